What follows belongs to an exercise in optimizing a design on an open flow for small area, a short achievable clock period and few clock cycles per item; a production flow would make more cautious choices. The RTL was checked by simulation tests, not by an equivalence proof against the original design. Runs are listed by start time; runs that overlapped did not see each other's results, and the first one shown may already differ from the original design. Not every run is shown, and edits may drop behaviour that the tests do not exercise. Power is estimated from default activity; no workload was simulated.

$ cat flow/config.mk
export PLATFORM = sky130hd
export DESIGN_NAME = vector_clock_table_unit
export DESIGN_NICKNAME = vector_clock_table_unit
export VERILOG_FILES = /design/flow/design.v
export SDC_FILE = /design/flow/constraint.sdc
export NUM_CORES = 4
export LEC_CHECK = 0
export CAP_MARGIN = 20
export CORE_MARGIN = 2
export CORE_UTILIZATION = 40
export PLACE_DENSITY = 0.6
export SETUP_SLACK_MARGIN = 0.4
export SLEW_MARGIN = 20
$ cat flow/constraint.sdc
create_clock -name core_clock -period 6.0 [get_ports {clk}]
set_input_delay 1.2000 -clock core_clock [delete_from_list [all_inputs] [get_ports {clk}]]
set_output_delay 1.2000 -clock core_clock [all_outputs]
set_load 0.01 [all_outputs]
$ cat flow/design.v
package vct_pkg;
    localparam int ID_W     = 64;
    localparam int CLOCK_W  = 64;
    localparam int STATUS_W = 2;
    localparam logic [STATUS_W-1:0] ST_OK         = 2'd0;
    localparam logic [STATUS_W-1:0] ST_NOT_FOUND  = 2'd1;
    localparam logic [STATUS_W-1:0] ST_TABLE_FULL = 2'd2;
    localparam logic MODE_TICK  = 1'b0;
    localparam logic MODE_MERGE = 1'b1;
endpackage
import vct_pkg::*;
module vct_ctrl
(
    input  logic                clk,
    input  logic                rst_n,
    output logic                adv,
    output logic                in_ready,
    input  logic                res_valid,
    input  logic [STATUS_W-1:0] res_status,
    input  logic [CLOCK_W-1:0]  res_clock,
    output logic                out_valid,
    input  logic                out_ready,
    output logic [STATUS_W-1:0] out_status,
    output logic [CLOCK_W-1:0]  out_clock_value
);
    logic                out_v;
    logic [STATUS_W-1:0] out_st;
    logic [CLOCK_W-1:0]  out_clk;
    logic                skid_v;
    logic [STATUS_W-1:0] skid_st;
    logic [CLOCK_W-1:0]  skid_clk;
    logic                ready_reg;
    logic                adv_reg;
    logic push;
    logic out_free;
    logic skid_v_next;
    assign push     = adv_reg && res_valid;
    assign out_free = !out_v || out_ready;
    always_comb
    begin
        if (skid_v)
        begin
            skid_v_next = !out_free;
        end
        else
        begin
            skid_v_next = push && !out_free;
        end
    end
    always_ff @(posedge clk or negedge rst_n)
    begin
        if (!rst_n)
        begin
            out_v     <= 1'b0;
            skid_v    <= 1'b0;
            ready_reg <= 1'b1;
            adv_reg   <= 1'b1;
        end
        else
        begin
            if (out_free)
            begin
                out_v <= skid_v || push;
            end
            skid_v    <= skid_v_next;
            ready_reg <= !skid_v_next;
            adv_reg   <= !skid_v_next;
        end
    end
    always_ff @(posedge clk)
    begin
        if (out_free)
        begin
            out_st  <= skid_v ? skid_st  : res_status;
            out_clk <= skid_v ? skid_clk : res_clock;
        end
        if (!skid_v)
        begin
            skid_st  <= res_status;
            skid_clk <= res_clock;
        end
    end
    assign adv             = adv_reg;
    assign in_ready        = ready_reg;
    assign out_valid       = out_v;
    assign out_status      = out_st;
    assign out_clock_value = out_clk;
endmodule
import vct_pkg::*;
module vct_datapath
#(
    parameter int CAPACITY = 16
)
(
    input  logic                clk,
    input  logic                rst_n,
    input  logic                adv,
    input  logic                cfg_wr_en,
    input  logic [ID_W-1:0]     cfg_wr_data,
    input  logic                in_valid,
    input  logic                in_mode,
    input  logic [ID_W-1:0]     in_actor_key,
    input  logic [CLOCK_W-1:0]  in_peer_clock,
    output logic                res_valid,
    output logic [STATUS_W-1:0] res_status,
    output logic [CLOCK_W-1:0]  res_clock
);
    logic [ID_W-1:0]     own_id;
    logic [ID_W-1:0]     actor_tab [CAPACITY];
    logic [CLOCK_W-1:0]  clock_tab [CAPACITY];
    logic [CAPACITY-1:0] occ;
    logic                zero0;
    logic                v0;
    logic                m0;
    logic [ID_W-1:0]     k0;
    logic [CLOCK_W-1:0]  p0;
    logic                v2;
    logic                m2;
    logic                wr2;
    logic [STATUS_W-1:0] st2;
    logic [CAPACITY-1:0] rsel2;
    logic [CAPACITY-1:0] wsel2;
    logic [CLOCK_W-1:0]  p2;
    logic                v3;
    logic                m3;
    logic                inc3;
    logic                same3;
    logic [STATUS_W-1:0] st3;
    logic [CAPACITY-1:0] wsel3;
    logic [CLOCK_W-1:0]  p3;
    logic [CLOCK_W-1:0]  c3;
    logic                v4;
    logic [STATUS_W-1:0] st4;
    logic [CAPACITY-1:0] wsel4;
    logic [CLOCK_W-1:0]  n4;
    always_ff @(posedge clk or negedge rst_n)
    begin
        if (!rst_n)
        begin
            v0 <= 1'b0;
        end
        else if (adv)
        begin
            v0 <= in_valid;
        end
    end
    always_ff @(posedge clk)
    begin
        if (adv)
        begin
            m0 <= in_mode;
            k0 <= in_actor_key;
            p0 <= in_peer_clock;
        end
    end
    logic [CAPACITY-1:0] match;
    logic [CAPACITY-1:0] free_slot;
    logic                hit1;
    logic                full1;
    logic                ins1;
    logic                wr1;
    logic [STATUS_W-1:0] st1;
    always_comb
    begin
        for (int i = 0; i < CAPACITY; i++)
        begin
            if (i == 0)
            begin
                match[i]     = (own_id == k0);
                free_slot[i] = 1'b0;
            end
            else
            begin
                match[i]     = occ[i] && (actor_tab[i] == k0);
                free_slot[i] = occ[i-1] && !occ[i];
            end
        end
    end
    assign hit1  = |match;
    assign full1 = occ[CAPACITY-1];
    assign ins1  = v0 && (m0 == MODE_MERGE) && !hit1 && !full1;
    assign wr1   = v0 && (hit1 || ((m0 == MODE_MERGE) && !full1));
    assign st1   = hit1                ? ST_OK :
                   (m0 == MODE_TICK)   ? ST_NOT_FOUND :
                   full1               ? ST_TABLE_FULL : ST_OK;
    always_ff @(posedge clk)
    begin
        for (int i = 1; i < CAPACITY; i++)
        begin
            if (free_slot[i])
            begin
                actor_tab[i] <= k0;
            end
        end
    end
    always_ff @(posedge clk or negedge rst_n)
    begin
        if (!rst_n)
        begin
            own_id <= '0;
            occ    <= CAPACITY'(1);
        end
        else if (cfg_wr_en)
        begin
            own_id <= cfg_wr_data;
            occ    <= CAPACITY'(1);
        end
        else if (adv && ins1)
        begin
            occ <= occ | free_slot;
        end
    end
    always_ff @(posedge clk or negedge rst_n)
    begin
        if (!rst_n)
        begin
            v2    <= 1'b0;
            wsel2 <= '0;
        end
        else if (adv)
        begin
            v2    <= v0;
            wsel2 <= wr1 ? (match | (ins1 ? free_slot : '0)) : '0;
        end
    end
    always_ff @(posedge clk)
    begin
        if (adv)
        begin
            m2    <= m0;
            wr2   <= wr1;
            st2   <= st1;
            rsel2 <= v0 ? match : '0;
            p2    <= p0;
        end
    end
    logic [CLOCK_W-1:0]  rd2;
    logic                fwd2;
    always_comb
    begin
        rd2 = '0;
        for (int i = 0; i < CAPACITY; i++)
        begin
            if (i == 0)
            begin
                rd2 = rd2 | ((rsel2[i] && !zero0) ? clock_tab[i] : '0);
            end
            else
            begin
                rd2 = rd2 | (rsel2[i] ? clock_tab[i] : '0);
            end
        end
    end
    assign fwd2 = |(rsel2 & wsel4);
    always_ff @(posedge clk or negedge rst_n)
    begin
        if (!rst_n)
        begin
            v3    <= 1'b0;
            wsel3 <= '0;
        end
        else if (adv)
        begin
            v3    <= v2;
            wsel3 <= wsel2;
        end
    end
    always_ff @(posedge clk)
    begin
        if (adv)
        begin
            m3    <= m2;
            inc3  <= wr2;
            same3 <= |(rsel2 & wsel3);
            st3   <= st2;
            p3    <= wr2 ? p2 : '0;
            c3    <= fwd2 ? n4 : rd2;
        end
    end
    logic [CLOCK_W-1:0]  cur3;
    logic [CLOCK_W-1:0]  new3;
    assign cur3 = same3 ? n4 : c3;
    always_comb
    begin
        if (m3 == MODE_TICK)
        begin
            new3 = cur3 + CLOCK_W'(inc3);
        end
        else
        begin
            new3 = (p3 > cur3) ? p3 : cur3;
        end
    end
    always_ff @(posedge clk or negedge rst_n)
    begin
        if (!rst_n)
        begin
            v4    <= 1'b0;
            wsel4 <= '0;
        end
        else if (adv)
        begin
            v4    <= v3;
            wsel4 <= wsel3;
        end
    end
    always_ff @(posedge clk)
    begin
        if (adv)
        begin
            st4   <= st3;
            n4    <= new3;
        end
    end
    always_ff @(posedge clk)
    begin
        for (int i = 0; i < CAPACITY; i++)
        begin
            if (wsel4[i])
            begin
                clock_tab[i] <= n4;
            end
        end
    end
    always_ff @(posedge clk or negedge rst_n)
    begin
        if (!rst_n)
        begin
            zero0 <= 1'b1;
        end
        else if (cfg_wr_en)
        begin
            zero0 <= 1'b1;
        end
        else if (wsel4[0])
        begin
            zero0 <= 1'b0;
        end
    end
    assign res_valid  = v4;
    assign res_status = st4;
    assign res_clock  = n4;
endmodule
import vct_pkg::*;
module vector_clock_table_unit
#(
    parameter int CAPACITY = 16
)
(
    input  logic                clk,
    input  logic                rst_n,
    input  logic                item_valid,
    output logic                item_ready,
    input  logic                item_mode,
    input  logic [ID_W-1:0]     item_actor_key,
    input  logic [CLOCK_W-1:0]  item_peer_clock,
    output logic                result_valid,
    input  logic                result_ready,
    output logic [STATUS_W-1:0] result_status,
    output logic [CLOCK_W-1:0]  result_clock_value,
    input  logic                cfg_wr_en,
    input  logic [ID_W-1:0]     cfg_wr_data
);
    logic                adv;
    logic                res_valid;
    logic [STATUS_W-1:0] res_status;
    logic [CLOCK_W-1:0]  res_clock;
    vct_datapath #(
        .CAPACITY (CAPACITY)
    ) u_datapath
    (
        .clk           (clk),
        .rst_n         (rst_n),
        .adv           (adv),
        .cfg_wr_en     (cfg_wr_en),
        .cfg_wr_data   (cfg_wr_data),
        .in_valid      (item_valid),
        .in_mode       (item_mode),
        .in_actor_key  (item_actor_key),
        .in_peer_clock (item_peer_clock),
        .res_valid     (res_valid),
        .res_status    (res_status),
        .res_clock     (res_clock)
    );
    vct_ctrl u_ctrl
    (
        .clk             (clk),
        .rst_n           (rst_n),
        .adv             (adv),
        .in_ready        (item_ready),
        .res_valid       (res_valid),
        .res_status      (res_status),
        .res_clock       (res_clock),
        .out_valid       (result_valid),
        .out_ready       (result_ready),
        .out_status      (result_status),
        .out_clock_value (result_clock_value)
    );
endmodule
$ cat flow/run.sh
#!/bin/bash
# synth_recipe.tcl (not shown) runs the flow's synth.tcl, then flattens the netlist and writes it again
# the make line also repeats each setting of config.mk as NAME=value (left out here)
make -C /OpenROAD-flow-scripts/flow DESIGN_CONFIG=/design/flow/config.mk WORK_HOME=/design/flow/orfs CLKGATE_MAP_FILE= SYNTH_SCRIPT=/design/flow/synth_recipe.tcl finish
==> metrics.md, run 1 <==
| Metric | Value |
|---|---|
| Status | `complete, no violations` |
| Die Y | `516 um` |
| Syn_area_per_cell | `16.8 um^2` |
| Final number of max-transition violations | `0` |
| Cell Area, Synth | `0.105 mm^2` |
| Remaining DRCs | `0` |
| Worst-skew pair later-pin latency | `0.95 ns` |
| Post-synthesis async set-or-reset flop share | `0.0511` |
| Post-CTS Hold Fix Bufs | `0` |
| Final setup viols | `0` |
| CTS tree | `built` |
| Pwr dens | `480 mW/mm^2` |
| Core footprint | `0.262 mm^2` |
| Total iterations of the first detailed-routing run | `6` |
| Via count | `60.8k` |
| Minimum clock period after layout | `5.13 ns` |
| Total grt overflow | `0` |
| Fin util | `0.467` |
| Tot Pwr | `0.0587 W` |
| Tcrit/Tclk final | `0.855` |
| Count of cell types in the netlist | `78` |
| Clock root cell | `clkbuf_16` |
| Top flop regs | `u_datapath.clock_tab (1024), u_datapath.actor_tab (960)` |
| EDFF count, synth | `2462` |
| Final worst slack | `0.870 ns` |
| # clock sinks | `2664` |
| Layout net count | `6999` |
| #FFs+latches synth | `2664` |
| Warnings, synthesis | `4` |
| CP required | `6.72 ns` |
| Dpl ws | `0.945 ns` |
| Top reg by flops | `u_datapath.clock_tab` |
| Syn Nets | `6529` |
| Post-DRT Antenna Nets | `0` |
| CP cell instances | `buf_4, mux2i_1, a211o_1, nor4_1, nand4_1, buf_4, nor2_2, and4bb_1, xnor2_1, a22o_1` |
| Maximum buffer depth of the clock tree | `4` |
| Dominant synthesized flop cell | `edfxtp_1` |
| Drt wl/cell | `30.1 um` |
| Worst slew margin | `0.234` |
| CP Class | `reg -> reg` |
| Number of global-route vias before repair | `59.8k` |
| Hold Fails Final Rpt | `0` |
| Postcts setup bufs | `0` |
| Fmax | `195 MHz` |
| GRT Util Overall | `0.232` |
| Skew final | `0.103 ns` |
| Critical-path top delay cell | `edfxtp_1` |
| Row cnt | `188` |
| Seq/Total Area, Yosys | `0.749` |
| Initial antenna violation count | `8` |
| Initial cell density of the core | `0.401` |
| Worst Hold Class | `in -> async` |
| Largest register FFs | `1024` |
| CP delay by family, top | `simple AND/OR/NAND/NOR gates` |
| Placed cell area | `0.113 mm^2` |
| Reg2reg setup slack | `0.87 ns` |
| Die W | `516 um` |
| Routability Congestion | `0.889` |
| Setup TNS | `0 ns` |
| Total wire length | `315000 um` |
| Num CTS Buffers | `299` |
| DRT iter0 DRCs | `7526` |
| Dpl hpwl | `187000 um` |
| Post_cts resized | `0` |
| DR vias/cell | `5.80` |
| Leak | `40.6 nW` |
| Port-buffer cells | `265` |
| CP Capture Type | `register` |
| Worst path most repeated cell | `buf_4` |
| Area delta synth->final | `16.5%` |
| Crit path launch type | `register` |
| Cells after synthesis | `6265` |
| Buffers and inverters on the worst path | `2` |
| Pin count of the biggest net entering global routing | `146` |
| Crit path max fanout | `56` |
| Level count of the clock H-tree | `5` |
| RSZ-0062 raised after global routing | `no` |
| Max_cap viols | `0` |
| Slowest stage delay, CP | `0.99 ns` |
| Clock Pin Slew Worst Setup and Hold Paths | `0.07 ns` |
| Ports | `266` |
| Maximum vdd drop | `346 uV` |
| Total die area | `0.267 mm^2` |
| First-pass GRT wire length | `444000 um` |
| Final instance area | `0.122 mm^2` |
| Crit path arrival time | `5.85 ns` |
| Share of layout cells above drive strength 1 | `0.129` |
| Worst-Margin Slew | `1.14 ns` |
==> cell usage after synthesis (6+ instances only) <==
master | number | area share
nor2_1 | 128 | 0.0046
dfxtp_1 | 66 | 0.013
a2111oi_0 | 10 | 0.00083
a221oi_1 | 204 | 0.017
and3_1 | 7 | 0.00042
nor3_1 | 33 | 0.0016
o32ai_1 | 15 | 0.0013
nor2b_1 | 38 | 0.0023
a21oi_1 | 206 | 0.0098
o22ai_1 | 104 | 0.0062
mux2i_1 | 48 | 0.0046
and2_1 | 86 | 0.0051
o2111ai_1 | 20 | 0.0017
nand2_1 | 30 | 0.0011
or2_2 | 6 | 0.00036
a22o_1 | 252 | 0.021
a22oi_1 | 16 | 0.0011
nor4_1 | 159 | 0.0095
buf_2 | 100 | 0.0048
xnor2_1 | 433 | 0.036
buf_6 | 6 | 0.00064
ha_1 | 66 | 0.0079
a21boi_0 | 31 | 0.0022
mux2_2 | 175 | 0.019
or4_1 | 7 | 0.00050
nand4_1 | 213 | 0.013
and4_1 | 6 | 0.00050
dfrtp_1 | 133 | 0.032
nand3b_1 | 11 | 0.00079
buf_1 | 30 | 0.0011
inv_1 | 129 | 0.0046
clkbuf_1 | 204 | 0.0073
o2bb2ai_1 | 35 | 0.0029
o31ai_1 | 41 | 0.0029
nand3_1 | 38 | 0.0018
o21ai_0 | 56 | 0.0027
nand2b_1 | 61 | 0.0036
a222oi_1 | 73 | 0.0070
edfxtp_1 | 2462 | 0.70
xor2_1 | 436 | 0.036
a21o_1 | 30 | 0.0021
==> per-layer routing <==
layer	wire [um]	global-route usage	part of all wire	vias to the layer above
li1	-	-	-	25700
met1	129000	0.315	0.41	31800
met2	152000	0.383	0.48	2790
met3	23400	0.0339	0.074	536
met4	10800	0.0778	0.034	0
met5	0	0	0	-
==> area by class of cell <==
class / count / area [um^2]
Fill cell: 22300 / 139000
Sequential cell: 2664 / 78700
Multi-Input combinational cell: 3125 / 24500
Clock buffer: 398 / 8150
Timing Repair Buffer: 511 / 4820
Tap cell: 3515 / 4400
Clock inverter: 122 / 1130
Inverter: 134 / 503
Antenna cell: 4 / 10.0
==> per-stage QoR <==
stage	hold WS (ns)	cells
floorplan	0.400	6265
global placement	0.408	9945
detailed placement	0.405	9947
CTS	0.203	10500
global route	0.236	10500
finish	0.214	10500
==> report_power, final <==
part,internal [W],switching (W)
Sequential,0.0248,0.00288
Clock,0.0103,0.00725
Combinational,0.00494,0.00854
==> logic make-up after synthesis <==
group	Yosys count	synth area share
AOI/OAI and AO/OA	1120	0.0812
xor gates and xnor gates	869	0.0725
adders and majority gates	66	0.00787
buffers and inverters	476	0.0187
DFF	2664	0.749
muxes	223	0.0234
and+or+nand+nor	847	0.0470
==> cells in the final DEF, fill, tap and decap left out, drive strengths merged, types with 73 or more instances in the layout <==
| cell type | netlist | routed |
|---|---|---|
| clkbuf | 205 | 398 |
| xor2 | 436 | 436 |
| buf | 137 | 248 |
| o22ai | 104 | 104 |
| a221oi | 204 | 204 |
| nor4 | 160 | 160 |
| mux2 | 175 | 175 |
| clkdlybuf4s50 | 0 | 263 |
| a22o | 252 | 252 |
| inv | 132 | 143 |
| a222oi | 73 | 73 |
| a21oi | 207 | 207 |
| nand4 | 213 | 213 |
| dfrtp | 133 | 133 |
| and2 | 86 | 86 |
| clkinv | 2 | 91 |
| edfxtp | 2462 | 2462 |
| nor2 | 130 | 130 |
| xnor2 | 433 | 433 |
==> final timing paths <==
check,start,end,depth (start not counted)
worst max-delay path,u_datapath.same3,u_datapath.n4[53],10
worst min-delay path,rst_n,u_datapath.own_id[24],1
worst max register to register,u_datapath.same3,u_datapath.n4[53],10
worst min register to register,u_datapath.p0[51],u_datapath.p2[51],0
max in group asynchronous,rst_n,u_datapath.wsel4[14],2
min in group core_clock,u_datapath.p0[51],u_datapath.p2[51],0
Testbench counts, summed over its fixed seeds: cycles 4,840, items 4,800.
==> run 2: changes to the inputs <==
--- a/flow/config.mk
+++ b/flow/config.mk
@@ -5,9 +5,10 @@
 export SDC_FILE = /design/flow/constraint.sdc
 export NUM_CORES = 4
 export LEC_CHECK = 0
+export ABC_CLOCK_PERIOD_IN_PS = 2200
 export CAP_MARGIN = 20
 export CORE_MARGIN = 2
 export CORE_UTILIZATION = 40
 export PLACE_DENSITY = 0.6
-export SETUP_SLACK_MARGIN = 0.4
+export SETUP_SLACK_MARGIN = 3.6
 export SLEW_MARGIN = 20
==> run 2 against run 1 <==
Against the previous run:
- largest power group unchanged
- power is 6.7% higher
- cell area is 7.0% higher
- largest cell class unchanged
- clock power hardly changed
- critical endpoint is now u_datapath.n4[1]
- sequential share of layout area is 4.2 points lower
==> metrics.md, run 2 <==
| Metric | Value |
|---|---|
| Via count | `64.1k (+5.5%)` |
| Reg power frac | `0.431 (-0.041)` |
| Placed cell area | `0.113 mm^2 (+0.28%)` |
| Crit path launch type | `register` |
| Reg2reg setup slack | `2.20 ns (+1.33 ns)` |
| Max_cap viols | `0 (unchanged)` |
| First-pass GRT wire length | `468000 um (+5.4%)` |
| GRT Util Overall | `0.246 (+0.0134)` |
| CTS tree | `built` |
| Syn_area_per_cell | `16.8 um^2 (unchanged)` |
| CP Capture Type | `register` |
| Pin count of the biggest net entering global routing | `104 (-29%)` |
| Cells after synthesis | `6265 (unchanged)` |
| Hold Fails Final Rpt | `0 (unchanged)` |
| Worst Hold Class | `in -> async` |
| Clk network pwr share | `0.280 (-0.018)` |
| Post-synthesis async set-or-reset flop share | `0.0511 (unchanged)` |
| Status | `complete, no violations` |
| Level count of the clock H-tree | `5 (unchanged)` |
| Top reg by flops | `u_datapath.clock_tab` |
| Cell depth of the worst setup path | `17 (+7)` |
| Reg2Reg Launch Point | `u_datapath.same3` |
| Reg area | `0.0787 mm^2 (unchanged)` |
| Final instance area | `0.131 mm^2 (+7.0%)` |
| Cell Area, Synth | `0.105 mm^2 (unchanged)` |
| Combinational fraction of design power | `0.289 (+0.059)` |
| Critical-path top delay cell | `edfxtp_1` |
| Synth area leader | `edfxtp_1` |
| Routability Congestion | `0.933 (+4.9%)` |
| Power Internal | `0.0421 W (+5.2%)` |
| Slowest stage delay, CP | `0.43 ns (-0.56 ns)` |
| Layout net count | `7425 (+6.1%)` |
| Core footprint | `0.262 mm^2 (unchanged)` |
| Clock Pin Slew Worst Setup and Hold Paths | `0.06 ns (about the same)` |
| Crit path max fanout | `8 (-86%)` |
| Worst-Margin Slew | `1.22 ns (+0.0844 ns)` |
| Tcrit/Tclk final | `0.633 (-0.222)` |
| Crit path arrival time | `4.40 ns (-1.45 ns)` |
| Drt wl/cell | `31.5 um (+4.6%)` |
| Share of layout cells above drive strength 1 | `0.241 (+0.112)` |
| Buffers and inverters on the worst path | `6 (+4)` |
| Top flop regs | `u_datapath.clock_tab (1024), u_datapath.actor_tab (960)` |
| Count of cell types in the netlist | `78 (unchanged)` |
| Top cell type's share of synthesized area | `0.704 (unchanged)` |
| Reg2Reg Depth | `17 (+7)` |
| Dpl hpwl | `186000 um (-0.70%)` |
| Post-Layout Cell Count | `10.9k (+4.2%)` |
| Fmax | `263 MHz (+35%)` |
| Initial cell density of the core | `0.401 (unchanged)` |
| # clock sinks | `2664 (unchanged)` |
| Syn Nets | `6529 (unchanged)` |
| Synth top cells by count | `2462 x edfxtp_1, 436 x xor2_1, 433 x xnor2_1, 252 x a22o_1, 213 x nand4_1` |
| Post-CTS Hold Fix Bufs | `0 (unchanged)` |
| Post-DRT Antenna Nets | `0 (unchanged)` |
| Warnings, synthesis | `4 (unchanged)` |
| Clock root cell | `clkbuf_16` |
| Total die area | `0.267 mm^2 (unchanged)` |
| Die W | `516 um (unchanged)` |
| Maximum buffer depth of the clock tree | `4 (unchanged)` |
| Fin util | `0.500 (+0.0329)` |
| Final setup viols | `0 (unchanged)` |
| EDFF count, synth | `2462 (unchanged)` |
| Number of global-route vias before repair | `61.7k (+3.3%)` |
| Num CTS Buffers | `292 (-2.3%)` |
| Switching pwr | `0.0205 W (+9.9%)` |
| CP cell instances | `buf_6, buf_8, buf_6, mux2i_4, ha_1, and4_4, nand3_2, or4_4, nand3b_1, buf_6, nor2b_4, o21ai_4, o211ai_1, buf_4, buf_12, a21oi_4, a22o_1` |
| Die Y | `516 um (unchanged)` |
| Number of fill cells | `21.3k (-4.2%)` |
| Port-buffer cells | `265 (unchanged)` |
| Most frequent cells in the layout | `2462 x edfxtp_1, 430 x xor2_1, 386 x xnor2_1` |
| Setup TNS | `0 ns (unchanged)` |
| Area of the multi-input gates | `0.0275 mm^2 (+12%)` |
| Largest cells by area after synthesis | `edfxtp_1 70%, xor2_1 3.6%, xnor2_1 3.6%` |
| Total iterations of the first detailed-routing run | `8 (+2)` |
| #FFs+latches synth | `2664 (unchanged)` |
| Seq/Total Area, Yosys | `0.749 (unchanged)` |
| Final number of max-transition violations | `0 (unchanged)` |
| CP Class | `reg -> reg` |
| Total wire length | `343000 um (+8.9%)` |
| Commonest non-fill, non-tap cell in the layout | `edfxtp_1` |
| CP required | `6.60 ns (-0.12 ns)` |
| Worst path most repeated cell | `buf_6` |
| Dominant synthesized flop cell | `edfxtp_1` |
| Remaining DRCs | `0 (unchanged)` |
| Leak | `44.6 nW (+9.7%)` |
| Placed cells | `9948 (+0.010%)` |
| DRT iter0 DRCs | `8587 (+14%)` |
| Largest register FFs | `1024 (unchanged)` |
| Ports | `266 (unchanged)` |
| Total grt overflow | `0 (unchanged)` |
| Pwr dens | `479 mW/mm^2 (-0.32%)` |
| Maximum vdd drop | `373 uV (+7.7%)` |
| Worst hold slack | `0.220 ns (+0.00639 ns)` |
| Initial antenna violation count | `18 (+10)` |
| Reg2reg end | `u_datapath.n4[1]` |
| Count leader, synth | `edfxtp_1` |
| Worst slew margin | `0.184 (-0.0499)` |
| Worst-skew pair later-pin latency | `0.88 ns (-0.07 ns)` |
| Row cnt | `188 (unchanged)` |
| Sw frac | `0.328 (+0.00951)` |
| CP delay by family, top | `simple AND/OR/NAND/NOR gates` |
| Area delta synth->final | `24.7%` |
| Minimum clock period after layout | `3.80 ns (-1.33 ns)` |
| DR vias/cell | `5.88 (+1.3%)` |
| Skew final | `0.0827 ns (-0.0202 ns)` |
| RSZ-0062 raised after global routing | `yes` |
run 2: cell counts after synthesis:
Identical to the previous run, type by type.
run 2: logic make-up after synthesis:
group | count (synthesis) | share of synthesized area
muxes | 223 | 0.0234
xor gates and xnor gates | 869 | 0.0725
and+or+nand+nor | 847 | 0.0470
DFF | 2664 | 0.749
buffers and inverters | 476 | 0.0187
adders and majority gates | 66 | 0.00787
AOI/OAI and AO/OA | 1120 | 0.0812
run 2: area by class of cell:
type	instances	share of cell area
well taps	3515	0.0336
multi-input cells	3135	0.210
repair buffers	934	0.0795
flip-flops and latches	2664	0.602
inverters	134	0.00457
clock inverters	144	0.00985
clock buffers	379	0.0605
diodes	7	0.000134
run 2: worst max path at each step:
stage                           to              from  slack [ns]
2_1_floorplan  u_datapath.wsel4[2]    u_ctrl.adv_reg        1.77
6_report          u_datapath.n4[1]  u_datapath.same3        2.20
5_1_grt           u_datapath.n4[1]  u_datapath.same3        2.10
4_1_cts          u_datapath.n4[44]  u_datapath.same3        2.28
3_5_place_dp     u_datapath.n4[29]  u_datapath.same3        1.18
3_3_place_gp     u_datapath.n4[25]  u_datapath.same3        1.15
run 2: per-stage QoR:
| step | setup slack (ns) | power, W |
|---|---|---|
| 6_report | 2.20 | 0.0626 |
| 5_1_grt | 2.10 | 0.0645 |
| 4_1_cts | 2.28 | 0.0612 |
| 3_5_place_dp | 1.18 | 0.0415 |
| 3_3_place_gp | 1.15 | 0.0412 |
| 2_1_floorplan | 1.77 | 0.0349 |
run 2: power by group through the flow:
stage	clock, W	sequential [W]	combinational [W]
2_1_floorplan	0	0.0271	0.00780
3_3_place_gp	0	0.0280	0.0132
3_5_place_dp	0	0.0281	0.0134
4_1_cts	0.0177	0.0271	0.0165
5_1_grt	0.0184	0.0272	0.0190
6_report	0.0175	0.0270	0.0181
run 2: worst register-to-register path, stage by stage, from the launching register on:
cell,delay [ns]
edfxtp_1,0.43
buf_6,0.18
buf_8,0.14
buf_6,0.12
mux2i_4,0.18
ha_1,0.28
and4_4,0.23
nand3_2,0.07
or4_4,0.42
nand3b_1,0.19
buf_6,0.16
nor2b_4,0.13
o21ai_4,0.09
o211ai_1,0.20
buf_4,0.25
buf_12,0.16
a21oi_4,0.06
a22o_1,0.22
run 2: layer usage:
layer  GRT usage  vias to the layer above  part of all wire
li1            -                    26600                 -
met1       0.332                    33300              0.39
met2       0.403                     3512              0.48
met3      0.0359                      679             0.085
met4      0.0902                        2             0.042
met5           0                        -          0.000038
run 2: what timing repair did:
action,4_1_cts,5_1_grt
gates resized for setup,818,263
endpoints found under the hold margin,0,0
setup endpoints to repair,576,384
pin swaps,191,144
setup buffers,286,106
cloned,24,17
==> run 3: changes to the inputs <==
--- a/flow/design.v
+++ b/flow/design.v
@@ -15,6 +15,7 @@
     input  logic                rst_n,
     output logic                adv,
     output logic                in_ready,
+    input  logic                hold_next,
     input  logic                res_valid,
     input  logic [STATUS_W-1:0] res_status,
     input  logic [CLOCK_W-1:0]  res_clock,
@@ -63,7 +64,7 @@
                 out_v <= skid_v || push;
             end
             skid_v    <= skid_v_next;
-            ready_reg <= !skid_v_next;
+            ready_reg <= !skid_v_next && !hold_next;
             adv_reg   <= !skid_v_next;
         end
     end
@@ -95,6 +96,8 @@
     input  logic                clk,
     input  logic                rst_n,
     input  logic                adv,
+    input  logic                in_ready,
+    output logic                hold_next,
     input  logic                cfg_wr_en,
     input  logic [ID_W-1:0]     cfg_wr_data,
     input  logic                in_valid,
@@ -124,7 +127,6 @@
     logic                v3;
     logic                m3;
     logic                inc3;
-    logic                same3;
     logic [STATUS_W-1:0] st3;
     logic [CAPACITY-1:0] wsel3;
     logic [CLOCK_W-1:0]  p3;
@@ -133,20 +135,31 @@
     logic [STATUS_W-1:0] st4;
     logic [CAPACITY-1:0] wsel4;
     logic [CLOCK_W-1:0]  n4;
+    logic bub;
+    logic hz_next;
+    logic adv0;
+    assign hz_next   = in_valid && in_ready && v0 && (in_actor_key == k0);
+    assign hold_next = adv ? hz_next : bub;
+    assign adv0      = adv && !bub;
     always_ff @(posedge clk or negedge rst_n)
     begin
         if (!rst_n)
         begin
-            v0 <= 1'b0;
+            v0  <= 1'b0;
+            bub <= 1'b0;
         end
-        else if (adv)
+        else
         begin
-            v0 <= in_valid;
+            if (adv0)
+            begin
+                v0 <= in_valid;
+            end
+            bub <= hold_next;
         end
     end
     always_ff @(posedge clk)
     begin
-        if (adv)
+        if (adv0)
         begin
             m0 <= in_mode;
             k0 <= in_actor_key;
@@ -205,7 +218,7 @@
             own_id <= cfg_wr_data;
             occ    <= CAPACITY'(1);
         end
-        else if (adv && ins1)
+        else if (adv0 && ins1)
         begin
             occ <= occ | free_slot;
         end
@@ -219,8 +232,8 @@
         end
         else if (adv)
         begin
-            v2    <= v0;
-            wsel2 <= wr1 ? (match | (ins1 ? free_slot : '0)) : '0;
+            v2    <= adv0 && v0;
+            wsel2 <= (adv0 && wr1) ? (match | (ins1 ? free_slot : '0)) : '0;
         end
     end
     always_ff @(posedge clk)
@@ -230,7 +243,7 @@
             m2    <= m0;
             wr2   <= wr1;
             st2   <= st1;
-            rsel2 <= v0 ? match : '0;
+            rsel2 <= (adv0 && v0) ? match : '0;
             p2    <= p0;
         end
     end
@@ -271,7 +284,6 @@
         begin
             m3    <= m2;
             inc3  <= wr2;
-            same3 <= |(rsel2 & wsel3);
             st3   <= st2;
             p3    <= wr2 ? p2 : '0;
             c3    <= fwd2 ? n4 : rd2;
@@ -279,7 +291,7 @@
     end
     logic [CLOCK_W-1:0]  cur3;
     logic [CLOCK_W-1:0]  new3;
-    assign cur3 = same3 ? n4 : c3;
+    assign cur3 = c3;
     always_comb
     begin
         if (m3 == MODE_TICK)
@@ -362,6 +374,7 @@
     input  logic [ID_W-1:0]     cfg_wr_data
 );
     logic                adv;
+    logic                hold_next;
     logic                res_valid;
     logic [STATUS_W-1:0] res_status;
     logic [CLOCK_W-1:0]  res_clock;
@@ -372,6 +385,8 @@
         .clk           (clk),
         .rst_n         (rst_n),
         .adv           (adv),
+        .in_ready      (item_ready),
+        .hold_next     (hold_next),
         .cfg_wr_en     (cfg_wr_en),
         .cfg_wr_data   (cfg_wr_data),
         .in_valid      (item_valid),
@@ -388,6 +403,7 @@
         .rst_n           (rst_n),
         .adv             (adv),
         .in_ready        (item_ready),
+        .hold_next       (hold_next),
         .res_valid       (res_valid),
         .res_status      (res_status),
         .res_clock       (res_clock),
==> flow/config.mk (replaced) <==
export PLATFORM = sky130hd
export DESIGN_NAME = vector_clock_table_unit
export DESIGN_NICKNAME = vector_clock_table_unit
export VERILOG_FILES = /design/flow/design.v
export SDC_FILE = /design/flow/constraint.sdc
export NUM_CORES = 4
export LEC_CHECK = 0
export CAP_MARGIN = 20
export CORE_MARGIN = 2
export CORE_UTILIZATION = 55
export PLACE_DENSITY = 0.7
export SETUP_SLACK_MARGIN = 3.4
export SLEW_MARGIN = 20
==> run 3 against run 2 <==
Against the previous run:
- via count hardly changed
- critical path depth is 1 lower
- clock power is 5% lower
- die area is 28% lower
- global-route usage is 8.7 points higher
- count of clock-buffer cells in the layout is 12 lower
- clock skew is 0.034 ns lower
- critical path type unchanged
- critical endpoint is now u_datapath.wsel2[10]
==> metrics.md, run 3 <==
| Metric | Value |
|---|---|
| Switching pwr | `0.0179 W (-13%)` |
| Count leader, synth | `edfxtp_1` |
| Dominant synthesized flop cell | `edfxtp_1` |
| Row cnt | `159 (-15%)` |
| Top reg by flops | `u_datapath.clock_tab` |
| Total wire length | `330000 um (-3.7%)` |
| DR vias/cell | `6.62 (+13%)` |
| Leak | `43.3 nW (-2.7%)` |
| First-pass GRT wire length | `453000 um (-3.2%)` |
| #FFs+latches synth | `2665 (+0.038%)` |
| Count of cell types in the netlist | `69 (-12%)` |
| GRT Util Overall | `0.333 (+0.0875)` |
| Remaining DRCs | `0 (unchanged)` |
| Placed cell area | `0.111 mm^2 (-2.2%)` |
| Sw frac | `0.313 (-0.0143)` |
| Crit path arrival time | `4.28 ns (-0.12 ns)` |
| Die Y | `439 um (-15%)` |
| Dpl ws | `1.51 ns (+0.328 ns)` |
| Combinational fraction of design power | `0.243 (-0.046)` |
| Final instance area | `0.126 mm^2 (-4.0%)` |
| Post-synthesis async set-or-reset flop share | `0.0518 (+0.000731)` |
| Reg power frac | `0.466 (+0.035)` |
| Cells after synthesis | `6164 (-1.6%)` |
| CP required | `6.81 ns (+0.21 ns)` |
| Reg2Reg Launch Point | `u_datapath.k0[56]` |
| Max_cap viols | `0 (unchanged)` |
| Share of layout cells above drive strength 1 | `0.214 (-0.0268)` |
| Via count | `64.1k (+0.0078%)` |
| Syn Nets | `6428 (-1.5%)` |
| Largest cells by area after synthesis | `edfxtp_1 71%, xor2_1 3.9%, xnor2_1 3.7%` |
| Pin count of the biggest net entering global routing | `176 (+69%)` |
| Top cell type's share of synthesized area | `0.710 (+0.00572)` |
| CP Capture Type | `register` |
| Crit path launch type | `register` |
| Setup TNS | `0 ns (unchanged)` |
| Crit path max fanout | `10 (+2)` |
| Seq/Total Area, Yosys | `0.756 (+0.00659)` |
| Minimum clock period after layout | `3.47 ns (-0.330 ns)` |
| Status | `complete, no violations` |
| Drt wl/cell | `34.1 um (+8.5%)` |
| Die W | `439 um (-15%)` |
| Commonest non-fill, non-tap cell in the layout | `edfxtp_1` |
| RSZ-0062 raised after global routing | `yes` |
| Most frequent cells in the layout | `2461 x edfxtp_1, 459 x xor2_1, 416 x xnor2_1` |
| Layout net count | `7253 (-2.3%)` |
| DRT iter0 DRCs | `9535 (+11%)` |
| Largest register FFs | `1024 (unchanged)` |
| Post-DRT Antenna Nets | `0 (unchanged)` |
| Total iterations of the first detailed-routing run | `9 (+1)` |
| Maximum vdd drop | `436 uV (+17%)` |
| Synth area leader | `edfxtp_1` |
| Level count of the clock H-tree | `5 (unchanged)` |
| Dpl hpwl | `177000 um (-4.6%)` |
| Synth top cells by count | `2461 x edfxtp_1, 467 x xor2_1, 434 x xnor2_1, 230 x nand4_1` |
| Total grt overflow | `0 (unchanged)` |
| Number of fill cells | `12.2k (-43%)` |
| EDFF count, synth | `2461 (-0.041%)` |
| Placed cells | `8836 (-11%)` |
| Final setup viols | `0 (unchanged)` |
| Worst-Margin Slew | `1.14 ns (-0.0886 ns)` |
| Routability Congestion | `0.953 (+2.1%)` |
| Syn_area_per_cell | `16.9 um^2 (+0.78%)` |
| Ports | `266 (unchanged)` |
| Area delta synth->final | `20.6%` |
| Worst slew margin | `0.243 (+0.0591)` |
| Clock root cell | `clkbuf_16` |
| Num CTS Buffers | `278 (-4.8%)` |
| CTS tree | `built` |
| Post-Layout Cell Count | `9681 (-11%)` |
| Final worst slack | `2.53 ns (+0.330 ns)` |
| Pwr dens | `456 mW/mm^2 (-4.7%)` |
| Final number of max-transition violations | `0 (unchanged)` |
| Hold Fails Final Rpt | `0 (unchanged)` |
| Top flop regs | `u_datapath.clock_tab (1024), u_datapath.actor_tab (960)` |
| Clk network pwr share | `0.290 (+0.010)` |
| Number of global-route vias before repair | `61.6k (-0.28%)` |
| CP Class | `reg -> reg` |
| Clock Pin Slew Worst Setup and Hold Paths | `0.06 ns (about the same)` |
| Initial cell density of the core | `0.554 (+0.152)` |
| Tcrit/Tclk final | `0.578 (-0.0550)` |
| Fmax | `288 MHz (+9.5%)` |
| Worst-skew pair later-pin latency | `0.92 ns (+0.04 ns)` |
| Maximum buffer depth of the clock tree | `4 (unchanged)` |
| Initial antenna violation count | `9 (-9)` |
| Critical Path Source | `u_datapath.k0[56]` |
| Core footprint | `0.188 mm^2 (-28%)` |
| Port-buffer cells | `265 (unchanged)` |
| Skew final | `0.0489 ns (-0.0338 ns)` |
| Warnings, synthesis | `4 (unchanged)` |
| Cell Area, Synth | `0.104 mm^2 (-0.85%)` |
| Worst Hold Class | `in -> async` |
| Total die area | `0.193 mm^2 (-28%)` |
| Power Internal | `0.0393 W (-6.6%)` |
| # clock sinks | `2665 (+0.038%)` |
[run 3: cell count changes after synthesis, moves of 24 or more]
cell,change
a21boi_0,-30
nand3_1,+25
nand2b_1,-44
nand2_1,+25
a22o_1,-38
o21ai_0,-24
clkbuf_1,-72
mux2i_1,-46
inv_1,+31
o31ai_1,-41
o22ai_1,-36
buf_4,+29
xor2_1,+31
[run 3: per-stage QoR]
stage          total power (W)   util  hold slack, ns
5_1_grt                 0.0587  0.668           0.410
2_1_floorplan           0.0327      -           0.400
3_3_place_gp            0.0383  0.589           0.405
3_5_place_dp            0.0385  0.589           0.405
6_report                0.0573  0.668           0.384
4_1_cts                 0.0562  0.656           0.387
[run 3: per-layer routing]
layer  GRT usage  vias to the layer above  wire length (um)  share of wire
met4       0.198                        0             23400          0.071
met1       0.426                    32300            114000           0.35
met2       0.530                     4877            156000           0.47
met5           0                        -                 0              0
li1            -                    25900                 -              -
met3      0.0676                     1079             37100           0.11
[run 3: final cells by class]
| type | count | area, um^2 | share of cell area |
|---|---|---|---|
| Clock inverter | 103 | 986 | 0.00785 |
| Antenna cell | 7 | 17.5 | 0.000140 |
| Timing Repair Buffer | 845 | 8660 | 0.0690 |
| Tap cell | 2495 | 3120 | 0.0249 |
| Multi-Input combinational cell | 3028 | 25700 | 0.205 |
| Sequential cell | 2665 | 78700 | 0.627 |
| Inverter | 171 | 696 | 0.00554 |
| Clock buffer | 367 | 7590 | 0.0605 |
[run 3: repair_timing]
item                       4_1_cts  5_1_grt
hold endpoints to repair         0        0
setup endpoints to repair      369      209
hold buffers                     0        0
cloned                          25        3
setup buffers                  237      102
gates resized for setup        589      228
pin swaps                      119      113
[run 3: cells by family after synthesis]
kind of cell,Yosys count,synth area share
flip-flops,2665,0.756
AO/OA/AOI/OAI,991,0.0740
adder cells (fa/ha/maj),66,0.00793
AND/OR/NAND/NOR,897,0.0485
multiplexers,166,0.0179
buffers and inverters,478,0.0198
XOR/XNOR,901,0.0758
[run 3: worst paths after layout]
path / endpoint / slack, ns / cells past startpoint
hold reg to reg: u_datapath.p2[63] / 0.40 / 0
hold / removal: u_datapath.own_id[31] / 0.38 / 1
setup reg to reg: u_datapath.wsel2[10] / 2.53 / 16
max in group asynchronous: u_ctrl.skid_v / 4.26 / 2
min in group core_clock: u_datapath.p2[63] / 0.40 / 0
setup / recovery: u_datapath.wsel2[10] / 2.53 / 16
[run 3: worst max-delay path, stage by stage (launching register included)]
cell and delay (ns):
edfxtp_1 0.44, buf_6 0.16, buf_12 0.13, buf_12 0.15, buf_12 0.14, xnor2_1 0.13
nand4_1 0.12, nor4_2 0.06, nand3_2 0.16, nor4_4 0.06, buf_4 0.16, or4_4 0.58
buf_6 0.14, buf_6 0.11, nor3_4 0.46, a31oi_1 0.18, o2bb2ai_1 0.19
[run 3: power by group through the flow]
| stage | clock [W] | combinational [W] | sequential (W) |
|---|---|---|---|
| final | 0.0166 | 0.0139 | 0.0267 |
| after global routing | 0.0174 | 0.0145 | 0.0269 |
| after CTS | 0.0167 | 0.0129 | 0.0266 |
| after detailed placement | 0 | 0.0112 | 0.0273 |
| after global placement | 0 | 0.0111 | 0.0272 |
| after floorplan | 0 | 0.00629 | 0.0265 |
Testbench counts for the RTL of run 3, summed over its fixed seeds: cycles 5,035, items 4,800.
==> run 4: changes to the inputs <==
--- a/flow/config.mk
+++ b/flow/config.mk
@@ -9,5 +9,5 @@
 export CORE_MARGIN = 2
 export CORE_UTILIZATION = 55
 export PLACE_DENSITY = 0.7
-export SETUP_SLACK_MARGIN = 3.4
+export SETUP_SLACK_MARGIN = 3.0
 export SLEW_MARGIN = 20
==> run 4 against run 3 <==
Against the previous run:
- wire length fell by 1.6%
- sequential share of layout area rose by 0.66 points
- still clean
- cell area fell by 1.0%
- global-route usage fell by 0.18 points
- register-to-register slack barely moved
- count of clock-buffer cells in the layout rose by 5
- largest cell class unchanged
- sequential power barely moved
- synthesized area did not move
==> metrics.md, run 4 <==
| Metric | Value |
|---|---|
| Largest cells by area after synthesis | `edfxtp_1 71%, xor2_1 3.9%, xnor2_1 3.7%` |
| Top flop regs | `u_datapath.clock_tab (1024), u_datapath.actor_tab (960)` |
| Maximum buffer depth of the clock tree | `4 (unchanged)` |
| RSZ-0062 raised after global routing | `yes` |
| Clock Pin Slew Worst Setup and Hold Paths | `0.06 ns (about the same)` |
| EDFF count, synth | `2461 (unchanged)` |
| Layout net count | `7163 (-1.2%)` |
| Seq/Total Area, Yosys | `0.756 (unchanged)` |
| Largest register FFs | `1024 (unchanged)` |
| Cell Area, Synth | `0.104 mm^2 (unchanged)` |
| Pin count of the biggest net entering global routing | `165 (-6.3%)` |
| Via count | `63.4k (-1.2%)` |
| Maximum vdd drop | `353 uV (-19%)` |
| Area of the multi-input gates | `0.0254 mm^2 (-1.4%)` |
| DR vias/cell | `6.60 (-0.36%)` |
| Final setup viols | `0 (unchanged)` |
| Reg area | `0.0787 mm^2 (unchanged)` |
| Num CTS Buffers | `282 (+1.4%)` |
| Worst slew margin | `0.226 (-0.0163)` |
| Commonest non-fill, non-tap cell in the layout | `edfxtp_1` |
| Most frequent cells in the layout | `2461 x edfxtp_1, 463 x xor2_1, 422 x xnor2_1` |
| Die Y | `439 um (unchanged)` |
| Final worst slack | `2.52 ns (-0.0119 ns)` |
| Drt wl/cell | `33.9 um (-0.77%)` |
| Post-synthesis async set-or-reset flop share | `0.0518 (unchanged)` |
| CTS tree | `built` |
| Count of cell types in the netlist | `69 (unchanged)` |
| Syn Nets | `6428 (unchanged)` |
| Area delta synth->final | `19.4%` |
| Reg2reg setup slack | `2.52 ns (about the same)` |
| Dominant synthesized flop cell | `edfxtp_1` |
| Routability Congestion | `0.951 (-0.21%)` |
| First-pass GRT wire length | `452000 um (-0.24%)` |
| Dpl hpwl | `182000 um (+3.0%)` |
| Minimum clock period after layout | `3.48 ns (+0.0119 ns)` |
| Crit path max fanout | `6 (-4)` |
| Status | `complete, no violations` |
| CP Class | `reg -> reg` |
| Dpl ws | `1.43 ns (-0.0818 ns)` |
| DRT iter0 DRCs | `9894 (+3.8%)` |
| Count leader, synth | `edfxtp_1` |
| Total grt overflow | `0 (unchanged)` |
| # clock sinks | `2665 (unchanged)` |
| Port-buffer cells | `265 (unchanged)` |
| CP Capture Type | `register` |
| Clock root cell | `clkbuf_16` |
| Top cell type's share of synthesized area | `0.710 (unchanged)` |
| Pwr dens | `458 mW/mm^2 (+0.46%)` |
| Max_cap viols | `0 (unchanged)` |
| Remaining DRCs | `0 (unchanged)` |
| Number of fill cells | `12.5k (+2.9%)` |
| Leak | `42.6 nW (-1.7%)` |
| Crit path launch type | `register` |
| Crit path arrival time | `4.15 ns (-0.13 ns)` |
| Synth area leader | `edfxtp_1` |
| CP required | `6.67 ns (-0.14 ns)` |
| GRT Util Overall | `0.331 (-0.00183)` |
| Cells after synthesis | `6164 (unchanged)` |
| Warnings, synthesis | `4 (unchanged)` |
| #FFs+latches synth | `2665 (unchanged)` |
| Final number of max-transition violations | `0 (unchanged)` |
| Setup TNS | `0 ns (unchanged)` |
| Worst-skew pair later-pin latency | `0.93 ns (about the same)` |
| Fmax | `287 MHz (-0.34%)` |
| Worst Hold Class | `reg -> reg` |
| Post-CTS Hold Fix Bufs | `0 (unchanged)` |
| Core footprint | `0.188 mm^2 (unchanged)` |
| Tcrit/Tclk final | `0.580 (+0.00198)` |
| Die W | `439 um (unchanged)` |
| Share of layout cells above drive strength 1 | `0.187 (-0.0271)` |
| Level count of the clock H-tree | `5 (unchanged)` |
| Post-DRT Antenna Nets | `0 (unchanged)` |
| Hold Fails Final Rpt | `0 (unchanged)` |
| Initial antenna violation count | `7 (-2)` |
| Number of global-route vias before repair | `61.9k (+0.51%)` |
| Total die area | `0.193 mm^2 (unchanged)` |
| Synth top cells by count | `2461 x edfxtp_1, 467 x xor2_1, 434 x xnor2_1, 230 x nand4_1` |
| Ports | `266 (unchanged)` |
| Total iterations of the first detailed-routing run | `9 (unchanged)` |
| Syn_area_per_cell | `16.9 um^2 (unchanged)` |
| Initial cell density of the core | `0.554 (unchanged)` |
| Row cnt | `159 (unchanged)` |
| Top reg by flops | `u_datapath.clock_tab` |
| Total wire length | `325000 um (-1.6%)` |
| Worst-Margin Slew | `1.16 ns (+0.0220 ns)` |
| Skew final | `0.0421 ns (-0.00681 ns)` |
run 4: cell counts after synthesis:
No cell type changed its count.
run 4: layout make-up:
cell class              instances  area share
diodes                          5    0.000101
clock buffers                 372      0.0614
clock inverters               113     0.00760
inverters                     171     0.00547
multi-input cells            3027       0.204
flip-flops and latches       2665       0.634
well taps                    2495      0.0251
repair buffers                752      0.0624
run 4: cell families after synthesis:
family          count (synthesis)  share of synthesized area
buf+inv                       478                     0.0198
flops                        2665                      0.756
compound gates                991                     0.0740
xor+xnor                      901                     0.0758
simple gates                  897                     0.0485
mux                           166                     0.0179
fa+ha+maj                      66                    0.00793
run 4: final timing paths:
kind                                   startpoint                    end  cells past startpoint
worst max-delay path            u_datapath.c3[48]      u_datapath.n4[52]                     14
worst min-delay path            u_datapath.p0[57]      u_datapath.p2[57]                      0
worst max register to register  u_datapath.c3[48]      u_datapath.n4[52]                     14
worst min register to register  u_datapath.p0[57]      u_datapath.p2[57]                      0
max in group asynchronous                   rst_n   u_datapath.wsel4[10]                      2
min in group asynchronous                   rst_n  u_datapath.own_id[61]                      1
run 4: timing repair:
item	CTS	global route
setup buffers	222	30
gates cloned	20	5
gates resized for setup	388	136
endpoints found under the setup margin	358	238
pin swaps	106	48
hold endpoints to repair	0	0
run 4: worst max-delay path, stage by stage, from the launching register on:
cell and delay, ns:
edfxtp_1 0.40, inv_1 0.10, ha_1 0.28, nand4_1 0.21, or4_4 0.55, or3_1 0.31
o211ai_1 0.26, nor4_2 0.10, nand2_2 0.19, buf_6 0.13, buf_6 0.10, nand3_4 0.13
buf_12 0.22, mux2i_1 0.18, nor2_1 0.07
run 4: metal layers:
layer  vias to the layer above  share of wire  GRT usage
li1                      25800              -          -
met1                     32000           0.35      0.423
met4                         4          0.068      0.188
met3                      1019           0.11     0.0667
met5                         -       0.000074          0
met2                      4569           0.48      0.533
run 4: through the flow:
step / total power, W / instance area, um^2 / std cells / hold slack [ns] / util
3_3_place_gp: 0.0383 / 111000 / 8829 / 0.404 / 0.588
3_5_place_dp: 0.0386 / 111000 / 8832 / 0.405 / 0.589
2_1_floorplan: 0.0327 / 104000 / 6164 / 0.400 / -
4_1_cts: 0.0562 / 123000 / 9559 / 0.396 / 0.655
6_report: 0.0569 / 124000 / 9600 / 0.398 / 0.661
5_1_grt: 0.0585 / 124000 / 9598 / 0.416 / 0.661
run 4: where the power goes:
group          switching [W]  internal (W)
Clock                0.00696       0.00960
Combinational        0.00855       0.00508
Sequential           0.00231        0.0244
Total                 0.0178        0.0391
==> run 5: changes to the inputs <==
--- a/flow/design.v
+++ b/flow/design.v
@@ -108,6 +108,8 @@
     output logic [STATUS_W-1:0] res_status,
     output logic [CLOCK_W-1:0]  res_clock
 );
+    localparam int GW = 8;
+    localparam int NG = CLOCK_W / GW;
     logic [ID_W-1:0]     own_id;
     logic [ID_W-1:0]     actor_tab [CAPACITY];
     logic [CLOCK_W-1:0]  clock_tab [CAPACITY];
@@ -119,22 +121,20 @@
     logic [CLOCK_W-1:0]  p0;
     logic                v2;
     logic                m2;
-    logic                wr2;
-    logic [STATUS_W-1:0] st2;
-    logic [CAPACITY-1:0] rsel2;
-    logic [CAPACITY-1:0] wsel2;
+    logic [CAPACITY-1:0] match2;
+    logic [CAPACITY-1:0] free2;
+    logic                full2;
     logic [CLOCK_W-1:0]  p2;
     logic                v3;
     logic                m3;
-    logic                inc3;
+    logic                wr3;
     logic [STATUS_W-1:0] st3;
     logic [CAPACITY-1:0] wsel3;
     logic [CLOCK_W-1:0]  p3;
     logic [CLOCK_W-1:0]  c3;
-    logic                v4;
-    logic [STATUS_W-1:0] st4;
-    logic [CAPACITY-1:0] wsel4;
-    logic [CLOCK_W-1:0]  n4;
+    logic [NG-1:0]       ggt3;
+    logic [NG-1:0]       glt3;
+    logic [NG-1:0]       gone3;
     logic bub;
     logic hz_next;
     logic adv0;
@@ -166,41 +166,32 @@
             p0 <= in_peer_clock;
         end
     end
-    logic [CAPACITY-1:0] match;
-    logic [CAPACITY-1:0] free_slot;
-    logic                hit1;
-    logic                full1;
-    logic                ins1;
-    logic                wr1;
-    logic [STATUS_W-1:0] st1;
+    logic                ins2;
+    logic [CAPACITY-1:0] occ1;
+    logic [CAPACITY-1:0] match1;
+    logic [CAPACITY-1:0] free1;
     always_comb
     begin
+        occ1 = occ | (ins2 ? free2 : '0);
         for (int i = 0; i < CAPACITY; i++)
         begin
             if (i == 0)
             begin
-                match[i]     = (own_id == k0);
-                free_slot[i] = 1'b0;
+                match1[i] = (own_id == k0);
+                free1[i]  = 1'b0;
             end
             else
             begin
-                match[i]     = occ[i] && (actor_tab[i] == k0);
-                free_slot[i] = occ[i-1] && !occ[i];
+                match1[i] = occ1[i] && (actor_tab[i] == k0);
+                free1[i]  = occ1[i-1] && !occ1[i];
             end
         end
     end
-    assign hit1  = |match;
-    assign full1 = occ[CAPACITY-1];
-    assign ins1  = v0 && (m0 == MODE_MERGE) && !hit1 && !full1;
-    assign wr1   = v0 && (hit1 || ((m0 == MODE_MERGE) && !full1));
-    assign st1   = hit1                ? ST_OK :
-                   (m0 == MODE_TICK)   ? ST_NOT_FOUND :
-                   full1               ? ST_TABLE_FULL : ST_OK;
     always_ff @(posedge clk)
     begin
         for (int i = 1; i < CAPACITY; i++)
         begin
-            if (free_slot[i])
+            if (free1[i])
             begin
                 actor_tab[i] <= k0;
             end
@@ -210,45 +201,56 @@
     begin
         if (!rst_n)
         begin
-            own_id <= '0;
-            occ    <= CAPACITY'(1);
+            v2 <= 1'b0;
         end
-        else if (cfg_wr_en)
+        else if (adv)
         begin
-            own_id <= cfg_wr_data;
-            occ    <= CAPACITY'(1);
+            v2 <= adv0 && v0;
         end
-        else if (adv0 && ins1)
+    end
+    always_ff @(posedge clk)
+    begin
+        if (adv)
         begin
-            occ <= occ | free_slot;
+            m2     <= m0;
+            match2 <= match1;
+            free2  <= free1;
+            full2  <= occ1[CAPACITY-1];
+            p2     <= p0;
         end
     end
+    logic                hit2;
+    logic                wr2;
+    logic [STATUS_W-1:0] st2;
+    logic [CAPACITY-1:0] wsel2;
+    logic [CLOCK_W-1:0]  rd2;
+    logic [NG-1:0]       ggt2;
+    logic [NG-1:0]       glt2;
+    logic [NG-1:0]       gone2;
+    assign hit2  = |match2;
+    assign ins2  = v2 && (m2 == MODE_MERGE) && !hit2 && !full2;
+    assign wr2   = v2 && (hit2 || ((m2 == MODE_MERGE) && !full2));
+    assign st2   = hit2                ? ST_OK :
+                   (m2 == MODE_TICK)   ? ST_NOT_FOUND :
+                   full2               ? ST_TABLE_FULL : ST_OK;
+    assign wsel2 = !wr2 ? '0 : hit2 ? match2 : free2;
     always_ff @(posedge clk or negedge rst_n)
     begin
         if (!rst_n)
         begin
-            v2    <= 1'b0;
-            wsel2 <= '0;
+            own_id <= '0;
+            occ    <= CAPACITY'(1);
         end
-        else if (adv)
+        else if (cfg_wr_en)
         begin
-            v2    <= adv0 && v0;
-            wsel2 <= (adv0 && wr1) ? (match | (ins1 ? free_slot : '0)) : '0;
+            own_id <= cfg_wr_data;
+            occ    <= CAPACITY'(1);
         end
-    end
-    always_ff @(posedge clk)
-    begin
-        if (adv)
+        else if (adv && ins2)
         begin
-            m2    <= m0;
-            wr2   <= wr1;
-            st2   <= st1;
-            rsel2 <= (adv0 && v0) ? match : '0;
-            p2    <= p0;
+            occ <= occ | free2;
         end
     end
-    logic [CLOCK_W-1:0]  rd2;
-    logic                fwd2;
     always_comb
     begin
         rd2 = '0;
@@ -256,15 +258,31 @@
         begin
             if (i == 0)
             begin
-                rd2 = rd2 | ((rsel2[i] && !zero0) ? clock_tab[i] : '0);
+                rd2 = rd2 | ((match2[i] && !zero0) ? clock_tab[i] : '0);
             end
             else
             begin
-                rd2 = rd2 | (rsel2[i] ? clock_tab[i] : '0);
+                rd2 = rd2 | (match2[i] ? clock_tab[i] : '0);
             end
         end
     end
-    assign fwd2 = |(rsel2 & wsel4);
+    always_comb
+    begin
+        for (int j = 0; j < NG; j++)
+        begin
+            gone2[j] = &rd2[j*GW +: GW];
+        end
+    end
+    for (genvar j = 0; j < NG; j++)
+    begin : g_cmp
+        vct_gt #(.W (GW)) u_gt
+        (
+            .g  (p2[j*GW +: GW] & ~rd2[j*GW +: GW]),
+            .l  (~p2[j*GW +: GW] & rd2[j*GW +: GW]),
+            .gt (ggt2[j]),
+            .lt (glt2[j])
+        );
+    end
     always_ff @(posedge clk or negedge rst_n)
     begin
         if (!rst_n)
@@ -283,54 +301,65 @@
         if (adv)
         begin
             m3    <= m2;
-            inc3  <= wr2;
+            wr3   <= wr2;
             st3   <= st2;
-            p3    <= wr2 ? p2 : '0;
-            c3    <= fwd2 ? n4 : rd2;
+            p3    <= p2;
+            c3    <= rd2;
+            ggt3  <= ggt2;
+            glt3  <= glt2;
+            gone3 <= gone2;
         end
     end
-    logic [CLOCK_W-1:0]  cur3;
+    logic                gt3;
+    logic [NG-1:0]       gcin3;
+    logic [CLOCK_W-1:0]  inc_val3;
     logic [CLOCK_W-1:0]  new3;
-    assign cur3 = c3;
-    always_comb
-    begin
-        if (m3 == MODE_TICK)
-        begin
-            new3 = cur3 + CLOCK_W'(inc3);
-        end
-        else
-        begin
-            new3 = (p3 > cur3) ? p3 : cur3;
-        end
+    vct_gt #(.W (NG)) u_gt3
+    (
+        .g  (ggt3),
+        .l  (glt3),
+        .gt (gt3),
+        .lt ()
+    );
+    vct_inc #(.W (NG)) u_gcin
+    (
+        .x   (gone3),
+        .cin (1'b1),
+        .c   (gcin3),
+        .y   ()
+    );
+    for (genvar j = 0; j < NG; j++)
+    begin : g_inc
+        vct_inc #(.W (GW)) u_inc
+        (
+            .x   (c3[j*GW +: GW]),
+            .cin (gcin3[j]),
+            .c   (),
+            .y   (inc_val3[j*GW +: GW])
+        );
     end
-    always_ff @(posedge clk or negedge rst_n)
+    always_comb
     begin
-        if (!rst_n)
+        if (!wr3)
         begin
-            v4    <= 1'b0;
-            wsel4 <= '0;
+            new3 = '0;
         end
-        else if (adv)
+        else if (m3 == MODE_TICK)
         begin
-            v4    <= v3;
-            wsel4 <= wsel3;
+            new3 = inc_val3;
         end
-    end
-    always_ff @(posedge clk)
-    begin
-        if (adv)
+        else
         begin
-            st4   <= st3;
-            n4    <= new3;
+            new3 = gt3 ? p3 : c3;
         end
     end
     always_ff @(posedge clk)
     begin
         for (int i = 0; i < CAPACITY; i++)
         begin
-            if (wsel4[i])
+            if (wsel3[i])
             begin
-                clock_tab[i] <= n4;
+                clock_tab[i] <= new3;
             end
         end
     end
@@ -344,14 +373,82 @@
         begin
             zero0 <= 1'b1;
         end
-        else if (wsel4[0])
+        else if (wsel3[0])
         begin
             zero0 <= 1'b0;
         end
     end
-    assign res_valid  = v4;
-    assign res_status = st4;
-    assign res_clock  = n4;
+    assign res_valid  = v3;
+    assign res_status = st3;
+    assign res_clock  = new3;
+endmodule
+module vct_gt
+#(
+    parameter int W = 8
+)
+(
+    input  logic [W-1:0] g,
+    input  logic [W-1:0] l,
+    output logic         gt,
+    output logic         lt
+);
+    localparam int L = $clog2(W);
+    logic [W-1:0] tg [L+1];
+    logic [W-1:0] tl [L+1];
+    always_comb
+    begin
+        tg[0] = g;
+        tl[0] = l;
+        for (int l = 0; l < L; l++)
+        begin
+            tg[l+1] = '0;
+            tl[l+1] = '0;
+            for (int i = 0; i < (W >> (l + 1)); i++)
+            begin
+                tg[l+1][i] = tg[l][2*i+1] | (!tl[l][2*i+1] & tg[l][2*i]);
+                tl[l+1][i] = tl[l][2*i+1] | (!tg[l][2*i+1] & tl[l][2*i]);
+            end
+        end
+    end
+    assign gt = tg[L][0];
+    assign lt = tl[L][0];
+endmodule
+module vct_inc
+#(
+    parameter int W = 8
+)
+(
+    input  logic [W-1:0] x,
+    input  logic         cin,
+    output logic [W-1:0] c,
+    output logic [W-1:0] y
+);
+    localparam int L = $clog2(W);
+    logic [W-1:0] p [L+1];
+    always_comb
+    begin
+        p[0] = x;
+        for (int l = 0; l < L; l++)
+        begin
+            for (int i = 0; i < W; i++)
+            begin
+                if (((i >> l) & 1) == 1)
+                begin
+                    p[l+1][i] = p[l][i] & p[l][((i >> l) << l) - 1];
+                end
+                else
+                begin
+                    p[l+1][i] = p[l][i];
+                end
+            end
+        end
+        c[0] = cin;
+        for (int i = 1; i < W; i++)
+        begin
+            c[i] = cin & p[L][i-1];
+        end
+    end
+    assign y = x ^ c;
 endmodule
 import vct_pkg::*;
 module vector_clock_table_unit
--- a/flow/config.mk
+++ b/flow/config.mk
@@ -9,5 +9,5 @@
 export CORE_MARGIN = 2
 export CORE_UTILIZATION = 55
 export PLACE_DENSITY = 0.7
-export SETUP_SLACK_MARGIN = 3.0
+export SETUP_SLACK_MARGIN = 3.3
 export SLEW_MARGIN = 20
==> run 5 against run 4 <==
Against the previous run:
- still clean on timing, DRC and antenna
- fmax is 9.1% higher
- die area is 2.9% lower
- clock skew is 0.022 ns higher
- final cell count is 0.29% higher
- sequential share of layout area is 2.7 points lower
- utilization is 3.3 points higher
- highest routed layer unchanged
==> metrics.md, run 5 <==
| Metric | Value |
|---|---|
| Status | `complete, no violations` |
| Syn_area_per_cell | `17.1 um^2 (+1.5%)` |
| Layout net count | `7161 (-0.028%)` |
| Top reg by flops | `u_datapath.clock_tab` |
| Remaining DRCs | `0 (unchanged)` |
| Largest register FFs | `1024 (unchanged)` |
| Synth top cells by count | `2430 x edfxtp_1, 1029 x xnor2_1, 345 x nand4_1, 296 x a22oi_1, 191 x clkbuf_1` |
| Routability Congestion | `0.838 (-12%)` |
| Num CTS Buffers | `275 (-2.5%)` |
| Setup TNS | `0 ns (unchanged)` |
| Placed cells | `8528 (-3.4%)` |
| Warnings, synthesis | `9 (+5)` |
| Via count | `64.3k (+1.5%)` |
| Post-DRT Antenna Nets | `0 (unchanged)` |
| Reg2reg end | `u_ctrl.out_clk[50]` |
| Fmax | `313 MHz (+9.1%)` |
| CP delay by family, top | `compound AO/OA/AOI/OAI gates` |
| Number of global-route vias before repair | `59.9k (-3.1%)` |
| DRT iter0 DRCs | `10.7k (+7.7%)` |
| Number of fill cells | `11.1k (-11%)` |
| Worst path most repeated cell | `buf_12` |
| Initial antenna violation count | `20 (+13)` |
| Critical Path Sink | `u_ctrl.out_clk[50]` |
| Seq/Total Area, Yosys | `0.761 (+0.00520)` |
| Buffers and inverters on the worst path | `5 (+1)` |
| Reg2reg setup slack | `2.81 ns (+0.29 ns)` |
| Max_cap viols | `0 (unchanged)` |
| Initial cell density of the core | `0.553 (-0.00103)` |
| Worst-skew pair later-pin latency | `0.93 ns (about the same)` |
| Maximum vdd drop | `466 uV (+32%)` |
| Die W | `433 um (-1.4%)` |
| Count of cell types in the netlist | `61 (-12%)` |
| Crit path launch type | `register` |
| Crit path max fanout | `7 (+1)` |
| Critical Path Source | `u_datapath.glt3[1]` |
| CP Class | `reg -> reg` |
| Tcrit/Tclk final | `0.532 (-0.0486)` |
| Most frequent cells in the layout | `2430 x edfxtp_1, 1029 x xnor2_1, 360 x clkbuf_16` |
| Total die area | `0.187 mm^2 (-2.9%)` |
| CP Capture Type | `register` |
| Cell depth of the worst setup path | `13 (-1)` |
| First-pass GRT wire length | `453000 um (+0.16%)` |
| Syn Nets | `6105 (-5.0%)` |
| Worst slew margin | `0.112 (-0.115)` |
| Post-Layout Cell Count | `9628 (+0.29%)` |
| Largest cells by area after synthesis | `edfxtp_1 72%, xnor2_1 8.9%, dfrtp_1 2.5%` |
| Top flop regs | `u_datapath.clock_tab (1024), u_datapath.actor_tab (960)` |
| Hold Fails Final Rpt | `0 (unchanged)` |
| Post-synthesis async set-or-reset flop share | `0.0404 (-0.0114)` |
| DR vias/cell | `6.68 (+1.2%)` |
| Cells after synthesis | `5897 (-4.3%)` |
| Reg2Reg Depth | `13 (-1)` |
| Total grt overflow | `0 (unchanged)` |
| Pwr dens | `545 mW/mm^2 (+19%)` |
| Share of layout cells above drive strength 1 | `0.235 (+0.0484)` |
| Total wire length | `350000 um (+7.7%)` |
| Count leader, synth | `edfxtp_1` |
| Reg2Reg Launch Point | `u_datapath.glt3[1]` |
| # clock sinks | `2601 (-2.4%)` |
| Maximum buffer depth of the clock tree | `4 (unchanged)` |
| #FFs+latches synth | `2601 (-2.4%)` |
| GRT Util Overall | `0.349 (+0.0177)` |
| Worst-Margin Slew | `1.33 ns (+0.174 ns)` |
| Commonest non-fill, non-tap cell in the layout | `edfxtp_1` |
| Die Y | `433 um (-1.4%)` |
| Row cnt | `157 (-1.3%)` |
| CP cell instances | `nor2b_4, o21bai_1, a21oi_2, o41ai_2, buf_4, o31ai_4, buf_12, buf_12, buf_8, buf_16, mux2i_4, nand2_2, a22o_4` |
| Port-buffer cells | `265 (unchanged)` |
| RSZ-0062 raised after global routing | `yes` |
| Drt wl/cell | `36.3 um (+7.3%)` |
| Core footprint | `0.183 mm^2 (-2.7%)` |
| Worst Hold Class | `reg -> reg` |
| Pin count of the biggest net entering global routing | `147 (-11%)` |
| Crit path arrival time | `3.81 ns (-0.34 ns)` |
| Top cell type's share of synthesized area | `0.722 (+0.0120)` |
| CTS tree | `built` |
| Ports | `266 (unchanged)` |
| EDFF count, synth | `2430 (-1.3%)` |
| Final setup viols | `0 (unchanged)` |
| Slowest stage delay, CP | `0.44 ns (-0.11 ns)` |
| Dpl hpwl | `163000 um (-11%)` |
| Critical-path top delay cell | `edfxtp_1` |
| Minimum clock period after layout | `3.19 ns (-0.292 ns)` |
| Final number of max-transition violations | `0 (unchanged)` |
| Dominant synthesized flop cell | `edfxtp_1` |
| Leak | `42.6 nW (about the same)` |
| Level count of the clock H-tree | `5 (unchanged)` |
| Area delta synth->final | `25.6%` |
| Skew final | `0.0645 ns (+0.0224 ns)` |
| Clock root cell | `clkbuf_16` |
| Cell Area, Synth | `0.101 mm^2 (-2.9%)` |
| Total iterations of the first detailed-routing run | `13 (+4)` |
| CP required | `6.62 ns (-0.05 ns)` |
| Clock Pin Slew Worst Setup and Hold Paths | `0.06 ns (about the same)` |
| Synth area leader | `edfxtp_1` |
[run 5: changes by cell type in the layout (fill, tap and decap cells not counted), moves of 55 or more]
cell           delta
dlygate4sd2_1    -58
a22oi_1         +278
clkbuf_16        +66
buf_2            +60
ha_1             -55
xnor2_1         +607
buf_6           +105
nand4_1         +115
a22o_1          -159
inv_1            -65
xor2_1          -373
a21oi_1         -118
mux2_2           -72
a221oi_1        -171
[run 5: metal layers]
metal	wire length, um	global-route usage	part of all wire	vias to the layer above
met4	30100	0.235	0.086	8
met2	159000	0.549	0.46	5575
li1	-	-	-	25200
met1	114000	0.429	0.33	32100
met3	45900	0.0866	0.13	1417
met5	98	0	0.00028	-
[run 5: area by class of cell]
type / instances / area, um^2 / area share
Antenna cell: 24 / 60.1 / 0.000473
Clock buffer: 352 / 7430 / 0.0585
Clock inverter: 112 / 1010 / 0.00792
Inverter: 92 / 345 / 0.00272
Multi-Input combinational cell: 2933 / 24700 / 0.194
Sequential cell: 2601 / 77000 / 0.606
Tap cell: 2464 / 3080 / 0.0243
Timing Repair Buffer: 1050 / 13400 / 0.106
[run 5: power breakdown]
part / total (W) / internal [W] / leakage [nW] / switching (W)
Sequential: 0.0294 / 0.0265 / 24.6 / 0.00287
Combinational: 0.0233 / 0.00900 / 13.8 / 0.0143
Clock: 0.0165 / 0.00949 / 4.15 / 0.00696
Total: 0.0691 / 0.0450 / 42.6 / 0.0241
[run 5: metrics by stage]
step | hold slack (ns) | power, W | worst slack (ns) | area [um^2] | util
2_1_floorplan | 0.400 | 0.0377 | 1.06 | 101000 | -
3_3_place_gp | 0.403 | 0.0446 | 1.61 | 108000 | 0.588
3_5_place_dp | 0.405 | 0.0451 | 1.92 | 108000 | 0.588
4_1_cts | 0.415 | 0.0650 | 3.08 | 121000 | 0.663
5_1_grt | 0.421 | 0.0703 | 2.85 | 127000 | 0.694
6_report | 0.411 | 0.0691 | 2.81 | 127000 | 0.694
[run 5: how the worst min path moves through the flow]
stage	from	to	slack, ns	depth (start not counted)
global placement	u_datapath.p0[4]	u_datapath.p2[4]	0.40	0
floorplan	u_datapath.m0	u_datapath.m2	0.40	0
CTS	u_datapath.p0[8]	u_datapath.p2[8]	0.42	0
finish	u_datapath.p0[8]	u_datapath.p2[8]	0.41	0
global route	u_datapath.p0[33]	u_datapath.p2[33]	0.42	0
detailed placement	u_datapath.p0[53]	u_datapath.p2[53]	0.41	0
[run 5: what timing repair did]
item,CTS,global route
cloned,73,118
pin swaps,74,153
endpoints found under the setup margin,2272,2143
hold buffers,0,0
resized for setup,751,385
setup buffers,212,209
[run 5: logic make-up (layout without fill, tap and decap cells)]
family / count (synthesis) / count (layout) / synth area share
AO/OA/AOI/OAI: 784 / 784 / 0.0583
XOR/XNOR: 1119 / 1119 / 0.0970
adder cells (fa/ha/maj): 48 / 48 / 0.00506
buffers and inverters: 390 / 1606 / 0.0169
flip-flops: 2601 / 2601 / 0.761
multiplexers: 155 / 155 / 0.0165
other: 0 / 24 / 0
AND/OR/NAND/NOR: 800 / 827 / 0.0451
[run 5: worst reg2reg max path: stages, from the launching register on]
cell and delay (ns):
edfxtp_1 0.44, nor2b_4 0.14, o21bai_1 0.10, a21oi_2 0.33, o41ai_2 0.10, buf_4 0.20, o31ai_4 0.27, buf_12 0.16
buf_12 0.12, buf_8 0.13, buf_16 0.18, mux2i_4 0.25, nand2_2 0.11, a22o_4 0.36
Testbench counts for the RTL of run 5, summed over its fixed seeds: cycles 5,027, items 4,800.
==> run 6: changes to the inputs <==
==> flow/flow/run.sh (new file) <==
#!/bin/bash
set -o pipefail
cp standard.sh standard.sh.txt 2>/dev/null
export BUFFER_PORTS_ARGS="-buffer_cell sky130_fd_sc_hd__buf_4"
bash standard.sh > standard.log 2>&1
==> flow/standard.sh (new file) <==
#!/bin/bash
# synth_recipe.tcl (not shown) runs the flow's synth.tcl, then flattens the netlist and writes it again
# the make line also repeats each setting of config.mk as NAME=value (left out here)
make -C /OpenROAD-flow-scripts/flow DESIGN_CONFIG=/design/flow/config.mk WORK_HOME=/design/flow/orfs CLKGATE_MAP_FILE= SYNTH_SCRIPT=/design/flow/synth_recipe.tcl "${@:-finish}"
removed: flow/run.sh
==> run 6 against run 5 <==
Against the previous run:
- still clean
- cell area fell by 0.74%
- clock power fell by 5%
- via count fell by 0.95%
- register-to-register slack improved by 0.02 ns
- non-clock buffer count fell by 1
- first-iteration DRC count fell by 1.5%
- critical path type unchanged
- largest power group unchanged
==> metrics.md, run 6 <==
| Metric | Value |
|---|---|
| Buffers and inverters on the worst path | `2 (-3)` |
| Cell Area, Synth | `0.101 mm^2 (unchanged)` |
| Level count of the clock H-tree | `4 (-1)` |
| Die Y | `433 um (unchanged)` |
| Minimum clock period after layout | `3.18 ns (-0.0151 ns)` |
| Skew final | `0.0697 ns (+0.00521 ns)` |
| Highest Signal Layer | `met5` |
| Ports | `266 (unchanged)` |
| CTS tree | `built` |
| Reg2Reg Launch Point | `u_datapath.match2[7]` |
| Routability Congestion | `0.845 (+0.85%)` |
| #FFs+latches synth | `2601 (unchanged)` |
| CP delay by family, top | `compound AO/OA/AOI/OAI gates` |
| Hold Fails Final Rpt | `0 (unchanged)` |
| # clock sinks | `2601 (unchanged)` |
| Simple-gate area share of the yosys netlist | `0.0451 (unchanged)` |
| Layout net count | `7128 (-0.46%)` |
| Top flop regs | `u_datapath.clock_tab (1024), u_datapath.actor_tab (960)` |
| Share of layout cells above drive strength 1 | `0.263 (+0.0281)` |
| Total die area | `0.187 mm^2 (unchanged)` |
| Top cell type's share of synthesized area | `0.722 (unchanged)` |
| Count leader, synth | `edfxtp_1` |
| CP required | `6.64 ns (+0.02 ns)` |
| Pin count of the biggest net entering global routing | `139 (-5.4%)` |
| Fmax | `315 MHz (+0.47%)` |
| CP Class | `reg -> reg` |
| Reg2Reg Depth | `10 (-3)` |
| Status | `complete, no violations` |
| Compound-Gate Fraction of Synth Area | `0.0583 (unchanged)` |
| Worst-skew pair later-pin latency | `0.90 ns (-0.03 ns)` |
| Reg2reg setup slack | `2.82 ns (+0.02 ns)` |
| Count of cell types in the netlist | `61 (unchanged)` |
| Maximum vdd drop | `445 uV (-4.5%)` |
| Remaining DRCs | `0 (unchanged)` |
| Crit path max fanout | `17 (+10)` |
| Reg area | `0.0770 mm^2 (unchanged)` |
| Largest register FFs | `1024 (unchanged)` |
| Leak | `42.5 nW (-0.32%)` |
| Final number of max-transition violations | `0 (unchanged)` |
| Setup TNS | `0 ns (unchanged)` |
| Area delta synth->final | `24.7%` |
| Syn_area_per_cell | `17.1 um^2 (unchanged)` |
| Tcrit/Tclk final | `0.529 (-0.00251)` |
| Number of global-route vias before repair | `59.9k (-0.067%)` |
| Warnings, synthesis | `9 (unchanged)` |
| Post-synthesis async set-or-reset flop share | `0.0404 (unchanged)` |
| Total wire length | `343000 um (-2.0%)` |
| Pwr dens | `546 mW/mm^2 (+0.23%)` |
| DR vias/cell | `6.63 (-0.78%)` |
| Total grt overflow | `0 (unchanged)` |
| Max_cap viols | `0 (unchanged)` |
| Synth area leader | `edfxtp_1` |
| Syn Nets | `6105 (unchanged)` |
| Cells after synthesis | `5897 (unchanged)` |
| Port-buffer cells | `265 (unchanged)` |
| Commonest non-fill, non-tap cell in the layout | `edfxtp_1` |
| Slowest stage delay, CP | `0.49 ns (+0.05 ns)` |
| CP Capture Type | `register` |
| Top reg by flops | `u_datapath.clock_tab` |
| Post-DRT Antenna Nets | `0 (unchanged)` |
| Dpl ws | `1.82 ns (-0.105 ns)` |
| Drt wl/cell | `35.7 um (-1.9%)` |
| DRT iter0 DRCs | `10.5k (-1.5%)` |
| Post-CTS Hold Fix Bufs | `0 (unchanged)` |
| Final worst slack | `2.82 ns (+0.0151 ns)` |
| Synth top cells by count | `2430 x edfxtp_1, 1029 x xnor2_1, 345 x nand4_1, 296 x a22oi_1, 191 x clkbuf_1` |
| Critical-path top delay cell | `a221oi_2` |
| Crit path arrival time | `3.81 ns (about the same)` |
| Fraction of synthesized area in multiplexers | `0.0165 (unchanged)` |
| Worst-Margin Slew | `1.24 ns (-0.0901 ns)` |
| Core footprint | `0.183 mm^2 (unchanged)` |
| Clock Pin Slew Worst Setup and Hold Paths | `0.07 ns (about the same)` |
| Clock root cell | `clkbuf_16` |
| First-pass GRT wire length | `453000 um (+0.12%)` |
| CP cell instances | `buf_4, bufbuf_16, a22o_1, a221oi_2, nand4_1, a21oi_4, and2_4, a21oi_1, a211oi_2, o21ai_2` |
| Num CTS Buffers | `239 (-13%)` |
| Reg2reg end | `u_datapath.glt3[5]` |
| Row cnt | `157 (unchanged)` |
| Met2 routed WL | `157000 um (-1.5%)` |
| Worst Hold Class | `in -> async` |
| Largest family of logic cells by synthesized area | `XOR/XNOR gates` |
| XOR/XNOR share of the synthesized area | `0.0970 (unchanged)` |
| GRT Util Overall | `0.349 (about the same)` |
| Maximum buffer depth of the clock tree | `3 (-1)` |
| Synthesized-area fraction occupied by adder cells | `0.00506 (unchanged)` |
| Die W | `433 um (unchanged)` |
| Most frequent cells in the layout | `2430 x edfxtp_1, 1029 x xnor2_1, 562 x buf_4` |
| Initial antenna violation count | `18 (-10%)` |
| Seq/Total Area, Yosys | `0.761 (unchanged)` |
| Largest cells by area after synthesis | `edfxtp_1 72%, xnor2_1 8.9%, dfrtp_1 2.5%` |
| Dominant synthesized flop cell | `edfxtp_1` |
| Final setup viols | `0 (unchanged)` |
| Tot Pwr | `0.0688 W (-0.51%)` |
| Crit path launch type | `register` |
| Number of fill cells | `11.3k (+1.5%)` |
| Met3 wire length | `43300 um (-5.6%)` |
| RSZ-0062 raised after global routing | `yes` |
| Dpl hpwl | `160000 um (-1.3%)` |
| Wl on met1 | `112000 um (-1.8%)` |
| Via count | `63.7k (-0.95%)` |
| Area of the multi-input gates | `0.0248 mm^2 (+0.62%)` |
| Worst slew margin | `0.172 (+0.0600)` |
| Initial cell density of the core | `0.553 (unchanged)` |
| Total iterations of the first detailed-routing run | `10 (-3)` |
| EDFF count, synth | `2430 (unchanged)` |
## run 6: repair_timing
item,4_1_cts,5_1_grt
setup endpoints to repair,2225,2160
gates resized for setup,542,329
cloned,92,79
setup buffers,279,167
pin swaps,74,168
## run 6: metrics by stage
step / util / cells / cell area [um^2] / hold slack (ns)
2_1_floorplan: - / 5897 / 101000 / 0.400
3_3_place_gp: 0.585 / 8525 / 107000 / 0.403
3_5_place_dp: 0.585 / 8526 / 107000 / 0.405
4_1_cts: 0.666 / 9349 / 122000 / 0.366
5_1_grt: 0.689 / 9603 / 126000 / 0.425
6_report: 0.689 / 9612 / 126000 / 0.380
## run 6: final cells by class
type / count / share of cell area
Antenna cell: 17 / 0.000338
Clock buffer: 298 / 0.0502
Clock inverter: 154 / 0.0135
Inverter: 92 / 0.00274
Multi-Input combinational cell: 2937 / 0.197
Sequential cell: 2601 / 0.611
Tap cell: 2464 / 0.0245
Timing Repair Buffer: 1049 / 0.101
## run 6: cell families (layout without fill, tap and decap cells)
| logic type | Yosys count | count (layout) |
|---|---|---|
| muxes | 155 | 155 |
| other | 0 | 17 |
| buffers and inverters | 390 | 1593 |
| AOI/OAI and AO/OA | 784 | 784 |
| DFF | 2601 | 2601 |
| adders and majority gates | 48 | 48 |
| xor gates and xnor gates | 1119 | 1119 |
| and+or+nand+nor | 800 | 831 |
## run 6: worst max path at each step
stage                    startpoint                           to  slack [ns]  depth (start not counted)
6_report       u_datapath.match2[7]           u_datapath.glt3[5]        2.82                         10
5_1_grt          u_datapath.glt3[1]           u_ctrl.out_clk[49]        2.85                         14
4_1_cts          u_ctrl.out_clk[51]       result_clock_value[51]        3.03                          1
3_5_place_dp   u_datapath.match2[3]  u_datapath.actor_tab[8][44]        1.82                          7
3_3_place_gp   u_datapath.match2[3]   u_datapath.actor_tab[8][7]        1.89                          7
2_1_floorplan        u_ctrl.adv_reg                u_datapath.v0        1.06                          3
## run 6: power breakdown
group / switching [W] / total [W] / internal, W
logic: 0.0143 / 0.0236 / 0.00936
clock network: 0.00687 / 0.0157 / 0.00882
registers: 0.00293 / 0.0295 / 0.0265
## run 6: routing by layer
metal  track usage  up-vias
met4         0.232        6
met1         0.434    31800
li1              -    25100
met3        0.0848     1410
met5             0        -
met2         0.546     5336
==> run 7: changes to the inputs <==
--- a/flow/design.v
+++ b/flow/design.v
@@ -108,20 +108,17 @@
     output logic [STATUS_W-1:0] res_status,
     output logic [CLOCK_W-1:0]  res_clock
 );
-    localparam int GW = 8;
+    localparam int GW = 4;
     localparam int NG = CLOCK_W / GW;
     logic [ID_W-1:0]     own_id;
     logic [ID_W-1:0]     actor_tab [CAPACITY];
     logic [CLOCK_W-1:0]  clock_tab [CAPACITY];
     logic [CAPACITY-1:0] occ;
     logic                zero0;
-    logic                v0;
-    logic                m0;
-    logic [ID_W-1:0]     k0;
-    logic [CLOCK_W-1:0]  p0;
     logic                v2;
     logic                m2;
     logic [CAPACITY-1:0] match2;
+    logic                hit2;
     logic [CAPACITY-1:0] free2;
     logic                full2;
     logic [CLOCK_W-1:0]  p2;
@@ -135,38 +132,8 @@
     logic [NG-1:0]       ggt3;
     logic [NG-1:0]       glt3;
     logic [NG-1:0]       gone3;
-    logic bub;
-    logic hz_next;
-    logic adv0;
-    assign hz_next   = in_valid && in_ready && v0 && (in_actor_key == k0);
-    assign hold_next = adv ? hz_next : bub;
-    assign adv0      = adv && !bub;
-    always_ff @(posedge clk or negedge rst_n)
-    begin
-        if (!rst_n)
-        begin
-            v0  <= 1'b0;
-            bub <= 1'b0;
-        end
-        else
-        begin
-            if (adv0)
-            begin
-                v0 <= in_valid;
-            end
-            bub <= hold_next;
-        end
-    end
-    always_ff @(posedge clk)
-    begin
-        if (adv0)
-        begin
-            m0 <= in_mode;
-            k0 <= in_actor_key;
-            p0 <= in_peer_clock;
-        end
-    end
     logic                ins2;
+    logic [CAPACITY-1:0] wsel2;
     logic [CAPACITY-1:0] occ1;
     logic [CAPACITY-1:0] match1;
     logic [CAPACITY-1:0] free1;
@@ -177,12 +144,12 @@
         begin
             if (i == 0)
             begin
-                match1[i] = (own_id == k0);
+                match1[i] = (own_id == in_actor_key);
                 free1[i]  = 1'b0;
             end
             else
             begin
-                match1[i] = occ1[i] && (actor_tab[i] == k0);
+                match1[i] = occ1[i] && (actor_tab[i] == in_actor_key);
                 free1[i]  = occ1[i-1] && !occ1[i];
             end
         end
@@ -193,41 +160,50 @@
         begin
             if (free1[i])
             begin
-                actor_tab[i] <= k0;
+                actor_tab[i] <= in_actor_key;
             end
         end
     end
+    logic bub;
+    logic hz_next;
+    logic adv2;
+    assign hz_next   = in_valid && in_ready && (|(match1 & wsel2));
+    assign hold_next = adv ? hz_next : bub;
+    assign adv2      = adv && !bub;
     always_ff @(posedge clk or negedge rst_n)
     begin
         if (!rst_n)
         begin
-            v2 <= 1'b0;
+            v2  <= 1'b0;
+            bub <= 1'b0;
         end
-        else if (adv)
+        else
         begin
-            v2 <= adv0 && v0;
+            if (adv2)
+            begin
+                v2 <= in_valid;
+            end
+            bub <= hold_next;
         end
     end
     always_ff @(posedge clk)
     begin
-        if (adv)
+        if (adv2)
         begin
-            m2     <= m0;
+            m2     <= in_mode;
             match2 <= match1;
+            hit2   <= |match1;
             free2  <= free1;
             full2  <= occ1[CAPACITY-1];
-            p2     <= p0;
+            p2     <= in_peer_clock;
         end
     end
-    logic                hit2;
     logic                wr2;
     logic [STATUS_W-1:0] st2;
-    logic [CAPACITY-1:0] wsel2;
     logic [CLOCK_W-1:0]  rd2;
     logic [NG-1:0]       ggt2;
     logic [NG-1:0]       glt2;
     logic [NG-1:0]       gone2;
-    assign hit2  = |match2;
     assign ins2  = v2 && (m2 == MODE_MERGE) && !hit2 && !full2;
     assign wr2   = v2 && (hit2 || ((m2 == MODE_MERGE) && !full2));
     assign st2   = hit2                ? ST_OK :
@@ -246,7 +222,7 @@
             own_id <= cfg_wr_data;
             occ    <= CAPACITY'(1);
         end
-        else if (adv && ins2)
+        else if (adv2 && ins2)
         begin
             occ <= occ | free2;
         end
@@ -292,8 +268,8 @@
         end
         else if (adv)
         begin
-            v3    <= v2;
-            wsel3 <= wsel2;
+            v3    <= adv2 && v2;
+            wsel3 <= adv2 ? wsel2 : '0;
         end
     end
     always_ff @(posedge clk)
--- a/flow/config.mk
+++ b/flow/config.mk
@@ -8,6 +8,8 @@
 export CAP_MARGIN = 20
 export CORE_MARGIN = 2
 export CORE_UTILIZATION = 55
+export CTS_CLUSTER_DIAMETER = 60
+export CTS_CLUSTER_SIZE = 25
 export PLACE_DENSITY = 0.7
-export SETUP_SLACK_MARGIN = 3.3
+export SETUP_SLACK_MARGIN = 3.1
 export SLEW_MARGIN = 20
==> run 7 against run 6 <==
Against the previous run:
- cell area decreased by 11%
- setup slack improved by 0.19 ns
- synthesized cell count increased by 1.3%
- wire length decreased by 15%
- count of clock-buffer cells in the layout decreased by 133
- first-iteration DRC count decreased by 22%
- worst hold slack got worse by 0.076 ns
- global-route usage decreased by 3.5 points
- via count decreased by 9.6%
- register-to-register slack improved by 0.19 ns
- sequential power decreased by 9.5%
- critical endpoint is now u_ctrl.ready_reg
- largest cell class unchanged
==> metrics.md, run 7 <==
| Metric | Value |
|---|---|
| Status | `complete, no violations` |
| RSZ-0062 raised after global routing | `yes` |
| Cells after synthesis | `5971 (+1.3%)` |
| Tcrit/Tclk final | `0.498 (-0.0312)` |
| Leak | `36.9 nW (-13%)` |
| Total wire length | `292000 um (-15%)` |
| Initial antenna violation count | `7 (-11)` |
| Crit path arrival time | `3.77 ns (-0.04 ns)` |
| CP Capture Type | `register` |
| #FFs+latches synth | `2496 (-4.0%)` |
| GRT Util Overall | `0.313 (-0.0353)` |
| Setup TNS | `0 ns (unchanged)` |
| Worst-skew pair later-pin latency | `0.85 ns (-0.05 ns)` |
| Layout net count | `6588 (-7.6%)` |
| Max_cap viols | `0 (unchanged)` |
| Area delta synth->final | `13.4%` |
| Maximum buffer depth of the clock tree | `3 (unchanged)` |
| Initial cell density of the core | `0.553 (about the same)` |
| Remaining DRCs | `0 (unchanged)` |
| Drt wl/cell | `33.0 um (-7.5%)` |
| Commonest non-fill, non-tap cell in the layout | `edfxtp_1` |
| Fmax | `335 MHz (+6.3%)` |
| Placed cell area | `0.104 mm^2 (-3.1%)` |
| Final instance area | `0.112 mm^2 (-11%)` |
| Share of layout cells above drive strength 1 | `0.171 (-0.0925)` |
| DR vias/cell | `6.50 (-1.9%)` |
| Crit path max fanout | `25 (+8)` |
| Hold Fails Final Rpt | `0 (unchanged)` |
| Most frequent cells in the layout | `2326 x edfxtp_1, 813 x xnor2_1, 404 x buf_4` |
| Skew final | `0.0577 ns (-0.0121 ns)` |
| Pin count of the biggest net entering global routing | `106 (-24%)` |
| Worst Hold Class | `in -> async` |
| Die W | `427 um (-1.3%)` |
| Top cell type's share of synthesized area | `0.709 (-0.0128)` |
| Cell Area, Synth | `0.0985 mm^2 (-2.6%)` |
| Level count of the clock H-tree | `4 (unchanged)` |
| EDFF count, synth | `2326 (-4.3%)` |
| First-pass GRT wire length | `404000 um (-11%)` |
| Count of cell types in the netlist | `65 (+6.6%)` |
| Fin util | `0.626 (-0.0627)` |
| Row cnt | `155 (-1.3%)` |
| Top reg by flops | `u_datapath.clock_tab` |
| Pwr dens | `471 mW/mm^2 (-14%)` |
| Number of global-route vias before repair | `55.7k (-7.0%)` |
| Port-buffer cells | `265 (unchanged)` |
| CP Class | `in -> reg` |
| Syn Nets | `6186 (+1.3%)` |
| Synth top cells by count | `2326 x edfxtp_1, 818 x xnor2_1, 243 x nand4_1, 238 x xor2_1, 222 x a22oi_1` |
| Total die area | `0.182 mm^2 (-2.5%)` |
| Worst slew margin | `0.268 (+0.0962)` |
| Final worst slack | `3.01 ns (+0.187 ns)` |
| Dpl hpwl | `163000 um (+2.0%)` |
| Die Y | `427 um (-1.3%)` |
| Final number of max-transition violations | `0 (unchanged)` |
| CTS tree | `built` |
| Synth area leader | `edfxtp_1` |
| Via count | `57.6k (-9.6%)` |
| # clock sinks | `2496 (-4.0%)` |
| Syn_area_per_cell | `16.5 um^2 (-3.8%)` |
| Total iterations of the first detailed-routing run | `6 (-4)` |
| CP required | `6.79 ns (+0.15 ns)` |
| Seq/Total Area, Yosys | `0.749 (-0.0120)` |
| Count leader, synth | `edfxtp_1` |
| Routability Congestion | `0.894 (+5.8%)` |
| Num CTS Buffers | `152 (-36%)` |
| Largest register FFs | `1024 (unchanged)` |
| Ports | `266 (unchanged)` |
| Top flop regs | `u_datapath.clock_tab (1024), u_datapath.actor_tab (960)` |
| DRT iter0 DRCs | `8142 (-22%)` |
| Dominant synthesized flop cell | `edfxtp_1` |
| Final setup viols | `0 (unchanged)` |
| Total grt overflow | `0 (unchanged)` |
| Maximum vdd drop | `428 uV (-3.8%)` |
| Warnings, synthesis | `14 (+5)` |
| Worst-Margin Slew | `1.09 ns (-0.149 ns)` |
| Clock Pin Slew Worst Setup and Hold Paths | `0.09 ns (+0.02 ns)` |
| Core footprint | `0.178 mm^2 (-2.5%)` |
| Post-DRT Antenna Nets | `0 (unchanged)` |
| Clock root cell | `clkbuf_16` |
| Largest cells by area after synthesis | `edfxtp_1 71%, xnor2_1 7.3%, dfrtp_1 2.5%` |
| Post-synthesis async set-or-reset flop share | `0.0417 (+0.00130)` |
| Dpl ws | `1.31 ns (-0.511 ns)` |
| Minimum clock period after layout | `2.99 ns (-0.187 ns)` |
| Crit path launch type | `primary input` |
| Number of fill cells | `12.5k (+11%)` |
## run 7: power breakdown
group          total, W  switching [W]  leakage (nW)  internal [W]
clock            0.0116        0.00623          2.55       0.00536
sequential       0.0267        0.00209          23.6        0.0246
combinational    0.0144        0.00944          10.7       0.00491
total            0.0526         0.0178          36.9        0.0348
## run 7: logic make-up (layout without fill, tap and decap cells)
group | count (synthesis) | after routing | share of synthesized area
xor+xnor | 1056 | 1056 | 0.0939
simple gates | 980 | 989 | 0.0543
other cells | 0 | 4 | 0
buf+inv | 462 | 978 | 0.0215
mux | 81 | 81 | 0.00921
compound gates | 816 | 816 | 0.0633
fa+ha+maj | 80 | 80 | 0.00856
flops | 2496 | 2496 | 0.749
## run 7: layer usage
metal,wire [um],vias to the layer above,global-route usage
li1,-,23800,-
met4,13300,4,0.127
met2,141000,3739,0.520
met5,32,-,0
met1,107000,29400,0.415
met3,30900,611,0.0506
## run 7: repair_timing
item / 4_1_cts / 5_1_grt
hold buffers: 0 / 0
endpoints found under the setup margin: 2215 / 1525
gates cloned: 14 / 19
pin swaps: 13 / 22
setup buffers: 36 / 46
gates resized for setup: 234 / 144
## run 7: worst paths after layout
check	from	endpoint	slack [ns]	cells past startpoint
setup / recovery	item_actor_key[19]	u_ctrl.ready_reg	3.01	10
hold / removal	rst_n	u_datapath.own_id[7]	0.30	1
setup reg to reg	u_datapath.ggt3[5]	u_datapath.clock_tab[12][26]	3.01	13
hold reg to reg	u_datapath.bub	u_datapath.v3	0.45	1
max in group asynchronous	rst_n	u_datapath.wsel3[10]	4.70	2
min in group core_clock	u_datapath.bub	u_datapath.v3	0.45	1
## run 7: worst max-delay path: stages
cell and delay (ns):
buf_4 0.18, buf_6 0.34, xnor2_1 0.17, nand4_1 0.18, nor4_1 0.42, nand4_1 0.15, or4_1 0.54, o2111ai_2 0.15
o31ai_4 0.14, and3_1 0.20
## run 7: stage by stage
step / power, W / instances / hold WS (ns)
after floorplan: 0.0338 / 5971 / 0.418
after global placement: 0.0391 / 8459 / 0.437
after detailed placement: 0.0395 / 8459 / 0.441
after CTS: 0.0516 / 8786 / 0.266
after global routing: 0.0543 / 8852 / 0.302
final: 0.0526 / 8855 / 0.303
## run 7: cell type report
class                           count  area, um^2  area share
Antenna cell                        4        10.0   0.0000897
Clock inverter                    112        1270      0.0114
Inverter                          146         563     0.00504
Sequential cell                  2496       73800       0.661
Tap cell                         2355        2950      0.0264
Multi-Input combinational cell   3022       23800       0.214
Timing Repair Buffer              555        5200      0.0466
Clock buffer                      165        3970      0.0355
Testbench counts for the RTL of run 7, summed over its fixed seeds: cycles 4,957, items 4,800.
==> run 8: changes to the inputs <==
==> flow/run.sh (new file) <==
#!/bin/bash
# synth_recipe.tcl (not shown) runs the flow's synth.tcl, then flattens the netlist and writes it again
# the make line also repeats each setting of config.mk as NAME=value (left out here)
make -C /OpenROAD-flow-scripts/flow DESIGN_CONFIG=/design/flow/config.mk WORK_HOME=/design/flow/orfs CLKGATE_MAP_FILE= SYNTH_SCRIPT=/design/flow/synth_recipe.tcl finish
removed: flow/flow/run.sh
removed: flow/standard.sh
==> run 8 against run 7 <==
Against the previous run:
- still clean on timing, DRC and antenna
- utilization up 0.86 points
- via count up 1.2%
- cell area up 1.4%
- synthesized cell count unchanged
- sequential power about the same
- power up 2.2%
- combinational power about the same
- clock power up 7%
- fmax down 1.8%
- worst hold slack better by 0.15 ns
==> metrics.md, run 8 <==
| Metric | Value |
|---|---|
| Final worst slack | `2.96 ns (-0.0536 ns)` |
| Core footprint | `0.178 mm^2 (unchanged)` |
| Num CTS Buffers | `159 (+4.6%)` |
| Crit path arrival time | `3.75 ns (-0.02 ns)` |
| Count of cell types in the netlist | `65 (unchanged)` |
| Initial antenna violation count | `7 (unchanged)` |
| Post-synthesis async set-or-reset flop share | `0.0417 (unchanged)` |
| Via count | `58.2k (+1.2%)` |
| Seq/Total Area, Yosys | `0.749 (unchanged)` |
| Minimum clock period after layout | `3.04 ns (+0.0536 ns)` |
| CP cell instances | `nand2b_4, a21oi_2, a211oi_2, o21ai_4, a2111oi_4, or2_4, buf_12, buf_16, a21oi_2, nor3b_2, buf_4, buf_4` |
| Total iterations of the first detailed-routing run | `9 (+3)` |
| Remaining DRCs | `0 (unchanged)` |
| Maximum vdd drop | `358 uV (-16%)` |
| Total die area | `0.182 mm^2 (unchanged)` |
| Routability Congestion | `0.921 (+3.0%)` |
| RSZ-0062 raised after global routing | `yes` |
| Setup TNS | `0 ns (unchanged)` |
| Share of layout cells above drive strength 1 | `0.150 (-0.0204)` |
| Sw frac | `0.340 (+0.00283)` |
| CP Class | `reg -> reg` |
| Commonest non-fill, non-tap cell in the layout | `edfxtp_1` |
| Power Internal | `0.0355 W (+1.7%)` |
| Fmax | `329 MHz (-1.8%)` |
| Reg area | `0.0738 mm^2 (about the same)` |
| Row cnt | `155 (unchanged)` |
| Syn_area_per_cell | `16.5 um^2 (unchanged)` |
| Worst slew margin | `0.270 (+0.00204)` |
| Worst-skew pair later-pin latency | `0.87 ns (+0.02 ns)` |
| EDFF count, synth | `2326 (unchanged)` |
| Pin count of the biggest net entering global routing | `129 (+22%)` |
| Tcrit/Tclk final | `0.507 (+0.00894)` |
| Buffers and inverters on the worst path | `4 (+2)` |
| Synth top cells by count | `2326 x edfxtp_1, 818 x xnor2_1, 243 x nand4_1, 238 x xor2_1, 222 x a22oi_1` |
| Slowest stage delay, CP | `0.40 ns (-0.14 ns)` |
| DRT iter0 DRCs | `9156 (+12%)` |
| Skew final | `0.0419 ns (-0.0158 ns)` |
| Crit path max fanout | `23 (-8.0%)` |
| Maximum buffer depth of the clock tree | `3 (unchanged)` |
| CP delay by family, top | `compound AO/OA/AOI/OAI gates` |
| Clock root cell | `clkbuf_16` |
| Status | `complete, no violations` |
| CP required | `6.70 ns (-0.09 ns)` |
| Final setup viols | `0 (unchanged)` |
| Post-DRT Antenna Nets | `0 (unchanged)` |
| Top flop regs | `u_datapath.clock_tab (1024), u_datapath.actor_tab (960)` |
| Level count of the clock H-tree | `4 (unchanged)` |
| DR vias/cell | `6.54 (+0.60%)` |
| Drt wl/cell | `34.1 um (+3.3%)` |
| Crit path launch type | `register` |
| Largest cells by area after synthesis | `edfxtp_1 71%, xnor2_1 7.3%, dfrtp_1 2.5%` |
| First-pass GRT wire length | `409000 um (+1.4%)` |
| Initial cell density of the core | `0.553 (unchanged)` |
| Cell Area, Synth | `0.0985 mm^2 (unchanged)` |
| Largest register FFs | `1024 (unchanged)` |
| Dominant synthesized flop cell | `edfxtp_1` |
| Critical-path top delay cell | `edfxtp_1` |
| Area of the multi-input gates | `0.0238 mm^2 (about the same)` |
| Count leader, synth | `edfxtp_1` |
| Reg power frac | `0.496 (-0.011)` |
| Synth area leader | `edfxtp_1` |
| Warnings, synthesis | `14 (unchanged)` |
| Clk network pwr share | `0.231 (+0.011)` |
| Die W | `427 um (unchanged)` |
| Dpl ws | `1.24 ns (-0.0702 ns)` |
| Number of global-route vias before repair | `55.0k (-1.2%)` |
| #FFs+latches synth | `2496 (unchanged)` |
| GRT Util Overall | `0.319 (+0.00585)` |
| Total wire length | `304000 um (+4.0%)` |
| Area delta synth->final | `14.9%` |
| Hold Fails Final Rpt | `0 (unchanged)` |
| Die Y | `427 um (unchanged)` |
| Layout net count | `6633 (+0.68%)` |
| Clock Pin Slew Worst Setup and Hold Paths | `0.09 ns (about the same)` |
| Fin util | `0.635 (+0.00859)` |
| Worst-Margin Slew | `1.09 ns (+0.00189 ns)` |
| Post-CTS Hold Fix Bufs | `0 (unchanged)` |
| Syn Nets | `6186 (unchanged)` |
| Cells after synthesis | `5971 (unchanged)` |
| Worst Hold Class | `in -> async` |
| Top cell type's share of synthesized area | `0.709 (unchanged)` |
| Dpl hpwl | `170000 um (+4.1%)` |
| Ports | `266 (unchanged)` |
| Pwr dens | `475 mW/mm^2 (+0.80%)` |
| Leak | `37.5 nW (+1.5%)` |
| Combinational fraction of design power | `0.273 (about the same)` |
| Port-buffer cells | `265 (unchanged)` |
| Final number of max-transition violations | `0 (unchanged)` |
| Total grt overflow | `0 (unchanged)` |
| Number of fill cells | `12.4k (-0.60%)` |
| Top reg by flops | `u_datapath.clock_tab` |
| Max_cap viols | `0 (unchanged)` |
| CTS tree | `built` |
| CP Capture Type | `register` |
| Switching pwr | `0.0183 W (+3.0%)` |
| # clock sinks | `2496 (unchanged)` |
| Most frequent cells in the layout | `2326 x edfxtp_1, 813 x xnor2_1, 243 x nand4_1` |
-- run 8: cell count changes in the layout (fill, tap and decap cells not counted), sizes merged, moves of 2 or more --
cell / previous run / this run
clkinv: 54 / 51
diode: 4 / 1
dlygate4sd2: 0 / 60
clkdlybuf4s50: 0 / 131
nor2b: 19 / 15
inv: 191 / 195
clkbuf: 173 / 188
bufinv: 6 / 15
clkinvlp: 7 / 10
clkdlybuf4s15: 1 / 3
buf: 544 / 384
and4bb: 3 / 1
-- run 8: worst paths after layout --
path | start | endpoint | slack [ns] | depth (start not counted)
max | u_datapath.ggt3[5] | u_datapath.clock_tab[15][45] | 2.96 | 12
min in group core_clock | u_ctrl.skid_clk[0] | u_ctrl.skid_clk[0] | 0.46 | 2
max reg2reg | u_datapath.ggt3[5] | u_datapath.clock_tab[15][45] | 2.96 | 12
min | rst_n | u_datapath.own_id[30] | 0.46 | 1
min reg2reg | u_ctrl.skid_clk[0] | u_ctrl.skid_clk[0] | 0.46 | 2
max in group asynchronous | rst_n | u_datapath.wsel3[15] | 4.41 | 2
-- run 8: area by class of cell --
cell class	instances	area share
clock inverter	125	0.0153
tap	2355	0.0260
inverter	146	0.00496
antenna	1	0.0000221
sequential	2496	0.652
timing repair buffer	599	0.0546
clock buffer	170	0.0361
multi-input combinational	3016	0.211
-- run 8: routing by layer --
layer	GRT usage	wire length, um	vias up
met3	0.0541	34500	671
met2	0.514	144000	4029
li1	-	-	23900
met1	0.435	110000	29700
met4	0.132	15300	10
met5	0	59	-
-- run 8: timing repair --
action,4_1_cts,5_1_grt
endpoints found under the setup margin,1821,1186
setup buffers,37,49
gates cloned,7,27
gates resized for setup,368,182
pin swaps,16,27
-- run 8: cell families after synthesis --
logic type / after synthesis / share of synthesized area
adder cells (fa/ha/maj): 80 / 0.00856
AO/OA/AOI/OAI: 816 / 0.0633
flip-flops: 2496 / 0.749
multiplexers: 81 / 0.00921
AND/OR/NAND/NOR: 980 / 0.0543
XOR/XNOR: 1056 / 0.0939
buffers and inverters: 462 / 0.0215
-- run 8: power by group through the flow --
stage	Clock [W]	Combinational, W	Sequential (W)
final	0.0124	0.0147	0.0266
after global placement	0	0.0124	0.0268
after detailed placement	0	0.0126	0.0270
after global routing	0.0131	0.0154	0.0269
after CTS	0.0125	0.0135	0.0265
after floorplan	0	0.00722	0.0266
-- run 8: through the flow --
step	total power (W)	cell area [um^2]	hold slack (ns)	instances
after detailed placement	0.0396	104000	0.441	8492
after global placement	0.0392	104000	0.433	8491
after floorplan	0.0338	98900	0.418	5971
after global routing	0.0554	113000	0.476	8907
after CTS	0.0526	112000	0.446	8831
final	0.0537	113000	0.456	8908
==> run 9: changes to the inputs <==
==> flow/flow/run.sh (new file) <==
#!/bin/bash
set -o pipefail
cp standard.sh standard.sh.txt 2>/dev/null
export BUFFER_PORTS_ARGS="-buffer_cell sky130_fd_sc_hd__buf_4"
bash standard.sh > standard.log 2>&1
==> flow/standard.sh (new file) <==
#!/bin/bash
# synth_recipe.tcl (not shown) runs the flow's synth.tcl, then flattens the netlist and writes it again
# the make line also repeats each setting of config.mk as NAME=value (left out here)
make -C /OpenROAD-flow-scripts/flow DESIGN_CONFIG=/design/flow/config.mk WORK_HOME=/design/flow/orfs CLKGATE_MAP_FILE= SYNTH_SCRIPT=/design/flow/synth_recipe.tcl "${@:-finish}"
--- a/flow/config.mk
+++ b/flow/config.mk
@@ -11,5 +11,6 @@
 export CTS_CLUSTER_DIAMETER = 60
 export CTS_CLUSTER_SIZE = 25
 export PLACE_DENSITY = 0.7
-export SETUP_SLACK_MARGIN = 3.1
+export SETUP_SLACK_MARGIN = 3.7
 export SLEW_MARGIN = 20
+export TNS_END_PERCENT = 5
removed: flow/run.sh
==> run 9 against run 8 <==
Against the previous run:
- still clean
- via count down 1.1%
- critical path depth up 1
- wire length down 3.6%
- critical endpoint is now u_datapath.clock_tab[7][34]
- largest cell class unchanged
- highest routed layer unchanged
==> metrics.md, run 9 <==
| Metric | Value |
|---|---|
| Minimum clock period after layout | `3.01 ns (-0.0350 ns)` |
| Setup TNS | `0 ns (unchanged)` |
| Dpl hpwl | `162000 um (-4.6%)` |
| Maximum vdd drop | `349 uV (-2.6%)` |
| Pin count of the biggest net entering global routing | `82 (-36%)` |
| Critical-path top delay cell | `edfxtp_1` |
| Simple-gate area share of the yosys netlist | `0.0543 (unchanged)` |
| Most frequent cells in the layout | `2326 x edfxtp_1, 786 x xnor2_1, 393 x buf_4` |
| Total grt overflow | `0 (unchanged)` |
| #FFs+latches synth | `2496 (unchanged)` |
| Compound-Gate Fraction of Synth Area | `0.0633 (unchanged)` |
| Syn_area_per_cell | `16.5 um^2 (unchanged)` |
| Level count of the clock H-tree | `4 (unchanged)` |
| Synthesized-area fraction occupied by adder cells | `0.00856 (unchanged)` |
| Final setup viols | `0 (unchanged)` |
| Cells after synthesis | `5971 (unchanged)` |
| Number of fill cells | `12.3k (-0.77%)` |
| Remaining DRCs | `0 (unchanged)` |
| GRT Util Overall | `0.312 (-0.00713)` |
| RSZ-0062 raised after global routing | `yes` |
| Syn Nets | `6186 (unchanged)` |
| Total wire length | `293000 um (-3.6%)` |
| Via count | `57.6k (-1.1%)` |
| Worst Hold Class | `in -> async` |
| Top reg by flops | `u_datapath.clock_tab` |
| Tcrit/Tclk final | `0.501 (-0.00584)` |
| Warnings, synthesis | `14 (unchanged)` |
| Total iterations of the first detailed-routing run | `7 (-2)` |
| Placed cell area | `0.104 mm^2 (-0.51%)` |
| Leak | `37.4 nW (-0.18%)` |
| Drt wl/cell | `33.1 um (-3.0%)` |
| Hold Fails Final Rpt | `0 (unchanged)` |
| Port-buffer cells | `265 (unchanged)` |
| Commonest non-fill, non-tap cell in the layout | `edfxtp_1` |
| CP Capture Type | `register` |
| Area delta synth->final | `14.6%` |
| # diodes | `0 (-1)` |
| Dpl ws | `1.72 ns (+0.483 ns)` |
| Layout net count | `6593 (-0.60%)` |
| Largest cells by area after synthesis | `edfxtp_1 71%, xnor2_1 7.3%, dfrtp_1 2.5%` |
| Largest register FFs | `1024 (unchanged)` |
| CP Class | `reg -> reg` |
| Post-DRT Antenna Nets | `0 (unchanged)` |
| Skew final | `0.0443 ns (+0.00243 ns)` |
| Largest family of logic cells by synthesized area | `XOR/XNOR gates` |
| DR vias/cell | `6.50 (-0.56%)` |
| Power Internal | `0.0352 W (-0.57%)` |
| Fraction of synthesized area in multiplexers | `0.00921 (unchanged)` |
| Reg2reg setup slack | `2.99 ns (+0.04 ns)` |
| Count of cell types in the netlist | `65 (unchanged)` |
| Total die area | `0.182 mm^2 (unchanged)` |
| Die W | `427 um (unchanged)` |
| Ports | `266 (unchanged)` |
| Crit path arrival time | `3.71 ns (-0.04 ns)` |
| Clk network pwr share | `0.219 (-0.012)` |
| Clock root cell | `clkbuf_16` |
| Number of global-route vias before repair | `55.0k (-0.13%)` |
| EDFF count, synth | `2326 (unchanged)` |
| Synth top cells by count | `2326 x edfxtp_1, 818 x xnor2_1, 243 x nand4_1, 238 x xor2_1, 222 x a22oi_1` |
| Final number of max-transition violations | `0 (unchanged)` |
| First-pass GRT wire length | `402000 um (-1.7%)` |
| Top flop regs | `u_datapath.clock_tab (1024), u_datapath.actor_tab (960)` |
| CTS tree | `built` |
| Slowest stage delay, CP | `0.41 ns (about the same)` |
| Synth area leader | `edfxtp_1` |
| Crit path launch type | `register` |
| Max_cap viols | `0 (unchanged)` |
| CP required | `6.70 ns (about the same)` |
| XOR/XNOR share of the synthesized area | `0.0939 (unchanged)` |
| Worst slew margin | `0.205 (-0.0654)` |
| # clock sinks | `2496 (unchanged)` |
| Status | `complete, no violations` |
| Sw frac | `0.338 (-0.00207)` |
| Switching pwr | `0.0180 W (-1.5%)` |
| CP cell instances | `buf_6, nor3_4, nand2b_1, o21ai_4, a2111oi_4, buf_4, buf_8, clkbuf_16, buf_4, o31ai_4, a21oi_4, nor3b_4, buf_2` |
| Pwr dens | `472 mW/mm^2 (-0.63%)` |
| Worst-skew pair later-pin latency | `0.85 ns (-0.02 ns)` |
| Dominant synthesized flop cell | `edfxtp_1` |
| Routability Congestion | `0.923 (+0.15%)` |
| Cell Area, Synth | `0.0985 mm^2 (unchanged)` |
| Share of layout cells above drive strength 1 | `0.182 (+0.0318)` |
| Core footprint | `0.178 mm^2 (unchanged)` |
| Clock Pin Slew Worst Setup and Hold Paths | `0.10 ns (about the same)` |
| Fmax | `333 MHz (+1.2%)` |
| Count leader, synth | `edfxtp_1` |
| Num CTS Buffers | `151 (-5.0%)` |
| Worst-Margin Slew | `1.19 ns (+0.0981 ns)` |
| Combinational fraction of design power | `0.281 (+0.008)` |
| Post-synthesis async set-or-reset flop share | `0.0417 (unchanged)` |
| Top cell type's share of synthesized area | `0.709 (unchanged)` |
| Row cnt | `155 (unchanged)` |
| Maximum buffer depth of the clock tree | `3 (unchanged)` |
| Worst path most repeated cell | `buf_4` |
| Final instance area | `0.113 mm^2 (-0.25%)` |
| DRT iter0 DRCs | `8058 (-12%)` |
| Final worst slack | `2.99 ns (+0.0350 ns)` |
| Reg power frac | `0.501 (+0.005)` |
| Initial antenna violation count | `8 (+1)` |
| Seq/Total Area, Yosys | `0.749 (unchanged)` |
| Initial cell density of the core | `0.553 (unchanged)` |
| Crit path max fanout | `8 (-65%)` |
| Die Y | `427 um (unchanged)` |
## run 9: kinds of logic (layout without fill, tap and decap cells)
family | after synthesis | after routing
adders and majority gates | 80 | 80
and+or+nand+nor | 980 | 988
DFF | 2496 | 2496
xor gates and xnor gates | 1056 | 1056
AOI/OAI and AO/OA | 816 | 816
buffers and inverters | 462 | 985
muxes | 81 | 81
## run 9: timing repair
| item | CTS | global route |
|---|---|---|
| gates cloned | 21 | 16 |
| gates resized for setup | 205 | 330 |
| setup buffers | 60 | 47 |
| setup endpoints to repair | 2501 | 2342 |
| hold buffers | 0 | 0 |
| pin swaps | 32 | 47 |
## run 9: final cells by class
cell class,count,area (um^2),share of cell area
inverter,146,574,0.00509
clock inverter,103,1250,0.0110
timing repair buffer,561,5790,0.0513
clock buffer,174,4010,0.0355
tap,2355,2950,0.0261
timing repair inverter,1,8.76,0.0000776
sequential,2496,73800,0.654
multi-input combinational,3021,24500,0.217
## run 9: worst paths after layout
| path | startpoint | depth (start not counted) | end |
|---|---|---|---|
| setup / recovery | u_datapath.ggt3[5] | 13 | u_datapath.clock_tab[7][34] |
| min in group core_clock | u_ctrl.skid_clk[34] | 2 | u_ctrl.skid_clk[34] |
| hold reg to reg | u_ctrl.skid_clk[34] | 2 | u_ctrl.skid_clk[34] |
| hold / removal | rst_n | 1 | u_datapath.own_id[8] |
| max in group asynchronous | rst_n | 2 | u_datapath.wsel3[14] |
| setup reg to reg | u_datapath.ggt3[5] | 13 | u_datapath.clock_tab[7][34] |
## run 9: critical path, delay by kind of cell, from the launching register on
family,cells,cell delay [ns]
buffers and inverters,6,1.05
AO/OA/AOI/OAI,4,0.69
AND/OR/NAND/NOR,3,0.70
flip-flops,1,0.41
## run 9: metrics by stage
| step | total power (W) | hold slack (ns) | cells | util |
|---|---|---|---|---|
| floorplan | 0.0339 | 0.418 | 5971 | - |
| finish | 0.0533 | 0.415 | 8857 | 0.633 |
| global placement | 0.0391 | 0.437 | 8436 | 0.582 |
| CTS | 0.0523 | 0.382 | 8794 | 0.622 |
| global route | 0.0550 | 0.444 | 8857 | 0.633 |
| detailed placement | 0.0395 | 0.443 | 8436 | 0.582 |
## run 9: layer usage
| layer | vias to the layer above | GRT usage | share of wire |
|---|---|---|---|
| met1 | 29500 | 0.410 | 0.36 |
| met4 | 6 | 0.138 | 0.050 |
| met2 | 3711 | 0.516 | 0.48 |
| li1 | 23800 | - | - |
| met5 | - | 0 | 0.00015 |
| met3 | 630 | 0.0507 | 0.11 |
## run 9: power groups by stage
stage	Combinational, W	Clock [W]	Sequential (W)
detailed placement	0.0124	0	0.0271
finish	0.0150	0.0116	0.0267
global route	0.0157	0.0123	0.0269
floorplan	0.00730	0	0.0266
global placement	0.0121	0	0.0269
CTS	0.0140	0.0117	0.0266
==> run 10: changes to the inputs <==
--- a/flow/config.mk
+++ b/flow/config.mk
@@ -7,10 +7,10 @@
 export LEC_CHECK = 0
 export CAP_MARGIN = 20
 export CORE_MARGIN = 2
-export CORE_UTILIZATION = 55
+export CORE_UTILIZATION = 62
 export CTS_CLUSTER_DIAMETER = 60
 export CTS_CLUSTER_SIZE = 25
-export PLACE_DENSITY = 0.7
-export SETUP_SLACK_MARGIN = 3.7
+export PLACE_DENSITY = 0.74
+export SETUP_SLACK_MARGIN = 3.4
 export SLEW_MARGIN = 20
 export TNS_END_PERCENT = 5
==> run 10 against run 9 <==
Against the previous run:
- fmax up 1.0%
- die area down 11%
- combinational power about the same
- flip-flop and latch count unchanged
- first-iteration DRC count up 18%
- clock power about the same
- critical path depth down 4
- setup slack better by 0.031 ns
- still clean on timing, DRC and antenna
==> metrics.md, run 10 <==
| Metric | Value |
|---|---|
| Final number of max-transition violations | `0 (unchanged)` |
| DRT iter0 DRCs | `9495 (+18%)` |
| Tcrit/Tclk final | `0.496 (-0.00516)` |
| Dpl hpwl | `163000 um (+0.44%)` |
| Most frequent cells in the layout | `2326 x edfxtp_1, 814 x xnor2_1, 376 x buf_4` |
| Total die area | `0.162 mm^2 (-11%)` |
| Remaining DRCs | `0 (unchanged)` |
| Fmax | `336 MHz (+1.0%)` |
| CTS tree | `built` |
| CP Class | `reg -> reg` |
| Share of layout cells above drive strength 1 | `0.173 (-0.00913)` |
| Via count | `58.2k (+1.1%)` |
| Port-buffer cells | `265 (unchanged)` |
| Cells after synthesis | `5971 (unchanged)` |
| Reg power frac | `0.500 (about the same)` |
| Top cell type's share of synthesized area | `0.709 (unchanged)` |
| Dpl ws | `1.48 ns (-0.240 ns)` |
| Synth top cells by count | `2326 x edfxtp_1, 818 x xnor2_1, 243 x nand4_1, 238 x xor2_1, 222 x a22oi_1` |
| Number of global-route vias before repair | `55.2k (+0.45%)` |
| Largest register FFs | `1024 (unchanged)` |
| Setup TNS | `0 ns (unchanged)` |
| # clock sinks | `2496 (unchanged)` |
| Worst Hold Class | `in -> async` |
| Routability Congestion | `0.974 (+5.5%)` |
| Leak | `37.2 nW (-0.47%)` |
| Top reg by flops | `u_datapath.clock_tab` |
| Number of fill cells | `9671 (-21%)` |
| Maximum buffer depth of the clock tree | `3 (unchanged)` |
| Clk network pwr share | `0.218 (about the same)` |
| Sw frac | `0.343 (+0.00437)` |
| Area of the multi-input gates | `0.0239 mm^2 (-2.2%)` |
| First-pass GRT wire length | `400000 um (-0.52%)` |
| Pin count of the biggest net entering global routing | `129 (+57%)` |
| Reg area | `0.0738 mm^2 (about the same)` |
| Max_cap viols | `0 (unchanged)` |
| CP Capture Type | `register` |
| Largest cells by area after synthesis | `edfxtp_1 71%, xnor2_1 7.3%, dfrtp_1 2.5%` |
| CP required | `6.62 ns (-0.08 ns)` |
| Syn Nets | `6186 (unchanged)` |
| Core footprint | `0.158 mm^2 (-11%)` |
| Switching pwr | `0.0183 W (+1.3%)` |
| Synth area leader | `edfxtp_1` |
| Total iterations of the first detailed-routing run | `7 (unchanged)` |
| Initial antenna violation count | `9 (+1)` |
| Seq/Total Area, Yosys | `0.749 (unchanged)` |
| Clock Pin Slew Worst Setup and Hold Paths | `0.09 ns (about the same)` |
| Syn_area_per_cell | `16.5 um^2 (unchanged)` |
| Die Y | `403 um (-5.8%)` |
| Initial cell density of the core | `0.623 (+0.0707)` |
| Total grt overflow | `0 (unchanged)` |
| Drt wl/cell | `34.3 um (+3.8%)` |
| Dominant synthesized flop cell | `edfxtp_1` |
| Commonest non-fill, non-tap cell in the layout | `edfxtp_1` |
| Final setup viols | `0 (unchanged)` |
| Layout net count | `6593 (unchanged)` |
| Post-synthesis async set-or-reset flop share | `0.0417 (unchanged)` |
| Die W | `403 um (-5.8%)` |
| EDFF count, synth | `2326 (unchanged)` |
| Ports | `266 (unchanged)` |
| Count of cell types in the netlist | `65 (unchanged)` |
| Combinational fraction of design power | `0.283 (+0.002)` |
| Area delta synth->final | `13.9%` |
| Post-DRT Antenna Nets | `0 (unchanged)` |
| Hold Fails Final Rpt | `0 (unchanged)` |
| RSZ-0062 raised after global routing | `yes` |
| Clock root cell | `clkbuf_16` |
| #FFs+latches synth | `2496 (unchanged)` |
| Final worst slack | `3.02 ns (+0.0310 ns)` |
| GRT Util Overall | `0.349 (+0.0365)` |
| Crit path launch type | `register` |
| Worst-Margin Slew | `1.21 ns (+0.0154 ns)` |
| Warnings, synthesis | `14 (unchanged)` |
| Num CTS Buffers | `149 (-1.3%)` |
| Total wire length | `295000 um (+0.57%)` |
| Top flop regs | `u_datapath.clock_tab (1024), u_datapath.actor_tab (960)` |
| Worst slew margin | `0.194 (-0.0103)` |
| Row cnt | `146 (-5.8%)` |
| Count leader, synth | `edfxtp_1` |
| Power Internal | `0.0350 W (-0.64%)` |
| Minimum clock period after layout | `2.98 ns (-0.0310 ns)` |
| Post-CTS Hold Fix Bufs | `0 (unchanged)` |
| Cell Area, Synth | `0.0985 mm^2 (unchanged)` |
| Status | `complete, no violations` |
| Crit path max fanout | `29 (+21)` |
| Worst-skew pair later-pin latency | `0.86 ns (about the same)` |
| DR vias/cell | `6.79 (+4.4%)` |
| Level count of the clock H-tree | `4 (unchanged)` |
| Maximum vdd drop | `383 uV (+9.8%)` |
| Pwr dens | `475 mW/mm^2 (+0.67%)` |
| Crit path arrival time | `3.60 ns (-0.11 ns)` |
| Skew final | `0.0369 ns (-0.00742 ns)` |
[run 10: cell counts after synthesis]
No cell type changed its count.
[run 10: per-stage QoR]
stage	hold WS, ns	cell area (um^2)	cells	power, W	util
floorplan	0.418	98600	5971	0.0338	-
global placement	0.436	103000	8158	0.0390	0.653
detailed placement	0.437	103000	8159	0.0394	0.653
CTS	0.368	110000	8495	0.0519	0.696
global route	0.440	112000	8578	0.0548	0.710
finish	0.394	112000	8582	0.0533	0.710
[run 10: final cells by class]
class | instances | share of cell area
Sequential cell | 2496 | 0.658
Clock buffer | 160 | 0.0337
Multi-Input combinational cell | 3020 | 0.213
Antenna cell | 6 | 0.000134
Clock inverter | 117 | 0.0132
Inverter | 146 | 0.00501
Timing Repair Buffer | 565 | 0.0533
Tap cell | 2072 | 0.0231
[run 10: final timing paths]
kind	from	end	slack [ns]	cells after the start
min reg2reg	u_datapath.p2[51]	u_datapath.p3[51]	0.46	0
min in group core_clock	u_datapath.p2[51]	u_datapath.p3[51]	0.46	0
max in group asynchronous	rst_n	u_datapath.wsel3[8]	4.35	2
min	rst_n	u_datapath.own_id[33]	0.39	1
max	u_datapath.match2[4]	u_datapath.glt3[7]	3.02	9
max reg2reg	u_datapath.match2[4]	u_datapath.glt3[7]	3.02	9
[run 10: repair_timing]
action | in CTS | in global routing
gates cloned | 16 | 18
endpoints found under the hold margin | 0 | 0
endpoints found under the setup margin | 2364 | 2195
resized for setup | 179 | 315
setup buffers | 43 | 63
pin swaps | 17 | 35
[run 10: logic make-up after synthesis]
family / share of synthesized area
DFF: 0.749
xor gates and xnor gates: 0.0939
and+or+nand+nor: 0.0543
AOI/OAI and AO/OA: 0.0633
buffers and inverters: 0.0215
muxes: 0.00921
adders and majority gates: 0.00856
[run 10: worst max-delay path: stages (launching register included)]
cell	delay, ns
edfxtp_1	0.54
buf_4	0.22
buf_8	0.31
a221oi_1	0.16
nand3_1	0.10
a211o_1	0.23
nand2_1	0.09
maj3_1	0.36
maj3_1	0.39
a21oi_2	0.32
[run 10: routing by layer]
layer / vias up / global-route usage / part of all wire
li1: 23800 / - / -
met1: 29200 / 0.466 / 0.35
met2: 4539 / 0.557 / 0.47
met3: 743 / 0.0722 / 0.13
met4: 8 / 0.158 / 0.053
met5: - / 0 / 0.00022
[run 10: power groups by stage]
stage	logic, W	registers [W]	clock network (W)
floorplan	0.00719	0.0266	0
global placement	0.0122	0.0268	0
detailed placement	0.0125	0.0270	0
CTS	0.0137	0.0265	0.0116
global route	0.0157	0.0269	0.0122
finish	0.0151	0.0266	0.0116
==> run 11: changes to the inputs <==
--- a/flow/config.mk
+++ b/flow/config.mk
@@ -11,6 +11,6 @@
 export CTS_CLUSTER_DIAMETER = 60
 export CTS_CLUSTER_SIZE = 25
 export PLACE_DENSITY = 0.74
-export SETUP_SLACK_MARGIN = 3.4
+export SETUP_SLACK_MARGIN = 3.6
 export SLEW_MARGIN = 20
 export TNS_END_PERCENT = 5
==> run 11 against run 10 <==
Against the previous run:
- still clean
- register-to-register slack hardly changed
- flip-flop and latch count stayed put
- final cell count hardly changed
- die area stayed put
- sequential share of layout area is 0.22 points lower
- global-route usage is 1.0 points higher
- critical endpoint is now u_datapath.actor_tab[11][26]
==> metrics.md, run 11 <==
| Metric | Value |
|---|---|
| Crit path arrival time | `3.44 ns (-0.16 ns)` |
| Core footprint | `0.158 mm^2 (unchanged)` |
| Largest cells by area after synthesis | `edfxtp_1 71%, xnor2_1 7.3%, dfrtp_1 2.5%` |
| Final worst slack | `3.02 ns (-0.00470 ns)` |
| Count of cell types in the netlist | `65 (unchanged)` |
| # clock sinks | `2496 (unchanged)` |
| #FFs+latches synth | `2496 (unchanged)` |
| Minimum clock period after layout | `2.98 ns (+0.00470 ns)` |
| Remaining DRCs | `0 (unchanged)` |
| Dpl hpwl | `161000 um (-1.2%)` |
| Critical-path top delay cell | `nor2b_4` |
| CP cell instances | `and4bb_4, a21oi_4, nor2b_4, buf_4` |
| Largest register FFs | `1024 (unchanged)` |
| Total grt overflow | `0 (unchanged)` |
| EDFF count, synth | `2326 (unchanged)` |
| Post-synthesis async set-or-reset flop share | `0.0417 (unchanged)` |
| Area of the multi-input gates | `0.0245 mm^2 (+2.3%)` |
| Top reg by flops | `u_datapath.clock_tab` |
| Maximum buffer depth of the clock tree | `3 (unchanged)` |
| Final instance area | `0.113 mm^2 (+0.33%)` |
| Status | `complete, no violations` |
| Initial antenna violation count | `7 (-2)` |
| Die Y | `403 um (unchanged)` |
| Post-DRT Antenna Nets | `0 (unchanged)` |
| Slowest stage delay, CP | `0.60 ns (+0.06 ns)` |
| Num CTS Buffers | `147 (-1.3%)` |
| Skew final | `0.0436 ns (+0.00669 ns)` |
| Buffers and inverters on the worst path | `1 (-1)` |
| Reg area | `0.0738 mm^2 (about the same)` |
| Fmax | `336 MHz (-0.16%)` |
| Worst slew margin | `0.205 (+0.0107)` |
| DRT iter0 DRCs | `9781 (+3.0%)` |
| Setup TNS | `0 ns (unchanged)` |
| Count leader, synth | `edfxtp_1` |
| Synth area leader | `edfxtp_1` |
| Top cell type's share of synthesized area | `0.709 (unchanged)` |
| Cells after synthesis | `5971 (unchanged)` |
| Crit path launch type | `register` |
| Post-CTS Hold Fix Bufs | `0 (unchanged)` |
| Worst-skew pair later-pin latency | `0.83 ns (-0.03 ns)` |
| Total wire length | `295000 um (+0.27%)` |
| Crit path max fanout | `39 (+34%)` |
| Number of fill cells | `9616 (-0.57%)` |
| Warnings, synthesis | `14 (unchanged)` |
| GRT Util Overall | `0.359 (+0.0102)` |
| Final setup viols | `0 (unchanged)` |
| Area delta synth->final | `14.3%` |
| Maximum vdd drop | `413 uV (+7.8%)` |
| Share of layout cells above drive strength 1 | `0.180 (+0.00675)` |
| Post-Layout Cell Count | `8584 (+0.023%)` |
| Total iterations of the first detailed-routing run | `9 (+2)` |
| Leak | `37.5 nW (+0.67%)` |
| CP delay by family, top | `simple AND/OR/NAND/NOR gates` |
| Pin count of the biggest net entering global routing | `129 (unchanged)` |
| Syn Nets | `6186 (unchanged)` |
| Hold Fails Final Rpt | `0 (unchanged)` |
| Commonest non-fill, non-tap cell in the layout | `edfxtp_1` |
| Seq/Total Area, Yosys | `0.749 (unchanged)` |
| Layout net count | `6609 (+0.24%)` |
| Placed cell area | `0.103 mm^2 (+0.11%)` |
| Placed cells | `8158 (-0.012%)` |
| Clock Pin Slew Worst Setup and Hold Paths | `0.09 ns (about the same)` |
| Worst Hold Class | `in -> async` |
| Drt wl/cell | `34.4 um (+0.24%)` |
| Total die area | `0.162 mm^2 (unchanged)` |
| Synth top cells by count | `2326 x edfxtp_1, 818 x xnor2_1, 243 x nand4_1, 238 x xor2_1, 222 x a22oi_1` |
| CTS tree | `built` |
| Dpl ws | `1.58 ns (+0.0973 ns)` |
| First-pass GRT wire length | `410000 um (+2.5%)` |
| Initial cell density of the core | `0.623 (unchanged)` |
| Top flop regs | `u_datapath.clock_tab (1024), u_datapath.actor_tab (960)` |
| Dominant synthesized flop cell | `edfxtp_1` |
| Final number of max-transition violations | `0 (unchanged)` |
| DR vias/cell | `6.84 (+0.75%)` |
| Ports | `266 (unchanged)` |
| RSZ-0062 raised after global routing | `yes` |
| Pwr dens | `472 mW/mm^2 (-0.57%)` |
| Clock root cell | `clkbuf_16` |
| Via count | `58.7k (+0.78%)` |
| Most frequent cells in the layout | `2326 x edfxtp_1, 803 x xnor2_1, 406 x buf_4` |
| Row cnt | `146 (unchanged)` |
| CP Class | `reg -> reg` |
| Level count of the clock H-tree | `4 (unchanged)` |
| Fin util | `0.712 (+0.00232)` |
| Cell Area, Synth | `0.0985 mm^2 (unchanged)` |
| Max_cap viols | `0 (unchanged)` |
| Tcrit/Tclk final | `0.497 (+0.000783)` |
| Die W | `403 um (unchanged)` |
| Worst-Margin Slew | `1.19 ns (-0.0161 ns)` |
| Port-buffer cells | `265 (unchanged)` |
| Number of global-route vias before repair | `56.1k (+1.6%)` |
| Routability Congestion | `0.951 (-2.4%)` |
| CP Capture Type | `register` |
| CP required | `6.46 ns (-0.16 ns)` |
| Syn_area_per_cell | `16.5 um^2 (unchanged)` |
[run 11: stage by stage]
step                total power (W)  hold slack [ns]
floorplan                    0.0338            0.418
global placement             0.0390            0.437
detailed placement           0.0394            0.443
CTS                          0.0521            0.389
global route                 0.0546            0.405
finish                       0.0532            0.392
[run 11: routing by layer]
layer,routed length (um),global-route usage,vias to the layer above
met2,141000,0.578,4571
met1,102000,0.480,29500
li1,-,-,23800
met5,25,0,-
met4,14800,0.154,4
met3,37300,0.0743,763
[run 11: logic make-up after synthesis]
group,count (synthesis),share of synthesized area
AND/OR/NAND/NOR,980,0.0543
XOR/XNOR,1056,0.0939
flip-flops,2496,0.749
buffers and inverters,462,0.0215
AO/OA/AOI/OAI,816,0.0633
adder cells (fa/ha/maj),80,0.00856
multiplexers,81,0.00921
[run 11: where the power goes]
part           internal [W]  switching (W)  total, W  leakage [nW]
Sequential           0.0246        0.00205    0.0266          23.6
Combinational       0.00513        0.00999    0.0151          11.4
Clock               0.00534        0.00607    0.0114          2.45
[run 11: final cells by class]
type | instances | share of cell area
timing repair buffer | 574 | 0.0532
antenna | 2 | 0.0000445
sequential | 2496 | 0.656
inverter | 146 | 0.00498
tap | 2072 | 0.0230
clock inverter | 104 | 0.0113
clock buffer | 161 | 0.0339
multi-input combinational | 3029 | 0.217
[run 11: path summary, 6_finish.rpt]
check | start | slack, ns | end | depth (start not counted)
setup / recovery | u_datapath.v2 | 3.02 | u_datapath.actor_tab[11][26] | 4
hold / removal | rst_n | 0.39 | u_datapath.wsel3[7] | 1
setup reg to reg | u_datapath.v2 | 3.02 | u_datapath.actor_tab[11][26] | 4
hold reg to reg | u_ctrl.skid_clk[35] | 0.46 | u_ctrl.skid_clk[35] | 2
max in group asynchronous | rst_n | 4.42 | u_datapath.own_id[38] | 2
min in group core_clock | u_ctrl.skid_clk[35] | 0.46 | u_ctrl.skid_clk[35] | 2
[run 11: repair_timing]
action / in CTS / in global routing
setup buffers: 74 / 41
resized for setup: 267 / 273
pin swaps: 27 / 53
endpoints found under the setup margin: 2486 / 2212
gates cloned: 36 / 8
==> run 12: changes to the inputs <==
--- a/flow/config.mk
+++ b/flow/config.mk
@@ -11,6 +11,6 @@
 export CTS_CLUSTER_DIAMETER = 60
 export CTS_CLUSTER_SIZE = 25
 export PLACE_DENSITY = 0.74
-export SETUP_SLACK_MARGIN = 3.6
+export SETUP_SLACK_MARGIN = 3.8
 export SLEW_MARGIN = 20
-export TNS_END_PERCENT = 5
+export TNS_END_PERCENT = 1
==> run 12 against run 11 <==
Against the previous run:
- synthesized area unchanged
- final cell count down 0.75%
- worst hold slack better by 0.0019 ns
==> metrics.md, run 12 <==
| Metric | Value |
|---|---|
| Status | `complete, no violations` |
| Syn Nets | `6186 (unchanged)` |
| Pwr dens | `470 mW/mm^2 (-0.42%)` |
| Total iterations of the first detailed-routing run | `7 (-2)` |
| Routability Congestion | `0.952 (+0.13%)` |
| Top flop regs | `u_datapath.clock_tab (1024), u_datapath.actor_tab (960)` |
| Slowest stage delay, CP | `0.48 ns (-0.12 ns)` |
| Drt wl/cell | `33.8 um (-1.8%)` |
| CP Capture Type | `register` |
| Post-CTS Hold Fix Bufs | `0 (unchanged)` |
| CP delay by family, top | `simple AND/OR/NAND/NOR gates` |
| Reg2Reg Depth | `6 (+2)` |
| Share of layout cells above drive strength 1 | `0.167 (-0.0131)` |
| Layout net count | `6549 (-0.91%)` |
| Row cnt | `146 (unchanged)` |
| Cells after synthesis | `5971 (unchanged)` |
| Synth area leader | `edfxtp_1` |
| Cell Area, Synth | `0.0985 mm^2 (unchanged)` |
| Port-buffer cells | `265 (unchanged)` |
| Total wire length | `288000 um (-2.6%)` |
| Clock Pin Slew Worst Setup and Hold Paths | `0.09 ns (about the same)` |
| Minimum clock period after layout | `2.96 ns (-0.0182 ns)` |
| Number of fill cells | `9910 (+3.1%)` |
| Reg2reg setup slack | `3.10 ns (+0.08 ns)` |
| CP required | `6.73 ns (+0.27 ns)` |
| Clock root cell | `clkbuf_16` |
| Top cell type's share of synthesized area | `0.709 (unchanged)` |
| Total die area | `0.162 mm^2 (unchanged)` |
| Dpl hpwl | `165000 um (+2.7%)` |
| Setup TNS | `0 ns (unchanged)` |
| Die Y | `403 um (unchanged)` |
| Hold Fails Final Rpt | `0 (unchanged)` |
| Ports | `266 (unchanged)` |
| Via count | `57.7k (-1.6%)` |
| Number of global-route vias before repair | `55.7k (-0.72%)` |
| Worst path most repeated cell | `nand4_1` |
| Initial antenna violation count | `9 (+2)` |
| Worst Hold Class | `in -> async` |
| Reg2Reg Launch Point | `u_datapath.m2` |
| Final setup viols | `0 (unchanged)` |
| Top reg by flops | `u_datapath.clock_tab` |
| Seq/Total Area, Yosys | `0.749 (unchanged)` |
| Skew final | `0.0335 ns (-0.0101 ns)` |
| Crit path max fanout | `31 (-21%)` |
| Post-synthesis async set-or-reset flop share | `0.0417 (unchanged)` |
| Largest register FFs | `1024 (unchanged)` |
| Total grt overflow | `0 (unchanged)` |
| Reg2reg end | `u_datapath.actor_tab[6][34]` |
| Worst-skew pair later-pin latency | `0.82 ns (about the same)` |
| Tcrit/Tclk final | `0.494 (-0.00303)` |
| Max_cap viols | `0 (unchanged)` |
| Crit path arrival time | `3.69 ns (+0.25 ns)` |
| DR vias/cell | `6.78 (-0.87%)` |
| Fmax | `338 MHz (+0.61%)` |
| Warnings, synthesis | `14 (unchanged)` |
| Final number of max-transition violations | `0 (unchanged)` |
| Count of cell types in the netlist | `65 (unchanged)` |
| Level count of the clock H-tree | `4 (unchanged)` |
| Maximum buffer depth of the clock tree | `3 (unchanged)` |
| #FFs+latches synth | `2496 (unchanged)` |
| GRT Util Overall | `0.352 (-0.00658)` |
| Syn_area_per_cell | `16.5 um^2 (unchanged)` |
| CP cell instances | `buf_6, xor2_1, nor4_2, nand4_1, nor4_4, buf_4, nand4_1, o2111ai_1, o31ai_4, and3_1` |
| Worst-Margin Slew | `1.12 ns (-0.0713 ns)` |
| Worst slew margin | `0.253 (+0.0475)` |
| Leak | `36.7 nW (-2.2%)` |
| Critical-path top delay cell | `nor4_2` |
| Largest cells by area after synthesis | `edfxtp_1 71%, xnor2_1 7.3%, dfrtp_1 2.5%` |
| Count leader, synth | `edfxtp_1` |
| Maximum vdd drop | `548 uV (+33%)` |
| EDFF count, synth | `2326 (unchanged)` |
| Commonest non-fill, non-tap cell in the layout | `edfxtp_1` |
| CP Class | `in -> reg` |
| Worst hold slack | `0.394 ns (+0.00187 ns)` |
| Die W | `403 um (unchanged)` |
| Dominant synthesized flop cell | `edfxtp_1` |
| # clock sinks | `2496 (unchanged)` |
| First-pass GRT wire length | `404000 um (-1.5%)` |
| Synth top cells by count | `2326 x edfxtp_1, 818 x xnor2_1, 243 x nand4_1, 238 x xor2_1, 222 x a22oi_1` |
| Area delta synth->final | `12.5%` |
| Pin count of the biggest net entering global routing | `129 (unchanged)` |
| Buffers and inverters on the worst path | `2 (+1)` |
| RSZ-0062 raised after global routing | `yes` |
| Core footprint | `0.158 mm^2 (unchanged)` |
| Most frequent cells in the layout | `2326 x edfxtp_1, 793 x xnor2_1, 381 x buf_4` |
| Initial cell density of the core | `0.623 (unchanged)` |
| Post-DRT Antenna Nets | `0 (unchanged)` |
| CTS tree | `built` |
| Crit path launch type | `primary input` |
| Num CTS Buffers | `147 (unchanged)` |
| Remaining DRCs | `0 (unchanged)` |
| DRT iter0 DRCs | `8833 (-9.7%)` |
run 12: changes by cell type in the layout (fill, tap and decap cells not counted), moves of 8 or more:
cell,before,now
buf_6,49,86
buf_12,61,28
buf_4,406,381
xnor2_2,9,25
nor2_1,122,133
buf_8,27,17
nor2_2,17,7
xnor2_1,803,793
bufbuf_16,14,5
clkinv_8,14,5
nor4_1,62,71
a21oi_4,14,6
run 12: worst max-delay path by stage:
stage                        from                 end  slack (ns)  cells after the start
6_report       item_actor_key[27]    u_ctrl.ready_reg        3.04                     10
5_1_grt        u_datapath.glt3[1]  u_ctrl.out_clk[11]        3.06                     11
4_1_cts          u_ctrl.ready_reg          item_ready        3.19                      1
3_5_place_dp    item_actor_key[1]     u_datapath.hit2        1.73                     10
3_3_place_gp   item_actor_key[27]    u_ctrl.ready_reg        1.79                      9
2_1_floorplan  item_actor_key[51]    u_ctrl.ready_reg        3.08                     10
run 12: area by class of cell:
type,count,area [um^2],share of cell area
sequential,2496,73800,0.666
timing repair buffer,523,4890,0.0441
clock inverter,95,1030,0.00934
multi-input combinational,3020,24000,0.217
clock buffer,167,3910,0.0353
inverter,146,551,0.00497
antenna,1,2.50,0.0000226
tap,2072,2590,0.0234
run 12: logic make-up after synthesis:
group	count (synthesis)	share of synthesized area
DFF	2496	0.749
xor gates and xnor gates	1056	0.0939
and+or+nand+nor	980	0.0543
AOI/OAI and AO/OA	816	0.0633
buffers and inverters	462	0.0215
muxes	81	0.00921
adders and majority gates	80	0.00856
run 12: worst register-to-register path: cells and delay by family, from the launching register on:
family          cells  cell delay (ns)
buf+inv             3             0.85
simple gates        2             0.72
compound gates      1             0.50
flops               1             0.38
run 12: layer usage:
metal / routed length, um / global-route usage / up-vias / part of all wire
met1: 103000 / 0.481 / 29200 / 0.36
li1: - / - / 23700 / -
met3: 35000 / 0.0646 / 689 / 0.12
met5: 48 / 0 / - / 0.00017
met2: 134000 / 0.556 / 4188 / 0.47
met4: 15700 / 0.165 / 10 / 0.055
run 12: what timing repair did:
action | in CTS | in global routing
setup buffers | 62 | 9
gates resized for setup | 292 | 57
hold endpoints to repair | 0 | 0
endpoints found under the setup margin | 2561 | 2518
gates cloned | 18 | 3
pin swaps | 35 | 8
run 12: power breakdown:
group | switching, W | total, W | leakage (nW) | internal, W
sequential | 0.00198 | 0.0266 | 23.6 | 0.0246
clock | 0.00590 | 0.0112 | 2.39 | 0.00529
combinational | 0.00961 | 0.0144 | 10.6 | 0.00476
total | 0.0175 | 0.0521 | 36.7 | 0.0346
run 12: per-stage QoR:
step | instances | util | worst slack, ns | cell area (um^2) | power [W]
floorplan | 5971 | - | 3.08 | 99400 | 0.0338
global placement | 8164 | 0.654 | 1.79 | 103000 | 0.0390
detailed placement | 8165 | 0.654 | 1.73 | 103000 | 0.0395
CTS | 8507 | 0.699 | 3.19 | 111000 | 0.0515
global route | 8519 | 0.701 | 3.06 | 111000 | 0.0537
finish | 8520 | 0.701 | 3.04 | 111000 | 0.0521
==> run 13: changes to the inputs <==
--- a/flow/config.mk
+++ b/flow/config.mk
@@ -7,10 +7,10 @@
 export LEC_CHECK = 0
 export CAP_MARGIN = 20
 export CORE_MARGIN = 2
-export CORE_UTILIZATION = 62
+export CORE_UTILIZATION = 64
 export CTS_CLUSTER_DIAMETER = 60
 export CTS_CLUSTER_SIZE = 25
-export PLACE_DENSITY = 0.74
+export PLACE_DENSITY = 0.75
 export SETUP_SLACK_MARGIN = 3.8
 export SLEW_MARGIN = 20
 export TNS_END_PERCENT = 1
==> run 13 against run 12 <==
Against the previous run:
- combinational power about the same
- fmax down 1.4%
- flip-flop and latch count unchanged
- largest power group unchanged
- count of clock-buffer cells in the layout down 1
- critical path depth up 3
==> metrics.md, run 13 <==
| Metric | Value |
|---|---|
| Worst path most repeated cell | `buf_6` |
| First-pass GRT wire length | `402000 um (-0.33%)` |
| Row cnt | `143 (-2.1%)` |
| Most frequent cells in the layout | `2326 x edfxtp_1, 792 x xnor2_1, 385 x buf_4` |
| Number of fill cells | `9155 (-7.6%)` |
| Pin count of the biggest net entering global routing | `129 (unchanged)` |
| Final worst slack | `3.00 ns (-0.0408 ns)` |
| Maximum buffer depth of the clock tree | `3 (unchanged)` |
| Setup TNS | `0 ns (unchanged)` |
| Critical Path Source | `u_datapath.glt3[1]` |
| Largest family of logic cells by synthesized area | `XOR/XNOR gates` |
| CP required | `6.55 ns (-0.18 ns)` |
| Cells after synthesis | `5971 (unchanged)` |
| Status | `complete, no violations` |
| Total wire length | `288000 um (about the same)` |
| Reg2reg end | `u_datapath.clock_tab[15][39]` |
| Total die area | `0.157 mm^2 (-3.1%)` |
| Dominant synthesized flop cell | `edfxtp_1` |
| Slowest stage delay, CP | `0.46 ns (-0.02 ns)` |
| Warnings, synthesis | `14 (unchanged)` |
| Top flop regs | `u_datapath.clock_tab (1024), u_datapath.actor_tab (960)` |
| Synth top cells by count | `2326 x edfxtp_1, 818 x xnor2_1, 243 x nand4_1, 238 x xor2_1, 222 x a22oi_1` |
| XOR/XNOR share of the synthesized area | `0.0939 (unchanged)` |
| Initial antenna violation count | `6 (-3)` |
| Share of layout cells above drive strength 1 | `0.163 (-0.00409)` |
| Worst Hold Class | `in -> async` |
| Dpl ws | `1.64 ns (-0.0887 ns)` |
| Dpl hpwl | `163000 um (-1.7%)` |
| Maximum vdd drop | `399 uV (-27%)` |
| CP Capture Type | `register` |
| Reg2reg setup slack | `3.00 ns (-0.10 ns)` |
| Seq/Total Area, Yosys | `0.749 (unchanged)` |
| GRT Util Overall | `0.364 (+0.0114)` |
| Top reg by flops | `u_datapath.clock_tab` |
| Tcrit/Tclk final | `0.500 (+0.00680)` |
| DRT iter0 DRCs | `9083 (+2.8%)` |
| Post-DRT Antenna Nets | `0 (unchanged)` |
| Hold Fails Final Rpt | `0 (unchanged)` |
| CTS tree | `built` |
| # clock sinks | `2496 (unchanged)` |
| Top cell type's share of synthesized area | `0.709 (unchanged)` |
| Leak | `36.7 nW (about the same)` |
| Level count of the clock H-tree | `4 (unchanged)` |
| Worst hold slack | `0.398 ns (+0.00463 ns)` |
| CP cell instances | `nor2b_2, o21bai_2, a21oi_4, o21ai_4, a2111oi_4, buf_6, buf_8, buf_16, o31ai_1, a21oi_2, nor3b_4, buf_6, clkbuf_4` |
| Initial cell density of the core | `0.646 (+0.0228)` |
| Synth area leader | `edfxtp_1` |
| Num CTS Buffers | `143 (-2.7%)` |
| Die W | `396 um (-1.6%)` |
| Layout net count | `6533 (-0.24%)` |
| Worst slew margin | `0.249 (-0.00402)` |
| Minimum clock period after layout | `3.00 ns (+0.0408 ns)` |
| Area of the multi-input gates | `0.0239 mm^2 (-0.50%)` |
| Total iterations of the first detailed-routing run | `7 (unchanged)` |
| Crit path arrival time | `3.56 ns (-0.13 ns)` |
| Compound-Gate Fraction of Synth Area | `0.0633 (unchanged)` |
| Placed cell area | `0.103 mm^2 (about the same)` |
| Largest register FFs | `1024 (unchanged)` |
| Pwr dens | `472 mW/mm^2 (+0.34%)` |
| Post-synthesis async set-or-reset flop share | `0.0417 (unchanged)` |
| Clock root cell | `clkbuf_16` |
| Buffers and inverters on the worst path | `5 (+3)` |
| EDFF count, synth | `2326 (unchanged)` |
| Syn_area_per_cell | `16.5 um^2 (unchanged)` |
| Ports | `266 (unchanged)` |
| Fmax | `333 MHz (-1.4%)` |
| Max_cap viols | `0 (unchanged)` |
| Via count | `57.8k (+0.17%)` |
| Final setup viols | `0 (unchanged)` |
| Critical-path top delay cell | `a2111oi_4` |
| Fin util | `0.726 (+0.0246)` |
| Count of cell types in the netlist | `65 (unchanged)` |
| Reg2Reg Depth | `13 (+7)` |
| Total grt overflow | `0 (unchanged)` |
| Crit path launch type | `register` |
| Drt wl/cell | `34.0 um (+0.63%)` |
| Largest cells by area after synthesis | `edfxtp_1 71%, xnor2_1 7.3%, dfrtp_1 2.5%` |
| Remaining DRCs | `0 (unchanged)` |
| Port-buffer cells | `265 (unchanged)` |
| Worst-Margin Slew | `1.13 ns (+0.00603 ns)` |
| Count leader, synth | `edfxtp_1` |
| Crit path max fanout | `8 (-74%)` |
| Reg area | `0.0738 mm^2 (unchanged)` |
| Number of global-route vias before repair | `55.7k (+0.036%)` |
| DR vias/cell | `6.83 (+0.78%)` |
| Reg2Reg Launch Point | `u_datapath.glt3[1]` |
| Cell depth of the worst setup path | `13 (+3)` |
| Simple-gate area share of the yosys netlist | `0.0543 (unchanged)` |
| Worst-skew pair later-pin latency | `0.82 ns (about the same)` |
| #FFs+latches synth | `2496 (unchanged)` |
| Skew final | `0.0452 ns (+0.0117 ns)` |
| Fraction of synthesized area in multiplexers | `0.00921 (unchanged)` |
| CP Class | `reg -> reg` |
| RSZ-0062 raised after global routing | `yes` |
| Die Y | `396 um (-1.6%)` |
| Core footprint | `0.152 mm^2 (-3.5%)` |
| Area delta synth->final | `12.4%` |
| Synthesized-area fraction occupied by adder cells | `0.00856 (unchanged)` |
| CP delay by family, top | `compound AO/OA/AOI/OAI gates` |
| Post-CTS Hold Fix Bufs | `0 (unchanged)` |
| Commonest non-fill, non-tap cell in the layout | `edfxtp_1` |
| Syn Nets | `6186 (unchanged)` |
| Final number of max-transition violations | `0 (unchanged)` |
| Cell Area, Synth | `0.0985 mm^2 (unchanged)` |
| Critical Path Sink | `u_datapath.clock_tab[15][39]` |
| Final instance area | `0.111 mm^2 (-0.14%)` |
| Clock Pin Slew Worst Setup and Hold Paths | `0.10 ns (about the same)` |
| Routability Congestion | `1.00 (+5.1%)` |
==> run 13: cell counts after synthesis <==
Identical to the previous run, type by type.
==> run 13: repair_timing <==
item | CTS | global route
gates cloned | 18 | 3
pin swaps | 27 | 9
endpoints found under the setup margin | 2537 | 2369
setup buffers | 53 | 12
resized for setup | 261 | 36
hold endpoints to repair | 0 | 0
==> run 13: through the flow <==
stage	instances	power (W)
after detailed placement	8116	0.0394
after CTS	8451	0.0516
after floorplan	5971	0.0338
after global routing	8467	0.0537
final	8469	0.0522
after global placement	8116	0.0389
==> run 13: cells by family after synthesis <==
logic type,Yosys count
fa+ha+maj,80
buf+inv,462
xor+xnor,1056
compound gates,816
mux,81
flops,2496
simple gates,980
==> run 13: worst min path at each step <==
stage                                    from                     to  cells after the start
final                                   rst_n  u_datapath.own_id[27]                      1
after global routing                    rst_n  u_datapath.own_id[27]                      1
after CTS                               rst_n  u_datapath.own_id[27]                      1
after detailed placement    u_datapath.p2[47]      u_datapath.p3[47]                      0
after global placement    u_ctrl.skid_clk[25]    u_ctrl.skid_clk[25]                      2
after floorplan           u_ctrl.skid_clk[54]    u_ctrl.skid_clk[54]                      2
==> run 13: cell type report <==
| type | count | share of cell area |
|---|---|---|
| flip-flops and latches | 2496 | 0.667 |
| multi-input cells | 3019 | 0.216 |
| repair buffers | 512 | 0.0438 |
| clock buffers | 166 | 0.0339 |
| well taps | 2030 | 0.0230 |
| clock inverters | 98 | 0.0112 |
| inverters | 146 | 0.00508 |
| diodes | 2 | 0.0000452 |
==> run 13: per-layer routing <==
metal	vias to the layer above	GRT usage	share of wire
li1	23600	-	-
met5	-	0	0.000045
met2	4396	0.585	0.47
met4	2	0.161	0.052
met3	688	0.0661	0.12
met1	29100	0.493	0.35
==> run 13: power by group <==
part / switching [W] / internal [W] / total [W] / leakage (nW)
Combinational: 0.00952 / 0.00484 / 0.0144 / 10.6
Clock: 0.00599 / 0.00523 / 0.0112 / 2.38
Sequential: 0.00206 / 0.0246 / 0.0266 / 23.6
==> run 14: changes to the inputs <==
--- a/flow/design.v
+++ b/flow/design.v
@@ -135,6 +135,7 @@
     logic                ins2;
     logic [CAPACITY-1:0] wsel2;
     logic [CAPACITY-1:0] occ1;
+    logic [CAPACITY-1:0] eq1;
     logic [CAPACITY-1:0] match1;
     logic [CAPACITY-1:0] free1;
     always_comb
@@ -144,12 +145,14 @@
         begin
             if (i == 0)
             begin
-                match1[i] = (own_id == in_actor_key);
+                eq1[i]    = (own_id == in_actor_key);
+                match1[i] = eq1[i];
                 free1[i]  = 1'b0;
             end
             else
             begin
-                match1[i] = occ1[i] && (actor_tab[i] == in_actor_key);
+                eq1[i]    = (actor_tab[i] == in_actor_key);
+                match1[i] = occ1[i] && eq1[i];
                 free1[i]  = occ1[i-1] && !occ1[i];
             end
         end
@@ -167,7 +170,9 @@
     logic bub;
     logic hz_next;
     logic adv2;
-    assign hz_next   = in_valid && in_ready && (|(match1 & wsel2));
+    logic [CAPACITY-1:0] wcand2;
+    assign wcand2    = v2 ? (match2 | ((m2 == MODE_MERGE) ? free2 : '0)) : '0;
+    assign hz_next   = in_valid && in_ready && (|(eq1 & wcand2));
     assign hold_next = adv ? hz_next : bub;
     assign adv2      = adv && !bub;
     always_ff @(posedge clk or negedge rst_n)
--- a/flow/config.mk
+++ b/flow/config.mk
@@ -7,10 +7,10 @@
 export LEC_CHECK = 0
 export CAP_MARGIN = 20
 export CORE_MARGIN = 2
-export CORE_UTILIZATION = 64
+export CORE_UTILIZATION = 62
 export CTS_CLUSTER_DIAMETER = 60
 export CTS_CLUSTER_SIZE = 25
-export PLACE_DENSITY = 0.75
-export SETUP_SLACK_MARGIN = 3.8
+export PLACE_DENSITY = 0.74
+export SETUP_SLACK_MARGIN = 3.4
 export SLEW_MARGIN = 20
-export TNS_END_PERCENT = 1
+export TNS_END_PERCENT = 5
==> run 14 against run 13 <==
Against the previous run:
- utilization is 0.57 points lower
- count of clock-buffer cells in the layout is 3 higher
- combinational power is 3% higher
- fmax is 0.81% higher
- non-clock buffer count is 106 higher
- sequential power hardly changed
- setup slack better by 0.024 ns
- via count is 0.43% lower
- first-iteration DRC count is 1.1% lower
- clock skew is 0.0057 ns lower
- still clean on timing, DRC and antenna
- synthesized cell count is 1.3% lower
==> metrics.md, run 14 <==
| Metric | Value |
|---|---|
| Syn_area_per_cell | `16.6 um^2 (+0.94%)` |
| Final number of max-transition violations | `0 (unchanged)` |
| Pin count of the biggest net entering global routing | `82 (-36%)` |
| Reg2Reg Launch Point | `u_datapath.ggt3[0]` |
| Crit path launch type | `register` |
| Critical Path Source | `u_datapath.ggt3[0]` |
| Crit path arrival time | `3.56 ns (about the same)` |
| Status | `complete, no violations` |
| Clk network pwr share | `0.213 (-0.002)` |
| CP Class | `reg -> reg` |
| Top reg by flops | `u_datapath.clock_tab` |
| Remaining DRCs | `0 (unchanged)` |
| Worst slew margin | `0.242 (-0.00704)` |
| # clock sinks | `2496 (unchanged)` |
| Total iterations of the first detailed-routing run | `7 (unchanged)` |
| CP required | `6.58 ns (+0.03 ns)` |
| Reg2Reg Depth | `13 (unchanged)` |
| Area delta synth->final | `15.1%` |
| Worst-Margin Slew | `1.14 ns (+0.0106 ns)` |
| Top flop regs | `u_datapath.clock_tab (1024), u_datapath.actor_tab (960)` |
| Total wire length | `290000 um (+0.63%)` |
| Fmax | `336 MHz (+0.81%)` |
| Final setup viols | `0 (unchanged)` |
| Seq/Total Area, Yosys | `0.752 (+0.00297)` |
| Clock root cell | `clkbuf_16` |
| Count of cell types in the netlist | `65 (unchanged)` |
| First-pass GRT wire length | `391000 um (-2.8%)` |
| Final worst slack | `3.02 ns (+0.0240 ns)` |
| Largest register FFs | `1024 (unchanged)` |
| CP cell instances | `nor2b_1, o21bai_2, a21oi_4, o21ai_4, a2111oi_4, buf_4, or2_4, buf_12, clkbuf_16, a21oi_1, nor3b_2, buf_4, buf_2` |
| Switching pwr | `0.0178 W (+1.2%)` |
| Core footprint | `0.157 mm^2 (+2.8%)` |
| Cells after synthesis | `5892 (-1.3%)` |
| Maximum vdd drop | `401 uV (+0.38%)` |
| Worst Hold Class | `in -> async` |
| Most frequent cells in the layout | `2326 x edfxtp_1, 940 x xnor2_1, 416 x buf_4` |
| Port-buffer cells | `265 (unchanged)` |
| Hold Fails Final Rpt | `0 (unchanged)` |
| Num CTS Buffers | `147 (+2.8%)` |
| Top cell type's share of synthesized area | `0.712 (+0.00281)` |
| Via count | `57.6k (-0.43%)` |
| Initial antenna violation count | `4 (-2)` |
| Level count of the clock H-tree | `4 (unchanged)` |
| Max_cap viols | `0 (unchanged)` |
| Number of global-route vias before repair | `55.1k (-1.1%)` |
| Fraction of synthesized area in multiplexers | `0.00934 (+0.000126)` |
| Synth top cells by count | `2326 x edfxtp_1, 964 x xnor2_1, 273 x nand4_1, 222 x a22oi_1, 173 x buf_2` |
| Largest family of logic cells by synthesized area | `XOR/XNOR gates` |
| DRT iter0 DRCs | `8983 (-1.1%)` |
| Area of the multi-input gates | `0.0240 mm^2 (+0.69%)` |
| Worst path most repeated cell | `buf_4` |
| Largest cells by area after synthesis | `edfxtp_1 71%, xnor2_1 8.6%, dfrtp_1 2.6%` |
| Worst hold slack | `0.463 ns (+0.0647 ns)` |
| Commonest non-fill, non-tap cell in the layout | `edfxtp_1` |
| Post-CTS Hold Fix Bufs | `0 (unchanged)` |
| Skew final | `0.0395 ns (-0.00566 ns)` |
| CP Capture Type | `register` |
| Simple-gate area share of the yosys netlist | `0.0490 (-0.00529)` |
| Initial cell density of the core | `0.626 (-0.0202)` |
| Number of fill cells | `9457 (+3.3%)` |
| Clock Pin Slew Worst Setup and Hold Paths | `0.09 ns (about the same)` |
| XOR/XNOR share of the synthesized area | `0.0941 (+0.000181)` |
| Maximum buffer depth of the clock tree | `3 (unchanged)` |
| Reg area | `0.0738 mm^2 (unchanged)` |
| Worst-skew pair later-pin latency | `0.85 ns (+0.03 ns)` |
| Dominant synthesized flop cell | `edfxtp_1` |
| Routability Congestion | `0.855 (-15%)` |
| Row cnt | `145 (+1.4%)` |
| Dpl hpwl | `156000 um (-3.8%)` |
| Layout net count | `6565 (+0.49%)` |
| Reg power frac | `0.507 (-0.003)` |
| GRT Util Overall | `0.340 (-0.0236)` |
| Syn Nets | `6107 (-1.3%)` |
| Combinational fraction of design power | `0.280 (+0.005)` |
| CTS tree | `built` |
| Dpl ws | `1.68 ns (+0.0381 ns)` |
| Drt wl/cell | `34.0 um (about the same)` |
| Cell Area, Synth | `0.0981 mm^2 (-0.40%)` |
| Total die area | `0.161 mm^2 (+2.8%)` |
| Tcrit/Tclk final | `0.497 (-0.00400)` |
| Setup TNS | `0 ns (unchanged)` |
| Sw frac | `0.335 (-0.00126)` |
| Share of layout cells above drive strength 1 | `0.188 (+0.0258)` |
| Slowest stage delay, CP | `0.39 ns (-0.07 ns)` |
| Pwr dens | `470 mW/mm^2 (-0.45%)` |
| Ports | `266 (unchanged)` |
| DR vias/cell | `6.75 (-1.1%)` |
| Critical-path top delay cell | `edfxtp_1` |
| RSZ-0062 raised after global routing | `yes` |
| Die W | `402 um (+1.4%)` |
| Tot Pwr | `0.0530 W (+1.6%)` |
| EDFF count, synth | `2326 (unchanged)` |
| Crit path max fanout | `14 (+6)` |
| Leak | `37.6 nW (+2.6%)` |
| Synth area leader | `edfxtp_1` |
| Post-DRT Antenna Nets | `0 (unchanged)` |
| #FFs+latches synth | `2496 (unchanged)` |
| Compound-Gate Fraction of Synth Area | `0.0645 (+0.00121)` |
| Minimum clock period after layout | `2.98 ns (-0.0240 ns)` |
| Power Internal | `0.0353 W (+1.7%)` |
| Synthesized-area fraction occupied by adder cells | `0.00875 (+0.000187)` |
| Die Y | `402 um (+1.4%)` |
| Total grt overflow | `0 (unchanged)` |
| Post-synthesis async set-or-reset flop share | `0.0417 (unchanged)` |
| Warnings, synthesis | `14 (unchanged)` |
| Count leader, synth | `edfxtp_1` |
[run 14: logic make-up (layout without fill, tap and decap cells)]
| group | after synthesis | count (layout) |
|---|---|---|
| xor+xnor | 1053 | 1053 |
| flops | 2496 | 2496 |
| fa+ha+maj | 81 | 81 |
| buf+inv | 478 | 1048 |
| simple gates | 860 | 868 |
| mux | 83 | 83 |
| other cells | 0 | 2 |
| compound gates | 841 | 841 |
[run 14: stage by stage]
step	utilization	instance area, um^2	instances
floorplan	-	98200	5892
global placement	0.656	103000	8072
detailed placement	0.656	103000	8072
CTS	0.700	110000	8414
global route	0.720	113000	8529
finish	0.720	113000	8530
[run 14: layout make-up]
cell class              instances  area share
diodes                          2   0.0000443
clock inverters               100      0.0108
inverters                     161     0.00535
repair buffers                618      0.0601
flip-flops and latches       2496       0.654
clock buffers                 169      0.0338
multi-input cells            2926       0.213
well taps                    2058      0.0228
[run 14: repair_timing]
item,4_1_cts,5_1_grt
resized for setup,232,413
setup buffers,60,86
endpoints found under the setup margin,2320,2277
cloned,13,28
pin swaps,34,91
[run 14: worst paths after layout]
| kind | endpoint | slack [ns] |
|---|---|---|
| setup / recovery | u_datapath.clock_tab[9][26] | 3.02 |
| hold / removal | u_datapath.own_id[10] | 0.46 |
| min in group core_clock | u_datapath.p3[63] | 0.46 |
| setup reg to reg | u_datapath.clock_tab[9][26] | 3.02 |
| max in group asynchronous | u_datapath.wsel3[9] | 4.27 |
| hold reg to reg | u_datapath.p3[63] | 0.46 |
[run 14: worst max-delay path: cells and delay by family, from the launching register on]
kind                   cells  cell delay [ns]
buffers and inverters      5             0.82
AND/OR/NAND/NOR            3             0.55
flip-flops                 1             0.39
AO/OA/AOI/OAI              5             0.97
[run 14: power groups by stage]
stage                     registers (W)  logic [W]  clock network, W
after detailed placement         0.0272     0.0125                 0
after CTS                        0.0268     0.0136            0.0113
after floorplan                  0.0269    0.00730                 0
after global placement           0.0271     0.0122                 0
after global routing             0.0272     0.0156            0.0119
final                            0.0269     0.0148            0.0113
[run 14: metal layers]
layer / up-vias / GRT usage / part of all wire
met5: - / 0 / 0
met4: 0 / 0.133 / 0.050
met2: 4339 / 0.568 / 0.49
met1: 29000 / 0.447 / 0.34
li1: 23600 / - / -
met3: 697 / 0.0625 / 0.12
Testbench counts for the RTL of run 14, summed over its fixed seeds: cycles 4,957, items 4,800.

separate check: timing with driven ports:
The results above use ideal ports. As a check the final layouts listed here were re-extracted and re-timed, cells and wires unchanged. Step 1, drivers: a clkbuf_16 drives clk and a buf_2 each remaining input, both assumed. Step 2 times the ports against the registers' clock, not the clock port: input delays grow and output delays shrink by t, the midpoint of the rising clock arrivals with the driver on. Three values: ideal, step 1, step 2; two values: the first two.
run	t, ns	slack for setup (ns)	worst hold slack (ns)	worst setup path at the end
run 1	1.011	0.870 / 0.870 / 0.870	0.214 / 0.157 / 0.371	register to register
run 2	0.945	2.200 / 2.200 / 2.200	0.220 / 0.156 / 0.401	register to register
run 3	0.988	2.530 / 2.530 / 2.383	0.384 / 0.332 / 0.404	input to register
run 4	0.997	2.518 / 2.518 / 1.998	0.398 / 0.371 / 0.398	input to register
run 5	0.996	2.810 / 2.810 / 2.562	0.411 / 0.377 / 0.411	input to register
run 6	0.956	2.825 / 2.825 / 2.825	0.380 / 0.313 / 0.415	register to register
run 7	0.912	3.012 / 3.014 / 2.134	0.303 / 0.236 / 0.455	input to register
run 8	0.932	2.958 / 2.958 / 2.134	0.456 / 0.397 / 0.461	input to register
run 9	0.920	2.993 / 2.993 / 2.291	0.415 / 0.344 / 0.461	input to register
run 10	0.932	3.024 / 3.024 / 2.247	0.394 / 0.328 / 0.457	input to register
run 11	0.895	3.020 / 3.020 / 2.326	0.392 / 0.327 / 0.464	input to register
run 12	0.896	3.038 / 3.085 / 2.196	0.394 / 0.325 / 0.462	input to register
run 13	0.891	2.997 / 2.997 / 2.163	0.398 / 0.333 / 0.458	input to register
run 14	0.921	3.021 / 3.021 / 2.210	0.463 / 0.397 / 0.464	input to register
After both steps every run listed still meets setup and hold. The setup slack of run 7, which loses most, moves by +0.002 ns with the drivers and by -0.878 ns with both steps.
